This is an optimization exercise on Yosys and OpenROAD, whose aim is small area, a short achievable clock period and few clock cycles, not a production implementation.
RTL that was checked went through simulation tests only; none was proved equivalent to the original.
Order is by start time. A run may have started before the one above it ended, and the first run may already hold edits.
Not every run is shown, and edits may drop behaviour that the tests do not exercise.
Function not checked in runs 2 to 8, 14 and 17: the RTL went through the layout flow alone.
Power figures rest on the tool's default switching activity, not on a simulated workload.

<file path="design/flow/design.v">
`default_nettype none
package aluPkg;
	localparam int dataWidth = 16;
	localparam int busWidth = 32;
	localparam int addrWidth = 3;
	typedef enum logic [3:0] {
		opAdd = 4'd0,
		opSub = 4'd1,
		opMul = 4'd2,
		opDiv = 4'd3,
		opMod = 4'd4
	} aluOp_t;
	typedef enum logic [addrWidth-1:0] {
		regOperandA = 3'd0,
		regOperandB = 3'd1,
		regOpcode   = 3'd2,
		regResult   = 3'd3,
		regStatus   = 3'd4
	} regAddr_t;
	localparam int statusOverflowBit = 0;
	localparam int statusZeroDivBit  = 1;
endpackage
`default_nettype wire
`timescale 1ns/10ps
`default_nettype none
import aluPkg::*;
module addSubUnit #(
	parameter int Width = aluPkg::dataWidth
) (
	input  logic [Width-1:0]           a,
	input  logic [Width-1:0]           b,
	input  logic                       subtract,
	output logic [aluPkg::busWidth-1:0] result,
	output logic                       overflow
);
	logic [Width-1:0] bInv;
	logic [Width-1:0] sum;
	logic [Width:0]   carry;
	logic             topBit;
	logic             signExt;
	assign bInv     = b ^ {Width{subtract}};
	assign carry[0] = subtract;
	for (genvar k = 0; k < Width; k++) begin : genFullAdder
		assign sum[k]     = a[k] ^ bInv[k] ^ carry[k];
		assign carry[k+1] = (a[k] & bInv[k]) | (carry[k] & (a[k] ^ bInv[k]));
	end
	assign topBit  = carry[Width] ^ subtract;
	assign signExt = topBit & subtract;
	assign result = {{(busWidth-Width-1){signExt}}, topBit, sum};
	assign overflow = carry[Width] ^ carry[Width-1];
endmodule
`default_nettype wire
`timescale 1ns/10ps
`default_nettype none
import aluPkg::*;
module arrayMultiplier #(
	parameter int Width = aluPkg::dataWidth
) (
	input  logic [Width-1:0]            a,
	input  logic [Width-1:0]            b,
	output logic [aluPkg::busWidth-1:0] product
);
	logic [Width-1:0]   partial [Width];
	logic [Width-1:0]   rowSum [Width];
	logic               rowCarry [Width];
	logic [Width-1:0]   lowBits;
	logic [2*Width-1:0] fullProduct;
	for (genvar r = 0; r < Width; r++) begin : genPartial
		assign partial[r] = a & {Width{b[r]}};
	end
	assign rowSum[0]   = partial[0];
	assign rowCarry[0] = 1'b0;
	assign lowBits[0]  = rowSum[0][0];
	for (genvar r = 1; r < Width; r++) begin : genRow
		logic [Width-1:0] augend;
		logic [Width:0]   carry;
		assign augend   = {rowCarry[r-1], rowSum[r-1][Width-1:1]};
		assign carry[0] = 1'b0;
		for (genvar k = 0; k < Width; k++) begin : genBit
			assign rowSum[r][k] = augend[k] ^ partial[r][k] ^ carry[k];
			assign carry[k+1]   = (augend[k] & partial[r][k]) |
				(carry[k] & (augend[k] ^ partial[r][k]));
		end
		assign rowCarry[r] = carry[Width];
		assign lowBits[r]  = rowSum[r][0];
	end
	assign fullProduct = {rowCarry[Width-1], rowSum[Width-1][Width-1:1], lowBits};
	assign product     = busWidth'(fullProduct);
endmodule
`default_nettype wire
`timescale 1ns/10ps
`default_nettype none
module restoringDivider #(
	parameter int Width = aluPkg::dataWidth
) (
	input  logic [Width-1:0] dividend,
	input  logic [Width-1:0] divisor,
	output logic [Width-1:0] quotient,
	output logic [Width-1:0] remainder,
	output logic             zeroDivisor
);
	logic [Width-1:0] partRem [Width+1];
	assign partRem[0] = '0;
	for (genvar i = 0; i < Width; i++) begin : genStage
		logic [Width:0]   shifted;
		logic [Width+1:0] diff;
		logic             fits;
		assign shifted = {partRem[i], dividend[Width-1-i]};
		assign diff    = {1'b0, shifted} - {2'b00, divisor};
		assign fits = ~diff[Width+1];
		assign quotient[Width-1-i] = fits;
		assign partRem[i+1] = fits ? diff[Width-1:0] : shifted[Width-1:0];
	end
	assign remainder   = partRem[Width];
	assign zeroDivisor = ~|divisor;
endmodule
`default_nettype wire
`timescale 1ns/10ps
`default_nettype none
import aluPkg::*;
module aluCore #(
	parameter int Width = aluPkg::dataWidth
) (
	input  logic [Width-1:0]            operandA,
	input  logic [Width-1:0]            operandB,
	input  aluPkg::aluOp_t              opcode,
	output logic [aluPkg::busWidth-1:0] result,
	output logic                        overflow,
	output logic                        zeroDiv
);
	logic [busWidth-1:0] sumWide;
	logic [busWidth-1:0] diffWide;
	logic [busWidth-1:0] productWide;
	logic                addOverflow;
	logic [Width-1:0]    quotient;
	logic [Width-1:0]    remainder;
	logic                divByZero;
	addSubUnit #(.Width(Width)) adder (
		.a        (operandA),
		.b        (operandB),
		.subtract (1'b0),
		.result   (sumWide),
		.overflow (addOverflow)
	);
	addSubUnit #(.Width(Width)) subtractor (
		.a        (operandA),
		.b        (operandB),
		.subtract (1'b1),
		.result   (diffWide),
		.overflow ()
	);
	arrayMultiplier #(.Width(Width)) multiplier (
		.a       (operandA),
		.b       (operandB),
		.product (productWide)
	);
	restoringDivider #(.Width(Width)) divider (
		.dividend    (operandA),
		.divisor     (operandB),
		.quotient    (quotient),
		.remainder   (remainder),
		.zeroDivisor (divByZero)
	);
	always_comb begin
		result   = '0;
		overflow = 1'b0;
		zeroDiv  = 1'b0;
		case (opcode)
			opAdd: begin
				result   = sumWide;
				overflow = addOverflow;
			end
			opSub: result = diffWide;
			opMul: result = productWide;
			opDiv: begin
				result  = busWidth'(quotient);
				zeroDiv = divByZero;
			end
			opMod: begin
				result  = busWidth'(remainder);
				zeroDiv = divByZero;
			end
			default: result = '0;
		endcase
	end
endmodule
`default_nettype wire
`timescale 1ns/10ps
`default_nettype none
import aluPkg::*;
module wbAluSlave #(
	parameter int Width = aluPkg::dataWidth
) (
	input  logic                         clk,
	input  logic                         rstN,
	input  logic                         cyc,
	input  logic                         stb,
	input  logic                         we,
	input  logic [aluPkg::addrWidth-1:0] adr,
	input  logic [aluPkg::busWidth-1:0]  datWr,
	output logic [aluPkg::busWidth-1:0]  datRd,
	output logic                         ack,
	output logic [Width-1:0]             operandA,
	output logic [Width-1:0]             operandB,
	output aluPkg::aluOp_t               opcode,
	input  logic [aluPkg::busWidth-1:0]  result,
	input  logic                         overflow,
	input  logic                         zeroDiv
);
	logic                request;
	aluPkg::regAddr_t            addrSel;
	logic [busWidth-1:0] readData;
	assign request = cyc & stb & ~ack;
	assign addrSel = aluPkg::regAddr_t'(adr);
	always_ff @(posedge clk) begin
		if (!rstN) begin
			ack      <= 1'b0;
			operandA <= '0;
			operandB <= '0;
			opcode   <= opAdd;
		end else begin
			ack <= request;
			if (request && we) begin
				case (addrSel)
					regOperandA: operandA <= datWr[Width-1:0];
					regOperandB: operandB <= datWr[Width-1:0];
					regOpcode:   opcode <= aluPkg::aluOp_t'(datWr[$bits(opcode)-1:0]);
					default: ;
				endcase
			end
		end
	end
	always_comb begin
		readData = '0;
		case (addrSel)
			regOperandA: readData[Width-1:0] = operandA;
			regOperandB: readData[Width-1:0] = operandB;
			regOpcode:   readData[$bits(opcode)-1:0] = opcode;
			regResult:   readData = result;
			regStatus: begin
				readData[statusOverflowBit] = overflow;
				readData[statusZeroDivBit]  = zeroDiv;
			end
			default: readData = '0;
		endcase
	end
	always_ff @(posedge clk) begin
		if (request) begin
			datRd <= readData;
		end
	end
endmodule
`default_nettype wire
`timescale 1ns/10ps
`default_nettype none
import aluPkg::*;
module aluTop #(
	parameter int Width = aluPkg::dataWidth
) (
	input  logic                         clk,
	input  logic                         rstN,
	input  logic                         cyc,
	input  logic                         stb,
	input  logic                         we,
	input  logic [aluPkg::addrWidth-1:0] adr,
	input  logic [aluPkg::busWidth-1:0]  datWr,
	output logic [aluPkg::busWidth-1:0]  datRd,
	output logic                         ack
);
	logic [Width-1:0]    operandA;
	logic [Width-1:0]    operandB;
	aluPkg::aluOp_t              opcode;
	logic [busWidth-1:0] result;
	logic                overflow;
	logic                zeroDiv;
	wbAluSlave #(.Width(Width)) slave (
		.clk      (clk),
		.rstN     (rstN),
		.cyc      (cyc),
		.stb      (stb),
		.we       (we),
		.adr      (adr),
		.datWr    (datWr),
		.datRd    (datRd),
		.ack      (ack),
		.operandA (operandA),
		.operandB (operandB),
		.opcode   (opcode),
		.result   (result),
		.overflow (overflow),
		.zeroDiv  (zeroDiv)
	);
	aluCore #(.Width(Width)) core (
		.operandA (operandA),
		.operandB (operandB),
		.opcode   (opcode),
		.result   (result),
		.overflow (overflow),
		.zeroDiv  (zeroDiv)
	);
endmodule
`default_nettype wire
</file>
<file path="design/flow/run.sh">
#!/bin/bash
# synth_recipe.tcl (not shown) runs the flow's synth.tcl, then flattens the netlist and writes it again
# the make line also repeats each setting of config.mk as NAME=value (left out here)
make -C /OpenROAD-flow-scripts/flow DESIGN_CONFIG=/design/flow/config.mk WORK_HOME=/design/flow/orfs CLKGATE_MAP_FILE= SYNTH_SCRIPT=/design/flow/synth_recipe.tcl finish
</file>
<file path="design/flow/config.mk">
export PLATFORM = sky130hd
export DESIGN_NAME = aluTop
export DESIGN_NICKNAME = aluTop
export VERILOG_FILES = /design/flow/design.v
export SDC_FILE = /design/flow/constraint.sdc
export NUM_CORES = 4
export LEC_CHECK = 0
export CAP_MARGIN = 20
export CORE_MARGIN = 2
export CORE_UTILIZATION = 40
export SLEW_MARGIN = 20
</file>
<file path="design/flow/constraint.sdc">
create_clock -name core_clock -period 45.0 [get_ports {clk}]
set_input_delay 9.0000 -clock core_clock [delete_from_list [all_inputs] [get_ports {clk}]]
set_output_delay 9.0000 -clock core_clock [all_outputs]
set_load 0.01 [all_outputs]
</file>
==> results.json, run 1 <==
{
  "crit_path_start_kind": "register",
  "ys_seq_elements": 69,
  "slew_headroom_pct": 25.11,
  "port_buffers": 56,
  "firstDrtPassIters": 5,
  "min_period_ns": 42.78,
  "finalWeightedCongestion": 0.8772,
  "coreArea_sq_um": 60020,
  "critPathSlowestCell": "or4_4",
  "drive_gt1_share_pct": 28.00,
  "die-area_sq_um": 62470,
  "final.fill_count": 5542,
  "maxCapViolations": 0,
  "rr_startpoint": "slave.operandB[10]$_SDFFE_PN0P_",
  "grtUsageTotal_pct": 24.12,
  "finalSetupViolations": 0,
  "die_width_microns": 249.9,
  "placed_cell_area_sq_um": 29920,
  "whs_path_depth": 2,
  "worstPathRequired_ns": 45.21,
  "synth_cell_types": 110,
  "routed_wl_microns": 76340,
  "diodes": 0,
  "period_share_pct": 95.08,
  "syn_area_sq_um": 24190,
  "crit_arrival_ns": 43.00,
  "fin_nets": 4062,
  "clock-root-buffer": "clkbuf_16",
  "ant_nets": 0,
  "die_height_microns": 249.9,
  "dr_total_vias": 23300,
  "area_growth_pct": 30.01,
  "cts_max_level": 3,
  "cts_tree": "done",
  "critical_path.max_stage_delay_ns": 0.62,
  "vias_per_cell": 5.479,
  "netlist_instances": 2845,
  "first_iter_violations": 1107,
  "stdcell_area_sq_um": 31450,
  "drc": 0,
  "worst_pin_slew_ns": 1.120,
  "status": "finished clean",
  "grt_overflow": 0,
  "wl_per_cell_microns": 17.95,
  "path_max_fanout": 13,
  "min_from": "slave.operandA[0]$_SDFFE_PN0P_",
  "grt_pass1_vias": 23760,
  "syn_avg_cell_area_sq_um": 8.504,
  "skew_ns": 0.006775,
  "start_util_pct": 40.31,
  "r2r_end": "slave.datRd[2]$_DFFE_PP_",
  "boundaryPins": 73,
  "r2r_slack_ns": 2.22,
  "hold_viol": 0,
  "path_class": "register to register",
  "fmax_mhz": 23.37,
  "layout_commonest_cell": "buf_4",
  "crit_top_cell": "o21ai_2",
  "report.final.slew_viol_count": 0,
  "numCtsBuffers": 9,
  "min_path_type": "register to register",
  "cts.path.max_buffers": 2,
  "ys_warn_count": 8,
  "clkLatencyLatePin_ns": 0.35,
  "layout_common_cells": "buf_4 (625), nor2_1 (405), ha_1 (279)",
  "dp_hpwl_microns": 60710,
  "clock_sinks": 69,
  "yosysSeqAreaShare_pct": 7.034,
  "async_flop_share_pct": 0,
  "ys.flop_type": "dfxtp_1",
  "end_kind": "register",
  "synth_edf_count": 32,
  "rows": 90,
  "antenna_found_initial": 0,
  "clkSlewWorstSetupHoldPaths_ns": 0.06,
  "grt_pass1_wl_microns": 122700,
  "r2r_cells": 224,
  "hold_path_end": "slave.operandA[0]$_SDFFE_PN0P_",
  "grt_max_degree": 38
}
cell usage after synthesis (12+ instances only):
cell | instances | area, sq um
nor2_1 | 416 | 1562
ha_1 | 287 | 3591
fa_1 | 269 | 5385
nand2_1 | 203 | 762.0
inv_1 | 200 | 750.7
a21oi_1 | 185 | 925.9
o21ai_0 | 122 | 610.6
mux2_2 | 105 | 1182
xnor2_1 | 105 | 919.6
mux2i_1 | 70 | 700.7
nor2b_1 | 67 | 419.2
a21o_1 | 63 | 473.0
nor3_1 | 49 | 245.2
a21boi_0 | 46 | 345.3
o21a_1 | 43 | 322.8
clkbuf_1 | 42 | 157.7
dfxtp_1 | 37 | 740.7
xor2_1 | 37 | 324.1
edfxtp_1 | 32 | 960.9
buf_1 | 31 | 116.4
nand3_1 | 30 | 150.1
nand2b_1 | 29 | 181.4
a211oi_1 | 24 | 180.2
o21bai_1 | 18 | 135.1
o31ai_1 | 18 | 135.1
or3_1 | 16 | 100.1
a211o_1 | 13 | 113.9
mux4_2 | 13 | 292.8
nor4_1 | 13 | 81.33
and2_1 | 12 | 75.07
and3_1 | 12 | 75.07
o211ai_1 | 12 | 90.09
worst max-delay path: cells and delay by family (launching register included):
family	cells	cell delay [ns]
DFF	1	0.32
muxes	10	2.94
adders and majority gates	15	4.21
and+or+nand+nor	51	9.71
buffers and inverters	25	3.76
AOI/OAI and AO/OA	123	21.66
layer usage:
| layer | global-route usage (%) | wire length (microns) | vias up |
|---|---|---|---|
| met3 | 1.106 | 2902 | 97 |
| met5 | 0 | 0 | - |
| li1 | - | - | 11240 |
| met1 | 32.28 | 34360 | 11470 |
| met4 | 6.878 | 2035 | 0 |
| met2 | 42.28 | 37030 | 495 |
state kept, by name, indices dropped and copies added, names as in the netlist:
signal / count
slave.operandB: 16
slave.operandA: 16
slave.datRd: 32
slave.opcode: 4
slave.ack: 1
what timing repair did:
action | CTS | global route
gates cloned | 0 | 3
pin swaps | 6 | 103
setup buffers | 6 | 46
gates resized for setup | 40 | 165
hold buffers | 0 | 0
setup endpoints to repair | 16 | 16
area by class of cell:
cell class | count | area (sq um) | area share [%]
Tap cell | 782 | 978.4 | 3.111
Clock buffer | 12 | 289.0 | 0.9189
Timing Repair Buffer | 698 | 5510 | 17.52
Sequential cell | 69 | 1704 | 5.418
Inverter | 202 | 762.0 | 2.423
Multi-Input combinational cell | 2486 | 22180 | 70.53
Clock inverter | 4 | 26.28 | 0.08354
how the worst max path moves through the flow:
stage,startpoint,end,slack [ns],cells after the start
after floorplan,slave.operandA[15]$_SDFFE_PN0P_,slave.datRd[4]$_DFFE_PP_,0.07,236
after global placement,slave.operandA[15]$_SDFFE_PN0P_,slave.datRd[7]$_DFFE_PP_,-0.85,229
after detailed placement,slave.operandA[15]$_SDFFE_PN0P_,slave.datRd[7]$_DFFE_PP_,-1.71,229
after CTS,slave.operandA[15]$_SDFFE_PN0P_,slave.datRd[7]$_DFFE_PP_,0.07,228
after global routing,slave.operandB[10]$_SDFFE_PN0P_,slave.datRd[2]$_DFFE_PP_,-0.32,229
final,slave.operandB[10]$_SDFFE_PN0P_,slave.datRd[2]$_DFFE_PP_,2.22,224
logic make-up (layout without fill, tap and decap cells):
group                    Yosys count  count (layout)  share of synthesized area (%)
buffers and inverters            296             916                          4.892
multiplexers                     197             197                          9.568
AND/OR/NAND/NOR                  922             923                          17.84
AO/OA/AOI/OAI                    662             662                          18.41
XOR/XNOR                         142             142                          5.141
flip-flops                        69              69                          7.034
adder cells (fa/ha/maj)          556             556                          37.10
other                              1               6                        0.01550
metrics by stage:
| stage | cells | TNS, ns | worst slack [ns] | utilization, % | hold slack [ns] |
|---|---|---|---|---|---|
| 2_1_floorplan | 2850 | 0 | 0.07437 | - | 0.4854 |
| 3_3_place_gp | 4181 | -12.46 | -0.8513 | 49.83 | 0.5303 |
| 3_5_place_dp | 4182 | -26.11 | -1.712 | 49.86 | 0.5338 |
| 4_1_cts | 4204 | 0 | 0.06680 | 50.70 | 0.5420 |
| 5_1_grt | 4253 | -4.774 | -0.3204 | 52.40 | 0.6205 |
| 6_report | 4253 | 0 | 2.215 | 52.40 | 0.5391 |
Testbench counts, summed over its fixed seeds: cycles 41,378.
Power of run 1 is left out: the tool's default activity adds up to more than one toggle a clock period on the data nets, which glitch-free logic cannot reach.
==> inputs of run 2 (changes only) <==
==> design/flow/design.v (replaced) <==
`default_nettype none
package aluPkg;
	localparam int dataWidth = 16;
	localparam int busWidth = 32;
	localparam int addrWidth = 3;
	typedef enum logic [3:0] {
		opAdd = 4'd0,
		opSub = 4'd1,
		opMul = 4'd2,
		opDiv = 4'd3,
		opMod = 4'd4
	} aluOp_t;
	typedef enum logic [addrWidth-1:0] {
		regOperandA = 3'd0,
		regOperandB = 3'd1,
		regOpcode   = 3'd2,
		regResult   = 3'd3,
		regStatus   = 3'd4
	} regAddr_t;
	localparam int statusOverflowBit = 0;
	localparam int statusZeroDivBit  = 1;
endpackage
`default_nettype wire
`timescale 1ns/10ps
`default_nettype none
module aluTop (
	input  logic        clk,
	input  logic        rstN,
	input  logic        cyc,
	input  logic        stb,
	input  logic        we,
	input  logic [2:0]  adr,
	input  logic [31:0] datWr,
	output logic [31:0] datRd,
	output logic        ack
);
	localparam int R  = 4;           
	localparam int N  = 16 / R;      
	logic [15:0] opA, opB;
	logic [3:0]  opCode;
	logic [15:0] accH, accL;         
	logic [1:0]  cnt;                
	logic        pend;               
	logic        mMul, mDiv;         
	logic req, wrA, wrB, wrOp;
	assign req  = cyc & stb & ~ack;
	assign wrA  = req & we & (adr == 3'd0);
	assign wrB  = req & we & (adr == 3'd1);
	assign wrOp = req & we & (adr == 3'd2);
	logic nMul, nDiv;
	assign nMul = (datWr[3:0] == 4'd2);
	assign nDiv = (datWr[3:0] == 4'd3) | (datWr[3:0] == 4'd4);
	logic active;
	logic [15:0] hIn, lIn;
	assign active = pend | (cnt != 2'd0);
	assign hIn = pend ? 16'd0 : accH;
	assign lIn = pend ? (mMul ? opB : opA) : accL;
	logic [15+R:0] mulSum;
	logic [15:0]   mulH, mulL;
	assign mulSum = {{R{1'b0}}, hIn} + opA * lIn[R-1:0];
	assign mulH   = mulSum[15+R:R];
	assign mulL   = {mulSum[R-1:0], lIn[15:R]};
	logic [15:0] divH, divL;
	always_comb begin
		logic [15:0] r, q;
		logic [16:0] sh;
		logic [17:0] df;
		r = hIn;
		q = lIn;
		for (int k = 0; k < R; k++) begin
			sh = {r, q[15]};
			df = {1'b0, sh} - {2'b00, opB};
			q  = {q[14:0], ~df[17]};
			r  = df[17] ? sh[15:0] : df[15:0];
		end
		divH = r;
		divL = q;
	end
	logic        sub;
	logic [16:0] asSum;
	logic [15:0] asH;
	assign sub   = opCode[0];
	assign asSum = {1'b0, opA} + {1'b0, opB ^ {16{sub}}} + 17'(sub);
	assign asH   = {{15{sub & ~asSum[16]}}, asSum[16] ^ sub};
	logic doneNow;
	assign doneNow = pend ? ~(mMul | mDiv) : (cnt <= 2'd1);
	logic isOp0, isOp1, isOp2, isOp3, isOp4, ovf;
	assign isOp0 = (opCode == 4'd0);
	assign isOp1 = (opCode == 4'd1);
	assign isOp2 = (opCode == 4'd2);
	assign isOp3 = (opCode == 4'd3);
	assign isOp4 = (opCode == 4'd4);
	assign ovf   = (opA[15] == opB[15]) & (asSum[15] != opA[15]);
	logic sA, sB, sO, sL, sHL, sHH, sZ, sV;
	always_ff @(posedge clk) begin
		if (!rstN) begin
			ack    <= 1'b0;
			opA    <= '0;
			opB    <= '0;
			opCode <= '0;
			mMul   <= 1'b0;
			mDiv   <= 1'b0;
			pend   <= 1'b1;
			cnt    <= '0;
		end else begin
			ack <= req & (we | (adr != 3'd3) | doneNow);
			if (wrA) opA <= datWr[15:0];
			if (wrB) opB <= datWr[15:0];
			if (wrOp) begin
				opCode <= datWr[3:0];
				mMul   <= nMul;
				mDiv   <= nDiv;
			end
			pend <= wrA | wrB | (wrOp & ~((nMul & mMul) | (nDiv & mDiv)));
			if (pend)              cnt <= (mMul | mDiv) ? 2'(N - 1) : 2'd0;
			else if (cnt != 2'd0)  cnt <= cnt - 2'd1;
		end
	end
	always_ff @(posedge clk) begin
		if (active) begin
			accH <= mMul ? mulH : mDiv ? divH : asH;
			accL <= mMul ? mulL : mDiv ? divL : asSum[15:0];
		end
		sA  <= (adr == 3'd0);
		sB  <= (adr == 3'd1);
		sO  <= (adr == 3'd2);
		sL  <= (adr == 3'd3) & (isOp0 | isOp1 | isOp2 | isOp3);
		sHL <= (adr == 3'd3) & isOp4;
		sHH <= (adr == 3'd3) & (isOp0 | isOp1 | isOp2);
		sZ  <= (adr == 3'd4) & (isOp3 | isOp4) & (opB == 16'd0);
		sV  <= (adr == 3'd4) & isOp0 & ovf;
	end
	assign datRd[31:16] = {16{sHH}} & accH;
	assign datRd[15:0]  = ({16{sA}} & opA) | ({16{sB}} & opB) | ({12'd0, {4{sO}} & opCode}) |
		({16{sL}} & accL) | ({16{sHL}} & accH) | {14'd0, sZ, sV};
endmodule
`default_nettype wire
--- a/design/flow/config.mk
+++ b/design/flow/config.mk
@@ -7,2 +7,3 @@
 export LEC_CHECK = 0
+export ABC_CLOCK_PERIOD_IN_PS = 8000
 export CAP_MARGIN = 20
==> run 2 against run 1 <==
Net effect: critical path depth decreased by 182; sequential cell count increased by 13; wire length decreased by 51%; synthesized cell count decreased by 51%; register-to-register slack improved by 29 ns; largest cell class unchanged.
==> results.json, run 2 <==
{
  "status": "finished clean",
  "cts.path.max_buffers": 2,
  "rows": 61,
  "path_class": "register to register",
  "critical_path.max_stage_delay_ns": 0.89,
  "crit_top_cell": "ha_1",
  "clock-root-buffer": "clkbuf_16",
  "p_per_area_nw_per_um2": 47.49,
  "min_period_ns": 13.91,
  "coreArea_sq_um": 27710,
  "fmax_mhz": 71.89,
  "synth_cell_types": 82,
  "netlist_instances": 1407,
  "yosys-top-cells-count": "nand2_1 (197), ha_1 (109), a21oi_1 (96), inv_1 (95), nor2_1 (89)",
  "fin_nets": 1627,
  "rr_startpoint": "pend$_SDFF_PN1_",
  "dp_hpwl_microns": 28710,
  "ys.flop_type": "dfxtp_1",
  "ys_warn_count": 1,
  "swShare_pct": 50.06,
  "p_leak_nw": 5.179,
  "first_iter_violations": 967,
  "drc": 0,
  "pwr-share-clk_pct": 13.9,
  "yosysTopAreaCell": "ha_1",
  "numCtsBuffers": 9,
  "period_share_pct": 30.91,
  "start_util_pct": 40.50,
  "clkSlewWorstSetupHoldPaths_ns": 0.08,
  "rsz0062_at_grt": "false",
  "async_flop_share_pct": 0,
  "grt.busiest_layer": "met2",
  "port_buffers": 56,
  "finalWeightedCongestion": 0.9203,
  "cts_tree": "done",
  "combPwrFrac_pct": 72.0,
  "clock_sinks": 82,
  "cts_max_level": 3,
  "min_from": "opB[6]$_SDFFE_PN0P_",
  "slew_headroom_pct": 30.19,
  "p_switching_uw": 295.8,
  "clkLatencyLatePin_ns": 0.36,
  "grt_pass1_wl_microns": 57570,
  "die_height_microns": 171.5,
  "antenna_found_initial": 0,
  "report.power.total_uw": 590.9,
  "worst_pin_slew_ns": 1.039,
  "final.fill_count": 2791,
  "synth_edf_count": 32,
  "firstDrtPassIters": 6,
  "area_growth_pct": 10.91,
  "grt_pass1_vias": 10050,
  "crit_path_start_kind": "register",
  "hold_viol": 0,
  "yosysMostFrequentCell": "nand2_1",
  "syn_area_sq_um": 11220,
  "seq_power_share_pct": 14.0,
  "use_met3_pct": 4.234,
  "grt_max_degree": 58,
  "crit_arrival_ns": 14.03,
  "diodes": 0,
  "finalSetupTns_ns": 0,
  "report.final.slew_viol_count": 0,
  "intPower_uw": 295.1,
  "path_max_fanout": 34,
  "skew_ns": 0.01597,
  "startpoint": "pend$_SDFF_PN1_",
  "drive_gt1_share_pct": 6.132,
  "critPathSlowestCell": "nor4_4",
  "layout_commonest_cell": "nand2_1",
  "ys_seq_elements": 82,
  "die_width_microns": 171.5,
  "grt_use_met1_pct": 34.88,
  "layout_common_cells": "nand2_1 (197), ha_1 (109), a21oi_1 (96)",
  "ctsResizeCount": 0,
  "synth_top_area_share_pct": 12.16,
  "cts_hold_buf": 0,
  "dr_total_vias": 10610,
  "syn_avg_cell_area_sq_um": 7.974,
  "min_path_type": "register to register",
  "boundaryPins": 73,
  "die-area_sq_um": 29400,
  "grtUsageTotal_pct": 25.65,
  "worstPathRequired_ns": 45.12,
  "met2_usage_pct": 40.75,
  "post-cts-setup-buffers": 0,
  "yosysSeqAreaShare_pct": 17.49,
  "maxCapViolations": 0,
  "synthTopCellsByArea": "ha_1 (12%), dfxtp_1 (8.9%), fa_1 (8.6%)",
  "routed_wl_microns": 37240,
  "finalSetupViolations": 0,
  "grt_overflow": 0,
  "ant_nets": 0,
  "vdd_ir_drop_max_v": 0.00004526,
  "vias_per_cell": 5.851,
  "wl_per_cell_microns": 20.54,
  "end_kind": "register"
}
-- run 2: worst paths after layout --
check | cells after the start | endpoint | slack, ns
worst max register to register | 42 | accL[0]$_DFFE_PP_ | 31.09
worst max-delay path | 42 | accL[0]$_DFFE_PP_ | 31.09
worst min-delay path | 2 | opB[6]$_SDFFE_PN0P_ | 0.56
worst min register to register | 2 | opB[6]$_SDFFE_PN0P_ | 0.56
-- run 2: area by class of cell --
class | count | area (sq um) | share of cell area (%)
inverters | 97 | 364.1 | 2.926
clock buffers | 9 | 225.2 | 1.810
multi-input cells | 1168 | 8646 | 69.48
flip-flops and latches | 82 | 1964 | 15.79
well taps | 378 | 473.0 | 3.801
clock inverters | 7 | 90.09 | 0.7240
repair buffers | 72 | 680.7 | 5.470
-- run 2: cells by family after synthesis --
group / count (synthesis) / share of synthesized area, %
AO/OA/AOI/OAI: 371 / 22.27
multiplexers: 65 / 6.201
AND/OR/NAND/NOR: 495 / 21.52
flip-flops: 82 / 17.49
XOR/XNOR: 80 / 6.245
buffers and inverters: 157 / 5.554
adder cells (fa/ha/maj): 157 / 20.72
-- run 2: per-stage QoR --
step	setup WS [ns]	std cells	instance area [sq um]	hold WS (ns)	util [%]
after floorplan	33.45	1407	11220	0.4872	-
after global placement	31.40	1796	12120	0.5452	43.75
after detailed placement	31.25	1797	12130	0.5473	43.77
after CTS	31.22	1813	12440	0.5584	44.91
after global routing	30.32	1813	12440	0.5826	44.91
final	31.09	1813	12440	0.5572	44.91
-- run 2: worst max-delay path: cells and delay by family, from the launching register on --
| family | cells | cell delay [ns] |
|---|---|---|
| AOI/OAI and AO/OA | 23 | 7.74 |
| and+or+nand+nor | 8 | 2.36 |
| muxes | 3 | 1.24 |
| adders and majority gates | 4 | 1.03 |
| buffers and inverters | 4 | 0.96 |
| DFF | 1 | 0.31 |
-- run 2: routing by layer --
metal / routed length, microns / part of all wire (%)
met5: 0 / 0
met4: 1318 / 3.5
met3: 2719 / 7.3
met2: 16610 / 45
met1: 16600 / 45
-- run 2: power groups by stage --
stage | logic [mW] | registers (mW) | clock network (mW)
2_1_floorplan | 0.325 | 0.0820 | 0
3_3_place_gp | 0.409 | 0.0844 | 0
3_5_place_dp | 0.413 | 0.0843 | 0
4_1_cts | 0.417 | 0.0826 | 0.0827
5_1_grt | 0.466 | 0.0829 | 0.0852
6_report | 0.426 | 0.0828 | 0.0824
==> inputs of run 3 (changes only) <==
--- a/design/flow/design.v
+++ b/design/flow/design.v
@@ -36,4 +36,2 @@
 );
-	localparam int R  = 4;           
-	localparam int N  = 16 / R;      
 	logic [15:0] opA, opB;
@@ -41,4 +39,3 @@
 	logic [15:0] accH, accL;         
-	logic [1:0]  cnt;                
-	logic        pend;               
+	logic [2:0]  cnt;                
 	logic        mMul, mDiv;         
@@ -49,31 +46,38 @@
 	assign wrOp = req & we & (adr == 3'd2);
-	logic nMul, nDiv;
-	assign nMul = (datWr[3:0] == 4'd2);
-	assign nDiv = (datWr[3:0] == 4'd3) | (datWr[3:0] == 4'd4);
-	logic active;
-	logic [15:0] hIn, lIn;
-	assign active = pend | (cnt != 2'd0);
-	assign hIn = pend ? 16'd0 : accH;
-	assign lIn = pend ? (mMul ? opB : opA) : accL;
-	logic [15+R:0] mulSum;
-	logic [15:0]   mulH, mulL;
-	assign mulSum = {{R{1'b0}}, hIn} + opA * lIn[R-1:0];
-	assign mulH   = mulSum[15+R:R];
-	assign mulL   = {mulSum[R-1:0], lIn[15:R]};
+	logic nMul, nDiv, opLoad, load;
+	assign nMul   = (datWr[3:0] == 4'd2);
+	assign nDiv   = (datWr[3:0] == 4'd3) | (datWr[3:0] == 4'd4);
+	assign opLoad = wrOp & ~((nMul & mMul) | (nDiv & mDiv));
+	assign load   = wrA | wrB | opLoad;
+	logic [19:0] mulSum;
+	logic [15:0] mulH, mulL;
+	assign mulSum = {4'd0, accH} + opB * accL[3:0];
+	assign mulH   = mulSum[19:4];
+	assign mulL   = {mulSum[3:0], accL[15:4]};
+	function automatic logic [17:0] divStep(input logic [15:0] r, input logic [1:0] a,
+			input logic [15:0] b);
+		logic [18:0] w, d1, d2, d3, s3, c3;
+		logic [1:0]  q;
+		w  = {1'b0, r, a};
+		d1 = w - {3'd0, b};
+		d2 = w - {2'd0, b, 1'b0};
+		s3 = w ^ ~{2'd0, b, 1'b0} ^ ~{3'd0, b};
+		c3 = {(w[17:0] & ~{1'd0, b, 1'b0}) | (w[17:0] & ~{2'd0, b}) |
+			(~{1'd0, b, 1'b0} & ~{2'd0, b}), 1'b1};
+		d3 = s3 + c3 + 19'd1;
+		q[1] = ~d2[18];
+		q[0] = ~d3[18] | (~d1[18] & d2[18]);
+		case (q)
+			2'd3:    divStep = {q, d3[15:0]};
+			2'd2:    divStep = {q, d2[15:0]};
+			2'd1:    divStep = {q, d1[15:0]};
+			default: divStep = {q, w[15:0]};
+		endcase
+	endfunction
+	logic [17:0] st1, st2;
 	logic [15:0] divH, divL;
-	always_comb begin
-		logic [15:0] r, q;
-		logic [16:0] sh;
-		logic [17:0] df;
-		r = hIn;
-		q = lIn;
-		for (int k = 0; k < R; k++) begin
-			sh = {r, q[15]};
-			df = {1'b0, sh} - {2'b00, opB};
-			q  = {q[14:0], ~df[17]};
-			r  = df[17] ? sh[15:0] : df[15:0];
-		end
-		divH = r;
-		divL = q;
-	end
+	assign st1  = divStep(accH, accL[15:14], opB);
+	assign st2  = divStep(st1[15:0], accL[13:12], opB);
+	assign divH = st2[15:0];
+	assign divL = {accL[11:0], st1[17:16], st2[17:16]};
 	logic        sub;
@@ -85,3 +89,3 @@
 	logic doneNow;
-	assign doneNow = pend ? ~(mMul | mDiv) : (cnt <= 2'd1);
+	assign doneNow = (cnt <= 3'd1);
 	logic isOp0, isOp1, isOp2, isOp3, isOp4, ovf;
@@ -102,4 +106,3 @@
 			mDiv   <= 1'b0;
-			pend   <= 1'b1;
-			cnt    <= '0;
+			cnt    <= 3'd1;
 		end else begin
@@ -113,5 +116,5 @@
 			end
-			pend <= wrA | wrB | (wrOp & ~((nMul & mMul) | (nDiv & mDiv)));
-			if (pend)              cnt <= (mMul | mDiv) ? 2'(N - 1) : 2'd0;
-			else if (cnt != 2'd0)  cnt <= cnt - 2'd1;
+			if (wrA | wrB)       cnt <= (mMul | mDiv) ? 3'd4 : 3'd1;
+			else if (opLoad)     cnt <= (nMul | nDiv) ? 3'd4 : 3'd1;
+			else if (cnt != '0)  cnt <= cnt - 3'd1;
 		end
@@ -119,3 +122,6 @@
 	always_ff @(posedge clk) begin
-		if (active) begin
+		if (load) begin
+			accH <= 16'd0;
+			accL <= wrA ? datWr[15:0] : opA;
+		end else if (cnt != '0) begin
 			accH <= mMul ? mulH : mDiv ? divH : asH;
@@ -123,2 +129,4 @@
 		end
+	end
+	always_ff @(posedge clk) begin
 		sA  <= (adr == 3'd0);
==> run 3 against run 2 <==
Net effect: non-clock buffer count grew 12; wire length is 7.8% higher; largest cell class unchanged; utilization increased by 0.18 points; global-route usage fell by 1.6 points.
==> results.json, run 3 <==
{
  "status": "finished clean",
  "die_height_microns": 183.9,
  "die_width_microns": 183.9,
  "yosysSeqAreaShare_pct": 13.92,
  "synth_top_area_share_pct": 14.31,
  "area_growth_pct": 10.49,
  "boundaryPins": 73,
  "numCtsBuffers": 9,
  "dp_hpwl_microns": 31730,
  "path_max_fanout": 23,
  "path_class": "input port to register",
  "die-area_sq_um": 33820,
  "coreArea_sq_um": 31720,
  "diodes": 0,
  "worstPathRequired_ns": 44.91,
  "min_period_ns": 12.29,
  "clock_sinks": 82,
  "stdcell_area_sq_um": 14300,
  "async_flop_share_pct": 0,
  "cts_hold_buf": 0,
  "start_util_pct": 40.81,
  "synthTopCellsByArea": "ha_1 (14%), fa_1 (12%), dfxtp_1 (10%)",
  "finalWeightedCongestion": 0.9032,
  "clkLatencyLatePin_ns": 0.35,
  "ys.flop_type": "dfxtp_1",
  "period_share_pct": 27.30,
  "drive_gt1_share_pct": 4.406,
  "grt_overflow": 0,
  "worst_pin_slew_ns": 0.9810,
  "netlist_instances": 1603,
  "ant_nets": 0,
  "port_buffers": 56,
  "layout_commonest_cell": "ha_1",
  "syn_area_sq_um": 12940,
  "yosys-top-cells-count": "ha_1 (148), nand2_1 (141), inv_1 (132), a21oi_1 (118), nor2_1 (95)",
  "post-cts-setup-buffers": 0,
  "r2r_slack_ns": 36.24,
  "skew_ns": 0.008117,
  "report.final.slew_viol_count": 0,
  "rsz0062_at_grt": "false",
  "final_util_pct": 45.09,
  "grtUsageTotal_pct": 24.08,
  "drc": 0,
  "cts_tree": "done",
  "slew_headroom_pct": 33.91,
  "ys_warn_count": 1,
  "crit_arrival_ns": 12.19,
  "finalSetupTns_ns": 0,
  "maxCapViolations": 0,
  "clkSlewWorstSetupHoldPaths_ns": 0.07,
  "vias_per_cell": 5.882,
  "grt_pass1_vias": 12260,
  "synth_edf_count": 16,
  "min_path_type": "register to register",
  "layout_common_cells": "ha_1 (148), nand2_1 (141), inv_1 (132)",
  "synth_cell_types": 80,
  "grt_pass1_wl_microns": 64530,
  "ctsResizeCount": 0,
  "first_iter_violations": 876,
  "hold_viol": 0,
  "cts.path.max_buffers": 2,
  "fin_nets": 1897,
  "fmax_mhz": 81.40,
  "dr_total_vias": 11980,
  "crit_path_start_kind": "input port",
  "yosysMostFrequentCell": "ha_1",
  "wl_per_cell_microns": 19.71,
  "placed_cell_area_sq_um": 13940,
  "antenna_found_initial": 0,
  "cts_max_level": 3,
  "firstDrtPassIters": 5,
  "end_kind": "register",
  "clock-root-buffer": "clkbuf_16",
  "grt_max_degree": 42,
  "routed_wl_microns": 40130,
  "finalSetupViolations": 0,
  "yosysTopAreaCell": "ha_1",
  "syn_avg_cell_area_sq_um": 8.075,
  "ys_seq_elements": 82,
  "rows": 65
}
==> run 3: worst paths after layout <==
path / start / end / depth (start not counted)
max reg2reg: opB[1]$_SDFFE_PN0P_ / accH[11]$_SDFFE_PP0P_ / 28
min: ack$_SDFF_PN0_ / ack$_SDFF_PN0_ / 2
min reg2reg: ack$_SDFF_PN0_ / ack$_SDFF_PN0_ / 2
max: datWr[1] / accL[11]$_DFFE_PP_ / 7
==> run 3: cells by family (layout without fill, tap and decap cells) <==
group | Yosys count | in the layout | share of synthesized area (%)
compound gates | 455 | 455 | 23.43
xor+xnor | 95 | 95 | 6.428
fa+ha+maj | 228 | 228 | 26.68
buf+inv | 202 | 233 | 6.002
flops | 82 | 82 | 13.92
mux | 74 | 74 | 5.780
simple gates | 467 | 467 | 17.77
==> run 3: cell type report <==
type / instances / area (sq um)
repair buffers: 84 / 778.2
inverters: 133 / 499.2
multi-input cells: 1319 / 10370
clock inverters: 6 / 97.59
clock buffers: 10 / 250.2
fillers: 3168 / 17420
well taps: 402 / 503.0
flip-flops and latches: 82 / 1802
==> run 3: critical path, cell delays in order <==
cell and delay [ns]:
clkdlybuf4s50_1 0.61, nor4b_1 0.45, a21oi_1 0.17, a21o_1 0.20, buf_4 0.23, nor2_1 0.76, inv_1 0.75
==> run 3: per-layer routing <==
metal / wire, microns / global-route usage, % / up-vias
met5: 0 / 0 / -
met4: 714 / 5.728 / 0
li1: - / - / 5761
met1: 17980 / 31.21 / 5850
met2: 19670 / 43.31 / 304
met3: 1765 / 1.922 / 60
==> run 3: stage by stage <==
stage | hold slack (ns) | instances | worst slack, ns
after floorplan | 0.4665 | 1603 | 34.03
after global placement | 0.5048 | 2019 | 32.52
after detailed placement | 0.5077 | 2019 | 32.42
after CTS | 0.5127 | 2035 | 32.78
after global routing | 0.5444 | 2036 | 32.63
final | 0.5102 | 2036 | 32.71
Power of run 3 is not shown: the default activity estimate is doubtful for this run.
==> inputs of run 4 (changes only) <==
--- a/design/flow/design.v
+++ b/design/flow/design.v
@@ -39,3 +39,3 @@
 	logic [15:0] accH, accL;         
-	logic [2:0]  cnt;                
+	logic [3:0]  cnt;                
 	logic        mMul, mDiv;         
@@ -56,28 +56,14 @@
 	assign mulL   = {mulSum[3:0], accL[15:4]};
-	function automatic logic [17:0] divStep(input logic [15:0] r, input logic [1:0] a,
+	function automatic logic [16:0] divStep(input logic [15:0] r, input logic a,
 			input logic [15:0] b);
-		logic [18:0] w, d1, d2, d3, s3, c3;
-		logic [1:0]  q;
-		w  = {1'b0, r, a};
-		d1 = w - {3'd0, b};
-		d2 = w - {2'd0, b, 1'b0};
-		s3 = w ^ ~{2'd0, b, 1'b0} ^ ~{3'd0, b};
-		c3 = {(w[17:0] & ~{1'd0, b, 1'b0}) | (w[17:0] & ~{2'd0, b}) |
-			(~{1'd0, b, 1'b0} & ~{2'd0, b}), 1'b1};
-		d3 = s3 + c3 + 19'd1;
-		q[1] = ~d2[18];
-		q[0] = ~d3[18] | (~d1[18] & d2[18]);
-		case (q)
-			2'd3:    divStep = {q, d3[15:0]};
-			2'd2:    divStep = {q, d2[15:0]};
-			2'd1:    divStep = {q, d1[15:0]};
-			default: divStep = {q, w[15:0]};
-		endcase
+		logic [17:0] d;
+		d = {1'b0, r, a} - {2'd0, b};
+		divStep = d[17] ? {1'b0, r[14:0], a} : {1'b1, d[15:0]};
 	endfunction
-	logic [17:0] st1, st2;
+	logic [16:0] st1, st2;
 	logic [15:0] divH, divL;
-	assign st1  = divStep(accH, accL[15:14], opB);
-	assign st2  = divStep(st1[15:0], accL[13:12], opB);
+	assign st1  = divStep(accH, accL[15], opB);
+	assign st2  = divStep(st1[15:0], accL[14], opB);
 	assign divH = st2[15:0];
-	assign divL = {accL[11:0], st1[17:16], st2[17:16]};
+	assign divL = {accL[13:0], st1[16], st2[16]};
 	logic        sub;
@@ -89,3 +75,3 @@
 	logic doneNow;
-	assign doneNow = (cnt <= 3'd1);
+	assign doneNow = (cnt <= 4'd1);
 	logic isOp0, isOp1, isOp2, isOp3, isOp4, ovf;
@@ -106,3 +92,3 @@
 			mDiv   <= 1'b0;
-			cnt    <= 3'd1;
+			cnt    <= 4'd1;
 		end else begin
@@ -116,5 +102,5 @@
 			end
-			if (wrA | wrB)       cnt <= (mMul | mDiv) ? 3'd4 : 3'd1;
-			else if (opLoad)     cnt <= (nMul | nDiv) ? 3'd4 : 3'd1;
-			else if (cnt != '0)  cnt <= cnt - 3'd1;
+			if (wrA | wrB)       cnt <= mDiv ? 4'd8 : mMul ? 4'd4 : 4'd1;
+			else if (opLoad)     cnt <= nDiv ? 4'd8 : nMul ? 4'd4 : 4'd1;
+			else if (cnt != '0)  cnt <= cnt - 4'd1;
 		end
==> run 4 against run 3 <==
Net effect: still clean; die area decreased by 28%; area after synthesis is 28% lower; highest routed layer unchanged; utilization increased by 0.23 points; critical path type unchanged.
==> results.json, run 4 <==
{
  "layout_commonest_cell": "nand2_1",
  "synth_edf_count": 16,
  "area_growth_pct": 11.16,
  "path_max_fanout": 19,
  "ys_seq_elements": 83,
  "yosysTopAreaCell": "dfxtp_1",
  "yosys-top-cells-count": "nand2_1 (122), inv_1 (90), ha_1 (79), a21oi_1 (69)",
  "drc": 0,
  "netlist_instances": 1137,
  "preCtsSetupSlack_ns": 32.50,
  "synth_top_area_share_pct": 14.49,
  "ys_warn_count": 1,
  "fin_nets": 1317,
  "clock-root-buffer": "clkbuf_16",
  "synth_cell_types": 75,
  "finalWorstSetupSlack_ns": 32.70,
  "yosysSeqAreaShare_pct": 19.68,
  "clkLatencyLatePin_ns": 0.35,
  "grtUsageTotal_pct": 22.96,
  "wl_per_cell_microns": 19.45,
  "path_class": "input port to register",
  "grt_pass1_wl_microns": 43460,
  "syn_area_sq_um": 9259,
  "vdd_ir_drop_max_v": 0.00007714,
  "start_util_pct": 40.77,
  "report.final.slew_viol_count": 0,
  "cts_hold_buf": 0,
  "rr_startpoint": "opB[1]$_SDFFE_PN0P_",
  "diodes": 0,
  "grt_overflow": 0,
  "die-area_sq_um": 24380,
  "drive_gt1_share_pct": 3.976,
  "ant_nets": 0,
  "min_period_ns": 12.30,
  "cts_tree": "done",
  "cts.path.max_buffers": 2,
  "ctsResizeCount": 0,
  "grt_max_degree": 48,
  "clock_sinks": 83,
  "min_path_type": "register to register",
  "worstPathRequired_ns": 45.23,
  "hold_viol": 0,
  "status": "finished clean",
  "crit_path_start_kind": "input port",
  "dr_total_vias": 8387,
  "clkSlewWorstSetupHoldPaths_ns": 0.06,
  "maxCapViolations": 0,
  "rsz0062_at_grt": "false",
  "ys.flop_type": "dfxtp_1",
  "dp_hpwl_microns": 21470,
  "rows": 55,
  "coreArea_sq_um": 22710,
  "slew_headroom_pct": 38.98,
  "fmax_mhz": 81.31,
  "post-cts-setup-buffers": 0,
  "firstDrtPassIters": 5,
  "async_flop_share_pct": 0,
  "die_width_microns": 156.1,
  "syn_avg_cell_area_sq_um": 8.143,
  "crit_arrival_ns": 12.53,
  "worst_pin_slew_ns": 0.9119,
  "p_leak_nw": 4.724,
  "vias_per_cell": 5.816,
  "period_share_pct": 27.33,
  "skew_ns": 0.002787,
  "synthTopCellsByArea": "dfxtp_1 (14%), ha_1 (11%), fa_1 (9.9%)",
  "die_height_microns": 156.1,
  "first_iter_violations": 733,
  "numCtsBuffers": 9,
  "finalSetupViolations": 0,
  "p_per_area_nw_per_um2": 67.19,
  "startpoint": "datWr[0]",
  "end_kind": "register",
  "boundaryPins": 73,
  "grt_pass1_vias": 7704,
  "min_from": "opCode[3]$_SDFFE_PN0P_",
  "finalSetupTns_ns": 0,
  "routed_wl_microns": 28040,
  "layout_common_cells": "nand2_1 (122), inv_1 (90), ha_1 (79)",
  "cts_max_level": 3,
  "finalWeightedCongestion": 0.9313,
  "antenna_found_initial": 0,
  "port_buffers": 56,
  "yosysMostFrequentCell": "nand2_1"
}
-- run 4: cell types whose count changed in the layout (fill, tap and decap cells not counted), sizes merged, moves of 17 or more --
| cell | previous run | this run |
|---|---|---|
| a21boi | 2 | 19 |
| inv | 136 | 92 |
| nand2 | 141 | 122 |
| xnor2 | 51 | 24 |
| mux2i | 68 | 44 |
| buf | 28 | 10 |
| fa | 80 | 46 |
| a21oi | 119 | 69 |
| nor2b | 54 | 28 |
| o21a | 26 | 6 |
| nor2 | 95 | 68 |
| o21ai | 84 | 33 |
| ha | 148 | 79 |
-- run 4: final timing paths --
| check | cells past startpoint | slack (ns) | endpoint |
|---|---|---|---|
| setup / recovery | 10 | 32.70 | cnt[0]$_SDFFE_PN1P_ |
| hold / removal | 1 | 0.54 | sHL$_DFF_P_ |
| setup reg to reg | 19 | 39.05 | accH[15]$_SDFFE_PP0P_ |
| hold reg to reg | 1 | 0.54 | sHL$_DFF_P_ |
-- run 4: power breakdown --
part           leakage [nW]  internal, mW  switching [mW]
Clock                 0.137        0.0375          0.0336
Sequential            0.725        0.0908          0.0261
Combinational          3.86         0.221           0.283
Total                  4.72         0.349           0.342
-- run 4: cells by family (layout without fill, tap and decap cells) --
family | count (synthesis) | in the layout | share of synthesized area, %
compound gates | 284 | 284 | 21.50
xor+xnor | 68 | 68 | 6.432
fa+ha+maj | 125 | 125 | 20.62
buf+inv | 153 | 173 | 6.284
flops | 83 | 83 | 19.68
mux | 54 | 54 | 5.973
simple gates | 370 | 370 | 19.51
-- run 4: routing by layer --
metal / share of wire (%) / global-route usage, % / vias up
li1: - / - / 4006
met3: 5.7 / 3.917 / 45
met2: 46 / 36.56 / 255
met5: 0 / 0 / -
met4: 2.1 / 6.640 / 0
met1: 46 / 31.99 / 4081
-- run 4: critical path, cell delays in order --
cell             delay [ns]
clkdlybuf4s50_1        0.61
or3b_1                 0.43
a21o_1                 0.23
or2_1                  0.28
nand2_1                0.13
a211oi_4               0.07
nor2_1                 0.70
inv_1                  0.66
o21ai_0                0.33
nand2_1                0.07
-- run 4: final cells by class --
type	count	area [sq um]
Sequential cell	83	1822
Timing Repair Buffer	66	635.6
Tap cell	285	356.6
Fill cell	2323	12420
Inverter	91	341.6
Multi-Input combinational cell	901	6868
Clock inverter	6	40.04
Clock buffer	10	229.0
-- run 4: metrics by stage --
step | power [mW] | hold slack (ns) | area (sq um) | std cells | utilization [%]
6_report | 0.6915 | 0.5433 | 10290 | 1442 | 45.32
5_1_grt | 0.7523 | 0.5638 | 10290 | 1442 | 45.32
4_1_cts | 0.6894 | 0.5330 | 10290 | 1442 | 45.32
3_5_place_dp | 0.6161 | 0.5272 | 10020 | 1426 | 44.14
3_3_place_gp | 0.6116 | 0.5139 | 10020 | 1426 | 44.14
2_1_floorplan | 0.5132 | 0.4665 | 9259 | 1137 | -
==> inputs of run 5 (changes only) <==
--- a/design/flow/design.v
+++ b/design/flow/design.v
@@ -39,3 +39,3 @@
 	logic [15:0] accH, accL;         
-	logic [3:0]  cnt;                
+	logic [2:0]  cnt;                
 	logic        mMul, mDiv;         
@@ -56,14 +56,28 @@
 	assign mulL   = {mulSum[3:0], accL[15:4]};
-	function automatic logic [16:0] divStep(input logic [15:0] r, input logic a,
+	function automatic logic [17:0] divStep(input logic [15:0] r, input logic [1:0] a,
 			input logic [15:0] b);
-		logic [17:0] d;
-		d = {1'b0, r, a} - {2'd0, b};
-		divStep = d[17] ? {1'b0, r[14:0], a} : {1'b1, d[15:0]};
+		logic [18:0] w, d1, d2, d3, s3, c3;
+		logic [1:0]  q;
+		w  = {1'b0, r, a};
+		d1 = w - {3'd0, b};
+		d2 = w - {2'd0, b, 1'b0};
+		s3 = w ^ ~{2'd0, b, 1'b0} ^ ~{3'd0, b};
+		c3 = {(w[17:0] & ~{1'd0, b, 1'b0}) | (w[17:0] & ~{2'd0, b}) |
+			(~{1'd0, b, 1'b0} & ~{2'd0, b}), 1'b1};
+		d3 = s3 + c3 + 19'd1;
+		q[1] = ~d2[18];
+		q[0] = ~d3[18] | (~d1[18] & d2[18]);
+		case (q)
+			2'd3:    divStep = {q, d3[15:0]};
+			2'd2:    divStep = {q, d2[15:0]};
+			2'd1:    divStep = {q, d1[15:0]};
+			default: divStep = {q, w[15:0]};
+		endcase
 	endfunction
-	logic [16:0] st1, st2;
+	logic [17:0] st1, st2;
 	logic [15:0] divH, divL;
-	assign st1  = divStep(accH, accL[15], opB);
-	assign st2  = divStep(st1[15:0], accL[14], opB);
+	assign st1  = divStep(accH, accL[15:14], opB);
+	assign st2  = divStep(st1[15:0], accL[13:12], opB);
 	assign divH = st2[15:0];
-	assign divL = {accL[13:0], st1[16], st2[16]};
+	assign divL = {accL[11:0], st1[17:16], st2[17:16]};
 	logic        sub;
@@ -75,3 +89,3 @@
 	logic doneNow;
-	assign doneNow = (cnt <= 4'd1);
+	assign doneNow = (cnt <= 3'd1);
 	logic isOp0, isOp1, isOp2, isOp3, isOp4, ovf;
@@ -92,3 +106,3 @@
 			mDiv   <= 1'b0;
-			cnt    <= 4'd1;
+			cnt    <= 3'd1;
 		end else begin
@@ -102,5 +116,5 @@
 			end
-			if (wrA | wrB)       cnt <= mDiv ? 4'd8 : mMul ? 4'd4 : 4'd1;
-			else if (opLoad)     cnt <= nDiv ? 4'd8 : nMul ? 4'd4 : 4'd1;
-			else if (cnt != '0)  cnt <= cnt - 4'd1;
+			if (wrA | wrB)       cnt <= (mMul | mDiv) ? 3'd4 : 3'd1;
+			else if (opLoad)     cnt <= (nMul | nDiv) ? 3'd4 : 3'd1;
+			else if (cnt != '0)  cnt <= cnt - 3'd1;
 		end
--- a/design/flow/config.mk
+++ b/design/flow/config.mk
@@ -8,5 +8,5 @@
 export ABC_CLOCK_PERIOD_IN_PS = 8000
-export CAP_MARGIN = 20
+export CAP_MARGIN = 50
 export CORE_MARGIN = 2
 export CORE_UTILIZATION = 40
-export SLEW_MARGIN = 20
+export SLEW_MARGIN = 80
==> run 5 against run 4 <==
Net effect: still clean; first-iteration DRC count is 0.55% lower; maximum frequency rose by 5.6%; worst hold slack worse by 0.026 ns; setup slack gained 0.65 ns; register-to-register slack worse by 1.9 ns; via count up 46%; die area rose by 39%.
==> results.json, run 5 <==
{
  "die_width_microns": 183.9,
  "min_period_ns": 11.65,
  "post-cts-setup-buffers": 0,
  "layout_commonest_cell": "ha_1",
  "clkSlewWorstSetupHoldPaths_ns": 0.07,
  "syn_avg_cell_area_sq_um": 8.075,
  "wl_per_cell_microns": 19.60,
  "syn_area_sq_um": 12940,
  "cts.path.max_buffers": 2,
  "netlist_instances": 1603,
  "first_iter_violations": 729,
  "async_flop_share_pct": 0,
  "grtUsageTotal_pct": 24.47,
  "status": "finished clean",
  "min_path_type": "register to register",
  "crit_path_start_kind": "input port",
  "ys_warn_count": 1,
  "layout_common_cells": "ha_1 (146), nand2_1 (138), inv_1 (116)",
  "coreArea_sq_um": 31720,
  "ys.flop_type": "dfxtp_1",
  "period_share_pct": 25.89,
  "clkLatencyLatePin_ns": 0.36,
  "diodes": 0,
  "cts_max_level": 3,
  "cts_tree": "done",
  "cts_hold_buf": 0,
  "boundaryPins": 73,
  "grt_overflow": 0,
  "path_max_fanout": 20,
  "yosysSeqAreaShare_pct": 13.92,
  "rsz0062_at_grt": "false",
  "die_height_microns": 183.9,
  "synth_edf_count": 16,
  "synth_top_area_share_pct": 14.31,
  "dp_hpwl_microns": 32450,
  "wl_met1_microns": 18390,
  "grt_max_degree": 42,
  "clock_sinks": 82,
  "synthTopCellsByArea": "ha_1 (14%), fa_1 (12%), dfxtp_1 (10%)",
  "ctsResizeCount": 0,
  "crit_arrival_ns": 11.95,
  "worst_pin_slew_ns": 0.2966,
  "rows": 65,
  "worstPathRequired_ns": 45.30,
  "highest-signal-layer": "met4",
  "drc": 0,
  "grt_pass1_wl_microns": 65620,
  "yosysMostFrequentCell": "ha_1",
  "port_buffers": 56,
  "antenna_found_initial": 0,
  "ant_nets": 0,
  "finalWeightedCongestion": 0.9032,
  "yosysTopAreaCell": "ha_1",
  "end_kind": "register",
  "grt_pass1_vias": 12470,
  "report.final.slew_viol_count": 0,
  "area_growth_pct": 20.00,
  "met3_length_microns": 1587,
  "finalSetupViolations": 0,
  "hold_viol": 0,
  "yosys-top-cells-count": "ha_1 (148), nand2_1 (141), inv_1 (132), a21oi_1 (118), nor2_1 (95)",
  "ff_latch_area_sq_um": 1886,
  "dr_total_vias": 12220,
  "clock-root-buffer": "clkbuf_16",
  "numCtsBuffers": 9,
  "wl_met2_microns": 20130,
  "synth_cell_types": 80,
  "drive_gt1_share_pct": 14.28,
  "multi_input_area_sq_um": 11130,
  "final.fill_count": 3021,
  "fmax_mhz": 85.85,
  "fin_nets": 1944,
  "finalSetupTns_ns": 0,
  "routed_wl_microns": 40820,
  "vias_per_cell": 5.866,
  "die-area_sq_um": 33820,
  "path_class": "input port to register",
  "start_util_pct": 40.81,
  "skew_ns": 0.008829,
  "slew_headroom_pct": 80.09,
  "maxCapViolations": 0,
  "firstDrtPassIters": 7,
  "ys_seq_elements": 82
}
## run 5: layout make-up
cell class	instances	area share, %
multi-input cells	1319	71.66
clock buffers	11	1.772
clock inverters	5	0.4511
repair buffers	131	7.427
well taps	402	3.238
flip-flops and latches	82	12.14
inverters	133	3.311
## run 5: routing by layer
| metal | vias to the layer above | GRT usage, % |
|---|---|---|
| met3 | 46 | 1.803 |
| met2 | 301 | 43.67 |
| li1 | 5875 | - |
| met5 | - | 0 |
| met1 | 5996 | 31.96 |
| met4 | 0 | 6.176 |
## run 5: logic make-up after synthesis
family | after synthesis | share of synthesized area, %
buffers and inverters | 202 | 6.002
muxes | 74 | 5.780
AOI/OAI and AO/OA | 455 | 23.43
xor gates and xnor gates | 95 | 6.428
and+or+nand+nor | 467 | 17.77
adders and majority gates | 228 | 26.68
DFF | 82 | 13.92
## run 5: final timing paths
kind                           start               endpoint  cells past startpoint  slack, ns
setup / recovery            datWr[1]   accH[1]$_SDFFE_PP0P_                     11      33.35
hold reg to reg       ack$_SDFF_PN0_         ack$_SDFF_PN0_                      2       0.52
hold / removal        ack$_SDFF_PN0_         ack$_SDFF_PN0_                      2       0.52
setup reg to reg  accL[15]$_DFFE_PP_  accH[11]$_SDFFE_PP0P_                     30      37.15
## run 5: worst max-delay path, cell delays in order
cell and delay (ns):
clkdlybuf4s50_1 0.62, nor4b_2 0.28, clkdlybuf4s50_1 0.60, a21oi_1 0.10
a21oi_1 0.16, buf_4 0.30, nand2_1 0.25, a21oi_1 0.27
o211ai_1 0.13, a21oi_1 0.13, a221o_1 0.11
## run 5: through the flow
step	util (%)	hold WS [ns]	cells	area [sq um]	setup slack (ns)
5_1_grt	48.97	0.5408	2083	15530	33.15
2_1_floorplan	-	0.4665	1603	12940	34.03
6_report	48.97	0.5172	2083	15530	33.35
3_5_place_dp	47.11	0.5104	2065	14940	33.04
3_3_place_gp	43.95	0.5048	2019	13940	32.52
4_1_cts	48.20	0.5193	2081	15290	33.39
Power of run 5 is not shown: the default activity estimate is doubtful for this run.
==> inputs of run 6 (changes only) <==
--- a/design/flow/design.v
+++ b/design/flow/design.v
@@ -39,4 +39,5 @@
 	logic [15:0] accH, accL;         
-	logic [2:0]  cnt;                
+	logic [3:0]  cnt;                
 	logic        mMul, mDiv;         
+	logic        first;              
 	logic req, wrA, wrB, wrOp;
@@ -51,33 +52,22 @@
 	assign load   = wrA | wrB | opLoad;
-	logic [19:0] mulSum;
+	logic [15:0] hIn, lIn;
+	assign hIn = first ? 16'd0 : accH;
+	assign lIn = first ? opA : accL;
+	logic [17:0] mulSum;
 	logic [15:0] mulH, mulL;
-	assign mulSum = {4'd0, accH} + opB * accL[3:0];
-	assign mulH   = mulSum[19:4];
-	assign mulL   = {mulSum[3:0], accL[15:4]};
-	function automatic logic [17:0] divStep(input logic [15:0] r, input logic [1:0] a,
+	assign mulSum = {2'd0, hIn} + opB * lIn[1:0];
+	assign mulH   = mulSum[17:2];
+	assign mulL   = {mulSum[1:0], lIn[15:2]};
+	function automatic logic [16:0] divStep(input logic [15:0] r, input logic a,
 			input logic [15:0] b);
-		logic [18:0] w, d1, d2, d3, s3, c3;
-		logic [1:0]  q;
-		w  = {1'b0, r, a};
-		d1 = w - {3'd0, b};
-		d2 = w - {2'd0, b, 1'b0};
-		s3 = w ^ ~{2'd0, b, 1'b0} ^ ~{3'd0, b};
-		c3 = {(w[17:0] & ~{1'd0, b, 1'b0}) | (w[17:0] & ~{2'd0, b}) |
-			(~{1'd0, b, 1'b0} & ~{2'd0, b}), 1'b1};
-		d3 = s3 + c3 + 19'd1;
-		q[1] = ~d2[18];
-		q[0] = ~d3[18] | (~d1[18] & d2[18]);
-		case (q)
-			2'd3:    divStep = {q, d3[15:0]};
-			2'd2:    divStep = {q, d2[15:0]};
-			2'd1:    divStep = {q, d1[15:0]};
-			default: divStep = {q, w[15:0]};
-		endcase
+		logic [17:0] d;
+		d = {1'b0, r, a} - {2'd0, b};
+		divStep = d[17] ? {1'b0, r[14:0], a} : {1'b1, d[15:0]};
 	endfunction
-	logic [17:0] st1, st2;
+	logic [16:0] st1, st2;
 	logic [15:0] divH, divL;
-	assign st1  = divStep(accH, accL[15:14], opB);
-	assign st2  = divStep(st1[15:0], accL[13:12], opB);
+	assign st1  = divStep(hIn, lIn[15], opB);
+	assign st2  = divStep(st1[15:0], lIn[14], opB);
 	assign divH = st2[15:0];
-	assign divL = {accL[11:0], st1[17:16], st2[17:16]};
+	assign divL = {lIn[13:0], st1[16], st2[16]};
 	logic        sub;
@@ -89,3 +79,3 @@
 	logic doneNow;
-	assign doneNow = (cnt <= 3'd1);
+	assign doneNow = (cnt <= 4'd1);
 	logic isOp0, isOp1, isOp2, isOp3, isOp4, ovf;
@@ -106,4 +96,6 @@
 			mDiv   <= 1'b0;
-			cnt    <= 3'd1;
+			cnt    <= 4'd1;
+			first  <= 1'b1;
 		end else begin
+			first <= load;
 			ack <= req & (we | (adr != 3'd3) | doneNow);
@@ -116,5 +108,5 @@
 			end
-			if (wrA | wrB)       cnt <= (mMul | mDiv) ? 3'd4 : 3'd1;
-			else if (opLoad)     cnt <= (nMul | nDiv) ? 3'd4 : 3'd1;
-			else if (cnt != '0)  cnt <= cnt - 3'd1;
+			if (wrA | wrB)       cnt <= (mDiv | mMul) ? 4'd8 : 4'd1;
+			else if (opLoad)     cnt <= (nDiv | nMul) ? 4'd8 : 4'd1;
+			else if (cnt != '0)  cnt <= cnt - 4'd1;
 		end
@@ -122,6 +114,3 @@
 	always_ff @(posedge clk) begin
-		if (load) begin
-			accH <= 16'd0;
-			accL <= wrA ? datWr[15:0] : opA;
-		end else if (cnt != '0) begin
+		if (cnt != '0) begin
 			accH <= mMul ? mulH : mDiv ? divH : asH;
--- a/design/flow/config.mk
+++ b/design/flow/config.mk
@@ -8,5 +8,5 @@
 export ABC_CLOCK_PERIOD_IN_PS = 8000
-export CAP_MARGIN = 50
+export CAP_MARGIN = 20
 export CORE_MARGIN = 2
 export CORE_UTILIZATION = 40
-export SLEW_MARGIN = 80
+export SLEW_MARGIN = 20
==> run 6 against run 5 <==
Net effect: still clean; global-route usage is 1.2 points lower; critical path depth is 8 lower; non-clock buffer count is 67 lower; worst hold slack worse by 0.012 ns; first-iteration DRC count is 19% lower; critical path type is now register to primary output; critical endpoint is now datRd[1]; highest routed layer is now met5.
==> results.json, run 6 <==
{
  "status": "finished clean",
  "vdd_ir_drop_max_v": 0.00004779,
  "finalWorstSetupSlack_ns": 33.88,
  "end_kind": "primary output",
  "firstDrtPassIters": 6,
  "diodes": 0,
  "syn_avg_cell_area_sq_um": 7.801,
  "ys.flop_type": "dfxtp_1",
  "p_per_area_nw_per_um2": 65.30,
  "antenna_found_initial": 1,
  "post-cts-setup-buffers": 0,
  "dr_total_vias": 7628,
  "die-area_sq_um": 21940,
  "yosysMostFrequentCell": "nand2_1",
  "grt_max_degree": 45,
  "yosysTopAreaCell": "dfxtp_1",
  "async_flop_share_pct": 0,
  "start_util_pct": 40.93,
  "fin_nets": 1203,
  "synth_comb_area_leader": "compound AO/OA/AOI/OAI gates",
  "synth_edf_count": 32,
  "area_growth_pct": 12.11,
  "grt_pass1_wl_microns": 39960,
  "worstPathRequired_ns": 36.00,
  "clkSlewWorstSetupHoldPaths_ns": 0.06,
  "ctsResizeCount": 0,
  "placed_cell_area_sq_um": 9026,
  "netlist_instances": 1065,
  "yosysSeqAreaShare_pct": 24.10,
  "first_iter_violations": 588,
  "clock-root-buffer": "clkbuf_16",
  "clock_sinks": 84,
  "cts.path.max_buffers": 2,
  "grtUsageTotal_pct": 23.26,
  "ys_warn_count": 1,
  "cts_max_level": 3,
  "p_leak_nw": 4.098,
  "finalWeightedCongestion": 0.8944,
  "r2r_slack_ns": 38.05,
  "numCtsBuffers": 9,
  "synth_xor_area_share_pct": 6.852,
  "skew_ns": 0.01185,
  "dp_cells": 1336,
  "path_class": "register to primary output",
  "fmax_mhz": 89.89,
  "wl_per_cell_microns": 18.62,
  "period_share_pct": 24.72,
  "syn_area_sq_um": 8308,
  "rows": 52,
  "cts_hold_buf": 0,
  "rsz0062_at_grt": "false",
  "stdcell_count": 1352,
  "crit_arrival_ns": 2.12,
  "muxShareOfSynthArea_pct": 3.690,
  "maxCapViolations": 0,
  "synth_cell_types": 69,
  "port_buffers": 56,
  "drc": 0,
  "stdcell_area_sq_um": 9314,
  "report.final.slew_viol_count": 0,
  "synthSimpleGateAreaFrac_pct": 20.20,
  "grt_overflow": 0,
  "path_max_fanout": 16,
  "worst_pin_slew_ns": 0.8499,
  "coreArea_sq_um": 20300,
  "ys_seq_elements": 84,
  "dp_hpwl_microns": 19170,
  "grt_pass1_vias": 7235,
  "min_period_ns": 11.12,
  "preCtsSetupSlack_ns": 33.84,
  "min_path_type": "register to register",
  "routed_wl_microns": 25180,
  "vias_per_cell": 5.642,
  "clkLatencyLatePin_ns": 0.35,
  "boundaryPins": 73,
  "layout_commonest_cell": "nand2_1",
  "synth_compound_area_share_pct": 24.08,
  "finalSetupTns_ns": 0,
  "cts_tree": "done",
  "synth_top_area_share_pct": 12.53,
  "finalSetupViolations": 0,
  "hold_viol": 0,
  "synth_adder_area_share_pct": 14.67,
  "yosys-top-cells-count": "nand2_1 (187), inv_1 (74), a21oi_1 (72), ha_1 (67)",
  "die_height_microns": 148.1,
  "drive_gt1_share_pct": 4.529,
  "die_width_microns": 148.1,
  "ant_nets": 0,
  "slew_headroom_pct": 43.34,
  "layout_common_cells": "nand2_1 (187), inv_1 (74), a21oi_1 (72)",
  "synthTopCellsByArea": "dfxtp_1 (13%), edfxtp_1 (12%), ha_1 (10%)",
  "crit_path_start_kind": "register"
}
## run 6: cell families after synthesis
| logic type | count (synthesis) |
|---|---|
| simple gates | 367 |
| compound gates | 296 |
| buf+inv | 138 |
| fa+ha+maj | 86 |
| flops | 84 |
| xor+xnor | 65 |
| mux | 29 |
## run 6: path summary, 6_finish.rpt
check                      startpoint                  end  cells past startpoint
hold / removal    cnt[1]$_SDFFE_PN0P_  cnt[1]$_SDFFE_PN0P_                      2
setup reg to reg     first$_SDFF_PN1_   accH[10]$_DFFE_PP_                     23
hold reg to reg   cnt[1]$_SDFFE_PN0P_  cnt[1]$_SDFFE_PN0P_                      2
setup / recovery           sB$_DFF_P_             datRd[1]                      3
## run 6: where the power goes
| part | switching [mW] | internal [mW] |
|---|---|---|
| logic | 0.254 | 0.165 |
| clock network | 0.0326 | 0.0410 |
| registers | 0.0167 | 0.0995 |
| total | 0.303 | 0.305 |
## run 6: critical path: stages (launching register included)
cell and delay, ns:
dfxtp_1 0.86, a22oi_1 0.20, nand3_1 0.17, clkdlybuf4s50_1 0.55
## run 6: layout make-up
| class | count | area (sq um) |
|---|---|---|
| flip-flops and latches | 84 | 2002 |
| fillers | 2103 | 10990 |
| multi-input cells | 843 | 5784 |
| well taps | 270 | 337.8 |
| inverters | 75 | 281.5 |
| repair buffers | 64 | 620.6 |
| clock inverters | 5 | 33.78 |
| clock buffers | 11 | 254.0 |
## run 6: per-layer routing
metal  GRT usage (%)  up-vias  wire [microns]
li1                -     3772               -
met1           33.35     3598           11910
met2           36.34      220           11190
met3           3.865       36            1531
met4           6.286        2             526
met5               0        -              19
## run 6: through the flow
| stage | total power, mW | hold slack, ns | util, % |
|---|---|---|---|
| 3_3_place_gp | 0.5252 | 0.4909 | 44.46 |
| 6_report | 0.6082 | 0.5053 | 45.88 |
| 2_1_floorplan | 0.4297 | 0.4665 | - |
| 4_1_cts | 0.6038 | 0.5058 | 45.88 |
| 3_5_place_dp | 0.5269 | 0.4995 | 44.46 |
| 5_1_grt | 0.6603 | 0.5404 | 45.88 |
==> inputs of run 7 (changes only) <==
--- a/design/flow/design.v
+++ b/design/flow/design.v
@@ -57,3 +57,12 @@
 	logic [15:0] mulH, mulL;
-	assign mulSum = {2'd0, hIn} + opB * lIn[1:0];
+	always_comb begin
+		logic [17:0] x, y, z, s, c;
+		logic        k;
+		x = {2'd0, hIn};
+		y = {2'd0, opB & {16{lIn[0]}}};
+		z = {1'd0, opB & {16{lIn[1]}}, 1'b0};
+		s = x ^ y ^ z;
+		c = {(x[16:0] & y[16:0]) | (x[16:0] & z[16:0]) | (y[16:0] & z[16:0]), 1'b0};
+		mulSum = s + c;
+	end
 	assign mulH   = mulSum[17:2];
@@ -76,6 +85,16 @@
 	assign sub   = opCode[0];
-	assign asSum = {1'b0, opA} + {1'b0, opB ^ {16{sub}}} + 17'(sub);
+	always_comb begin
+		logic [15:0] y;
+		logic        k;
+		y = opB ^ {16{sub}};
+		k = sub;
+		for (int i = 0; i < 16; i++) begin
+			asSum[i] = opA[i] ^ y[i] ^ k;
+			k = (opA[i] & y[i]) | (opA[i] & k) | (y[i] & k);
+		end
+		asSum[16] = k;
+	end
 	assign asH   = {{15{sub & ~asSum[16]}}, asSum[16] ^ sub};
 	logic doneNow;
-	assign doneNow = (cnt <= 4'd1);
+	assign doneNow = first ? ~(mMul | mDiv) : (cnt <= 4'd1);
 	logic isOp0, isOp1, isOp2, isOp3, isOp4, ovf;
@@ -96,3 +115,3 @@
 			mDiv   <= 1'b0;
-			cnt    <= 4'd1;
+			cnt    <= 4'd0;
 			first  <= 1'b1;
@@ -108,4 +127,3 @@
 			end
-			if (wrA | wrB)       cnt <= (mDiv | mMul) ? 4'd8 : 4'd1;
-			else if (opLoad)     cnt <= (nDiv | nMul) ? 4'd8 : 4'd1;
+			if (first)           cnt <= (mMul | mDiv) ? 4'd7 : 4'd0;
 			else if (cnt != '0)  cnt <= cnt - 4'd1;
@@ -114,3 +132,3 @@
 	always_ff @(posedge clk) begin
-		if (cnt != '0) begin
+		if (first | (cnt != '0)) begin
 			accH <= mMul ? mulH : mDiv ? divH : asH;
--- a/design/flow/config.mk
+++ b/design/flow/config.mk
@@ -11,2 +11,2 @@
 export CORE_UTILIZATION = 40
-export SLEW_MARGIN = 20
+export SLEW_MARGIN = 50
==> run 7 against run 6 <==
Net effect: wire length down 10%; combinational power down 15%; critical path type unchanged; worst hold slack better by 0.033 ns; still clean on timing, DRC and antenna; setup slack better by 0.081 ns; global-route usage down 1.8 points.
==> results.json, run 7 <==
{
  "worst_pin_slew_ns": 0.6827,
  "grt_pass1_wl_microns": 36290,
  "firstDrtPassIters": 5,
  "crit_chain": "a22oi_1 > nand2_1 > clkdlybuf4s50_1",
  "path_max_fanout": 16,
  "final.fill_count": 1950,
  "numCtsBuffers": 9,
  "grt_overflow": 0,
  "synth_cell_types": 73,
  "yosys-top-cells-count": "mux2i_1 (76), nor2_1 (70), nor2b_1 (64), a21oi_1 (54), nand2_1 (54)",
  "synth_top_area_share_pct": 13.03,
  "crit_path_start_kind": "register",
  "yosysTopAreaCell": "dfxtp_1",
  "dr_total_vias": 6742,
  "rows": 51,
  "synth_edf_count": 32,
  "dp_hpwl_microns": 17470,
  "crit_arrival_ns": 2.04,
  "port_buffers": 56,
  "fin_nets": 1053,
  "p_leak_nw": 3.445,
  "min_path_type": "register to register",
  "multi_input_area_sq_um": 5662,
  "diodes": 0,
  "clkSlewWorstSetupHoldPaths_ns": 0.07,
  "die-area_sq_um": 21120,
  "first_iter_violations": 455,
  "status": "finished clean",
  "finalWeightedCongestion": 0.8957,
  "syn_avg_cell_area_sq_um": 8.968,
  "vdd_ir_drop_max_v": 0.00004557,
  "clkLatencyLatePin_ns": 0.34,
  "grt_pass1_vias": 6629,
  "skew_ns": 0.009223,
  "die_height_microns": 145.3,
  "ys_seq_elements": 84,
  "syn_area_sq_um": 7990,
  "drive_gt1_share_pct": 7.725,
  "fmax_mhz": 90.55,
  "area_growth_pct": 14.00,
  "use_met3_pct": 2.288,
  "met2_usage_pct": 35.88,
  "async_flop_share_pct": 0,
  "cts.path.max_buffers": 2,
  "report.final.slew_viol_count": 0,
  "maxCapViolations": 0,
  "cts_max_level": 3,
  "hold_viol": 0,
  "cts_hold_buf": 0,
  "critPathSlowestCell": "dfxtp_1",
  "p_per_area_nw_per_um2": 60.01,
  "ff_latch_area_sq_um": 2006,
  "vias_per_cell": 5.632,
  "netlist_instances": 891,
  "antenna_found_initial": 0,
  "start_util_pct": 40.92,
  "min_period_ns": 11.04,
  "grt.busiest_layer": "met2",
  "cts_tree": "done",
  "layout_commonest_cell": "mux2i_1",
  "finalSetupViolations": 0,
  "coreArea_sq_um": 19530,
  "final_util_pct": 46.65,
  "boundaryPins": 73,
  "wl_per_cell_microns": 18.89,
  "ys.flop_type": "dfxtp_1",
  "synthTopCellsByArea": "dfxtp_1 (13%), edfxtp_1 (12%), mux2i_1 (9.5%)",
  "drc": 0,
  "rsz0062_at_grt": "false",
  "yosysMostFrequentCell": "mux2i_1",
  "path_class": "register to primary output",
  "post-cts-setup-buffers": 0,
  "slew_headroom_pct": 54.43,
  "grtUsageTotal_pct": 21.47,
  "ys_warn_count": 1,
  "grt_use_met1_pct": 30.09,
  "end_kind": "primary output",
  "layout_common_cells": "mux2i_1 (76), nor2_1 (69), nor2b_1 (64)",
  "die_width_microns": 145.3,
  "grt_max_degree": 39,
  "finalSetupTns_ns": 0,
  "worstPathRequired_ns": 36.00,
  "clock_sinks": 84,
  "critical_path.max_stage_delay_ns": 0.76,
  "clock-root-buffer": "clkbuf_16",
  "ctsResizeCount": 0,
  "ant_nets": 0,
  "period_share_pct": 24.54,
  "yosysSeqAreaShare_pct": 25.05,
  "routed_wl_microns": 22610
}
==> run 7: cell families (layout without fill, tap and decap cells) <==
| group | Yosys count | after routing | share of synthesized area, % |
|---|---|---|---|
| mux | 93 | 93 | 11.92 |
| compound gates | 195 | 195 | 17.29 |
| xor+xnor | 48 | 48 | 5.261 |
| buf+inv | 86 | 127 | 4.353 |
| simple gates | 299 | 299 | 19.56 |
| flops | 84 | 84 | 25.05 |
| fa+ha+maj | 86 | 86 | 16.57 |
==> run 7: stage by stage <==
step | std cells | hold slack, ns | worst slack, ns | instance area (sq um) | power [mW]
2_1_floorplan | 891 | 0.4868 | 34.29 | 7990 | 0.3831
3_3_place_gp | 1181 | 0.5191 | 33.97 | 8782 | 0.4626
3_5_place_dp | 1181 | 0.5260 | 34.08 | 8802 | 0.4650
4_1_cts | 1197 | 0.5386 | 33.97 | 9107 | 0.5436
5_1_grt | 1197 | 0.5683 | 33.91 | 9109 | 0.5920
6_report | 1197 | 0.5378 | 33.96 | 9109 | 0.5466
==> run 7: final timing paths <==
kind                           from                  to  slack (ns)  cells after the start
min                  ack$_SDFF_PN0_      ack$_SDFF_PN0_        0.54                      3
max reg2reg  opCode[0]$_SDFFE_PN0P_  accH[15]$_DFFE_PP_       36.49                     23
min reg2reg          ack$_SDFF_PN0_      ack$_SDFF_PN0_        0.54                      3
max                      sL$_DFF_P_           datRd[15]       33.96                      3
==> run 7: report_power, final <==
group	internal (mW)	total [mW]	switching [mW]	leakage (nW)
combinational	0.149	0.354	0.205	2.53
sequential	0.100	0.115	0.0150	0.758
clock	0.0423	0.0776	0.0353	0.153
total	0.292	0.547	0.255	3.45
==> run 7: layout make-up <==
cell class                 count  area share [%]
clock buffer                  10           2.747
clock inverter                 6          0.6044
inverter                      45           1.854
multi-input combinational    721           62.16
sequential                    84           22.02
tap                          265           3.640
timing repair buffer          66           6.978
==> run 7: worst max-delay path: cells and delay by family (launching register included) <==
| family | cells | cell delay, ns |
|---|---|---|
| flops | 1 | 0.76 |
| buf+inv | 1 | 0.55 |
| compound gates | 1 | 0.22 |
| simple gates | 1 | 0.17 |
==> run 7: metal layers <==
layer	part of all wire (%)	wire [microns]
met4	1.5	346
met1	48	10900
met3	3.6	815
met2	47	10550
met5	0	0
==> inputs of run 8 (changes only) <==
--- a/design/flow/config.mk
+++ b/design/flow/config.mk
@@ -11,2 +11,2 @@
 export CORE_UTILIZATION = 40
-export SLEW_MARGIN = 50
+export SLEW_MARGIN = 20
==> run 8 against run 7 <==
Net effect: final area shrank 0.21%; synthesized cell count is the same; via count is essentially flat; final cell count is the same; total power shrank 0.35%; sequential share of layout area is essentially flat; maximum frequency shrank 0.22%; clock power is essentially flat; clock-buffer cell count is the same; clock skew shrank 0.0017 ns; setup slack lost 0.024 ns; critical path type unchanged.
==> results.json, run 8 <==
{
  "status": "finished clean",
  "die_width_microns": 145.3,
  "area_growth_pct": 13.76,
  "combPwrFrac_pct": 64.6,
  "end_kind": "primary output",
  "dr_total_vias": 6746,
  "layout_commonest_cell": "mux2i_1",
  "vias_per_cell": 5.636,
  "firstDrtPassIters": 5,
  "ctsResizeCount": 0,
  "seq_power_share_pct": 21.2,
  "skew_ns": 0.007554,
  "yosysMostFrequentCell": "mux2i_1",
  "clock-root-buffer": "clkbuf_16",
  "ys_seq_elements": 84,
  "numCtsBuffers": 9,
  "period_share_pct": 24.59,
  "post-cts-setup-buffers": 0,
  "yosys-top-cells-count": "mux2i_1 (76), nor2_1 (70), nor2b_1 (64), a21oi_1 (54), nand2_1 (54)",
  "dp_hpwl_microns": 17400,
  "worst_pin_slew_ns": 1.008,
  "fmax_mhz": 90.35,
  "stdcell_area_sq_um": 9090,
  "synth_cell_types": 73,
  "netlist_instances": 891,
  "fin_nets": 1053,
  "swShare_pct": 46.58,
  "slew_headroom_pct": 32.61,
  "min_path_type": "register to register",
  "grt_overflow": 0,
  "synth_edf_count": 32,
  "placed_cell_area_sq_um": 8782,
  "finalSetupTns_ns": 0,
  "clkLatencyLatePin_ns": 0.34,
  "antenna_found_initial": 0,
  "min_period_ns": 11.07,
  "synth_top_area_share_pct": 13.03,
  "use_met3_pct": 1.975,
  "die-area_sq_um": 21120,
  "worstPathRequired_ns": 36.00,
  "boundaryPins": 73,
  "cts_max_level": 3,
  "intPower_uw": 291.0,
  "synthTopCellsByArea": "dfxtp_1 (13%), edfxtp_1 (12%), mux2i_1 (9.5%)",
  "coreArea_sq_um": 19530,
  "hold_viol": 0,
  "met2_usage_pct": 35.76,
  "r2r_slack_ns": 36.45,
  "die_height_microns": 145.3,
  "cts_tree": "done",
  "ys.flop_type": "dfxtp_1",
  "grtUsageTotal_pct": 21.41,
  "syn_avg_cell_area_sq_um": 8.968,
  "p_per_area_nw_per_um2": 59.93,
  "rsz0062_at_grt": "false",
  "port_buffers": 56,
  "diodes": 0,
  "maxCapViolations": 0,
  "ant_nets": 0,
  "path_max_fanout": 16,
  "p_switching_uw": 253.7,
  "wl_per_cell_microns": 18.74,
  "finalSetupViolations": 0,
  "crit_arrival_ns": 2.07,
  "p_leak_nw": 3.443,
  "cts_hold_buf": 0,
  "layout_common_cells": "mux2i_1 (76), nor2_1 (69), nor2b_1 (64)",
  "first_iter_violations": 541,
  "crit_path_start_kind": "register",
  "rows": 51,
  "path_class": "register to primary output",
  "ys_warn_count": 1,
  "yosysSeqAreaShare_pct": 25.05,
  "yosysTopAreaCell": "dfxtp_1",
  "clock_sinks": 84,
  "grt_use_met1_pct": 30.16,
  "drive_gt1_share_pct": 7.296,
  "grt_pass1_wl_microns": 36350,
  "start_util_pct": 40.92,
  "drc": 0,
  "pwr-share-clk_pct": 14.3,
  "async_flop_share_pct": 0,
  "report.final.slew_viol_count": 0,
  "cts.path.max_buffers": 2,
  "grt_max_degree": 39,
  "grt.busiest_layer": "met2",
  "clkSlewWorstSetupHoldPaths_ns": 0.07,
  "grt_pass1_vias": 6750,
  "vdd_ir_drop_max_v": 0.00004173,
  "routed_wl_microns": 22430,
  "finalWeightedCongestion": 0.8957,
  "final_util_pct": 46.55,
  "syn_area_sq_um": 7990
}
## run 8: through the flow
| stage | hold slack, ns | power (mW) | worst slack [ns] | cells |
|---|---|---|---|---|
| floorplan | 0.4868 | 0.3831 | 34.29 | 891 |
| global placement | 0.5191 | 0.4626 | 33.97 | 1181 |
| detailed placement | 0.5286 | 0.4623 | 33.96 | 1181 |
| CTS | 0.5419 | 0.5419 | 33.95 | 1197 |
| global route | 0.5688 | 0.5896 | 33.85 | 1197 |
| finish | 0.5444 | 0.5447 | 33.93 | 1197 |
## run 8: critical path, cell delays in order (launching register included)
cell             delay, ns
dfxtp_1               0.82
a22oi_1               0.19
nand2_1               0.15
clkdlybuf4s50_1       0.56
## run 8: power groups by stage
| stage | clock network [mW] | registers, mW | logic, mW |
|---|---|---|---|
| floorplan | 0 | 0.108 | 0.275 |
| global placement | 0 | 0.117 | 0.346 |
| detailed placement | 0 | 0.117 | 0.345 |
| CTS | 0.0793 | 0.115 | 0.347 |
| global route | 0.0822 | 0.117 | 0.390 |
| finish | 0.0776 | 0.115 | 0.352 |
## run 8: kinds of logic (layout without fill, tap and decap cells)
kind of cell / Yosys count / in the layout / share of synthesized area (%)
mux: 93 / 93 / 11.92
fa+ha+maj: 86 / 86 / 16.57
simple gates: 299 / 299 / 19.56
buf+inv: 86 / 127 / 4.353
flops: 84 / 84 / 25.05
compound gates: 195 / 195 / 17.29
xor+xnor: 48 / 48 / 5.261
## run 8: path summary, 6_finish.rpt
| kind | from | end | depth (start not counted) |
|---|---|---|---|
| hold reg to reg | ack$_SDFF_PN0_ | ack$_SDFF_PN0_ | 3 |
| setup / recovery | sB$_DFF_P_ | datRd[15] | 3 |
| hold / removal | ack$_SDFF_PN0_ | ack$_SDFF_PN0_ | 3 |
| setup reg to reg | opCode[0]$_SDFFE_PN0P_ | accH[3]$_DFFE_PP_ | 22 |
## run 8: per-layer routing
| layer | wire length, microns | up-vias |
|---|---|---|
| met1 | 10700 | 3275 |
| met3 | 848 | 25 |
| met4 | 333 | 0 |
| met2 | 10550 | 170 |
| li1 | - | 3276 |
| met5 | 0 | - |
## run 8: area by class of cell
| type | instances | area, sq um |
|---|---|---|
| flip-flops and latches | 84 | 2003 |
| multi-input cells | 721 | 5643 |
| repair buffers | 66 | 635.6 |
| well taps | 265 | 331.6 |
| clock buffers | 10 | 250.2 |
| clock inverters | 6 | 57.56 |
| inverters | 45 | 168.9 |
| fillers | 1959 | 10440 |
==> inputs of run 9 (changes only) <==
--- a/design/flow/design.v
+++ b/design/flow/design.v
@@ -42,2 +42,3 @@
 	logic        first;              
+	logic        aLtB;               
 	logic req, wrA, wrB, wrOp;
@@ -84,3 +85,3 @@
 	logic [15:0] asH;
-	assign sub   = opCode[0];
+	assign sub   = opCode[0] | mDiv;
 	always_comb begin
@@ -97,4 +98,6 @@
 	assign asH   = {{15{sub & ~asSum[16]}}, asSum[16] ^ sub};
+	logic quick;
+	assign quick = mDiv & aLtB & (cnt == 4'd7);
 	logic doneNow;
-	assign doneNow = first ? ~(mMul | mDiv) : (cnt <= 4'd1);
+	assign doneNow = first ? ~(mMul | mDiv) : (quick | (cnt <= 4'd1));
 	logic isOp0, isOp1, isOp2, isOp3, isOp4, ovf;
@@ -128,2 +131,3 @@
 			if (first)           cnt <= (mMul | mDiv) ? 4'd7 : 4'd0;
+			else if (quick)      cnt <= 4'd0;
 			else if (cnt != '0)  cnt <= cnt - 4'd1;
@@ -133,5 +137,6 @@
 		if (first | (cnt != '0)) begin
-			accH <= mMul ? mulH : mDiv ? divH : asH;
-			accL <= mMul ? mulL : mDiv ? divL : asSum[15:0];
+			accH <= mMul ? mulH : quick ? opA : mDiv ? divH : asH;
+			accL <= mMul ? mulL : quick ? 16'd0 : mDiv ? divL : asSum[15:0];
 		end
+		aLtB <= ~asSum[16];
 	end
==> design/flow/flow/run.sh (new file) <==
#!/bin/bash
# Standard layout (standard.sh, unchanged synthesis and steps), with
# plain buf_2 cells as the port buffers in place of the delay buffers that
# buffer_ports picks by default. Every input and output port is still buffered.
export BUFFER_PORTS_ARGS="-buffer_cell sky130_fd_sc_hd__buf_2"
bash standard.sh > standard.log 2>&1
==> design/flow/standard.sh (new file) <==
#!/bin/bash
# synth_recipe.tcl (not shown) runs the flow's synth.tcl, then flattens the netlist and writes it again
# the make line also repeats each setting of config.mk as NAME=value (left out here)
make -C /OpenROAD-flow-scripts/flow DESIGN_CONFIG=/design/flow/config.mk WORK_HOME=/design/flow/orfs CLKGATE_MAP_FILE= SYNTH_SCRIPT=/design/flow/synth_recipe.tcl "${@:-finish}"
removed: design/flow/run.sh
==> run 9 against run 8 <==
Net effect: clock-buffer cell count unchanged; die area grew 1.3%; final area is 1.8% lower; area after synthesis increased by 1.3%.
==> results.json, run 9 <==
{
  "status": "finished clean",
  "pwr-share-clk_pct": 24.3,
  "ys_seq_elements": 85,
  "syn_area_sq_um": 8094,
  "vdd_ir_drop_max_v": 0.00002774,
  "cts.path.max_buffers": 2,
  "synth_edf_count": 32,
  "grt_max_degree": 51,
  "port_buffers": 56,
  "maxCapViolations": 0,
  "min_path_type": "register to register",
  "p_leak_nw": 3.503,
  "dp_hpwl_microns": 18020,
  "wl_per_cell_microns": 18.91,
  "drive_gt1_share_pct": 12.04,
  "hold_ws_ns": 0.5020,
  "combPwrFrac_pct": 47.2,
  "fin_nets": 1102,
  "drc": 0,
  "yosysMostFrequentCell": "nand2_1",
  "fmax_mhz": 93.07,
  "syn_avg_cell_area_sq_um": 8.574,
  "grt_pass1_vias": 6818,
  "worst_pin_slew_ns": 1.118,
  "cts_hold_buf": 0,
  "clock_sinks": 85,
  "yosysTopAreaCell": "dfxtp_1",
  "grtUsageTotal_pct": 22.38,
  "grt_pass1_wl_microns": 37960,
  "vias_per_cell": 5.701,
  "grt_overflow": 0,
  "seq_power_share_pct": 28.4,
  "swShare_pct": 39.22,
  "finalSetupViolations": 0,
  "p_per_area_nw_per_um2": 37.56,
  "first_iter_violations": 610,
  "rsz0062_at_grt": "false",
  "cts_tree": "done",
  "post-cts-setup-buffers": 0,
  "dr_total_vias": 7126,
  "rows": 52,
  "coreArea_sq_um": 20040,
  "hold_viol": 0,
  "area_growth_pct": 10.26,
  "p_switching_uw": 131.5,
  "end_kind": "primary output",
  "critPathSlowestCell": "dfxtp_1",
  "die_height_microns": 146.3,
  "die-area_sq_um": 21390,
  "finalSetupTns_ns": 0,
  "clkLatencyLatePin_ns": 0.35,
  "layout_commonest_cell": "nand2_1",
  "ctsResizeCount": 0,
  "clkSlewWorstSetupHoldPaths_ns": 0.07,
  "final.fill_count": 2049,
  "clock-root-buffer": "clkbuf_16",
  "yosysSeqAreaShare_pct": 24.98,
  "synth_top_area_share_pct": 13.11,
  "layout_common_cells": "nand2_1 (91), nor2_1 (74), buf_2 (56)",
  "path_max_fanout": 16,
  "skew_ns": 0.006658,
  "firstDrtPassIters": 5,
  "boundaryPins": 73,
  "numCtsBuffers": 9,
  "yosys-top-cells-count": "nand2_1 (91), nor2_1 (76), ha_1 (54), dfxtp_1 (53), inv_1 (53)",
  "crit_family": "flip-flops",
  "ant_nets": 0,
  "crit_path_start_kind": "register",
  "critical_path.max_stage_delay_ns": 0.86,
  "crit_arrival_ns": 1.74,
  "diodes": 0,
  "cts_max_level": 3,
  "slew_headroom_pct": 25.20,
  "period_share_pct": 23.88,
  "synth_cell_types": 70,
  "report.final.slew_viol_count": 0,
  "netlist_instances": 944,
  "intPower_uw": 203.7,
  "min_period_ns": 10.74,
  "routed_wl_microns": 23640,
  "crit_chain": "a22oi_1 > nand2_1 > buf_2",
  "antenna_found_initial": 0,
  "async_flop_share_pct": 0,
  "ys.flop_type": "dfxtp_1",
  "ys_warn_count": 1,
  "synthTopCellsByArea": "dfxtp_1 (13%), edfxtp_1 (12%), ha_1 (8.3%)",
  "crit_buf_inv": 1,
  "finalWeightedCongestion": 0.8966,
  "path_class": "register to primary output",
  "worstPathRequired_ns": 36.00,
  "start_util_pct": 40.39,
  "die_width_microns": 146.3
}
run 9: changes by cell type after synthesis, moves of 15 or more:
cell and change:
a21boi_0 +17, a21oi_1 -15, mux2i_1 -40, nand2_1 +37
nor2b_1 -21, o21ai_0 +18
run 9: worst paths after layout:
kind,startpoint,to,slack (ns),cells past startpoint
setup / recovery,sHL$_DFF_P_,datRd[7],34.26,3
hold / removal,opB[10]$_SDFFE_PN0P_,opB[10]$_SDFFE_PN0P_,0.50,2
setup reg to reg,mDiv$_SDFFE_PN0P_,accH[11]$_DFFE_PP_,35.36,26
hold reg to reg,opB[10]$_SDFFE_PN0P_,opB[10]$_SDFFE_PN0P_,0.50,2
run 9: logic make-up after synthesis:
kind of cell | Yosys count | synth area share [%]
compound gates | 245 | 21.19
xor+xnor | 50 | 5.410
fa+ha+maj | 87 | 16.51
buf+inv | 100 | 4.885
flops | 85 | 24.98
mux | 60 | 7.791
simple gates | 317 | 19.23
run 9: per-stage QoR:
step	cell area [sq um]	worst slack [ns]	power, mW	utilization, %	cells
after CTS	8925	34.31	0.3345	44.54	1250
after global placement	8592	33.95	0.2526	42.88	1233
after global routing	8925	34.18	0.3555	44.54	1250
after detailed placement	8607	34.25	0.2535	42.95	1234
final	8925	34.26	0.3352	44.54	1250
after floorplan	8094	34.11	0.2205	-	944
run 9: final cells by class:
type | count | area [sq um] | share of cell area (%)
inverters | 54 | 202.7 | 2.271
clock inverters | 6 | 78.83 | 0.8832
repair buffers | 66 | 362.8 | 4.066
flip-flops and latches | 85 | 2022 | 22.66
well taps | 270 | 337.8 | 3.785
clock buffers | 10 | 239.0 | 2.678
multi-input cells | 759 | 5682 | 63.66
run 9: worst reg2reg max path, cell delays in order (launching register included):
cell	delay (ns)
dfxtp_1	0.30
buf_4	0.28
nor2_2	0.91
xnor2_1	0.23
fa_1	0.20
inv_1	0.05
fa_1	0.42
fa_1	0.43
fa_1	0.43
fa_1	0.43
fa_1	0.43
fa_1	0.44
fa_1	0.43
fa_1	0.44
fa_1	0.44
fa_1	0.43
fa_1	0.43
fa_1	0.42
fa_1	0.42
inv_1	0.09
fa_1	0.16
inv_1	0.08
ha_1	0.29
a21o_1	0.23
nor2_1	0.66
o31a_1	0.24
a21oi_1	0.09
run 9: power by group through the flow:
| stage | clock network, mW | logic (mW) | registers (mW) |
|---|---|---|---|
| global placement | 0 | 0.156 | 0.0966 |
| CTS | 0.0818 | 0.158 | 0.0951 |
| finish | 0.0816 | 0.158 | 0.0953 |
| floorplan | 0 | 0.128 | 0.0926 |
| global route | 0.0851 | 0.174 | 0.0959 |
| detailed placement | 0 | 0.157 | 0.0968 |
run 9: routing by layer:
metal | GRT usage, % | share of wire, %
met5 | 0 | 0
met4 | 5.388 | 1.6
met3 | 3.656 | 5.4
met2 | 35.17 | 45
met1 | 32.27 | 48
Testbench counts for the RTL of run 9, summed over its fixed seeds: cycles 51,948.
==> inputs of run 10 (changes only) <==
--- a/design/flow/config.mk
+++ b/design/flow/config.mk
@@ -11,2 +11,2 @@
 export CORE_UTILIZATION = 40
-export SLEW_MARGIN = 20
+export SLEW_MARGIN = 60
==> run 10 against run 9 <==
Net effect: area after synthesis unchanged; maximum frequency increased by 2.6%; setup slack better by 0.27 ns; largest cell class unchanged.
==> results.json, run 10 <==
{
  "grt_pass1_vias": 6887,
  "skew_ns": 0.006970,
  "die-area_sq_um": 21390,
  "diodes": 0,
  "worstPathRequired_ns": 36.00,
  "hold_viol": 0,
  "min_path_type": "register to register",
  "die_height_microns": 146.3,
  "coreArea_sq_um": 20040,
  "clock_sinks": 85,
  "finalWorstSetupSlack_ns": 34.53,
  "drc": 0,
  "grt_max_degree": 51,
  "status": "finished clean",
  "firstDrtPassIters": 5,
  "preCtsSetupSlack_ns": 34.36,
  "cts_max_level": 3,
  "drive_gt1_share_pct": 13.44,
  "first_iter_violations": 567,
  "dr_total_vias": 7186,
  "critical_path.max_stage_delay_ns": 0.70,
  "antenna_found_initial": 0,
  "p_per_area_nw_per_um2": 36.68,
  "path_class": "register to primary output",
  "ys.flop_type": "dfxtp_1",
  "yosysSeqAreaShare_pct": 24.98,
  "clkSlewWorstSetupHoldPaths_ns": 0.07,
  "numCtsBuffers": 9,
  "netlist_instances": 944,
  "fmax_mhz": 95.47,
  "crit_chain": "a21oi_1 > nand3_1 > buf_2",
  "start_util_pct": 40.39,
  "grt_use_met1_pct": 32.89,
  "post-cts-setup-buffers": 0,
  "worst_pin_slew_ns": 0.5916,
  "critPathSlowestCell": "dfxtp_1",
  "cts_tree": "done",
  "yosysTopAreaCell": "dfxtp_1",
  "die_width_microns": 146.3,
  "slew_headroom_pct": 60.50,
  "yosys-top-cells-count": "nand2_1 (91), nor2_1 (76), ha_1 (54), dfxtp_1 (53), inv_1 (53)",
  "vdd_ir_drop_max_v": 0.00002311,
  "min_period_ns": 10.47,
  "finalWeightedCongestion": 0.8966,
  "grt_pass1_wl_microns": 38410,
  "rows": 52,
  "cts.path.max_buffers": 2,
  "period_share_pct": 23.28,
  "grt_overflow": 0,
  "rsz0062_at_grt": "false",
  "grt.busiest_layer": "met2",
  "final_util_pct": 44.74,
  "finalSetupTns_ns": 0,
  "async_flop_share_pct": 0,
  "port_buffers": 56,
  "crit_arrival_ns": 1.47,
  "dp_hpwl_microns": 18120,
  "maxCapViolations": 0,
  "layout_commonest_cell": "nand2_1",
  "min_from": "opB[3]$_SDFFE_PN0P_",
  "report.final.slew_viol_count": 0,
  "syn_avg_cell_area_sq_um": 8.574,
  "met2_usage_pct": 36.49,
  "finalSetupViolations": 0,
  "routed_wl_microns": 23750,
  "crit_family": "flip-flops",
  "rr_startpoint": "mDiv$_SDFFE_PN0P_",
  "yosysMostFrequentCell": "nand2_1",
  "boundaryPins": 73,
  "clkLatencyLatePin_ns": 0.35,
  "ctsResizeCount": 0,
  "syn_area_sq_um": 8094,
  "synth_cell_types": 70,
  "synth_edf_count": 32,
  "vias_per_cell": 5.740,
  "startpoint": "opB[0]$_SDFFE_PN0P_",
  "end_kind": "primary output",
  "hold_ws_ns": 0.5018,
  "area_growth_pct": 10.77,
  "fin_nets": 1104,
  "crit_path_start_kind": "register",
  "synthTopCellsByArea": "dfxtp_1 (13%), edfxtp_1 (12%), ha_1 (8.3%)",
  "ys_seq_elements": 85,
  "cts_hold_buf": 0,
  "path_max_fanout": 10,
  "ys_warn_count": 1,
  "layout_common_cells": "nand2_1 (90), nor2_1 (72), buf_2 (56)",
  "wl_per_cell_microns": 18.97,
  "ant_nets": 0,
  "p_leak_nw": 3.516,
  "crit_buf_inv": 1,
  "use_met3_pct": 2.625,
  "clock-root-buffer": "clkbuf_16",
  "grtUsageTotal_pct": 22.55,
  "synth_top_area_share_pct": 13.11
}
-- run 10: metal layers --
| metal | wire [microns] | share of wire, % | up-vias |
|---|---|---|---|
| met5 | 0 | 0 | - |
| met4 | 280 | 1.2 | 0 |
| met3 | 1306 | 5.5 | 27 |
| met2 | 10860 | 46 | 245 |
| met1 | 11300 | 48 | 3445 |
| li1 | - | - | 3469 |
-- run 10: worst paths after layout --
path | end | slack, ns | cells after the start
setup / recovery | datRd[0] | 34.53 | 3
hold / removal | opB[3]$_SDFFE_PN0P_ | 0.50 | 2
setup reg to reg | accH[6]$_DFFE_PP_ | 36.30 | 28
hold reg to reg | opB[3]$_SDFFE_PN0P_ | 0.50 | 2
-- run 10: cell families after synthesis --
kind of cell,share of synthesized area [%]
buf+inv,4.885
mux,7.791
simple gates,19.23
flops,24.98
compound gates,21.19
xor+xnor,5.410
fa+ha+maj,16.51
-- run 10: layout make-up --
| type | count | area (sq um) |
|---|---|---|
| timing repair buffer | 68 | 385.4 |
| inverter | 54 | 202.7 |
| fill | 2048 | 11070 |
| sequential | 85 | 2028 |
| multi-input combinational | 759 | 5723 |
| clock buffer | 10 | 239.0 |
| clock inverter | 6 | 50.05 |
| tap | 270 | 337.8 |
-- run 10: worst min-delay path: cells and delay by family, from the launching register on --
family | cells | cell delay, ns
compound gates | 1 | 0.08
simple gates | 1 | 0.05
flops | 1 | 0.32
-- run 10: where the power goes --
| part | total [mW] | internal (mW) | switching (mW) |
|---|---|---|---|
| registers | 0.0951 | 0.0879 | 0.00724 |
| clock network | 0.0750 | 0.0400 | 0.0350 |
| logic | 0.159 | 0.0703 | 0.0885 |
| total | 0.329 | 0.198 | 0.131 |
-- run 10: per-stage QoR --
step | power [mW] | cells | instance area (sq um)
finish | 0.3289 | 1252 | 8966
global route | 0.3500 | 1252 | 8966
CTS | 0.3284 | 1252 | 8946
detailed placement | 0.2536 | 1236 | 8657
global placement | 0.2526 | 1233 | 8592
floorplan | 0.2205 | 944 | 8094
==> inputs of run 11 (changes only) <==
--- a/design/flow/design.v
+++ b/design/flow/design.v
@@ -98,4 +98,5 @@
 	assign asH   = {{15{sub & ~asSum[16]}}, asSum[16] ^ sub};
-	logic quick;
-	assign quick = mDiv & aLtB & (cnt == 4'd7);
+	logic bZero, quick;
+	assign bZero = (opB == 16'd0);
+	assign quick = mDiv & (aLtB | bZero) & (cnt == 4'd7);
 	logic doneNow;
@@ -138,3 +139,3 @@
 			accH <= mMul ? mulH : quick ? opA : mDiv ? divH : asH;
-			accL <= mMul ? mulL : quick ? 16'd0 : mDiv ? divL : asSum[15:0];
+			accL <= mMul ? mulL : quick ? {16{bZero}} : mDiv ? divL : asSum[15:0];
 		end
@@ -149,3 +150,3 @@
 		sHH <= (adr == 3'd3) & (isOp0 | isOp1 | isOp2);
-		sZ  <= (adr == 3'd4) & (isOp3 | isOp4) & (opB == 16'd0);
+		sZ  <= (adr == 3'd4) & (isOp3 | isOp4) & bZero;
 		sV  <= (adr == 3'd4) & isOp0 & ovf;
--- a/design/flow/config.mk
+++ b/design/flow/config.mk
@@ -10,3 +10,4 @@
 export CORE_MARGIN = 2
-export CORE_UTILIZATION = 40
+export CORE_UTILIZATION = 80
+export CTS_BUF_LIST = sky130_fd_sc_hd__clkbuf_8
 export SLEW_MARGIN = 60
==> run 11 against run 10 <==
Net effect: area after synthesis is 1.1% lower; global-route usage is 22 points higher; combinational power is 16% higher.
==> results.json, run 11 <==
{
  "maxCapViolations": 0,
  "grt_pass1_wl_microns": 38700,
  "hold_ws_ns": 0.5622,
  "finalSetupTns_ns": 0,
  "firstDrtPassIters": 13,
  "grt_max_degree": 48,
  "boundaryPins": 73,
  "skew_ns": 0.01480,
  "clkSlewWorstSetupHoldPaths_ns": 0.10,
  "placed_cell_area_sq_um": 8357,
  "finalSetupViolations": 0,
  "yosysMostFrequentCell": "nor2_1",
  "coreArea_sq_um": 9729,
  "slew_headroom_pct": 61.67,
  "numCtsBuffers": 9,
  "dp_cells": 1063,
  "status": "finished clean",
  "die_width_microns": 104.0,
  "die-area_sq_um": 10820,
  "finalWorstSetupSlack_ns": 34.48,
  "r2r_cells": 27,
  "drc": 0,
  "end_kind": "primary output",
  "vdd_ir_drop_max_v": 0.00004227,
  "min_from": "opCode[2]$_SDFFE_PN0P_",
  "start_util_pct": 82.27,
  "rsz0062_at_grt": "false",
  "crit_path_start_kind": "register",
  "min_period_ns": 10.52,
  "first_iter_violations": 1333,
  "critPathSlowestCell": "dfxtp_2",
  "synth_edf_count": 32,
  "p_per_area_nw_per_um2": 38.86,
  "wl_per_cell_microns": 22.52,
  "period_share_pct": 23.39,
  "dp_hpwl_microns": 17380,
  "grt_pass1_vias": 7580,
  "min_path_type": "register to register",
  "rr_startpoint": "mDiv$_SDFFE_PN0P_",
  "ys.flop_type": "dfxtp_1",
  "final.fill_count": 484,
  "stdcell_count": 1081,
  "critical_path.max_stage_delay_ns": 0.46,
  "stdcell_area_sq_um": 8589,
  "final_util_pct": 88.28,
  "crit_chain": "a222oi_1 > nand2_1 > buf_2",
  "ant_nets": 0,
  "hold_viol": 0,
  "ys_warn_count": 1,
  "drive_gt1_share_pct": 13.31,
  "cts_hold_buf": 0,
  "grt_overflow": 0,
  "path_max_fanout": 16,
  "synthTopCellsByArea": "dfxtp_1 (13%), edfxtp_1 (12%), ha_1 (8.4%)",
  "vias_per_cell": 7.195,
  "synth_cell_types": 71,
  "cts_max_level": 3,
  "grtUsageTotal_pct": 44.86,
  "port_buffers": 56,
  "syn_avg_cell_area_sq_um": 8.796,
  "rows": 36,
  "fin_nets": 1069,
  "ctsResizeCount": 0,
  "p_leak_nw": 3.581,
  "area_growth_pct": 7.316,
  "post-cts-setup-buffers": 0,
  "ys_seq_elements": 85,
  "crit_arrival_ns": 1.52,
  "r2r_end": "accH[8]$_DFFE_PP_",
  "dr_total_vias": 7778,
  "finalWeightedCongestion": 0.9567,
  "clock_sinks": 85,
  "layout_common_cells": "nor2_1 (79), nor2b_1 (63), nand2_1 (62)",
  "cts_tree": "done",
  "yosys-top-cells-count": "nor2_1 (81), nand2_1 (63), nor2b_1 (63), ha_1 (54), mux2i_1 (54)",
  "report.final.slew_viol_count": 0,
  "cts.path.max_buffers": 2,
  "synth_top_area_share_pct": 13.26,
  "report.power.total_uw": 333.8,
  "worst_pin_slew_ns": 0.5727,
  "netlist_instances": 910,
  "clkLatencyLatePin_ns": 0.38,
  "syn_area_sq_um": 8004,
  "yosysSeqAreaShare_pct": 25.26,
  "antenna_found_initial": 0,
  "routed_wl_microns": 24340,
  "yosysTopAreaCell": "dfxtp_1",
  "whs_path_depth": 1,
  "r2r_slack_ns": 35.66,
  "fmax_mhz": 95.01,
  "clock-root-buffer": "clkbuf_8",
  "worstPathRequired_ns": 36.00,
  "async_flop_share_pct": 0,
  "die_height_microns": 104.0,
  "path_class": "register to primary output",
  "hold_path_end": "sHL$_DFF_P_",
  "layout_commonest_cell": "nor2_1",
  "preCtsSetupSlack_ns": 34.36
}
[run 11: changes by cell type after synthesis, moves of 9 or more]
cell      change
a21boi_0     -17
inv_1         -9
nand2_1      -28
mux2i_1      +18
a22o_1       -11
nor2b_1      +20
mux2_2        -9
mux2_1        +9
a21oi_1      +14
o21ai_0      -11
[run 11: metal layers]
metal,up-vias,GRT usage (%),share of wire (%)
met5,-,0,0
met4,0,23.36,6.6
met3,195,10.53,12
met2,650,72.84,46
met1,3590,55.81,36
li1,3343,-,-
[run 11: worst max path at each step]
stage	startpoint	endpoint
final	sA$_DFF_P_	datRd[3]
after global routing	sA$_DFF_P_	datRd[3]
after CTS	sA$_DFF_P_	datRd[3]
after detailed placement	cyc	opA[15]$_SDFFE_PN0P_
after global placement	cyc	opA[12]$_SDFFE_PN0P_
after floorplan	cyc	opA[0]$_SDFFE_PN0P_
[run 11: area by class of cell]
type / count / area [sq um] / area share (%)
clock inverters: 6 / 55.05 / 0.6409
diodes: 1 / 2.502 / 0.02913
clock buffers: 10 / 137.6 / 1.602
inverters: 44 / 165.2 / 1.923
flip-flops and latches: 85 / 2027 / 23.60
well taps: 133 / 166.4 / 1.937
multi-input cells: 737 / 5682 / 66.15
repair buffers: 65 / 354.1 / 4.122
[run 11: logic make-up (layout without fill, tap and decap cells)]
| family | count (synthesis) | in the layout | share of synthesized area (%) |
|---|---|---|---|
| multiplexers | 79 | 79 | 10.32 |
| AO/OA/AOI/OAI | 222 | 222 | 18.84 |
| other | 0 | 1 | 0 |
| AND/OR/NAND/NOR | 298 | 298 | 18.68 |
| adder cells (fa/ha/maj) | 87 | 87 | 16.70 |
| flip-flops | 85 | 85 | 25.26 |
| XOR/XNOR | 51 | 51 | 5.581 |
| buffers and inverters | 88 | 125 | 4.627 |
[run 11: where the power goes]
group / total, mW / switching (mW) / internal (mW)
sequential: 0.0958 / 0.00756 / 0.0882
combinational: 0.184 / 0.109 / 0.0746
clock: 0.0542 / 0.0317 / 0.0225
total: 0.334 / 0.148 / 0.185
[run 11: worst max-delay path, delay by kind of cell (launching register included)]
family,cells,cell delay [ns]
flops,1,0.46
compound gates,1,0.42
buf+inv,1,0.16
simple gates,1,0.11
Testbench counts for the RTL of run 11, summed over its fixed seeds: cycles 50,126.
==> inputs of run 12 (changes only) <==
--- a/design/flow/config.mk
+++ b/design/flow/config.mk
@@ -10,4 +10,5 @@
 export CORE_MARGIN = 2
-export CORE_UTILIZATION = 80
-export CTS_BUF_LIST = sky130_fd_sc_hd__clkbuf_8
+export CORE_UTILIZATION = 65
+export CTS_BUF_LIST = sky130_fd_sc_hd__clkbuf_4 sky130_fd_sc_hd__clkbuf_8
+export CTS_CLUSTER_DIAMETER = 20
 export SLEW_MARGIN = 60
==> run 12 against run 11 <==
Net effect: still clean on timing, DRC and antenna; sequential power shrank 0.7%; area after synthesis stayed put; highest routed layer unchanged; final area up 0.23%; non-clock buffer count increased by 1; via count fell by 7.8%; clock-buffer cell count up 2; final cell count increased by 1.3%; synthesized cell count did not move.
==> results.json, run 12 <==
{
  "critPathSlowestCell": "dfxtp_1",
  "routed_wl_microns": 23090,
  "min_path_type": "register to register",
  "clock-root-buffer": "clkbuf_8",
  "status": "finished clean",
  "p_leak_nw": 3.597,
  "firstDrtPassIters": 6,
  "cts_tree": "done",
  "seq_power_share_pct": 28.6,
  "syn_area_sq_um": 8004,
  "diodes": 0,
  "layout_commonest_cell": "nor2_1",
  "fmax_mhz": 95.70,
  "numCtsBuffers": 9,
  "grt_pass1_wl_microns": 37050,
  "crit_chain": "and2_1 > buf_2",
  "vdd_ir_drop_max_v": 0.00002846,
  "boundaryPins": 73,
  "critical_path.max_stage_delay_ns": 0.67,
  "worstPathRequired_ns": 36.00,
  "post-cts-setup-buffers": 0,
  "grt_overflow": 0,
  "p_per_area_nw_per_um2": 38.60,
  "grtUsageTotal_pct": 36.11,
  "fin_nets": 1070,
  "netlist_instances": 910,
  "finalSetupViolations": 0,
  "die_width_microns": 115.0,
  "vias_per_cell": 6.548,
  "yosys-top-cells-count": "nor2_1 (81), nand2_1 (63), nor2b_1 (63), ha_1 (54), mux2i_1 (54)",
  "finalWeightedCongestion": 0.9520,
  "start_util_pct": 66.64,
  "ys_seq_elements": 85,
  "port_buffers": 56,
  "dr_total_vias": 7170,
  "rr_startpoint": "opCode[0]$_SDFFE_PN0P_",
  "dp_hpwl_microns": 17710,
  "ctsResizeCount": 0,
  "rsz0062_at_grt": "false",
  "p_switching_uw": 144.4,
  "crit_buf_inv": 1,
  "end_kind": "primary output",
  "die-area_sq_um": 13220,
  "ys.flop_type": "dfxtp_1",
  "hold_ws_ns": 0.5573,
  "clock_sinks": 85,
  "finalSetupTns_ns": 0,
  "crit_family": "flip-flops",
  "pwr-share-clk_pct": 16.1,
  "hold_viol": 0,
  "wl_per_cell_microns": 21.09,
  "min_from": "ack$_SDFF_PN0_",
  "path_max_fanout": 16,
  "grt_pass1_vias": 7071,
  "startpoint": "sHH$_DFF_P_",
  "drc": 0,
  "cts_hold_buf": 0,
  "cts.path.max_buffers": 2,
  "crit_path_start_kind": "register",
  "intPower_uw": 187.9,
  "rows": 40,
  "skew_ns": 0.01566,
  "ys_warn_count": 1,
  "cts_max_level": 3,
  "combPwrFrac_pct": 55.3,
  "ant_nets": 0,
  "synth_top_area_share_pct": 13.26,
  "antenna_found_initial": 0,
  "crit_arrival_ns": 1.45,
  "yosysSeqAreaShare_pct": 25.26,
  "maxCapViolations": 0,
  "yosysMostFrequentCell": "nor2_1",
  "die_height_microns": 115.0,
  "async_flop_share_pct": 0,
  "coreArea_sq_um": 12010,
  "drive_gt1_share_pct": 13.19,
  "period_share_pct": 23.22,
  "path_class": "register to primary output",
  "worst_pin_slew_ns": 0.5192,
  "synthTopCellsByArea": "dfxtp_1 (13%), edfxtp_1 (12%), ha_1 (8.4%)",
  "synth_cell_types": 71,
  "grt_max_degree": 47,
  "syn_avg_cell_area_sq_um": 8.796,
  "report.final.slew_viol_count": 0,
  "clkLatencyLatePin_ns": 0.36,
  "swShare_pct": 43.44,
  "min_period_ns": 10.45,
  "synth_edf_count": 32,
  "clkSlewWorstSetupHoldPaths_ns": 0.09,
  "report.power.total_uw": 332.3,
  "layout_common_cells": "nor2_1 (79), nor2b_1 (63), nand2_1 (62)",
  "slew_headroom_pct": 64.40,
  "area_growth_pct": 7.566,
  "yosysTopAreaCell": "dfxtp_1",
  "first_iter_violations": 860
}
-- run 12: cell counts after synthesis --
No cell type changed its count.
-- run 12: per-layer routing --
| layer | vias to the layer above | GRT usage, % | share of wire [%] |
|---|---|---|---|
| li1 | 3336 | - | - |
| met1 | 3443 | 50.52 | 43 |
| met2 | 339 | 58.90 | 46 |
| met3 | 52 | 5.799 | 8.3 |
| met4 | 0 | 9.076 | 2.4 |
| met5 | - | 0 | 0 |
-- run 12: per-stage QoR --
| stage | util [%] | cell area (sq um) | setup slack (ns) | std cells |
|---|---|---|---|---|
| floorplan | - | 8004 | 34.36 | 910 |
| global placement | 69.30 | 8324 | 33.98 | 1076 |
| detailed placement | 69.92 | 8398 | 34.35 | 1078 |
| CTS | 71.48 | 8586 | 34.56 | 1094 |
| global route | 71.68 | 8610 | 34.49 | 1095 |
| finish | 71.68 | 8610 | 34.55 | 1095 |
-- run 12: path summary, 6_finish.rpt --
check	end	slack [ns]	cells after the start
setup / recovery	datRd[31]	34.55	2
hold / removal	ack$_SDFF_PN0_	0.56	2
setup reg to reg	accH[8]$_DFFE_PP_	36.24	26
hold reg to reg	ack$_SDFF_PN0_	0.56	2
-- run 12: worst register-to-register path, delay by kind of cell (launching register included) --
kind	cells	cell delay [ns]
fa+ha+maj	16	6.29
simple gates	3	0.73
compound gates	3	0.49
flops	1	0.42
buf+inv	3	0.41
mux	1	0.17
-- run 12: layout make-up --
| class | instances | area (sq um) |
|---|---|---|
| Clock inverter | 4 | 28.78 |
| Sequential cell | 85 | 2028 |
| Timing Repair Buffer | 66 | 365.4 |
| Inverter | 44 | 165.2 |
| Tap cell | 147 | 183.9 |
| Clock buffer | 12 | 158.9 |
| Fill cell | 986 | 3402 |
| Multi-Input combinational cell | 737 | 5679 |
-- run 12: logic make-up after synthesis --
| kind of cell | after synthesis | share of synthesized area (%) |
|---|---|---|
| simple gates | 298 | 18.68 |
| compound gates | 222 | 18.84 |
| buf+inv | 88 | 4.627 |
| fa+ha+maj | 87 | 16.70 |
| flops | 85 | 25.26 |
| mux | 79 | 10.32 |
| xor+xnor | 51 | 5.581 |
-- run 12: power by group through the flow --
| stage | Combinational, mW | Clock (mW) | Sequential [mW] |
|---|---|---|---|
| finish | 0.184 | 0.0534 | 0.0951 |
| global route | 0.197 | 0.0567 | 0.0958 |
| CTS | 0.178 | 0.0534 | 0.0947 |
| detailed placement | 0.176 | 0 | 0.0965 |
| global placement | 0.167 | 0 | 0.0963 |
| floorplan | 0.139 | 0 | 0.0927 |
==> inputs of run 13 (changes only) <==
--- a/design/flow/config.mk
+++ b/design/flow/config.mk
@@ -11,4 +11,3 @@
 export CORE_UTILIZATION = 65
-export CTS_BUF_LIST = sky130_fd_sc_hd__clkbuf_4 sky130_fd_sc_hd__clkbuf_8
-export CTS_CLUSTER_DIAMETER = 20
+export CTS_BUF_LIST = sky130_fd_sc_hd__clkbuf_8
 export SLEW_MARGIN = 60
==> run 13 against run 12 <==
Net effect: total power fell by 0.24%; final area about the same; die area did not move; largest cell class unchanged; largest power group unchanged; highest routed layer unchanged.
==> results.json, run 13 <==
{
  "maxCapViolations": 0,
  "period_share_pct": 23.22,
  "crit_family": "flip-flops",
  "post-cts-setup-buffers": 0,
  "ctsResizeCount": 0,
  "async_flop_share_pct": 0,
  "clkLatencyLatePin_ns": 0.36,
  "layout_commonest_cell": "nor2_1",
  "syn_avg_cell_area_sq_um": 8.796,
  "grt_max_degree": 47,
  "ant_nets": 0,
  "ys_seq_elements": 85,
  "met3_length_microns": 2100,
  "dr_total_vias": 7164,
  "boundaryPins": 73,
  "vdd_ir_drop_max_v": 0.00002849,
  "routed_wl_microns": 23150,
  "ys.flop_type": "dfxtp_1",
  "finalWeightedCongestion": 0.9520,
  "grt_overflow": 0,
  "cts_hold_buf": 0,
  "cts_max_level": 3,
  "rows": 40,
  "r2r_cells": 26,
  "clkSlewWorstSetupHoldPaths_ns": 0.09,
  "end_kind": "primary output",
  "stdcell_area_sq_um": 8606,
  "synthTopCellsByArea": "dfxtp_1 (13%), edfxtp_1 (12%), ha_1 (8.4%)",
  "finalSetupTns_ns": 0,
  "crit_path_start_kind": "register",
  "diodes": 0,
  "rr_startpoint": "opCode[0]$_SDFFE_PN0P_",
  "numCtsBuffers": 9,
  "r2r_slack_ns": 36.25,
  "clock-root-buffer": "clkbuf_8",
  "slew_headroom_pct": 62.63,
  "placed_cell_area_sq_um": 8398,
  "layout_common_cells": "nor2_1 (79), nor2b_1 (63), nand2_1 (62)",
  "path_class": "register to primary output",
  "drive_gt1_share_pct": 13.08,
  "ys_warn_count": 1,
  "die_width_microns": 115.0,
  "start_util_pct": 66.64,
  "path_max_fanout": 16,
  "status": "finished clean",
  "first_iter_violations": 792,
  "netlist_instances": 910,
  "critPathSlowestCell": "dfxtp_2",
  "dp_cells": 1078,
  "synth_top_area_share_pct": 13.26,
  "clock_sinks": 85,
  "critical_path.max_stage_delay_ns": 0.45,
  "area_growth_pct": 7.519,
  "finalSetupViolations": 0,
  "wl_met1_microns": 9670,
  "synth_edf_count": 32,
  "report.power.total_uw": 331.5,
  "grt_pass1_vias": 7079,
  "ff_latch_area_sq_um": 2028,
  "multi_input_area_sq_um": 5679,
  "yosysMostFrequentCell": "nor2_1",
  "cts_tree": "done",
  "coreArea_sq_um": 12010,
  "synth_cell_types": 71,
  "wl_met2_microns": 10810,
  "final_util_pct": 71.65,
  "stdcell_count": 1095,
  "firstDrtPassIters": 6,
  "dp_hpwl_microns": 17710,
  "worstSetupEndpoint": "datRd[2]",
  "grtUsageTotal_pct": 36.13,
  "vias_per_cell": 6.542,
  "wl_per_cell_microns": 21.14,
  "yosys-top-cells-count": "nor2_1 (81), nand2_1 (63), nor2b_1 (63), ha_1 (54), mux2i_1 (54)",
  "highest-signal-layer": "met4",
  "min_period_ns": 10.45,
  "hold_viol": 0,
  "cts.path.max_buffers": 2,
  "worstPathRequired_ns": 36.00,
  "min_path_type": "register to register",
  "grt_pass1_wl_microns": 37070,
  "syn_area_sq_um": 8004,
  "startpoint": "sA$_DFF_P_",
  "drc": 0,
  "r2r_end": "accH[8]$_DFFE_PP_",
  "p_per_area_nw_per_um2": 38.52,
  "report.final.slew_viol_count": 0,
  "crit_arrival_ns": 1.45,
  "crit_chain": "a222oi_1 > nand2_1 > buf_2",
  "p_leak_nw": 3.598,
  "worst_pin_slew_ns": 0.5606,
  "port_buffers": 56,
  "yosysSeqAreaShare_pct": 25.26,
  "skew_ns": 0.01676,
  "fin_nets": 1070,
  "crit_buf_inv": 1,
  "final.fill_count": 984,
  "yosysTopAreaCell": "dfxtp_1",
  "rsz0062_at_grt": "false",
  "die_height_microns": 115.0,
  "die-area_sq_um": 13220,
  "antenna_found_initial": 0,
  "fmax_mhz": 95.72,
  "cp_num_cells": 3
}
==> run 13: cell type report <==
cell class | instances | area share [%]
inverter | 44 | 1.919
sequential | 85 | 23.57
timing repair buffer | 66 | 4.245
clock inverter | 5 | 0.3780
multi-input combinational | 737 | 65.99
tap | 147 | 2.137
clock buffer | 11 | 1.759
==> run 13: how the worst min path moves through the flow <==
stage                     cells past startpoint              startpoint  slack (ns)             end
after floorplan                               1  opCode[3]$_SDFFE_PN0P_        0.48      sZ$_DFF_P_
after global placement                        2          ack$_SDFF_PN0_        0.53  ack$_SDFF_PN0_
after detailed placement                      1  opCode[2]$_SDFFE_PN0P_        0.55     sHL$_DFF_P_
after CTS                                     1  opCode[2]$_SDFFE_PN0P_        0.56     sHL$_DFF_P_
after global routing                          1  opCode[3]$_SDFFE_PN0P_        0.59     sHL$_DFF_P_
final                                         2          ack$_SDFF_PN0_        0.56  ack$_SDFF_PN0_
==> run 13: kinds of logic (layout without fill, tap and decap cells) <==
family	Yosys count	after routing	synth area share (%)
simple gates	298	298	18.68
fa+ha+maj	87	87	16.70
xor+xnor	51	51	5.581
buf+inv	88	126	4.627
mux	79	79	10.32
flops	85	85	25.26
compound gates	222	222	18.84
==> run 13: routing by layer <==
metal	track usage, %	vias to the layer above
met5	0	-
met4	9.478	0
met3	5.640	55
met2	58.90	336
met1	50.52	3439
li1	-	3334
==> run 13: metrics by stage <==
step | setup slack [ns] | hold WS [ns]
final | 34.55 | 0.5588
after global routing | 34.49 | 0.5851
after CTS | 34.56 | 0.5569
after detailed placement | 34.35 | 0.5464
after global placement | 33.98 | 0.5288
after floorplan | 34.36 | 0.4849
==> run 13: tightest hold or removal path, delay by kind of cell (launching register included) <==
| family | cells | cell delay (ns) |
|---|---|---|
| DFF | 1 | 0.34 |
| and+or+nand+nor | 1 | 0.07 |
| AOI/OAI and AO/OA | 1 | 0.12 |
==> run 13: power breakdown <==
part / internal [mW] / leakage (nW) / switching, mW
registers: 0.0882 / 0.783 / 0.00693
clock network: 0.0233 / 0.102 / 0.0291
logic: 0.0756 / 2.71 / 0.108
==> inputs of run 14 (changes only) <==
--- a/design/flow/design.v
+++ b/design/flow/design.v
@@ -48,2 +48,6 @@
 	assign wrOp = req & we & (adr == 3'd2);
+	logic enA, enB, enOp;
+	assign enA  = cyc & stb & we & (adr == 3'd0);
+	assign enB  = cyc & stb & we & (adr == 3'd1);
+	assign enOp = cyc & stb & we & (adr == 3'd2);
 	logic nMul, nDiv, opLoad, load;
@@ -124,5 +128,5 @@
 			ack <= req & (we | (adr != 3'd3) | doneNow);
-			if (wrA) opA <= datWr[15:0];
-			if (wrB) opB <= datWr[15:0];
-			if (wrOp) begin
+			if (enA) opA <= datWr[15:0];
+			if (enB) opB <= datWr[15:0];
+			if (enOp) begin
 				opCode <= datWr[3:0];
==> run 14 against run 13 <==
Net effect: worst hold slack got worse by 0.057 ns; first-iteration DRC count increased by 21%; sequential cell count unchanged; critical path depth unchanged; clock power increased by about 10%; wire length increased by 0.60%; critical path type unchanged; highest routed layer unchanged; still clean on timing, DRC and antenna; clock skew decreased by 0.0051 ns; final area increased by 0.23%.
==> results.json, run 14 <==
{
  "swShare_pct": 42.71,
  "p_per_area_nw_per_um2": 39.25,
  "min_path_type": "register to register",
  "finalWorstSetupSlack_ns": 34.48,
  "grt_pass1_vias": 7330,
  "numCtsBuffers": 9,
  "worst_pin_slew_ns": 0.5758,
  "port_buffers": 56,
  "use_met3_pct": 5.799,
  "grt_overflow": 0,
  "placed_cell_area_sq_um": 8391,
  "met2_usage_pct": 59.69,
  "yosys-top-cells-count": "nand2_1 (126), nor2_1 (84), a21oi_1 (54), ha_1 (54), dfxtp_1 (53)",
  "cts_tree": "done",
  "critical_path.max_stage_delay_ns": 0.44,
  "yosysTopAreaCell": "dfxtp_1",
  "area_growth_pct": 7.467,
  "yosysMostFrequentCell": "nand2_1",
  "vias_per_cell": 6.662,
  "status": "finished clean",
  "boundaryPins": 73,
  "clock_sinks": 85,
  "grt.busiest_layer": "met2",
  "ys.flop_type": "dfxtp_1",
  "grt_pass1_wl_microns": 36970,
  "dp_hpwl_microns": 17800,
  "ctsResizeCount": 0,
  "layout_common_cells": "nand2_1 (125), nor2_1 (83), buf_2 (55)",
  "seq_power_share_pct": 28.1,
  "fin_nets": 1114,
  "synthTopCellsByArea": "dfxtp_1 (13%), edfxtp_1 (12%), ha_1 (8.4%)",
  "pwr-share-clk_pct": 17.0,
  "crit_arrival_ns": 1.52,
  "grtUsageTotal_pct": 35.76,
  "clkLatencyLatePin_ns": 0.37,
  "preCtsSetupSlack_ns": 34.50,
  "slew_headroom_pct": 60.52,
  "vdd_ir_drop_max_v": 0.00002657,
  "drive_gt1_share_pct": 13.61,
  "path_max_fanout": 16,
  "diodes": 0,
  "hold_ws_ns": 0.5021,
  "critPathSlowestCell": "dfxtp_2",
  "rsz0062_at_grt": "false",
  "hold_viol": 0,
  "cts_max_level": 3,
  "coreArea_sq_um": 12010,
  "wl_per_cell_microns": 20.45,
  "grt_use_met1_pct": 48.02,
  "finalSetupViolations": 0,
  "die_width_microns": 115.1,
  "crit_chain": "a222oi_1 > nand2_1 > buf_2",
  "maxCapViolations": 0,
  "layout_commonest_cell": "nand2_1",
  "final.fill_count": 979,
  "end_kind": "primary output",
  "crit_path_start_kind": "register",
  "yosysSeqAreaShare_pct": 25.19,
  "async_flop_share_pct": 0,
  "ys_seq_elements": 85,
  "grt_max_degree": 48,
  "period_share_pct": 23.37,
  "intPower_uw": 193.9,
  "rows": 40,
  "start_util_pct": 66.82,
  "firstDrtPassIters": 6,
  "drc": 0,
  "finalSetupTns_ns": 0,
  "syn_avg_cell_area_sq_um": 8.387,
  "cts_hold_buf": 0,
  "path_class": "register to primary output",
  "clkSlewWorstSetupHoldPaths_ns": 0.09,
  "synth_cell_types": 68,
  "antenna_found_initial": 0,
  "syn_area_sq_um": 8026,
  "dr_total_vias": 7588,
  "worstPathRequired_ns": 36.00,
  "synth_top_area_share_pct": 13.22,
  "cts.path.max_buffers": 2,
  "netlist_instances": 957,
  "synth_edf_count": 32,
  "finalWeightedCongestion": 0.9669,
  "post-cts-setup-buffers": 0,
  "p_leak_nw": 3.553,
  "report.final.slew_viol_count": 0,
  "clock-root-buffer": "clkbuf_8",
  "die_height_microns": 115.1,
  "routed_wl_microns": 23290,
  "ys_warn_count": 1,
  "final_util_pct": 71.81,
  "die-area_sq_um": 13250,
  "first_iter_violations": 958,
  "combPwrFrac_pct": 54.8,
  "skew_ns": 0.01164,
  "min_period_ns": 10.52,
  "fmax_mhz": 95.08,
  "stdcell_area_sq_um": 8626,
  "ant_nets": 0,
  "p_switching_uw": 144.6
}
==> run 14: changes by cell type in the layout (fill, tap and decap cells not counted), moves of 7 or more <==
cell	previous run	this run
o21ai_0	32	39
mux2_1	9	0
nor2b_1	63	29
nand2_1	62	125
mux2_2	15	22
a21boi_0	1	36
mux2i_1	53	21
==> run 14: metrics by stage <==
step           cells  total power, mW
2_1_floorplan    957           0.2317
4_1_cts         1138           0.3314
5_1_grt         1139           0.3547
3_3_place_gp    1122           0.2641
6_report        1139           0.3385
3_5_place_dp    1122           0.2734
==> run 14: logic make-up (layout without fill, tap and decap cells) <==
| kind of cell | after synthesis | after routing | share of synthesized area [%] |
|---|---|---|---|
| xor gates and xnor gates | 50 | 50 | 5.456 |
| buffers and inverters | 93 | 128 | 4.832 |
| adders and majority gates | 87 | 87 | 16.65 |
| AOI/OAI and AO/OA | 260 | 260 | 21.79 |
| and+or+nand+nor | 333 | 333 | 19.31 |
| DFF | 85 | 85 | 25.19 |
| muxes | 49 | 49 | 6.765 |
==> run 14: critical path, delay by kind of cell (launching register included) <==
kind	cells	cell delay, ns
flip-flops	1	0.44
AO/OA/AOI/OAI	1	0.44
buffers and inverters	1	0.16
AND/OR/NAND/NOR	1	0.11
==> run 14: layout make-up <==
type,count,area (sq um),area share (%)
sequential,85,2027,23.50
inverter,45,168.9,1.958
tap,147,183.9,2.132
timing repair buffer,67,365.4,4.236
multi-input combinational,779,5669,65.72
clock inverter,5,60.06,0.6963
clock buffer,11,151.4,1.755
==> run 14: path summary, 6_finish.rpt <==
check	startpoint	to	slack, ns	cells after the start
worst max-delay path	sA$_DFF_P_	datRd[2]	34.48	3
worst min-delay path	opB[9]$_SDFFE_PN0P_	opB[9]$_SDFFE_PN0P_	0.50	2
worst min register to register	opB[9]$_SDFFE_PN0P_	opB[9]$_SDFFE_PN0P_	0.50	2
worst max register to register	opCode[0]$_SDFFE_PN0P_	accH[3]$_DFFE_PP_	36.58	26
==> run 14: power by group through the flow <==
stage / Sequential [mW] / Combinational [mW] / Clock (mW)
floorplan: 0.0927 / 0.139 / 0
global placement: 0.0962 / 0.168 / 0
detailed placement: 0.0966 / 0.177 / 0
CTS: 0.0948 / 0.178 / 0.0582
global route: 0.0959 / 0.198 / 0.0610
finish: 0.0952 / 0.186 / 0.0577
==> run 14: layer usage <==
layer	up-vias	part of all wire, %
met2	402	47
met5	-	0
met4	0	2.5
li1	3460	-
met1	3668	41
met3	58	9.1
==> inputs of run 15 (changes only) <==
--- a/design/flow/design.v
+++ b/design/flow/design.v
@@ -48,6 +48,2 @@
 	assign wrOp = req & we & (adr == 3'd2);
-	logic enA, enB, enOp;
-	assign enA  = cyc & stb & we & (adr == 3'd0);
-	assign enB  = cyc & stb & we & (adr == 3'd1);
-	assign enOp = cyc & stb & we & (adr == 3'd2);
 	logic nMul, nDiv, opLoad, load;
@@ -128,5 +124,5 @@
 			ack <= req & (we | (adr != 3'd3) | doneNow);
-			if (enA) opA <= datWr[15:0];
-			if (enB) opB <= datWr[15:0];
-			if (enOp) begin
+			if (wrA) opA <= datWr[15:0];
+			if (wrB) opB <= datWr[15:0];
+			if (wrOp) begin
 				opCode <= datWr[3:0];
--- a/design/flow/config.mk
+++ b/design/flow/config.mk
@@ -12,2 +12,4 @@
 export CTS_BUF_LIST = sky130_fd_sc_hd__clkbuf_8
+export CTS_CLUSTER_DIAMETER = 60
+export CTS_CLUSTER_SIZE = 30
 export SLEW_MARGIN = 60
==> run 15 against run 14 <==
Net effect: worst hold slack better by 0.057 ns; clock skew rose by 0.0051 ns; critical endpoint unchanged; register-to-register slack got worse by 0.33 ns; global-route usage rose by 0.37 points; sequential power is essentially flat; sequential cell count unchanged; setup slack improved by 0.070 ns; non-clock buffer count down 1.
==> results.json, run 15 <==
{
  "slew_headroom_pct": 62.63,
  "cts_max_level": 3,
  "area_growth_pct": 7.519,
  "diodes": 0,
  "cts.path.max_buffers": 2,
  "p_switching_uw": 144.4,
  "clkLatencyLatePin_ns": 0.36,
  "p_per_area_nw_per_um2": 38.52,
  "synth_edf_count": 32,
  "swShare_pct": 43.55,
  "syn_avg_cell_area_sq_um": 8.796,
  "path_max_fanout": 16,
  "clkSlewWorstSetupHoldPaths_ns": 0.09,
  "die-area_sq_um": 13220,
  "maxCapViolations": 0,
  "routed_wl_microns": 23150,
  "seq_power_share_pct": 28.7,
  "cts_hold_buf": 0,
  "grt_use_met1_pct": 50.52,
  "boundaryPins": 73,
  "combPwrFrac_pct": 55.5,
  "vias_per_cell": 6.542,
  "period_share_pct": 23.22,
  "layout_commonest_cell": "nor2_1",
  "die_width_microns": 115.0,
  "async_flop_share_pct": 0,
  "crit_arrival_ns": 1.45,
  "drive_gt1_share_pct": 13.08,
  "met2_usage_pct": 58.90,
  "end_kind": "primary output",
  "grt_overflow": 0,
  "clock_sinks": 85,
  "wl_per_cell_microns": 21.14,
  "rsz0062_at_grt": "false",
  "yosysMostFrequentCell": "nor2_1",
  "use_met3_pct": 5.640,
  "crit_chain": "a222oi_1 > nand2_1 > buf_2",
  "die_height_microns": 115.0,
  "p_leak_nw": 3.598,
  "finalSetupViolations": 0,
  "layout_common_cells": "nor2_1 (79), nor2b_1 (63), nand2_1 (62)",
  "dp_hpwl_microns": 17710,
  "hold_ws_ns": 0.5588,
  "port_buffers": 56,
  "yosysTopAreaCell": "dfxtp_1",
  "grt_max_degree": 47,
  "netlist_instances": 910,
  "intPower_uw": 187.1,
  "grt_pass1_wl_microns": 37070,
  "dr_total_vias": 7164,
  "hold_viol": 0,
  "rows": 40,
  "synth_cell_types": 71,
  "ys_seq_elements": 85,
  "vdd_ir_drop_max_v": 0.00002849,
  "skew_ns": 0.01676,
  "post-cts-setup-buffers": 0,
  "ctsResizeCount": 0,
  "fin_nets": 1070,
  "worstPathRequired_ns": 36.00,
  "numCtsBuffers": 9,
  "start_util_pct": 66.64,
  "worst_pin_slew_ns": 0.5606,
  "pwr-share-clk_pct": 15.8,
  "drc": 0,
  "min_path_type": "register to register",
  "crit_path_start_kind": "register",
  "finalWeightedCongestion": 0.9520,
  "fmax_mhz": 95.72,
  "min_period_ns": 10.45,
  "critPathSlowestCell": "dfxtp_2",
  "yosysSeqAreaShare_pct": 25.26,
  "synthTopCellsByArea": "dfxtp_1 (13%), edfxtp_1 (12%), ha_1 (8.4%)",
  "first_iter_violations": 792,
  "yosys-top-cells-count": "nor2_1 (81), nand2_1 (63), nor2b_1 (63), ha_1 (54), mux2i_1 (54)",
  "ys.flop_type": "dfxtp_1",
  "antenna_found_initial": 0,
  "firstDrtPassIters": 6,
  "grt.busiest_layer": "met2",
  "status": "finished clean",
  "coreArea_sq_um": 12010,
  "cts_tree": "done",
  "clock-root-buffer": "clkbuf_8",
  "finalSetupTns_ns": 0,
  "grt_pass1_vias": 7079,
  "grtUsageTotal_pct": 36.13,
  "synth_top_area_share_pct": 13.26,
  "critical_path.max_stage_delay_ns": 0.45,
  "ys_warn_count": 1,
  "ant_nets": 0,
  "report.final.slew_viol_count": 0,
  "final_util_pct": 71.65,
  "path_class": "register to primary output",
  "syn_area_sq_um": 8004
}
## run 15: cell types whose count changed in the layout (fill, tap and decap cells not counted), sizes merged, moves of 4 or more
cell,change
and2,-4
mux2i,+32
a21boi,-35
nor2b,+34
nand2,-63
o211ai,+4
## run 15: area by class of cell
type / count / area [sq um]
tap: 147 / 183.9
timing repair buffer: 66 / 365.4
fill: 984 / 3406
clock buffer: 11 / 151.4
inverter: 44 / 165.2
multi-input combinational: 737 / 5679
sequential: 85 / 2028
clock inverter: 5 / 32.53
## run 15: cells by family after synthesis
| logic type | Yosys count | synth area share (%) |
|---|---|---|
| muxes | 79 | 10.32 |
| adders and majority gates | 87 | 16.70 |
| and+or+nand+nor | 298 | 18.68 |
| buffers and inverters | 88 | 4.627 |
| xor gates and xnor gates | 51 | 5.581 |
| DFF | 85 | 25.26 |
| AOI/OAI and AO/OA | 222 | 18.84 |
## run 15: through the flow
| step | area, sq um | cells | worst slack, ns | power [mW] |
|---|---|---|---|---|
| 2_1_floorplan | 8004 | 910 | 34.36 | 0.2313 |
| 3_3_place_gp | 8324 | 1076 | 33.98 | 0.2634 |
| 3_5_place_dp | 8398 | 1078 | 34.35 | 0.2727 |
| 4_1_cts | 8582 | 1094 | 34.56 | 0.3251 |
| 5_1_grt | 8606 | 1095 | 34.49 | 0.3491 |
| 6_report | 8606 | 1095 | 34.55 | 0.3315 |
## run 15: path summary, 6_finish.rpt
kind                               start  slack [ns]                end  cells after the start
setup reg to reg  opCode[0]$_SDFFE_PN0P_       36.25  accH[8]$_DFFE_PP_                     26
hold / removal            ack$_SDFF_PN0_        0.56     ack$_SDFF_PN0_                      2
hold reg to reg           ack$_SDFF_PN0_        0.56     ack$_SDFF_PN0_                      2
setup / recovery              sA$_DFF_P_       34.55           datRd[2]                      3
## run 15: metal layers
layer | vias to the layer above | part of all wire [%]
met5 | - | 0
met3 | 55 | 9.1
met4 | 0 | 2.5
met1 | 3439 | 42
li1 | 3334 | -
met2 | 336 | 47
## run 15: power groups by stage
stage | clock network [mW] | logic, mW | registers [mW]
after global placement | 0 | 0.167 | 0.0963
after CTS | 0.0525 | 0.178 | 0.0947
after floorplan | 0 | 0.139 | 0.0927
final | 0.0524 | 0.184 | 0.0951
after detailed placement | 0 | 0.176 | 0.0965
after global routing | 0.0559 | 0.197 | 0.0958
## run 15: worst max-delay path, delay by kind of cell, from the launching register on
kind                   cells  cell delay [ns]
AO/OA/AOI/OAI              1             0.40
flip-flops                 1             0.45
buffers and inverters      1             0.15
AND/OR/NAND/NOR            1             0.08
Testbench counts for the RTL of run 15, summed over its fixed seeds: cycles 50,126.
==> inputs of run 16 (changes only) <==
--- a/design/flow/config.mk
+++ b/design/flow/config.mk
@@ -11,5 +11,5 @@
 export CORE_UTILIZATION = 65
-export CTS_BUF_LIST = sky130_fd_sc_hd__clkbuf_8
-export CTS_CLUSTER_DIAMETER = 60
-export CTS_CLUSTER_SIZE = 30
+export CTS_BUF_LIST = sky130_fd_sc_hd__clkbuf_16
+export CTS_CLUSTER_DIAMETER = 80
+export CTS_CLUSTER_SIZE = 40
 export SLEW_MARGIN = 60
==> run 16 against run 15 <==
Net effect: worst hold slack got worse by 0.0086 ns; critical endpoint is now datRd[31]; register-to-register slack got worse by 0.02 ns; largest cell class unchanged; still clean on timing, DRC and antenna; maximum frequency increased by 0.38%; largest power group unchanged; clock-buffer cell count decreased by 2; critical path type unchanged.
==> results.json, run 16 <==
{
  "status": "finished clean",
  "diodes": 0,
  "grtUsageTotal_pct": 36.32,
  "ys_seq_elements": 85,
  "r2r_cells": 25,
  "worstPathRequired_ns": 36.00,
  "report.final.slew_viol_count": 0,
  "numCtsBuffers": 9,
  "end_kind": "primary output",
  "routed_wl_microns": 23280,
  "crit_path_start_kind": "register",
  "ctsResizeCount": 0,
  "r2r_slack_ns": 36.23,
  "ys.flop_type": "dfxtp_1",
  "startpoint": "sHH$_DFF_P_",
  "netlist_instances": 910,
  "fmax_mhz": 96.08,
  "area_growth_pct": 8.535,
  "cts_tree": "done",
  "grt_pass1_wl_microns": 37110,
  "layout_common_cells": "nor2_1 (79), nor2b_1 (63), nand2_1 (62)",
  "post-cts-setup-buffers": 0,
  "dr_total_vias": 7201,
  "antenna_found_initial": 0,
  "ys_warn_count": 1,
  "period_share_pct": 23.13,
  "synth_cell_types": 71,
  "synth_top_area_share_pct": 13.26,
  "final.fill_count": 956,
  "min_from": "opCode[3]$_SDFFE_PN0P_",
  "port_buffers": 56,
  "skew_ns": 0.008720,
  "whs_path_depth": 1,
  "finalSetupViolations": 0,
  "synth_edf_count": 32,
  "clkSlewWorstSetupHoldPaths_ns": 0.06,
  "ant_nets": 0,
  "grt_overflow": 0,
  "cts.path.max_buffers": 2,
  "dp_hpwl_microns": 17710,
  "multi_input_area_sq_um": 5679,
  "rows": 40,
  "syn_area_sq_um": 8004,
  "die-area_sq_um": 13220,
  "report.power.total_uw": 348.3,
  "min_period_ns": 10.41,
  "p_per_area_nw_per_um2": 40.09,
  "hold_viol": 0,
  "start_util_pct": 66.64,
  "rsz0062_at_grt": "false",
  "fin_nets": 1070,
  "syn_avg_cell_area_sq_um": 8.796,
  "coreArea_sq_um": 12010,
  "slew_headroom_pct": 64.07,
  "worst_pin_slew_ns": 0.5239,
  "boundaryPins": 73,
  "ff_latch_area_sq_um": 2028,
  "drive_gt1_share_pct": 12.87,
  "vias_per_cell": 6.576,
  "yosysTopAreaCell": "dfxtp_1",
  "yosysSeqAreaShare_pct": 25.26,
  "async_flop_share_pct": 0,
  "min_path_type": "register to register",
  "synthTopCellsByArea": "dfxtp_1 (13%), edfxtp_1 (12%), ha_1 (8.4%)",
  "first_iter_violations": 774,
  "grt_max_degree": 47,
  "yosys-top-cells-count": "nor2_1 (81), nand2_1 (63), nor2b_1 (63), ha_1 (54), mux2i_1 (54)",
  "crit_arrival_ns": 1.41,
  "vdd_ir_drop_max_v": 0.00003068,
  "firstDrtPassIters": 8,
  "cts_max_level": 3,
  "maxCapViolations": 0,
  "layout_commonest_cell": "nor2_1",
  "grt_pass1_vias": 7128,
  "finalWeightedCongestion": 0.9520,
  "wl_per_cell_microns": 21.26,
  "die_height_microns": 115.0,
  "clkLatencyLatePin_ns": 0.35,
  "drc": 0,
  "yosysMostFrequentCell": "nor2_1",
  "path_max_fanout": 16,
  "die_width_microns": 115.0,
  "rr_startpoint": "opCode[0]$_SDFFE_PN0P_",
  "cts_hold_buf": 0,
  "clock-root-buffer": "clkbuf_16",
  "p_leak_nw": 3.633,
  "clock_sinks": 85,
  "path_class": "register to primary output",
  "finalSetupTns_ns": 0
}
## run 16: cell type report
| cell class | count | share of cell area [%] |
|---|---|---|
| Sequential cell | 85 | 23.35 |
| Multi-Input combinational cell | 737 | 65.38 |
| Timing Repair Buffer | 66 | 4.206 |
| Tap cell | 147 | 2.117 |
| Clock inverter | 7 | 0.4609 |
| Clock buffer | 9 | 2.593 |
| Inverter | 44 | 1.901 |
## run 16: worst paths after layout
path	end
worst max-delay path	datRd[31]
worst min-delay path	sHL$_DFF_P_
worst max register to register	accH[8]$_DFFE_PP_
worst min register to register	sHL$_DFF_P_
## run 16: kinds of logic (layout without fill, tap and decap cells)
kind of cell / Yosys count / after routing / share of synthesized area (%)
multiplexers: 79 / 79 / 10.32
AO/OA/AOI/OAI: 222 / 222 / 18.84
buffers and inverters: 88 / 126 / 4.627
flip-flops: 85 / 85 / 25.26
AND/OR/NAND/NOR: 298 / 298 / 18.68
XOR/XNOR: 51 / 51 / 5.581
adder cells (fa/ha/maj): 87 / 87 / 16.70
## run 16: per-layer routing
| layer | up-vias | wire length [microns] | GRT usage (%) |
|---|---|---|---|
| met4 | 0 | 677 | 11.89 |
| met1 | 3440 | 9831 | 49.88 |
| met3 | 58 | 1964 | 6.747 |
| met5 | - | 0 | 0 |
| li1 | 3340 | - | - |
| met2 | 363 | 10810 | 58.31 |
## run 16: metrics by stage
stage / utilization [%] / worst slack (ns) / cells / hold slack (ns) / cell area (sq um)
final: 72.32 / 34.59 / 1095 / 0.5502 / 8687
after global routing: 72.32 / 34.50 / 1095 / 0.5792 / 8687
after CTS: 72.13 / 34.60 / 1094 / 0.5526 / 8663
after detailed placement: 69.92 / 34.35 / 1078 / 0.5464 / 8398
after global placement: 69.30 / 33.98 / 1076 / 0.5288 / 8324
after floorplan: - / 34.36 / 910 / 0.4849 / 8004
## run 16: worst max-delay path, stage by stage, from the launching register on
cell,delay [ns]
dfxtp_1,0.64
and2_1,0.27
buf_2,0.15
## run 16: report_power, final
part	total, mW	switching, mW	internal [mW]
Combinational	0.184	0.108	0.0756
Clock	0.0693	0.0321	0.0372
Sequential	0.0951	0.00679	0.0883
==> inputs of run 17 (changes only) <==
--- a/design/flow/design.v
+++ b/design/flow/design.v
@@ -100,3 +100,3 @@
 	assign bZero = (opB == 16'd0);
-	assign quick = mDiv & (aLtB | bZero) & (cnt == 4'd7);
+	assign quick = ((mDiv & (aLtB | bZero)) | (mMul & (bZero | (opA == 16'd0)))) & (cnt == 4'd7);
 	logic doneNow;
@@ -138,4 +138,4 @@
 		if (first | (cnt != '0)) begin
-			accH <= mMul ? mulH : quick ? opA : mDiv ? divH : asH;
-			accL <= mMul ? mulL : quick ? {16{bZero}} : mDiv ? divL : asSum[15:0];
+			accH <= quick ? (mDiv ? opA : 16'd0) : mMul ? mulH : mDiv ? divH : asH;
+			accL <= quick ? {16{bZero & mDiv}} : mMul ? mulL : mDiv ? divL : asSum[15:0];
 		end
--- a/design/flow/config.mk
+++ b/design/flow/config.mk
@@ -11,5 +11,3 @@
 export CORE_UTILIZATION = 65
-export CTS_BUF_LIST = sky130_fd_sc_hd__clkbuf_16
-export CTS_CLUSTER_DIAMETER = 80
-export CTS_CLUSTER_SIZE = 40
+export CTS_BUF_LIST = sky130_fd_sc_hd__clkbuf_8
 export SLEW_MARGIN = 60
==> run 17 against run 16 <==
Net effect: synthesized cell count rose by 9.7%; critical path depth grew 1; register-to-register slack about the same; area after synthesis rose by 3.5%; sequential power down 6.6%; clock power decreased by 25%; wire length up 3.9%; via count up 8.3%; critical path type unchanged; critical endpoint is now datRd[2].
==> results.json, run 17 <==
{
  "firstDrtPassIters": 6,
  "dp_hpwl_microns": 18490,
  "rr_startpoint": "mDiv$_SDFFE_PN0P_",
  "whs_path_depth": 2,
  "finalSetupViolations": 0,
  "drc": 0,
  "clock_sinks": 85,
  "finalWorstSetupSlack_ns": 34.50,
  "p_leak_nw": 3.576,
  "preCtsSetupSlack_ns": 34.31,
  "rows": 41,
  "ys_seq_elements": 85,
  "cts_tree": "done",
  "placed_cell_area_sq_um": 8686,
  "synthTopCellsByArea": "dfxtp_1 (13%), edfxtp_1 (12%), ha_1 (8.2%)",
  "slew_headroom_pct": 61.83,
  "routed_wl_microns": 24190,
  "die_width_microns": 116.9,
  "syn_avg_cell_area_sq_um": 8.301,
  "crit_family": "flip-flops",
  "hold_path_end": "opB[7]$_SDFFE_PN0P_",
  "use_met3_pct": 5.561,
  "critical_path.max_stage_delay_ns": 0.45,
  "drive_gt1_share_pct": 13.30,
  "crit_chain": "a222oi_1 > nand2_1 > buf_2",
  "start_util_pct": 66.18,
  "numCtsBuffers": 9,
  "yosys-top-cells-count": "nand2_1 (116), nor2_1 (97), ha_1 (54), dfxtp_1 (53), a21oi_1 (52)",
  "finalSetupTns_ns": 0,
  "dr_total_vias": 7799,
  "ctsResizeCount": 0,
  "ys.flop_type": "dfxtp_1",
  "r2r_cells": 26,
  "synth_cell_types": 76,
  "stdcell_count": 1202,
  "dp_cells": 1186,
  "finalWeightedCongestion": 0.9418,
  "r2r_end": "accH[7]$_DFFE_PP_",
  "async_flop_share_pct": 0,
  "min_from": "opB[7]$_SDFFE_PN0P_",
  "boundaryPins": 73,
  "status": "finished clean",
  "layout_commonest_cell": "nand2_1",
  "rsz0062_at_grt": "false",
  "wl_per_cell_microns": 20.12,
  "end_kind": "primary output",
  "cts_max_level": 3,
  "ys_warn_count": 1,
  "fmax_mhz": 95.20,
  "ant_nets": 0,
  "crit_path_start_kind": "register",
  "critPathSlowestCell": "dfxtp_2",
  "yosysMostFrequentCell": "nand2_1",
  "post-cts-setup-buffers": 0,
  "vdd_ir_drop_max_v": 0.00003404,
  "clkLatencyLatePin_ns": 0.38,
  "cts.path.max_buffers": 2,
  "grtUsageTotal_pct": 36.17,
  "r2r_slack_ns": 36.24,
  "antenna_found_initial": 0,
  "syn_area_sq_um": 8284,
  "min_period_ns": 10.50,
  "period_share_pct": 23.34,
  "netlist_instances": 998,
  "die-area_sq_um": 13660,
  "clock-root-buffer": "clkbuf_8",
  "grt_pass1_wl_microns": 37960,
  "cp_num_cells": 3,
  "grt_overflow": 0,
  "hold_viol": 0,
  "grt_use_met1_pct": 48.52,
  "maxCapViolations": 0,
  "yosysSeqAreaShare_pct": 24.41,
  "die_height_microns": 116.9,
  "crit_buf_inv": 1,
  "coreArea_sq_um": 12520,
  "met2_usage_pct": 61.73,
  "worst_pin_slew_ns": 0.5681,
  "clkSlewWorstSetupHoldPaths_ns": 0.10,
  "synth_top_area_share_pct": 12.81,
  "vias_per_cell": 6.488,
  "cts_hold_buf": 0,
  "grt.busiest_layer": "met2",
  "skew_ns": 0.009917,
  "path_max_fanout": 16,
  "area_growth_pct": 7.280,
  "crit_arrival_ns": 1.50,
  "layout_common_cells": "nand2_1 (115), nor2_1 (95), buf_2 (55)",
  "min_path_type": "register to register",
  "first_iter_violations": 880,
  "p_per_area_nw_per_um2": 30.17,
  "worstPathRequired_ns": 36.00,
  "diodes": 0,
  "stdcell_area_sq_um": 8887,
  "report.final.slew_viol_count": 0,
  "path_class": "register to primary output",
  "grt_max_degree": 52,
  "grt_pass1_vias": 7203,
  "fin_nets": 1152,
  "yosysTopAreaCell": "dfxtp_1",
  "port_buffers": 56,
  "synth_edf_count": 32
}
run 17: changes by cell type after synthesis, sizes merged, moves of 6 or more:
cell    previous run  this run
a211oi             9        19
a21boi             1        39
a31oi             10         4
buf               11         5
clkbuf            33        46
inv               44        50
mux2i             54        24
nand2             63       116
nand2b             3         9
nor2              81        97
nor2b             63        30
o21ai             40        52
run 17: final cells by class:
type,instances,area (sq um)
sequential,85,2028
clock inverter,7,56.30
tap,172,215.2
inverter,50,187.7
fill,1031,3630
timing repair buffer,67,365.4
multi-input combinational,812,5911
clock buffer,9,123.9
run 17: kinds of logic (layout without fill, tap and decap cells):
group                    Yosys count  count (layout)  synth area share (%)
XOR/XNOR                          42              42                 4.440
multiplexers                      47              47                 6.177
flip-flops                        85              85                 24.41
AND/OR/NAND/NOR                  351             351                 19.94
buffers and inverters            101             133                 4.667
AO/OA/AOI/OAI                    285             285                 24.24
adder cells (fa/ha/maj)           87              87                 16.13
run 17: tightest hold or removal path: cells and delay by family (launching register included):
| family | cells | cell delay [ns] |
|---|---|---|
| flops | 1 | 0.35 |
| compound gates | 1 | 0.07 |
| simple gates | 1 | 0.06 |
run 17: per-stage QoR:
| stage | utilization [%] | total power [mW] | hold WS, ns |
|---|---|---|---|
| 2_1_floorplan | - | 0.1842 | 0.4690 |
| 3_3_place_gp | 69.21 | 0.2089 | 0.4870 |
| 3_5_place_dp | 69.39 | 0.2140 | 0.5089 |
| 4_1_cts | 70.83 | 0.2656 | 0.5216 |
| 5_1_grt | 71.00 | 0.2819 | 0.5335 |
| 6_report | 71.00 | 0.2681 | 0.5217 |
run 17: worst max-delay path by stage:
stage / from / to / slack (ns)
final: sA$_DFF_P_ / datRd[2] / 34.50
after global placement: cyc / opA[1]$_SDFFE_PN0P_ / 34.07
after detailed placement: cyc / opB[15]$_SDFFE_PN0P_ / 34.31
after global routing: sA$_DFF_P_ / datRd[2] / 34.43
after floorplan: cyc / opA[10]$_SDFFE_PN0P_ / 34.60
after CTS: sA$_DFF_P_ / datRd[2] / 34.52
run 17: metal layers:
layer / vias to the layer above / routed length (microns)
met5: - / 0
met4: 0 / 389
met3: 36 / 1881
met2: 355 / 11890
met1: 3771 / 10030
li1: 3637 / -
run 17: power by group:
part	switching (mW)	internal [mW]	total [mW]	leakage [nW]
sequential	0.00448	0.0843	0.0888	0.784
clock	0.0314	0.0209	0.0523	0.0925
combinational	0.0734	0.0536	0.127	2.70
==> inputs of run 18 (changes only) <==
--- a/design/flow/design.v
+++ b/design/flow/design.v
@@ -100,3 +100,3 @@
 	assign bZero = (opB == 16'd0);
-	assign quick = ((mDiv & (aLtB | bZero)) | (mMul & (bZero | (opA == 16'd0)))) & (cnt == 4'd7);
+	assign quick = mDiv & (aLtB | bZero) & (cnt == 4'd7);
 	logic doneNow;
@@ -138,4 +138,4 @@
 		if (first | (cnt != '0)) begin
-			accH <= quick ? (mDiv ? opA : 16'd0) : mMul ? mulH : mDiv ? divH : asH;
-			accL <= quick ? {16{bZero & mDiv}} : mMul ? mulL : mDiv ? divL : asSum[15:0];
+			accH <= mMul ? mulH : quick ? opA : mDiv ? divH : asH;
+			accL <= mMul ? mulL : quick ? {16{bZero}} : mDiv ? divL : asSum[15:0];
 		end
==> design/flow/run.sh (new file) <==
#!/bin/bash
# synth_recipe.tcl (not shown) runs the flow's synth.tcl, then flattens the netlist and writes it again
# the make line also repeats each setting of config.mk as NAME=value (left out here)
make -C /OpenROAD-flow-scripts/flow DESIGN_CONFIG=/design/flow/config.mk WORK_HOME=/design/flow/orfs CLKGATE_MAP_FILE= SYNTH_SCRIPT=/design/flow/synth_recipe.tcl finish
removed: design/flow/flow/run.sh
removed: design/flow/standard.sh
==> run 18 against run 17 <==
Net effect: total power rose by 27%; critical path depth fell by 1; largest cell class unchanged; still clean; combinational power is 47% higher; largest power group unchanged; critical path type unchanged.
==> results.json, run 18 <==
{
  "status": "finished clean",
  "ant_nets": 0,
  "start_util_pct": 66.64,
  "clkLatencyLatePin_ns": 0.37,
  "coreArea_sq_um": 12010,
  "finalSetupViolations": 0,
  "ys_warn_count": 1,
  "synth_edf_count": 32,
  "grtUsageTotal_pct": 36.64,
  "yosysSeqAreaShare_pct": 25.26,
  "p_per_area_nw_per_um2": 38.29,
  "p_leak_nw": 3.529,
  "clkSlewWorstSetupHoldPaths_ns": 0.10,
  "vdd_ir_drop_max_v": 0.00002834,
  "yosys-top-cells-count": "nor2_1 (81), nand2_1 (63), nor2b_1 (63), ha_1 (54), mux2i_1 (54)",
  "post-cts-setup-buffers": 0,
  "finalWeightedCongestion": 0.9985,
  "grt_max_degree": 47,
  "report.final.slew_viol_count": 0,
  "skew_ns": 0.01573,
  "area_growth_pct": 11.51,
  "dp_hpwl_microns": 18040,
  "firstDrtPassIters": 6,
  "syn_area_sq_um": 8004,
  "die_height_microns": 115.0,
  "clock-root-buffer": "clkbuf_8",
  "port_buffers": 56,
  "cts_max_level": 3,
  "path_class": "register to primary output",
  "synth_cell_types": 71,
  "ys.flop_type": "dfxtp_1",
  "grt_overflow": 0,
  "end_kind": "primary output",
  "min_period_ns": 10.86,
  "stdcell_area_sq_um": 8925,
  "finalSetupTns_ns": 0,
  "netlist_instances": 910,
  "rows": 40,
  "critPathSlowestCell": "dfxtp_1",
  "synthTopCellsByArea": "dfxtp_1 (13%), edfxtp_1 (12%), ha_1 (8.4%)",
  "synth_top_area_share_pct": 13.26,
  "crit_buf_inv": 1,
  "ctsResizeCount": 0,
  "critical_path.max_stage_delay_ns": 0.66,
  "final.fill_count": 876,
  "clock_sinks": 85,
  "cts_hold_buf": 0,
  "hold_viol": 0,
  "crit_family": "flip-flops",
  "worstPathRequired_ns": 36.00,
  "path_max_fanout": 16,
  "die-area_sq_um": 13220,
  "diodes": 0,
  "drc": 0,
  "yosysTopAreaCell": "dfxtp_1",
  "fin_nets": 1070,
  "antenna_found_initial": 0,
  "grt_pass1_wl_microns": 37590,
  "slew_headroom_pct": 62.82,
  "syn_avg_cell_area_sq_um": 8.796,
  "die_width_microns": 115.0,
  "min_path_type": "register to register",
  "wl_per_cell_microns": 21.51,
  "fmax_mhz": 92.10,
  "period_share_pct": 24.13,
  "layout_commonest_cell": "nor2_1",
  "first_iter_violations": 1196,
  "yosysMostFrequentCell": "nor2_1",
  "routed_wl_microns": 23550,
  "grt_pass1_vias": 7253,
  "cts_tree": "done",
  "crit_chain": "and2_1 > clkdlybuf4s50_1",
  "vias_per_cell": 6.695,
  "rsz0062_at_grt": "false",
  "numCtsBuffers": 9,
  "layout_common_cells": "nor2_1 (79), nor2b_1 (63), nand2_1 (62)",
  "boundaryPins": 73,
  "crit_arrival_ns": 1.86,
  "drive_gt1_share_pct": 7.489,
  "dr_total_vias": 7331,
  "cts.path.max_buffers": 2,
  "placed_cell_area_sq_um": 8697,
  "ys_seq_elements": 85,
  "async_flop_share_pct": 0,
  "worst_pin_slew_ns": 0.5422,
  "crit_path_start_kind": "register",
  "maxCapViolations": 0
}
run 18: cell count changes after synthesis, moves of 7 or more:
| cell | change |
|---|---|
| mux2i_1 | +31 |
| a211oi_1 | -9 |
| a21boi_0 | -37 |
| nand2_1 | -53 |
| nor2_1 | -16 |
| clkbuf_1 | -13 |
| nor2b_1 | +33 |
| mux2_1 | +7 |
| o21ai_0 | -15 |
run 18: metrics by stage:
stage               instances  hold slack [ns]  setup slack [ns]  total power, mW  utilization, %
floorplan                 910           0.4849             34.36           0.2313               -
global placement         1075           0.5141             33.60           0.2650           71.60
detailed placement       1078           0.5428             33.93           0.2755           72.41
CTS                      1094           0.5624             34.18           0.3345           74.15
global route             1095           0.5798             34.09           0.3586           74.30
finish                   1095           0.5669             34.14           0.3417           74.30
run 18: final cells by class:
cell class                 instances  area [sq um]  area share [%]
tap                              147         183.9           2.061
multi-input combinational        737          5698           63.84
sequential                        85          2028           22.73
clock buffer                       9         123.9           1.388
timing repair buffer              66         640.6           7.178
clock inverter                     7         85.08          0.9533
inverter                          44         165.2           1.851
run 18: routing by layer:
metal | wire length [microns] | vias up | share of wire [%] | global-route usage, %
li1 | - | 3330 | - | -
met1 | 9528 | 3493 | 40 | 49.66
met2 | 10860 | 452 | 46 | 59.37
met3 | 2472 | 56 | 10 | 7.696
met4 | 696 | 0 | 3.0 | 11.08
met5 | 0 | - | 0 | 0
run 18: worst reg2reg max path, stage by stage (launching register included):
cell and delay (ns):
dfxtp_1 0.42, nor2_1 0.08, buf_4 0.23, inv_1 0.13, mux2_2 0.17, fa_1 0.19
fa_1 0.18, inv_1 0.07, fa_1 0.41, fa_1 0.45, fa_1 0.44, fa_1 0.43
fa_1 0.44, fa_1 0.44, fa_1 0.46, fa_1 0.44, fa_1 0.43, fa_1 0.42
fa_1 0.43, fa_1 0.43, fa_1 0.48, ha_1 0.24, a21o_1 0.24, nor2_2 0.44
nand2_1 0.25, o211ai_1 0.19, a31oi_1 0.07
run 18: logic make-up (layout without fill, tap and decap cells):
group                      Yosys count  in the layout  share of synthesized area (%)
buffers and inverters               88            126                          4.627
adders and majority gates           87             87                          16.70
xor gates and xnor gates            51             51                          5.581
AOI/OAI and AO/OA                  222            222                          18.84
muxes                               79             79                          10.32
DFF                                 85             85                          25.26
and+or+nand+nor                    298            298                          18.68
run 18: path summary, 6_finish.rpt:
kind | from | to | slack, ns | cells past startpoint
worst min-delay path | ack$_SDFF_PN0_ | ack$_SDFF_PN0_ | 0.57 | 2
worst max-delay path | sHH$_DFF_P_ | datRd[22] | 34.14 | 2
worst max register to register | opCode[0]$_SDFFE_PN0P_ | accH[8]$_DFFE_PP_ | 36.13 | 26
worst min register to register | ack$_SDFF_PN0_ | ack$_SDFF_PN0_ | 0.57 | 2
run 18: power breakdown:
part / internal [mW] / switching, mW / total [mW]
clock: 0.0271 / 0.0326 / 0.0597
combinational: 0.0776 / 0.109 / 0.187
sequential: 0.0882 / 0.00708 / 0.0953
Testbench counts for the RTL of run 18, summed over its fixed seeds: cycles 50,126.

-- separate check: timing with driven ports --
In the flow no input, the clock included, has a driving cell. The finished layouts below were timed again as built, in two steps.
Step 1, drivers: a clkbuf_16 drives clk and a buf_2 each remaining input, both assumed.
Step 2 also shifts input and output timing later by t, the mid clock arrival at the registers, as if the neighbouring blocks saw the same clock.
a / b / c = ideal / step 1 / step 2; a / b = the first two.
run	shift t [ns]	setup WS [ns]	slew at the worst register clock pin (ns)	worst data-port slew with drivers (ns)	pins driven straight from the clock port
run 1	0.386	2.215 / 2.215 / 2.215	0.06 / 0.06	0.05	1
run 2	0.394	31.090 / 31.090 / 31.090	0.08 / 0.08	0.04	1
run 3	0.388	32.714 / 32.732 / 32.344	0.07 / 0.07	0.04	1
run 4	0.393	32.702 / 32.721 / 32.328	0.07 / 0.07	0.06	1
run 5	0.398	33.352 / 33.372 / 32.974	0.07 / 0.07	0.03	1
run 6	0.392	33.876 / 33.830 / 33.826	0.07 / 0.07	0.04	1
run 7	0.380	33.956 / 33.916 / 34.044	0.07 / 0.07	0.04	1
run 8	0.376	33.932 / 33.896 / 33.940	0.07 / 0.07	0.04	1
run 9	0.382	34.256 / 34.218 / 34.240	0.07 / 0.07	0.05	1
run 10	0.381	34.525 / 34.488 / 34.356	0.07 / 0.07	0.04	1
run 11	0.410	34.475 / 34.437 / 34.275	0.10 / 0.10	0.04	1
run 12	0.388	34.550 / 34.517 / 34.322	0.10 / 0.10	0.03	1
run 13	0.387	34.552 / 34.519 / 34.322	0.10 / 0.10	0.03	1
run 14	0.393	34.482 / 34.451 / 34.552	0.09 / 0.09	0.04	1
run 15	0.387	34.552 / 34.519 / 34.322	0.10 / 0.10	0.03	1
run 16	0.382	34.592 / 34.552 / 34.321	0.07 / 0.07	0.03	1
run 17	0.403	34.496 / 34.463 / 34.384	0.10 / 0.10	0.03	1
run 18	0.400	34.142 / 34.109 / 33.911	0.10 / 0.10	0.04	1
After both steps every run listed still meets setup and hold. The setup slack of run 5, which loses most, moves by +0.020 ns with the drivers and by -0.378 ns with both steps.
